Source: an optimization exercise on an open RTL-to-GDS flow (aim: small area and a short achievable clock period). Production flows keep margins and buffers that such runs may drop. At most, simulation tests tie the RTL to the original design; equivalence was not proved. Order is by start time. A run may have started before the one above it ended, and the first run may already hold edits. Some runs may be left out. An edit can pass the tests and still lose a function that they never use. Function not checked in runs 2 to 4 and 7: the RTL went through the layout flow alone. The clock port is modelled as an ideal driver; clocking choices that lean on that would not hold on a real chip. Power figures rest on the tool's default switching activity, not on a simulated workload.

--- flow/design.v ---
module dac_frame_buffer #(
  parameter int DATA_W    = 12,
  parameter int FRAME_LEN = 80
) (
  input  logic              clk,
  input  logic              reset,
  input  logic [6:0]        ADR,
  input  logic              SEL,
  input  logic              wr_valid,
  input  logic [DATA_W-1:0] wr_data,
  output logic              wr_ready,
  output logic [DATA_W-1:0] dac_data,
  output logic              dac_strobe,
  output logic              underrun
);
  localparam int              AW       = $clog2(FRAME_LEN);
  localparam logic [AW-1:0]   LAST_PTR = AW'(FRAME_LEN - 1);
  localparam logic [6:0]      SYNC_ADR = 7'(FRAME_LEN);
  typedef enum logic {
    FILL = 1'b0,
    FULL = 1'b1
  } wr_state_t;
  logic [DATA_W-1:0] mem_r [0:1][0:FRAME_LEN-1];
  wr_state_t         state_r;
  logic              wr_ready_r;
  logic [AW-1:0]     wptr_r;
  logic              sel_q_r;
  logic [6:0]        adr_q_r;
  logic              underrun_r;
  logic [DATA_W-1:0] rd_data_r;
  logic              rd_strobe_r;
  logic [DATA_W-1:0] dac_data_r;
  logic              dac_strobe_r;
  logic              sel_change_s;
  logic              wr_accept_s;
  logic              last_write_s;
  logic              wr_bank_s;
  logic              adr_event_s;
  logic              data_event_s;
  logic [AW-1:0]     rd_idx_s;
  assign sel_change_s = (SEL != sel_q_r);
  assign wr_accept_s  = wr_ready_r & wr_valid & ~reset;
  assign last_write_s = (wptr_r == LAST_PTR);
  assign wr_bank_s    = ~sel_q_r;
  assign adr_event_s  = (ADR != adr_q_r);
  assign data_event_s = adr_event_s & (ADR < SYNC_ADR);
  assign rd_idx_s     = ADR[AW-1:0];
  always_ff @(posedge clk) begin
    if (reset) begin
      state_r    <= FILL;
      wr_ready_r <= 1'b1;
      wptr_r     <= '0;
      sel_q_r    <= SEL;
      underrun_r <= 1'b0;
    end else begin
      sel_q_r    <= SEL;
      underrun_r <= sel_change_s & (state_r == FILL) & ~(wr_accept_s & last_write_s);
      if (sel_change_s) begin
        state_r    <= FILL;
        wr_ready_r <= 1'b1;
        wptr_r     <= '0;
      end else begin
        case (state_r)
          FILL: begin
            if (wr_accept_s) begin
              if (last_write_s) begin
                state_r    <= FULL;
                wr_ready_r <= 1'b0;
                wptr_r     <= '0;
              end else begin
                wptr_r     <= wptr_r + AW'(1);
              end
            end
          end
          FULL: begin
            wr_ready_r <= 1'b0;
          end
          default: begin
            state_r    <= FILL;
            wr_ready_r <= 1'b1;
            wptr_r     <= '0;
          end
        endcase
      end
    end
  end
  always_ff @(posedge clk) begin
    if (wr_accept_s) begin
      mem_r[wr_bank_s][wptr_r] <= wr_data;
    end
  end
  always_ff @(posedge clk) begin
    if (reset) begin
      adr_q_r     <= ADR;
      rd_data_r   <= '0;
      rd_strobe_r <= 1'b0;
    end else begin
      adr_q_r     <= ADR;
      rd_strobe_r <= data_event_s;
      if (data_event_s) begin
        rd_data_r <= mem_r[sel_q_r][rd_idx_s];
      end
    end
  end
  always_ff @(posedge clk) begin
    if (reset) begin
      dac_data_r   <= '0;
      dac_strobe_r <= 1'b0;
    end else if (rd_strobe_r) begin
      dac_data_r   <= rd_data_r;
      dac_strobe_r <= 1'b1;
    end else begin
      dac_data_r   <= dac_data_r;
      dac_strobe_r <= 1'b0;
    end
  end
  assign wr_ready   = wr_ready_r & ~reset;
  assign dac_data   = dac_data_r;
  assign dac_strobe = dac_strobe_r;
  assign underrun   = underrun_r;
endmodule
--- flow/run.sh ---
#!/bin/bash
# synth_recipe.tcl (not shown) runs the flow's synth.tcl, then flattens the netlist and writes it again
# the make line also repeats each setting of config.mk as NAME=value (left out here)
make -C /OpenROAD-flow-scripts/flow DESIGN_CONFIG=/design/flow/config.mk WORK_HOME=/design/flow/orfs CLKGATE_MAP_FILE= SYNTH_SCRIPT=/design/flow/synth_recipe.tcl finish
--- flow/config.mk ---
export PLATFORM = sky130hd
export DESIGN_NAME = dac_frame_buffer
export DESIGN_NICKNAME = dac_frame_buffer
export VERILOG_FILES = /design/flow/design.v
export SDC_FILE = /design/flow/constraint.sdc
export NUM_CORES = 4
export LEC_CHECK = 0
export CAP_MARGIN = 20
export CORE_MARGIN = 2
export CORE_UTILIZATION = 40
export SLEW_MARGIN = 20
--- flow/constraint.sdc ---
create_clock -name core_clock -period 3.6 [get_ports {clk}]
set_input_delay 0.7200 -clock core_clock [delete_from_list [all_inputs] [get_ports {clk}]]
set_output_delay 0.7200 -clock core_clock [all_outputs]
set_load 0.01 [all_outputs]
==> impl_metrics.env, run 1 <==
export IMPL_critPathCaptureType="flip-flop"
export IMPL_ys_types=61
export IMPL_fillers=15631
export IMPL_preCtsSetupSlack_ns=-0.576
export IMPL_outcome="complete, no violations"
export IMPL_holdCritPathClass="in -> reg"
export IMPL_irDropWorstVdd_uv=558
export IMPL_grt_usage=0.206
export IMPL_period_needed_ns=3.36
export IMPL_clk_pin_slew_worst_paths_ns=0.06
export IMPL_power_density_nw_per_um2=536
export IMPL_cp_common_cell="buf_4"
export IMPL_grt_overflow_total=0
export IMPL_synth_edf_count=1920
export IMPL_routedWlPerCell_um=28.7
export IMPL_fp_dieW_um=440
export IMPL_synth_area_top_cells="edfxtp_1 76%, mux4_2 10%, mux2i_1 2.8%"
export IMPL_clock_sinks=1964
export IMPL_p_total_mw=47.8
export IMPL_initial_core_util=0.403
export IMPL_tightest_slew_ns=1.18
export IMPL_dp_final_hpwl_mm=129
export IMPL_setup_viol_count_final=0
export IMPL_pin_count=38
export IMPL_drc_errors=0
export IMPL_ys_seq_area_frac=0.771
export IMPL_rsz0062_at_grt="false"
export IMPL_antenna_left=0
export IMPL_layout_drive_gt1_share=0.272
export IMPL_crit_chain="clkdlybuf4s50_1 -> buf_4 -> ha_4 -> ha_1 -> buf_4 -> nor2b_1 -> or2b_1 -> buf_4 -> o22ai_1 -> nor4_1 -> buf_4 -> a211oi_1 -> o21ai_0"
export IMPL_cts_buffer_depth=3
export IMPL_synthArstFlopShare=0
export IMPL_drt_total_wl_mm=199
export IMPL_root_buffer="clkbuf_16"
export IMPL_fin_skew_ns=0.0415
export IMPL_leakage_nw=29.0
export IMPL_syn2layout_area_growth_pct=17.5
export IMPL_grt_max_degree=118
export IMPL_rows=159
export IMPL_cap_violations=0
export IMPL_hold_ws_ns=0.165
export IMPL_antenna_found_initial=0
export IMPL_slew_headroom=0.192
export IMPL_hold_viol=0
export IMPL_worstPathRequired_ns=4.25
export IMPL_ys_warnings_count=1
export IMPL_worst_slack_ns=0.239
export IMPL_clock_fmax_mhz=298
export IMPL_nets=4303
export IMPL_crit_family="buffers and inverters"
export IMPL_synth_seq_cells=1964
export IMPL_htree_levels=4
export IMPL_die_h_um=440
export IMPL_drt_pass1_iterations=5
export IMPL_cts_resized=0
export IMPL_critPathMaxFanout=11
export IMPL_timing_final_max_slew_violations=0
export IMPL_synth_area_um2=75900
export IMPL_first_global_vias=38738
export IMPL_cp_start_kind="input pin"
export IMPL_first_iter_violations=4846
export IMPL_num_vias=39438
export IMPL_post_route_util=0.474
export IMPL_cts_hold_buf=0
export IMPL_io_buffer_count=37
export IMPL_cpMaxStageDelayCell="a211oi_1"
export IMPL_dieArea_um2=193000
export IMPL_synth_area_per_cell_um2=20.4
export IMPL_postSynthCellCount=3723
export IMPL_syn_nets=3756
export IMPL_tritoncts="built"
export IMPL_cts_setup_buffers=0
export IMPL_grt_pass1_wl_mm=286
export IMPL_crit_arrival_ns=4.01
export IMPL_synth_top_area_cell="edfxtp_1"
export IMPL_synth_top_area_frac=0.760
export IMPL_fin_crit_sh=0.934
export IMPL_slowest_delay_ns=0.67
export IMPL_path_class="in -> reg"
export IMPL_synth_flop_cell="edfxtp_1"
export IMPL_crit_buf_inv=5
export IMPL_gp_congestion=0.957
export IMPL_core_area_um2=188000
export IMPL_insertion_delay_ns=0.83
export IMPL_cts_made_buffers=198
export IMPL_vias_per_cell=5.69
sequential cells by signal (all words and copies together) (netlist names):
register,count
state_r,1
dac_strobe_r,1
dac_data_r,12
underrun_r,1
rd_strobe_r,1
wr_ready_r,1
wptr_r,7
rd_data_r,12
adr_q_r,7
sel_q_r,1
mem_r,1920
Yosys cell counts, types with 3 or more instances:
cell type,instances
nor4_1,27
buf_2,46
nand4_1,16
buf_12,4
mux4_1,16
and3_1,9
o21ai_0,61
ha_1,10
xnor2_1,9
nand2_1,114
buf_4,50
a2111oi_0,5
mux4_2,351
o211ai_1,34
a21oi_1,60
mux2_2,23
buf_6,18
nor3b_1,3
and2_1,5
mux2i_1,214
a31oi_1,14
a221oi_2,7
a221oi_1,26
o22ai_1,63
nor2b_1,41
nor2_1,228
nand3_1,15
or3_1,4
nand2b_1,4
o221ai_1,12
nor3_1,21
dfxtp_1,44
xor2_1,3
edfxtp_1,1920
a211oi_1,37
inv_1,6
or4_1,3
a22oi_1,85
buf_1,11
clkbuf_1,77
power by group:
| group | internal (mW) | total, mW | switching [mW] |
|---|---|---|---|
| sequential | 25.1 | 25.2 | 0.0630 |
| clock | 11.4 | 19.9 | 8.54 |
| combinational | 1.03 | 2.71 | 1.68 |
final timing paths:
kind                  endpoint  slack, ns  cells past startpoint  startpoint
setup reg to reg  rd_data_r[0]       0.27                     11     sel_q_r
hold / removal      adr_q_r[2]       0.17                      1      ADR[2]
hold reg to reg     wr_ready_r       0.45                      1  wr_ready_r
setup / recovery  rd_data_r[0]       0.24                     13      ADR[4]
per-stage QoR:
step	cell area (um2)	TNS [ns]	cells
after global routing	89200	0	6929
final	89200	0	6930
after floorplan	75900	0	3723
after detailed placement	82900	-4.03	6565
after CTS	89200	0	6929
after global placement	82900	-3.68	6565
final cells by class:
| cell class | instances | area (um2) | share of cell area |
|---|---|---|---|
| Tap cell | 2495 | 3120 | 0.0350 |
| Timing Repair Buffer | 559 | 5170 | 0.0580 |
| Multi-Input combinational cell | 1540 | 16100 | 0.180 |
| Clock inverter | 110 | 997 | 0.0112 |
| Inverter | 7 | 26.3 | 0.000295 |
| Clock buffer | 254 | 5250 | 0.0589 |
| Antenna cell | 1 | 2.50 | 0.0000281 |
| Sequential cell | 1964 | 58500 | 0.656 |
cell families after synthesis:
family,synth area share
buf+inv,0.0173
simple gates,0.0294
fa+ha+maj,0.00165
compound gates,0.0375
xor+xnor,0.00139
mux,0.141
flops,0.771
per-layer routing:
metal	up-vias	GRT usage	share of wire
li1	16566	-	-
met1	20978	0.299	0.43
met2	1564	0.320	0.47
met3	330	0.0318	0.070
met4	0	0.0646	0.032
met5	-	0	0
cells in the final DEF (no fill, tap or decap), types with 9 or more instances in the layout:
cell,netlist,final
edfxtp_1,1920,1920
buf_4,50,454
mux4_2,351,351
nor2_1,228,227
mux2i_1,214,214
clkbuf_16,0,201
nand2_1,114,114
a22oi_1,85,85
buf_12,4,68
o22ai_1,63,63
o21ai_0,61,61
a21oi_1,60,60
clkbuf_1,77,51
dfxtp_1,44,44
nor2b_1,41,40
clkinv_2,0,39
clkinv_1,1,38
a211oi_1,37,37
o211ai_1,34,34
nor4_1,27,27
a221oi_1,26,26
mux2_2,23,23
clkdlybuf4s50_1,0,21
nor3_1,21,20
nand4_1,16,16
mux4_1,16,16
nand3_1,15,15
bufinv_16,0,15
a31oi_1,14,14
buf_6,18,13
o221ai_1,12,12
and3_1,9,9
xnor2_1,9,9
ha_1,10,9
==> run 2: changes to the inputs <==
==> flow/design.v (replaced) <==
module dac_frame_buffer #(
  parameter int DATA_W    = 12,
  parameter int FRAME_LEN = 80
) (
  input  logic              clk,
  input  logic              reset,
  input  logic [6:0]        ADR,
  input  logic              SEL,
  input  logic              wr_valid,
  input  logic [DATA_W-1:0] wr_data,
  output logic              wr_ready,
  output logic [DATA_W-1:0] dac_data,
  output logic              dac_strobe,
  output logic              underrun
);
  localparam int              AW       = $clog2(FRAME_LEN);
  localparam logic [AW-1:0]   LAST_PTR = AW'(FRAME_LEN - 1);
  localparam logic [6:0]      SYNC_ADR = 7'(FRAME_LEN);
  logic [FRAME_LEN-1:0][DATA_W-1:0] bank0_r;
  logic [FRAME_LEN-1:0][DATA_W-1:0] bank1_r;
  logic              wr_ready_r;
  logic [AW-1:0]     wptr_r;
  logic              sel_q_r;
  logic              underrun_r;
  logic              wacc_r;
  logic [AW-1:0]     wadr_r;
  logic [DATA_W-1:0] wdat_r;
  logic [6:0]        adr_q_r;
  logic              sel_d_r;      
  logic              rd_strobe_r;
  logic [DATA_W-1:0] dac_data_r;
  logic              dac_strobe_r;
  logic              sel_change_s;
  logic              wr_accept_s;
  logic              last_write_s;
  logic              data_event_s;
  assign sel_change_s = (SEL != sel_q_r);
  assign wr_accept_s  = wr_ready_r & wr_valid & ~reset;
  assign last_write_s = (wptr_r == LAST_PTR);
  assign data_event_s = ~reset & (ADR != adr_q_r) & (ADR < SYNC_ADR);
  always_ff @(posedge clk) begin
    sel_q_r <= SEL;
    if (reset) begin
      wr_ready_r <= 1'b1;
      wptr_r     <= '0;
      underrun_r <= 1'b0;
    end else begin
      underrun_r <= sel_change_s & wr_ready_r & ~(wr_valid & last_write_s);
      if (sel_change_s) begin
        wr_ready_r <= 1'b1;
        wptr_r     <= '0;
      end else if (wr_accept_s) begin
        if (last_write_s) begin
          wr_ready_r <= 1'b0;
          wptr_r     <= '0;
        end else begin
          wptr_r     <= wptr_r + AW'(1);
        end
      end
    end
  end
  always_ff @(posedge clk) begin
    wacc_r  <= wr_accept_s;
    wadr_r  <= wptr_r;
    wdat_r  <= wr_data;
    sel_d_r <= sel_q_r;
  end
  for (genvar i = 0; i < FRAME_LEN; i++) begin : g_slot
    logic hit_s;
    assign hit_s = wacc_r & (wadr_r == AW'(i));
    always_ff @(posedge clk) begin
      if (hit_s & sel_d_r) bank0_r[i] <= wdat_r;
      if (hit_s & ~sel_d_r) bank1_r[i] <= wdat_r;
    end
  end
  logic [FRAME_LEN-1:0] rsel_s;
  logic [DATA_W-1:0]    rd0_s, rd1_s, rd_s;
  for (genvar i = 0; i < FRAME_LEN; i++) begin : g_rdec
    assign rsel_s[i] = (adr_q_r == 7'(i));
  end
  always_comb begin
    rd0_s = '0;
    rd1_s = '0;
    for (int i = 0; i < FRAME_LEN; i++) begin
      rd0_s = rd0_s | (bank0_r[i] & {DATA_W{rsel_s[i]}});
      rd1_s = rd1_s | (bank1_r[i] & {DATA_W{rsel_s[i]}});
    end
    rd_s = sel_d_r ? rd1_s : rd0_s;
  end
  always_ff @(posedge clk) begin
    adr_q_r <= ADR;
    if (reset) begin
      rd_strobe_r  <= 1'b0;
      dac_data_r   <= '0;
      dac_strobe_r <= 1'b0;
    end else begin
      rd_strobe_r  <= data_event_s;
      dac_strobe_r <= rd_strobe_r;
      if (rd_strobe_r) dac_data_r <= rd_s;
    end
  end
  assign wr_ready   = wr_ready_r & ~reset;
  assign dac_data   = dac_data_r;
  assign dac_strobe = dac_strobe_r;
  assign underrun   = underrun_r;
endmodule
==> impl_metrics.env, run 2 <==
export IMPL_synth_top_area_cell="edfxtp_1"
export IMPL_worst_slack_ns=-0.190
export IMPL_yosysMostFrequentCell="edfxtp_1"
export IMPL_setup_viol_count_final=8
export IMPL_synth_edf_count=1920
export IMPL_final_common_cell="edfxtp_1"
export IMPL_synth_fa_ha_area_frac=0.000170
export IMPL_timing_rr_start="adr_q_r[3]"
export IMPL_fp_dieW_um=432
export IMPL_antenna_left=0
export IMPL_synth_xor_area_share=0.00155
export IMPL_layout_drive_gt1_share=0.246
export IMPL_io_buffer_count=37
export IMPL_cpMaxStageDelayCell="a22oi_1"
export IMPL_syn2layout_area_growth_pct=20.9
export IMPL_period_needed_ns=3.79
export IMPL_tritoncts="built"
export IMPL_synth_area_top_cells="edfxtp_1 79%, a22oi_1 6.2%, nor2_1 1.4%"
export IMPL_grt_max_degree=161
export IMPL_ys_warnings_count=1
export IMPL_grt_overflow_total=0
export IMPL_fin_crit_sh=1.05
export IMPL_ys_seq_area_frac=0.799
export IMPL_irDropWorstVdd_uv=518
export IMPL_critPathCaptureType="flip-flop"
export IMPL_dp_final_hpwl_mm=254
export IMPL_dieArea_um2=187000
export IMPL_power_density_nw_per_um2=542
export IMPL_die_h_um=432
export IMPL_final_cell_mix="1920 x edfxtp_1, 600 x a22oi_1, 598 x buf_4, 201 x clkbuf_16, 159 x nor2_1"
export IMPL_initial_core_util=0.402
export IMPL_drc_errors=0
export IMPL_gp_congestion=1.11
export IMPL_so_faults="negative setup slack"
export IMPL_insertion_delay_ns=0.89
export IMPL_rows=157
export IMPL_root_buffer="clkbuf_16"
export IMPL_clock_fmax_mhz=264
export IMPL_pin_count=38
export IMPL_final_area_um2=88800
export IMPL_synth_compound_area_frac=0.112
export IMPL_post_synth_and_or_nand_nor_area_fraction=0.0582
export IMPL_cp_common_cell="buf_4"
export IMPL_cts_setup_buffers=0
export IMPL_grt_usage=0.405
export IMPL_routedWlPerCell_um=51.7
export IMPL_synth_top_area_frac=0.785
export IMPL_drt_pass1_iterations=9
export IMPL_core_area_um2=183000
export IMPL_regToRegSetupSlack_ns=-0.19
export IMPL_synth_comb_area_leader="compound AO/OA/AOI/OAI gates"
export IMPL_cp_start_kind="flip-flop"
export IMPL_clk_pin_slew_worst_paths_ns=0.07
export IMPL_tightest_slew_ns=1.34
export IMPL_timing_final_max_slew_violations=0
export IMPL_slew_headroom=0.109
export IMPL_cts_buffer_depth=3
export IMPL_antenna_found_initial=41
export IMPL_synthArstFlopShare=0
export IMPL_postSynthCellCount=4183
export IMPL_hold_ws_ns=0.275
export IMPL_vias_per_cell=7.28
export IMPL_holdPathStages=1
export IMPL_synth_flop_cell="edfxtp_1"
export IMPL_htree_levels=4
export IMPL_synth_area_um2=73400
export IMPL_hold_viol=0
export IMPL_crit_arrival_ns=4.58
export IMPL_outcome="failed layout checks"
export IMPL_cts_made_buffers=197
export IMPL_synth_mux_area_frac=0.0117
export IMPL_largestRegisters="bank0_r (960), bank1_r (960)"
export IMPL_first_global_vias=47620
export IMPL_first_iter_violations=13319
export IMPL_nets=4868
export IMPL_num_vias=54141
export IMPL_cap_violations=0
export IMPL_synth_common_cells="1920 x edfxtp_1, 602 x a22oi_1, 279 x nor2_1, 113 x buf_2, 98 x nand2_1"
export IMPL_synth_seq_cells=1972
export IMPL_worstPathRequired_ns=4.39
export IMPL_drt_total_wl_mm=385
export IMPL_slowest_delay_ns=0.79
export IMPL_leakage_nw=28.3
export IMPL_worstRegToRegCells=11
export IMPL_ys_types=85
export IMPL_clock_sinks=1972
export IMPL_grt_pass1_wl_mm=487
export IMPL_critPathMaxFanout=16
export IMPL_path_class="reg -> reg"
export IMPL_holdCritPathClass="in -> reg"
export IMPL_fin_skew_ns=0.0345
export IMPL_cp_endpoint="dac_data_r[7]"
export IMPL_cp_startpoint="adr_q_r[3]"
export IMPL_syn_nets=4207
export IMPL_synth_area_per_cell_um2=17.6
export IMPL_r2r_end="dac_data_r[7]"
export IMPL_placed_area_um2=82200
export IMPL_crit_chain="buf_4 -> nand4bb_1 -> buf_4 -> nor2_1 -> buf_4 -> a22oi_1 -> nand3_1 -> nor4_1 -> nand4_1 -> buf_4 -> and3_1"
==> run 2: cell types whose count changed after synthesis, sizes merged, moves of 58 or more <==
| cell | change |
|---|---|
| a22oi | +517 |
| mux4 | -367 |
| mux2i | -182 |
| a22o | +86 |
| nor2 | +80 |
| nand4 | +78 |
| a32oi | +58 |
==> run 2: per-stage QoR <==
step                      power, mW  setup slack (ns)  TNS (ns)  instances  utilization
after floorplan                26.5             0.780         0       4183            -
after global placement         27.6            -0.685     -2.24       7029        0.450
after detailed placement       27.6            -0.804     -1.34       7029        0.450
after CTS                      47.8           0.00668         0       7397        0.485
after global routing           48.7          -0.00292  -0.00292       7403        0.485
final                          48.1            -0.190    -0.568       7439        0.486
==> run 2: critical path: cells and delay by family (launching register included) <==
family	cells	cell delay [ns]
and+or+nand+nor	6	1.51
buffers and inverters	4	0.90
AOI/OAI and AO/OA	1	0.79
DFF	1	0.47
==> run 2: layer usage <==
| metal | GRT usage | share of wire |
|---|---|---|
| met4 | 0.244 | 0.077 |
| met1 | 0.507 | 0.33 |
| met2 | 0.533 | 0.39 |
| met3 | 0.233 | 0.20 |
| met5 | 0.0247 | 0.0023 |
==> run 2: how the worst min path moves through the flow <==
stage | from | endpoint | slack [ns]
final | wr_data[10] | wdat_r[10] | 0.27
after global routing | wr_data[10] | wdat_r[10] | 0.27
after CTS | wr_data[10] | wdat_r[10] | 0.25
after detailed placement | sel_q_r | sel_d_r | 0.37
after global placement | sel_q_r | sel_d_r | 0.37
after floorplan | sel_q_r | sel_d_r | 0.35
==> run 2: power breakdown <==
group / switching [mW] / internal [mW] / leakage, nW / total [mW]
registers: 0.171 / 25.2 / 17.7 / 25.4
logic: 1.41 / 0.514 / 7.48 / 1.93
clock network: 9.14 / 11.7 / 3.10 / 20.8
==> run 2: cells by family (layout without fill, tap and decap cells) <==
logic type | Yosys count | after routing
multiplexers | 80 | 80
adder cells (fa/ha/maj) | 1 | 1
AO/OA/AOI/OAI | 1072 | 1072
AND/OR/NAND/NOR | 788 | 788
flip-flops | 1972 | 1972
other | 0 | 41
buffers and inverters | 257 | 1087
XOR/XNOR | 13 | 13
==> run 2: area by class of cell <==
class                      instances  area, um2
inverter                           4       15.0
antenna                           41        103
clock inverter                   122       1130
sequential                      1972      58800
multi-input combinational       1954      14100
timing repair buffer             715       6460
tap                             2385       2980
fill                           15276      93900
clock buffer                     246       5240
==> run 2: repair_timing <==
item | in CTS | in global routing
resized for setup | 11 | 11
cloned | 0 | 0
setup endpoints to repair | 6 | 7
hold buffers | 0 | 0
pin swaps | 0 | 1
endpoints found under the hold margin | 0 | 0
==> run 3: changes to the inputs <==
--- a/flow/design.v
+++ b/flow/design.v
@@ -16,17 +16,19 @@
   localparam int              AW       = $clog2(FRAME_LEN);
   localparam logic [AW-1:0]   LAST_PTR = AW'(FRAME_LEN - 1);
   localparam logic [6:0]      SYNC_ADR = 7'(FRAME_LEN);
+  localparam int              NLO      = 8;                           
+  localparam int              NHI      = (FRAME_LEN + NLO - 1) / NLO;  
+  localparam int              NSLOT    = 2 * FRAME_LEN;               
+  localparam int              NGRP     = (NSLOT + 2) / 3;             
   logic [FRAME_LEN-1:0][DATA_W-1:0] bank0_r;
   logic [FRAME_LEN-1:0][DATA_W-1:0] bank1_r;
   logic              wr_ready_r;
   logic [AW-1:0]     wptr_r;
   logic              sel_q_r;
   logic              underrun_r;
-  logic              wacc_r;
-  logic [AW-1:0]     wadr_r;
-  logic [DATA_W-1:0] wdat_r;
   logic [6:0]        adr_q_r;
-  logic              sel_d_r;      
+  logic [NLO-1:0]    lo_n_r;       
+  logic [2*NHI-1:0]  hb_n_r;       
   logic              rd_strobe_r;
   logic [DATA_W-1:0] dac_data_r;
   logic              dac_strobe_r;
@@ -59,36 +61,52 @@
       end
     end
   end
-  always_ff @(posedge clk) begin
-    wacc_r  <= wr_accept_s;
-    wadr_r  <= wptr_r;
-    wdat_r  <= wr_data;
-    sel_d_r <= sel_q_r;
-  end
   for (genvar i = 0; i < FRAME_LEN; i++) begin : g_slot
     logic hit_s;
-    assign hit_s = wacc_r & (wadr_r == AW'(i));
+    assign hit_s = wr_accept_s & (wptr_r == AW'(i));
     always_ff @(posedge clk) begin
-      if (hit_s & sel_d_r) bank0_r[i] <= wdat_r;
-      if (hit_s & ~sel_d_r) bank1_r[i] <= wdat_r;
+      if (hit_s & sel_q_r)  bank0_r[i] <= wr_data;
+      if (hit_s & ~sel_q_r) bank1_r[i] <= wr_data;
     end
-  end
-  logic [FRAME_LEN-1:0] rsel_s;
-  logic [DATA_W-1:0]    rd0_s, rd1_s, rd_s;
-  for (genvar i = 0; i < FRAME_LEN; i++) begin : g_rdec
-    assign rsel_s[i] = (adr_q_r == 7'(i));
-  end
-  always_comb begin
-    rd0_s = '0;
-    rd1_s = '0;
-    for (int i = 0; i < FRAME_LEN; i++) begin
-      rd0_s = rd0_s | (bank0_r[i] & {DATA_W{rsel_s[i]}});
-      rd1_s = rd1_s | (bank1_r[i] & {DATA_W{rsel_s[i]}});
-    end
-    rd_s = sel_d_r ? rd1_s : rd0_s;
   end
   always_ff @(posedge clk) begin
     adr_q_r <= ADR;
+    for (int j = 0; j < NLO; j++)
+      lo_n_r[j] <= ~(ADR[2:0] == 3'(j));
+    for (int h = 0; h < NHI; h++) begin
+      hb_n_r[h]       <= ~((ADR[6:3] == 4'(h)) & ~sel_q_r);
+      hb_n_r[NHI + h] <= ~((ADR[6:3] == 4'(h)) &  sel_q_r);
+    end
+  end
+  logic [NSLOT-1:0]            rsel_s;
+  logic [NSLOT-1:0][DATA_W-1:0] rdat_s;
+  logic [DATA_W-1:0][NGRP-1:0]  grp_n_s;
+  logic [DATA_W-1:0]            rd_s;
+  for (genvar s = 0; s < NSLOT; s++) begin : g_rsel
+    localparam int B = s / FRAME_LEN;
+    localparam int I = s % FRAME_LEN;
+    assign rsel_s[s] = ~(lo_n_r[I % NLO] | hb_n_r[B * NHI + I / NLO]);
+    assign rdat_s[s] = (B == 0) ? bank0_r[I] : bank1_r[I];
+  end
+  for (genvar k = 0; k < DATA_W; k++) begin : g_rbit
+    for (genvar g = 0; g < NGRP; g++) begin : g_grp
+      if (3 * g + 2 < NSLOT) begin : g_full
+        dfb_aoi222 u_aoi (
+          .a0(rsel_s[3*g]),   .b0(rdat_s[3*g][k]),
+          .a1(rsel_s[3*g+1]), .b1(rdat_s[3*g+1][k]),
+          .a2(rsel_s[3*g+2]), .b2(rdat_s[3*g+2][k]),
+          .y (grp_n_s[k][g])
+        );
+      end else if (3 * g + 1 < NSLOT) begin : g_two
+        assign grp_n_s[k][g] = ~((rsel_s[3*g] & rdat_s[3*g][k]) |
+                                 (rsel_s[3*g+1] & rdat_s[3*g+1][k]));
+      end else begin : g_one
+        assign grp_n_s[k][g] = ~(rsel_s[3*g] & rdat_s[3*g][k]);
+      end
+    end
+    assign rd_s[k] = ~&grp_n_s[k];
+  end
+  always_ff @(posedge clk) begin
     if (reset) begin
       rd_strobe_r  <= 1'b0;
       dac_data_r   <= '0;
@@ -104,3 +122,9 @@
   assign dac_strobe = dac_strobe_r;
   assign underrun   = underrun_r;
 endmodule
+module dfb_aoi222 (
+  input  logic a0, b0, a1, b1, a2, b2,
+  output logic y
+);
+  assign y = ~((a0 & b0) | (a1 & b1) | (a2 & b2));
+endmodule
--- a/flow/config.mk
+++ b/flow/config.mk
@@ -9,3 +9,4 @@
 export CORE_MARGIN = 2
 export CORE_UTILIZATION = 40
 export SLEW_MARGIN = 20
+export SYNTH_HIERARCHICAL = 1
==> impl_metrics.env, run 3 <==
export IMPL_fp_dieW_um=419
export IMPL_slew_headroom=0.252
export IMPL_p_total_mw=46.6
export IMPL_timing_final_max_slew_violations=0
export IMPL_die_h_um=419
export IMPL_grt_max_degree=95
export IMPL_yosysMostFrequentCell="edfxtp_1"
export IMPL_clock_fmax_mhz=285
export IMPL_holdCritPathClass="in -> reg"
export IMPL_critPathMaxFanout=12
export IMPL_initial_core_util=0.402
export IMPL_dieArea_um2=176000
export IMPL_clk_pin_slew_worst_paths_ns=0.06
export IMPL_ys_seq_area_frac=0.853
export IMPL_syn_nets=3403
export IMPL_synth_area_um2=69000
export IMPL_dp_final_hpwl_mm=121
export IMPL_hold_viol=0
export IMPL_syn2layout_area_growth_pct=17.4
export IMPL_holdPathStages=1
export IMPL_ys_warnings_count=7
export IMPL_outcome="complete, no violations"
export IMPL_period_needed_ns=3.51
export IMPL_preCtsSetupSlack_ns=-0.217
export IMPL_fin_crit_sh=0.975
export IMPL_grt_overflow_total=0
export IMPL_drt_total_wl_mm=193
export IMPL_timing_rr_start="lo_n_r[7]"
export IMPL_tightest_slew_ns=1.12
export IMPL_synth_seq_cells=1979
export IMPL_crit_arrival_ns=4.19
export IMPL_regToRegSetupSlack_ns=0.09
export IMPL_first_global_vias=37669
export IMPL_tritoncts="built"
export IMPL_crit_chain="nor2_1 -> buf_4 -> a222oi_1 -> nand4_1 -> or4_1 -> a2111oi_2 -> a31oi_1"
export IMPL_insertion_delay_ns=0.83
export IMPL_synth_common_cells="1920 x edfxtp_1, 636 x a222oi_1, 330 x nor2_1, 164 x nand4_1, 63 x clkbuf_1"
export IMPL_io_buffer_count=37
export IMPL_path_class="reg -> reg"
export IMPL_worstPathRequired_ns=4.28
export IMPL_leakage_nw=25.0
export IMPL_largestRegisters="bank0_r (960), bank1_r (960), hb_n_r (20)"
export IMPL_irDropWorstVdd_uv=383
export IMPL_postSynthCellCount=3376
export IMPL_power_density_nw_per_um2=575
export IMPL_rows=152
export IMPL_cts_made_buffers=192
export IMPL_core_area_um2=172000
export IMPL_synth_top_area_cell="edfxtp_1"
export IMPL_num_vias=39196
export IMPL_synth_flop_cell="edfxtp_1"
export IMPL_antenna_found_initial=8
export IMPL_nets=3883
export IMPL_slowest_delay_ns=0.70
export IMPL_root_buffer="clkbuf_16"
export IMPL_cts_setup_buffers=0
export IMPL_fin_skew_ns=0.0475
export IMPL_cpMaxStageDelayCell="dfxtp_1"
export IMPL_antenna_left=0
export IMPL_rsz0062_at_grt="false"
export IMPL_synth_area_top_cells="edfxtp_1 84%, a222oi_1 9.2%, nor2_1 1.8%"
export IMPL_final_common_cell="edfxtp_1"
export IMPL_pin_count=38
export IMPL_ys_types=39
export IMPL_clock_sinks=1979
export IMPL_critPathCaptureType="flip-flop"
export IMPL_hp_start="wr_data[11]"
export IMPL_layout_drive_gt1_share=0.156
export IMPL_synthArstFlopShare=0
export IMPL_synth_area_per_cell_um2=20.4
export IMPL_worstRegToRegCells=7
export IMPL_vias_per_cell=6.19
export IMPL_worst_slack_ns=0.0892
export IMPL_grt_pass1_wl_mm=272
export IMPL_cap_violations=0
export IMPL_final_cell_mix="1920 x edfxtp_1, 636 x a222oi_1, 326 x nor2_1, 310 x buf_4, 194 x clkbuf_16"
export IMPL_cts_buffer_depth=3
export IMPL_setup_viol_count_final=0
export IMPL_htree_levels=4
export IMPL_first_iter_violations=7590
export IMPL_synth_edf_count=1920
export IMPL_drc_errors=0
export IMPL_synth_top_area_frac=0.835
export IMPL_grt_usage=0.216
export IMPL_drt_pass1_iterations=10
export IMPL_holdPathEnd="bank1_r[767]"
export IMPL_r2r_end="dac_data_r[7]"
export IMPL_cp_start_kind="flip-flop"
export IMPL_gp_congestion=0.874
export IMPL_routedWlPerCell_um=30.5
[run 3: cell count changes after synthesis, sizes merged, moves of 58 or more]
cell,before,now
a22oi,602,0
nand4,94,164
nand2,98,37
a32oi,58,0
a222oi,48,636
buf,156,10
a22o,86,0
[run 3: stage by stage]
step / area (um2) / util / std cells / TNS [ns] / hold slack (ns)
3_3_place_gp: 74600 / 0.435 / 5972 / -0.563 / 0.493
3_5_place_dp: 74600 / 0.435 / 5972 / -0.516 / 0.494
5_1_grt: 81000 / 0.472 / 6331 / 0 / 0.367
6_report: 81000 / 0.472 / 6333 / 0 / 0.365
4_1_cts: 81000 / 0.472 / 6331 / 0 / 0.336
2_1_floorplan: 69000 / - / 3376 / 0 / 0.457
[run 3: where the power goes]
part           internal [mW]  switching [mW]
clock                   11.7            8.60
sequential              25.3          0.0750
combinational          0.206           0.717
total                   37.2            9.39
[run 3: Yosys stat by module, one instance, submodules excluded]
module	area (um2)	cells
dfb_aoi222	10.0	1
dac_frame_buffer	62600	2740
[run 3: cell families (layout without fill, tap and decap cells)]
logic type | Yosys count | count (layout) | synth area share
AO/OA/AOI/OAI | 677 | 677 | 0.0969
AND/OR/NAND/NOR | 629 | 629 | 0.0438
adder cells (fa/ha/maj) | 4 | 4 | 0.000725
other | 0 | 2 | 0
XOR/XNOR | 12 | 12 | 0.00152
flip-flops | 1979 | 1979 | 0.853
buffers and inverters | 75 | 720 | 0.00450
[run 3: metal layers]
layer,track usage,vias up,wire length (um)
li1,-,16297,-
met1,0.301,20315,75600
met2,0.335,2202,90000
met3,0.0395,378,19200
met4,0.0868,4,8280
met5,0,-,27
[run 3: critical path, delay by kind of cell (launching register included)]
kind / cells / cell delay [ns]
DFF: 1 / 0.70
AOI/OAI and AO/OA: 3 / 1.40
buffers and inverters: 1 / 0.21
and+or+nand+nor: 3 / 1.05
[run 3: how the worst max path moves through the flow]
stage                   start             end  slack [ns]
finish              lo_n_r[7]   dac_data_r[7]        0.09
global route        lo_n_r[4]   dac_data_r[3]        0.01
CTS                 lo_n_r[4]   dac_data_r[7]        0.09
detailed placement  lo_n_r[1]  dac_data_r[10]       -0.22
global placement    lo_n_r[1]   dac_data_r[6]       -0.25
floorplan               reset    bank0_r[528]        1.10
[run 3: area by class of cell]
cell class | count | area [um2]
Antenna cell | 2 | 5.00
Clock buffer | 252 | 5200
Clock inverter | 107 | 1210
Fill cell | 14347 | 90500
Inverter | 2 | 7.51
Multi-Input combinational cell | 1322 | 9900
Sequential cell | 1979 | 58800
Tap cell | 2310 | 2890
Timing Repair Buffer | 359 | 2950
[run 3: timing repair]
| action | 4_1_cts | 5_1_grt |
|---|---|---|
| endpoints found under the setup margin | 3 | 0 |
| gates resized for setup | 3 | 0 |
| hold buffers | 0 | 0 |
==> run 4: changes to the inputs <==
--- a/flow/config.mk
+++ b/flow/config.mk
@@ -8,5 +8,7 @@
 export CAP_MARGIN = 20
 export CORE_MARGIN = 2
 export CORE_UTILIZATION = 40
+export CTS_BUF_LIST = sky130_fd_sc_hd__clkbuf_4 sky130_fd_sc_hd__clkbuf_8
+export CTS_CLUSTER_SIZE = 20
 export SLEW_MARGIN = 20
 export SYNTH_HIERARCHICAL = 1
==> impl_metrics.env, run 4 <==
export IMPL_gr_usage_met3=0.0445
export IMPL_fin_crit_sh=0.974
export IMPL_fp_dieW_um=419
export IMPL_fin_skew_ns=0.0966
export IMPL_final_common_cell="edfxtp_1"
export IMPL_largestRegisters="bank0_r (960), bank1_r (960), hb_n_r (20)"
export IMPL_critPathCaptureType="flip-flop"
export IMPL_register_area_um2=58800
export IMPL_nets=4022
export IMPL_outcome="complete, no violations"
export IMPL_clk_pin_slew_worst_paths_ns=0.06
export IMPL_first_iter_violations=7190
export IMPL_die_h_um=419
export IMPL_leakage_nw=25.3
export IMPL_htree_levels=5
export IMPL_crit_arrival_ns=4.40
export IMPL_cts_buffer_depth=4
export IMPL_root_buffer="clkbuf_8"
export IMPL_grt_max_degree=95
export IMPL_grt_pass1_wl_mm=275
export IMPL_grt_usage=0.218
export IMPL_cts_setup_buffers=0
export IMPL_gp_congestion=0.874
export IMPL_antenna_left=0
export IMPL_ys_warnings_count=7
export IMPL_ys_types=39
export IMPL_final_cell_mix="1920 x edfxtp_1, 636 x a222oi_1, 343 x clkbuf_8, 326 x nor2_1, 310 x buf_4"
export IMPL_yosysMostFrequentCell="edfxtp_1"
export IMPL_pin_count=38
export IMPL_placed_area_um2=74600
export IMPL_ys_seq_area_frac=0.853
export IMPL_fillers=14466
export IMPL_synth_area_top_cells="edfxtp_1 84%, a222oi_1 9.2%, nor2_1 1.8%"
export IMPL_hold_viol=0
export IMPL_holdCritPathClass="in -> reg"
export IMPL_clock_sinks=1979
export IMPL_antenna_found_initial=11
export IMPL_synth_top_area_cell="edfxtp_1"
export IMPL_p_total_mw=45.6
export IMPL_clock_fmax_mhz=285
export IMPL_worstPathRequired_ns=4.50
export IMPL_power_density_nw_per_um2=563
export IMPL_synth_edf_count=1920
export IMPL_num_vias=39757
export IMPL_dieArea_um2=176000
export IMPL_final_area_um2=80900
export IMPL_postSynthCellCount=3376
export IMPL_insertion_delay_ns=1.03
export IMPL_timing_final_max_slew_violations=0
export IMPL_core_area_um2=172000
export IMPL_drc_errors=0
export IMPL_irDropWorstVdd_uv=343
export IMPL_synth_flop_cell="edfxtp_1"
export IMPL_cap_violations=0
export IMPL_fin_cells=6542
export IMPL_grt_busiest_layer="met2"
export IMPL_synth_seq_cells=1979
export IMPL_syn_nets=3403
export IMPL_io_buffer_count=37
export IMPL_layout_drive_gt1_share=0.201
export IMPL_setup_viol_count_final=0
export IMPL_rows=152
export IMPL_synth_top_area_frac=0.835
export IMPL_drt_pass1_iterations=7
export IMPL_cp_start_kind="flip-flop"
export IMPL_synth_common_cells="1920 x edfxtp_1, 636 x a222oi_1, 330 x nor2_1, 164 x nand4_1, 63 x clkbuf_1"
export IMPL_first_global_vias=38764
export IMPL_routedWlPerCell_um=29.8
export IMPL_drt_total_wl_mm=195
export IMPL_grt_overflow_total=0
export IMPL_path_class="reg -> reg"
export IMPL_critPathMaxFanout=12
export IMPL_multi_input_area_um2=9910
export IMPL_slew_headroom=0.239
export IMPL_met2_usage=0.337
export IMPL_period_needed_ns=3.50
export IMPL_synth_area_um2=69000
export IMPL_dpl_cell_count=5972
export IMPL_vias_per_cell=6.08
export IMPL_syn2layout_area_growth_pct=17.2
export IMPL_met1_usage=0.300
export IMPL_initial_core_util=0.402
export IMPL_dp_final_hpwl_mm=121
export IMPL_synthArstFlopShare=0
export IMPL_tritoncts="built"
export IMPL_cts_made_buffers=331
export IMPL_tightest_slew_ns=1.14
export IMPL_synth_area_per_cell_um2=20.4
-- run 4: changes by cell type in the layout (fill, tap and decap cells not counted), sizes merged --
cell      change
inv           -6
clkbuf      +194
bufinv        -9
diode         +2
clkinv       +30
clkinvlp      -2
-- run 4: Yosys stat by module, one instance, submodules excluded --
| module | cell area (um2) | flip-flops and latches | cells inside | times used |
|---|---|---|---|---|
| dac_frame_buffer | 62600 | 1979 | 2740 | 1 |
| dfb_aoi222 | 10.0 | 0 | 1 | 636 |
-- run 4: through the flow --
step                      hold WS [ns]  setup slack [ns]   TNS, ns   util
after floorplan                  0.457              1.10         0      -
after global placement           0.493            -0.246    -0.563  0.435
after detailed placement         0.494            -0.217    -0.516  0.435
after CTS                        0.127            0.0852         0  0.472
after global routing             0.158          -0.00475  -0.00475  0.472
final                            0.169            0.0952         0  0.472
-- run 4: area by class of cell --
| type | count | area share |
|---|---|---|
| diodes | 4 | 0.000124 |
| clock buffers | 446 | 0.0679 |
| clock inverters | 120 | 0.0101 |
| inverters | 2 | 0.0000928 |
| multi-input cells | 1322 | 0.122 |
| flip-flops and latches | 1979 | 0.727 |
| well taps | 2310 | 0.0357 |
| repair buffers | 359 | 0.0365 |
-- run 4: cell families (layout without fill, tap and decap cells) --
kind of cell	after synthesis	count (layout)	synth area share
fa+ha+maj	4	4	0.000725
simple gates	629	629	0.0438
flops	1979	1979	0.853
other cells	0	4	0
compound gates	677	677	0.0969
buf+inv	75	927	0.00450
xor+xnor	12	12	0.00152
-- run 4: path summary, 6_finish.rpt --
path | start | end | slack (ns) | cells past startpoint
max | lo_n_r[4] | dac_data_r[7] | 0.1 | 7
max reg2reg | lo_n_r[4] | dac_data_r[7] | 0.1 | 7
min | wr_data[11] | bank1_r[755] | 0.17 | 1
min reg2reg | wr_ready_r | wr_ready_r | 0.51 | 1
-- run 4: routing by layer --
| layer | vias to the layer above | routed length, um | part of all wire |
|---|---|---|---|
| met5 | - | 56 | 0.00029 |
| met4 | 8 | 8330 | 0.043 |
| met3 | 404 | 19100 | 0.098 |
| met2 | 2353 | 91000 | 0.47 |
| met1 | 20397 | 76500 | 0.39 |
| li1 | 16595 | - | - |
-- run 4: critical path, cell delays in order, from the launching register on --
cell and delay, ns:
dfxtp_1 0.59, buf_12 0.24, nor2_1 0.23, a222oi_1 0.52
nand4_1 0.35, or4_1 0.68, a2111oi_2 0.61, a31oi_1 0.15
-- run 4: timing repair --
item / 4_1_cts / 5_1_grt
cloned: 0 / 0
hold buffers: 0 / 0
resized for setup: 3 / 1
endpoints found under the setup margin: 3 / 2
pin swaps: 2 / 2
-- run 4: where the power goes --
group	total, mW	internal (mW)	switching, mW	leakage, nW
clock	19.3	10.6	8.66	3.35
combinational	0.920	0.206	0.714	4.18
sequential	25.4	25.3	0.0740	17.7
total	45.6	36.1	9.45	25.3
==> run 5: changes to the inputs <==
==> flow/design.v (replaced) <==
module dac_frame_buffer #(
  parameter int DATA_W    = 12,
  parameter int FRAME_LEN = 80
) (
  input  logic              clk,
  input  logic              reset,
  input  logic [6:0]        ADR,
  input  logic              SEL,
  input  logic              wr_valid,
  input  logic [DATA_W-1:0] wr_data,
  output logic              wr_ready,
  output logic [DATA_W-1:0] dac_data,
  output logic              dac_strobe,
  output logic              underrun
);
  localparam int              AW       = $clog2(FRAME_LEN);
  localparam logic [AW-1:0]   LAST_PTR = AW'(FRAME_LEN - 1);
  localparam logic [6:0]      SYNC_ADR = 7'(FRAME_LEN);
  localparam int              NL1      = (FRAME_LEN + 2) / 3;   
  localparam int              NL2      = (NL1 + 2) / 3;
  localparam int              NL3      = (NL2 + 2) / 3;
  logic [FRAME_LEN-1:0][DATA_W-1:0] bank0_r;
  logic [FRAME_LEN-1:0][DATA_W-1:0] bank1_r;
  logic              wr_ready_r;
  logic [AW-1:0]     wptr_r;
  logic              sel_q_r;
  logic              underrun_r;
  logic [6:0]           adr_q_r;
  logic [FRAME_LEN-1:0] rsel_r;      
  logic                 rbank_r;     
  logic                 rd_strobe_r;
  logic [DATA_W-1:0]    dac_data_r;
  logic                 dac_strobe_r;
  logic              sel_change_s;
  logic              wr_accept_s;
  logic              last_write_s;
  logic              data_event_s;
  assign sel_change_s = (SEL != sel_q_r);
  assign wr_accept_s  = wr_ready_r & wr_valid & ~reset;
  assign last_write_s = (wptr_r == LAST_PTR);
  assign data_event_s = ~reset & (ADR != adr_q_r) & (ADR < SYNC_ADR);
  always_ff @(posedge clk) begin
    sel_q_r <= SEL;
    if (reset) begin
      wr_ready_r <= 1'b1;
      wptr_r     <= '0;
      underrun_r <= 1'b0;
    end else begin
      underrun_r <= sel_change_s & wr_ready_r & ~(wr_valid & last_write_s);
      if (sel_change_s) begin
        wr_ready_r <= 1'b1;
        wptr_r     <= '0;
      end else if (wr_accept_s) begin
        if (last_write_s) begin
          wr_ready_r <= 1'b0;
          wptr_r     <= '0;
        end else begin
          wptr_r     <= wptr_r + AW'(1);
        end
      end
    end
  end
  for (genvar i = 0; i < FRAME_LEN; i++) begin : g_slot
    logic hit_s;
    assign hit_s = wr_accept_s & (wptr_r == AW'(i));
    always_ff @(posedge clk) begin
      if (hit_s & sel_q_r)  bank0_r[i] <= wr_data;
      if (hit_s & ~sel_q_r) bank1_r[i] <= wr_data;
    end
  end
  always_ff @(posedge clk) begin
    adr_q_r <= ADR;
    rbank_r <= sel_q_r;
    for (int i = 0; i < FRAME_LEN; i++)
      rsel_r[i] <= (ADR == 7'(i));
  end
  logic [DATA_W-1:0] rd0_s, rd1_s, rd_s;
  for (genvar b = 0; b < 2; b++) begin : g_rbank
    for (genvar k = 0; k < DATA_W; k++) begin : g_rbit
      logic [FRAME_LEN-1:0] d;
      logic [NL1-1:0]       l1_n;
      logic [NL2-1:0]       l2;
      logic [NL3-1:0]       l3_n;
      logic                 l4;
      for (genvar i = 0; i < FRAME_LEN; i++) begin : g_d
        assign d[i] = (b == 0) ? bank0_r[i][k] : bank1_r[i][k];
      end
      for (genvar g = 0; g < NL1; g++) begin : g_l1
        if (3 * g + 2 < FRAME_LEN) begin : g_full
          dfb_aoi222 u_aoi (
            .a0(rsel_r[3*g]),   .b0(d[3*g]),
            .a1(rsel_r[3*g+1]), .b1(d[3*g+1]),
            .a2(rsel_r[3*g+2]), .b2(d[3*g+2]),
            .y (l1_n[g])
          );
        end else if (3 * g + 1 < FRAME_LEN) begin : g_two
          dfb_aoi22 u_aoi (
            .a0(rsel_r[3*g]),   .b0(d[3*g]),
            .a1(rsel_r[3*g+1]), .b1(d[3*g+1]),
            .y (l1_n[g])
          );
        end else begin : g_one
          dfb_nand2 u_nand (.a(rsel_r[3*g]), .b(d[3*g]), .y(l1_n[g]));
        end
      end
      for (genvar g = 0; g < NL2; g++) begin : g_l2
        dfb_nand3 u_n (.a(l1_n[3*g]), .b(l1_n[3*g+1]), .c(l1_n[3*g+2]), .y(l2[g]));
      end
      for (genvar g = 0; g < NL3; g++) begin : g_l3
        dfb_nor3 u_n (.a(l2[3*g]), .b(l2[3*g+1]), .c(l2[3*g+2]), .y(l3_n[g]));
      end
      dfb_nand3 u_l4 (.a(l3_n[0]), .b(l3_n[1]), .c(l3_n[2]), .y(l4));
      if (b == 0) begin : g_o0
        assign rd0_s[k] = l4;
      end else begin : g_o1
        assign rd1_s[k] = l4;
      end
    end
  end
  assign rd_s = rbank_r ? rd1_s : rd0_s;
  always_ff @(posedge clk) begin
    if (reset) begin
      rd_strobe_r  <= 1'b0;
      dac_data_r   <= '0;
      dac_strobe_r <= 1'b0;
    end else begin
      rd_strobe_r  <= data_event_s;
      dac_strobe_r <= rd_strobe_r;
      if (rd_strobe_r) dac_data_r <= rd_s;
    end
  end
  assign wr_ready   = wr_ready_r & ~reset;
  assign dac_data   = dac_data_r;
  assign dac_strobe = dac_strobe_r;
  assign underrun   = underrun_r;
endmodule
module dfb_aoi222 (
  input  logic a0, b0, a1, b1, a2, b2,
  output logic y
);
  assign y = ~((a0 & b0) | (a1 & b1) | (a2 & b2));
endmodule
module dfb_aoi22 (
  input  logic a0, b0, a1, b1,
  output logic y
);
  assign y = ~((a0 & b0) | (a1 & b1));
endmodule
module dfb_nand2 (
  input  logic a, b,
  output logic y
);
  assign y = ~(a & b);
endmodule
module dfb_nand3 (
  input  logic a, b, c,
  output logic y
);
  assign y = ~(a & b & c);
endmodule
module dfb_nor3 (
  input  logic a, b, c,
  output logic y
);
  assign y = ~(a | b | c);
endmodule
--- a/flow/config.mk
+++ b/flow/config.mk
@@ -7,8 +7,10 @@
 export LEC_CHECK = 0
 export CAP_MARGIN = 20
 export CORE_MARGIN = 2
-export CORE_UTILIZATION = 40
-export CTS_BUF_LIST = sky130_fd_sc_hd__clkbuf_4 sky130_fd_sc_hd__clkbuf_8
-export CTS_CLUSTER_SIZE = 20
+export CORE_UTILIZATION = 60
+export CTS_BUF_LIST = sky130_fd_sc_hd__clkbuf_16
+export CTS_CLUSTER_DIAMETER = 100
+export CTS_CLUSTER_SIZE = 25
+export SETUP_SLACK_MARGIN = 1.4
 export SLEW_MARGIN = 20
 export SYNTH_HIERARCHICAL = 1
==> impl_metrics.env, run 5 <==
export IMPL_holdCritPathClass="in -> reg"
export IMPL_die_h_um=347
export IMPL_initial_core_util=0.606
export IMPL_grt_pass1_wl_mm=273
export IMPL_tightest_slew_ns=1.01
export IMPL_critPathCaptureType="flip-flop"
export IMPL_first_iter_violations=8547
export IMPL_drc_errors=0
export IMPL_drt_total_wl_mm=195
export IMPL_core_area_um2=116000
export IMPL_first_global_vias=36941
export IMPL_vias_per_cell=7.24
export IMPL_cap_violations=0
export IMPL_largestRegisters="bank0_r (960), bank1_r (960), rsel_r (80)"
export IMPL_tritoncts="built"
export IMPL_top_layer="met5"
export IMPL_antenna_left=0
export IMPL_synth_common_cells="1920 x edfxtp_1, 624 x a222oi_1, 261 x nor2_1, 250 x nand3_1, 112 x dfxtp_1"
export IMPL_yosysMostFrequentCell="edfxtp_1"
export IMPL_ys_warnings_count=7
export IMPL_leakage_nw=25.0
export IMPL_synth_edf_count=1920
export IMPL_multi_input_area_um2=11700
export IMPL_p_seq_frac=0.668
export IMPL_preCtsSetupSlack_ns=0.351
export IMPL_rsz0062_at_grt="true"
export IMPL_synth_top_area_cell="edfxtp_1"
export IMPL_register_area_um2=60100
export IMPL_fin_tns_setup_ns=0
export IMPL_cts_hold_buf=0
export IMPL_synth_area_per_cell_um2=20.5
export IMPL_cp_start_kind="flip-flop"
export IMPL_clock_fmax_mhz=387
export IMPL_grt_max_degree=81
export IMPL_insertion_delay_ns=0.71
export IMPL_syn2layout_area_growth_pct=12.1
export IMPL_synth_top_area_frac=0.818
export IMPL_routedWlPerCell_um=36.2
export IMPL_fillers=7479
export IMPL_num_vias=38954
export IMPL_grt_overflow_total=0
export IMPL_outcome="complete, no violations"
export IMPL_grt_usage=0.323
export IMPL_power_density_nw_per_um2=491
export IMPL_nets=3803
export IMPL_p_comb_frac=0.029
export IMPL_path_class="reg -> reg"
export IMPL_synth_flop_cell="edfxtp_1"
export IMPL_ys_types=43
export IMPL_htree_levels=3
export IMPL_wl_met2_mm=93.3
export IMPL_postSynthCellCount=3432
export IMPL_swShare=0.200
export IMPL_syn_nets=3459
export IMPL_setup_viol_count_final=0
export IMPL_drt_pass1_iterations=10
export IMPL_intPower_mw=31.0
export IMPL_layout_drive_gt1_share=0.187
export IMPL_antenna_found_initial=10
export IMPL_synth_seq_cells=2032
export IMPL_synthArstFlopShare=0
export IMPL_final_common_cell="edfxtp_1"
export IMPL_io_buffer_count=37
export IMPL_critPathMaxFanout=7
export IMPL_pin_count=38
export IMPL_ys_seq_area_frac=0.850
export IMPL_route_met3_wl_mm=20.9
export IMPL_met1_length_mm=73.2
export IMPL_timing_final_max_slew_violations=0
export IMPL_fin_skew_ns=0.0243
export IMPL_fin_crit_sh=0.718
export IMPL_final_cell_mix="1920 x edfxtp_1, 624 x a222oi_1, 214 x buf_4, 198 x nand3_1, 167 x nor2_1"
export IMPL_dieArea_um2=120000
export IMPL_worstPathRequired_ns=4.16
export IMPL_crit_arrival_ns=3.14
export IMPL_synth_area_top_cells="edfxtp_1 82%, a222oi_1 8.9%, dfxtp_1 3.2%"
export IMPL_synth_area_um2=70500
export IMPL_gp_congestion=0.924
export IMPL_p_switching_mw=7.77
export IMPL_cts_buffer_depth=3
export IMPL_dp_final_hpwl_mm=124
export IMPL_root_buffer="clkbuf_16"
export IMPL_fp_dieW_um=347
export IMPL_irDropWorstVdd_uv=462
export IMPL_hold_viol=0
export IMPL_worst_slack_ns=1.02
export IMPL_clock_sinks=2032
export IMPL_rows=125
export IMPL_period_needed_ns=2.58
export IMPL_clkPwrFrac=0.303
export IMPL_slew_headroom=0.329
export IMPL_cts_made_buffers=91
export IMPL_clk_pin_slew_worst_paths_ns=0.10
## run 5: changes by cell type in the layout (fill, tap and decap cells not counted), sizes merged, moves of 13 or more
cell and change:
nand4 -159, clkbuf -348, nor4 -24, clkdlybuf4s50 -16, dfxtp +53, nand3 +241, dlygate4sd2 +14, nor3 +66
nor2 -69, buf -72, inv +73, clkinv -101, mux2i +13, a22oi +24
## run 5: final cells by class
type	instances	area share
Sequential cell	2032	0.760
Multi-Input combinational cell	1360	0.148
Timing Repair Buffer	287	0.0329
Clock buffer	97	0.0307
Tap cell	1524	0.0241
Clock inverter	73	0.00367
Inverter	4	0.000190
Antenna cell	4	0.000127
## run 5: critical path, stage by stage, from the launching register on
cell and delay [ns]:
dfxtp_4 0.39, a222oi_1 0.71, nand3_2 0.32, nor3_4 0.43
nand3_1 0.15, mux2i_1 0.17, buf_4 0.18, a211oi_1 0.07
## run 5: per-layer routing
metal | up-vias | GRT usage
li1 | 16020 | -
met1 | 20152 | 0.468
met2 | 2485 | 0.516
met3 | 289 | 0.0443
met4 | 8 | 0.106
met5 | - | 0
## run 5: logic make-up after synthesis
group	count (synthesis)	synth area share
flip-flops	2032	0.850
AO/OA/AOI/OAI	673	0.0954
AND/OR/NAND/NOR	660	0.0489
buffers and inverters	40	0.00240
multiplexers	13	0.00185
XOR/XNOR	10	0.00124
adder cells (fa/ha/maj)	4	0.000710
## run 5: what timing repair did
action,in CTS,in global routing
setup endpoints to repair,1436,695
gates resized for setup,287,59
setup buffers,35,4
pin swaps,123,54
hold endpoints to repair,0,0
gates cloned,1,0
## run 5: stage by stage
| step | hold slack (ns) | utilization | std cells | power (mW) | cell area, um2 |
|---|---|---|---|---|---|
| after detailed placement | 0.485 | 0.642 | 5167 | 27.5 | 74700 |
| after floorplan | 0.326 | - | 3432 | 26.7 | 70800 |
| after CTS | 0.447 | 0.677 | 5373 | 38.9 | 78800 |
| after global placement | 0.495 | 0.642 | 5167 | 27.5 | 74700 |
| after global routing | 0.449 | 0.679 | 5379 | 39.7 | 79000 |
| final | 0.477 | 0.679 | 5381 | 38.8 | 79000 |
## run 5: final timing paths
path                                     from       endpoint  slack, ns  cells past startpoint
worst max register to register     rsel_r[42]  dac_data_r[6]       1.02                      7
worst min-delay path               wr_data[3]   bank1_r[183]       0.48                      1
worst min register to register  dac_data_r[0]  dac_data_r[0]       0.49                      2
worst max-delay path               rsel_r[42]  dac_data_r[6]       1.02                      7
## run 5: modules after synthesis, one instance, submodules excluded
module            cell area, um2  copies in the design  flops+latches
dac_frame_buffer           62000                     1           2032
dfb_aoi222                  10.0                   624              0
dfb_nand3                   5.00                   240              0
dfb_nor3                    10.0                    72              0
dfb_aoi22                   12.5                    24              0
## run 5: power by group through the flow
stage | clock (mW) | combinational (mW) | sequential (mW)
2_1_floorplan | 0 | 0.260 | 26.4
3_3_place_gp | 0 | 1.04 | 26.4
3_5_place_dp | 0 | 1.06 | 26.4
4_1_cts | 11.9 | 1.11 | 25.9
5_1_grt | 12.7 | 1.16 | 25.9
6_report | 11.8 | 1.13 | 25.9
==> run 6: changes to the inputs <==
==> flow/flow/run.sh (new file) <==
#!/bin/bash
set -euo pipefail
W=$(pwd)
bash standard.sh synth > synth.log 2>&1
sed "s|\"\${@:-finish}\"|POST_CTS_TCL=$W/flow/post_cts.tcl \"\${@:-finish}\"|" standard.sh > own_standard.sh
grep -q "POST_CTS_TCL=" own_standard.sh
bash own_standard.sh > layout.log 2>&1
==> flow/flow/post_cts.tcl (new file) <==
# Useful skew for the read path: insert a clock buffer in front of the clock
# pins of the DAC output registers (dac_data_r), one per leaf clock net that
# feeds them, placed at the registers' centroid; then legalize.
set skew_cell sky130_fd_sc_hd__clkbuf_2
set block [ord::get_db_block]
array set groups {}
foreach cell [get_cells dac_data_r*] {
  set pin [get_pins -of_objects $cell -filter "lib_pin_name == CLK"]
  set net [get_nets -of_objects $pin]
  lappend groups([get_full_name $net]) $cell
}
set i 0
foreach netname [lsort [array names groups]] {
  set flops $groups($netname)
  set sx 0
  set sy 0
  set pins {}
  foreach f $flops {
    lassign [[sta::sta_to_db_inst $f] getLocation] fx fy
    set sx [expr {$sx + $fx}]
    set sy [expr {$sy + $fy}]
    lappend pins [get_pins -of_objects $f -filter "lib_pin_name == CLK"]
  }
  set n [llength $flops]
  set dbu [$block getDbUnitsPerMicron]
  set x [expr {double($sx) / $n / $dbu}]
  set y [expr {double($sy) / $n / $dbu}]
  puts "skew: net $netname, $n registers, buffer at $x $y"
  insert_buffer -buffer_cell $skew_cell -net [get_nets $netname] -load_pins $pins \
    -location [list $x $y] -buffer_name skew_buf_$i -net_name skew_clk_$i
  incr i
}
global_connect
detailed_placement
check_placement -verbose
estimate_parasitics -placement
report_clock_skew
report_worst_slack -max
report_checks -path_delay max -group_path_count 3 -format end
==> flow/standard.sh (new file) <==
#!/bin/bash
# synth_recipe.tcl (not shown) runs the flow's synth.tcl, then flattens the netlist and writes it again
# the make line also repeats each setting of config.mk as NAME=value (left out here)
make -C /OpenROAD-flow-scripts/flow DESIGN_CONFIG=/design/flow/config.mk WORK_HOME=/design/flow/orfs CLKGATE_MAP_FILE= SYNTH_SCRIPT=/design/flow/synth_recipe.tcl "${@:-finish}"
removed: flow/run.sh
==> impl_metrics.env, run 6 <==
export IMPL_outcome="complete, no violations"
export IMPL_synth_flop_cell="edfxtp_1"
export IMPL_core_area_um2=116000
export IMPL_gp_congestion=0.924
export IMPL_syn_nets=3459
export IMPL_critPathCaptureType="flip-flop"
export IMPL_dp_final_hpwl_mm=124
export IMPL_grt_pass1_wl_mm=273
export IMPL_final_cell_mix="1920 x edfxtp_1, 624 x a222oi_1, 213 x buf_4, 198 x nand3_1, 167 x nor2_1"
export IMPL_period_needed_ns=2.44
export IMPL_fin_tns_setup_ns=0
export IMPL_synthArstFlopShare=0
export IMPL_ys_types=43
export IMPL_clock_sinks=2032
export IMPL_cp_start_kind="flip-flop"
export IMPL_first_iter_violations=8435
export IMPL_drc_errors=0
export IMPL_ys_seq_area_frac=0.850
export IMPL_crit_arrival_ns=3.14
export IMPL_clock_fmax_mhz=409
export IMPL_setup_viol_count_final=0
export IMPL_rsz0062_at_grt="true"
export IMPL_initial_core_util=0.606
export IMPL_synth_area_top_cells="edfxtp_1 82%, a222oi_1 8.9%, dfxtp_1 3.2%"
export IMPL_vias_per_cell=7.22
export IMPL_drt_total_wl_mm=195
export IMPL_critPathMaxFanout=7
export IMPL_grt_overflow_total=0
export IMPL_fp_dieW_um=347
export IMPL_tightest_slew_ns=1.01
export IMPL_ys_warnings_count=7
export IMPL_post_route_util=0.679
export IMPL_timing_rr_start="rsel_r[42]"
export IMPL_antenna_found_initial=10
export IMPL_synth_top_area_cell="edfxtp_1"
export IMPL_rows=125
export IMPL_worstPathRequired_ns=4.29
export IMPL_io_buffer_count=37
export IMPL_r2r_end="dac_data_r[6]"
export IMPL_synth_seq_cells=2032
export IMPL_yosysMostFrequentCell="edfxtp_1"
export IMPL_routedWlPerCell_um=36.3
export IMPL_timing_final_max_slew_violations=0
export IMPL_antenna_left=0
export IMPL_num_vias=38882
export IMPL_fin_skew_ns=0.189
export IMPL_power_density_nw_per_um2=492
export IMPL_synth_top_area_frac=0.818
export IMPL_nets=3807
export IMPL_drt_pass1_iterations=9
export IMPL_synth_common_cells="1920 x edfxtp_1, 624 x a222oi_1, 261 x nor2_1, 250 x nand3_1, 112 x dfxtp_1"
export IMPL_regToRegSetupSlack_ns=1.16
export IMPL_tritoncts="built"
export IMPL_synth_area_per_cell_um2=20.5
export IMPL_cp_startpoint="rsel_r[42]"
export IMPL_cap_violations=0
export IMPL_first_global_vias=36952
export IMPL_dieArea_um2=120000
export IMPL_final_common_cell="edfxtp_1"
export IMPL_path_class="reg -> reg"
export IMPL_irDropWorstVdd_uv=462
export IMPL_die_h_um=347
export IMPL_pin_count=38
export IMPL_hold_viol=0
export IMPL_largestRegisters="bank0_r (960), bank1_r (960), rsel_r (80)"
export IMPL_layout_drive_gt1_share=0.190
export IMPL_holdPathEnd="bank0_r[116]"
export IMPL_holdPathStages=1
export IMPL_synth_edf_count=1920
export IMPL_insertion_delay_ns=0.88
export IMPL_clk_pin_slew_worst_paths_ns=0.09
export IMPL_worstRegToRegCells=7
export IMPL_fillers=7489
export IMPL_holdCritPathClass="in -> reg"
export IMPL_fin_crit_sh=0.679
export IMPL_grt_max_degree=81
export IMPL_synth_area_um2=70500
export IMPL_leakage_nw=25.0
export IMPL_final_area_um2=79000
export IMPL_syn2layout_area_growth_pct=12.0
export IMPL_postSynthCellCount=3432
export IMPL_slew_headroom=0.324
export IMPL_hp_start="wr_data[8]"
export IMPL_placed_area_um2=74700
export IMPL_grt_usage=0.323
run 6: cell types whose count changed in the layout (fill, tap and decap cells not counted), sizes merged:
cell,change
buf,-2
clkbuf,+15
clkdlybuf4s15,+1
dlygate4sd2,-10
run 6: worst max-delay path: stages (launching register included):
cell,delay [ns]
dfxtp_4,0.39
a222oi_1,0.70
nand3_2,0.32
nor3_4,0.43
nand3_1,0.15
mux2i_1,0.17
buf_4,0.18
a211oi_1,0.07
run 6: report_power, final:
| part | total, mW | switching [mW] | leakage [nW] | internal [mW] |
|---|---|---|---|---|
| clock | 11.8 | 6.87 | 1.61 | 4.96 |
| sequential | 25.9 | 0.0712 | 18.2 | 25.8 |
| combinational | 1.12 | 0.860 | 5.18 | 0.264 |
| total | 38.8 | 7.80 | 25.0 | 31.0 |
run 6: cell type report, clock buffers not listed:
type | count | area [um2] | area share
multi-input cells | 1360 | 11700 | 0.148
diodes | 4 | 10.0 | 0.000127
flip-flops and latches | 2032 | 60100 | 0.761
inverters | 4 | 15.0 | 0.000190
clock inverters | 73 | 290 | 0.00368
repair buffers | 286 | 2540 | 0.0322
well taps | 1524 | 1910 | 0.0241
run 6: how the worst max path moves through the flow:
stage | to | depth (start not counted)
after floorplan | bank0_r[300] | 5
after global placement | bank1_r[444] | 5
after detailed placement | bank0_r[450] | 5
after global routing | dac_data_r[1] | 7
final | dac_data_r[6] | 7
run 6: stage by stage:
stage / hold slack (ns) / setup slack [ns] / instances / total power [mW]
2_1_floorplan: 0.326 / 1.21 / 3432 / 26.7
3_3_place_gp: 0.495 / 0.458 / 5167 / 27.5
3_5_place_dp: 0.485 / 0.351 / 5167 / 27.5
5_1_grt: 0.454 / 1.11 / 5383 / 39.8
6_report: 0.476 / 1.16 / 5385 / 38.8
run 6: kinds of logic after synthesis:
family,count (synthesis),share of synthesized area
and+or+nand+nor,660,0.0489
buffers and inverters,40,0.00240
adders and majority gates,4,0.000710
DFF,2032,0.850
muxes,13,0.00185
AOI/OAI and AO/OA,673,0.0954
xor gates and xnor gates,10,0.00124
run 6: metal layers:
layer | global-route usage | part of all wire | vias up
met4 | 0.104 | 0.039 | 8
met2 | 0.518 | 0.48 | 2503
met5 | 0 | 0.00027 | -
met3 | 0.0440 | 0.11 | 293
li1 | - | - | 16028
met1 | 0.468 | 0.37 | 20050
run 6: Yosys stat by module, one instance, submodules excluded:
module	cell area [um2]	times used	flip-flops and latches	cells
dac_frame_buffer	62000	1	2032	2472
dfb_aoi22	12.5	24	0	1
dfb_aoi222	10.0	624	0	1
dfb_nand3	5.00	240	0	1
dfb_nor3	10.0	72	0	1
==> run 7: changes to the inputs <==
--- a/flow/design.v
+++ b/flow/design.v
@@ -22,6 +22,7 @@
   logic [FRAME_LEN-1:0][DATA_W-1:0] bank0_r;
   logic [FRAME_LEN-1:0][DATA_W-1:0] bank1_r;
   logic              wr_ready_r;
+  logic              wr_full_o_r;
   logic [AW-1:0]     wptr_r;
   logic              sel_q_r;
   logic              underrun_r;
@@ -42,18 +43,21 @@
   always_ff @(posedge clk) begin
     sel_q_r <= SEL;
     if (reset) begin
-      wr_ready_r <= 1'b1;
-      wptr_r     <= '0;
-      underrun_r <= 1'b0;
+      wr_ready_r  <= 1'b1;
+      wr_full_o_r <= 1'b0;
+      wptr_r      <= '0;
+      underrun_r  <= 1'b0;
     end else begin
       underrun_r <= sel_change_s & wr_ready_r & ~(wr_valid & last_write_s);
       if (sel_change_s) begin
-        wr_ready_r <= 1'b1;
-        wptr_r     <= '0;
+        wr_ready_r  <= 1'b1;
+        wr_full_o_r <= 1'b0;
+        wptr_r      <= '0;
       end else if (wr_accept_s) begin
         if (last_write_s) begin
-          wr_ready_r <= 1'b0;
-          wptr_r     <= '0;
+          wr_ready_r  <= 1'b0;
+          wr_full_o_r <= 1'b1;
+          wptr_r      <= '0;
         end else begin
           wptr_r     <= wptr_r + AW'(1);
         end
@@ -129,7 +133,7 @@
       if (rd_strobe_r) dac_data_r <= rd_s;
     end
   end
-  assign wr_ready   = wr_ready_r & ~reset;
+  assign wr_ready   = ~(wr_full_o_r | reset);
   assign dac_data   = dac_data_r;
   assign dac_strobe = dac_strobe_r;
   assign underrun   = underrun_r;
==> flow/flow/run.sh (replaced) <==
#!/bin/bash
set -euo pipefail
W=$(pwd)
bash standard.sh synth > synth.log 2>&1
sed "s|\"\${@:-finish}\"|POST_CTS_TCL=$W/flow/post_cts.tcl 'BUFFER_PORTS_ARGS=-buffer_cell sky130_fd_sc_hd__buf_4' \"\${@:-finish}\"|" standard.sh > own_standard.sh
grep -q "POST_CTS_TCL=.*BUFFER_PORTS_ARGS=" own_standard.sh
bash own_standard.sh > layout.log 2>&1
--- a/flow/flow/post_cts.tcl
+++ b/flow/flow/post_cts.tcl
@@ -1,7 +1,11 @@
-# Useful skew for the read path: insert a clock buffer in front of the clock
-# pins of the DAC output registers (dac_data_r), one per leaf clock net that
-# feeds them, placed at the registers' centroid; then legalize.
-set skew_cell sky130_fd_sc_hd__clkbuf_2
+# Useful skew for the read path: insert a short chain of clock buffers in
+# front of the clock pins of the DAC output registers (dac_data_r), one chain
+# per leaf clock net that feeds them, placed at the registers' centroid;
+# then legalize.
+# Each buffer is inserted next to the registers, so the last one listed
+# drives them; it is a strong one,
+# so that the registers' clock slew stays low.
+set skew_cells {sky130_fd_sc_hd__clkbuf_2 sky130_fd_sc_hd__clkbuf_8}
 set block [ord::get_db_block]
 array set groups {}
 foreach cell [get_cells dac_data_r*] {
@@ -26,8 +30,13 @@
   set x [expr {double($sx) / $n / $dbu}]
   set y [expr {double($sy) / $n / $dbu}]
   puts "skew: net $netname, $n registers, buffer at $x $y"
-  insert_buffer -buffer_cell $skew_cell -net [get_nets $netname] -load_pins $pins \
-    -location [list $x $y] -buffer_name skew_buf_$i -net_name skew_clk_$i
+  set k 0
+  foreach skew_cell $skew_cells {
+    insert_buffer -buffer_cell $skew_cell -net [get_nets -of_objects [lindex $pins 0]] \
+      -load_pins $pins -location [list $x $y] -buffer_name skew_buf_${i}_$k \
+      -net_name skew_clk_${i}_$k
+    incr k
+  }
   incr i
 }
 global_connect
==> impl_metrics.env, run 7 <==
export IMPL_outcome="complete, no violations"
export IMPL_clk_pin_slew_worst_paths_ns=0.10
export IMPL_synth_top_area_cell="edfxtp_1"
export IMPL_synth_area_top_cells="edfxtp_1 82%, a222oi_1 8.9%, dfxtp_1 3.2%"
export IMPL_route_met3_wl_mm=21.0
export IMPL_multi_input_area_um2=11200
export IMPL_synth_seq_cells=2033
export IMPL_fillers=7552
export IMPL_cp_start_kind="flip-flop"
export IMPL_cap_violations=0
export IMPL_rows=125
export IMPL_worst_slack_ns=1.36
export IMPL_ys_seq_area_frac=0.850
export IMPL_leakage_nw=24.9
export IMPL_wl_met2_mm=93.1
export IMPL_first_iter_violations=8356
export IMPL_grt_usage=0.321
export IMPL_ys_warnings_count=7
export IMPL_gp_congestion=0.959
export IMPL_synth_edf_count=1920
export IMPL_final_area_um2=78700
export IMPL_final_common_cell="edfxtp_1"
export IMPL_nets=3840
export IMPL_postSynthCellCount=3434
export IMPL_core_area_um2=116000
export IMPL_routedWlPerCell_um=35.9
export IMPL_irDropWorstVdd_uv=574
export IMPL_drt_pass1_iterations=7
export IMPL_vias_per_cell=7.20
export IMPL_clock_sinks=2033
export IMPL_layout_drive_gt1_share=0.189
export IMPL_die_h_um=347
export IMPL_path_class="reg -> reg"
export IMPL_fin_skew_ns=0.259
export IMPL_setup_viol_count_final=0
export IMPL_insertion_delay_ns=0.95
export IMPL_critPathMaxFanout=15
export IMPL_dp_final_hpwl_mm=125
export IMPL_num_vias=38980
export IMPL_dpl_cell_count=5206
export IMPL_antenna_left=0
export IMPL_grt_overflow_total=0
export IMPL_fin_cells=5416
export IMPL_syn2layout_area_growth_pct=11.6
export IMPL_tightest_slew_ns=1.09
export IMPL_final_cell_mix="1920 x edfxtp_1, 624 x a222oi_1, 268 x buf_4, 226 x nand3_1, 180 x nor2_1"
export IMPL_drc_errors=0
export IMPL_hold_viol=0
export IMPL_synth_area_um2=70500
export IMPL_holdCritPathClass="in -> reg"
export IMPL_synth_flop_cell="edfxtp_1"
export IMPL_tritoncts="built"
export IMPL_first_global_vias=37345
export IMPL_drt_total_wl_mm=195
export IMPL_top_layer="met5"
export IMPL_yosysMostFrequentCell="edfxtp_1"
export IMPL_io_buffer_count=37
export IMPL_fin_tns_setup_ns=0
export IMPL_initial_core_util=0.606
export IMPL_synth_common_cells="1920 x edfxtp_1, 624 x a222oi_1, 263 x nor2_1, 252 x nand3_1, 113 x dfxtp_1"
export IMPL_synth_area_per_cell_um2=20.5
export IMPL_critPathCaptureType="flip-flop"
export IMPL_fin_crit_sh=0.622
export IMPL_slew_headroom=0.274
export IMPL_grt_max_degree=84
export IMPL_pin_count=38
export IMPL_clock_fmax_mhz=447
export IMPL_rsz0062_at_grt="true"
export IMPL_ys_types=42
export IMPL_grt_pass1_wl_mm=274
export IMPL_power_density_nw_per_um2=493
export IMPL_register_area_um2=60100
export IMPL_placed_area_um2=74800
export IMPL_syn_nets=3461
export IMPL_dieArea_um2=120000
export IMPL_preCtsSetupSlack_ns=0.546
export IMPL_antenna_found_initial=7
export IMPL_synth_top_area_frac=0.818
export IMPL_worstPathRequired_ns=4.39
export IMPL_period_needed_ns=2.24
export IMPL_largestRegisters="bank0_r (960), bank1_r (960), rsel_r (80)"
export IMPL_timing_final_max_slew_violations=0
export IMPL_fp_dieW_um=347
export IMPL_synthArstFlopShare=0
export IMPL_crit_arrival_ns=3.03
export IMPL_met1_length_mm=74.1
run 7: stage by stage:
step | util | power [mW] | hold slack, ns
after global placement | 0.643 | 27.4 | 0.456
after floorplan | - | 26.7 | 0.326
after detailed placement | 0.643 | 27.5 | 0.451
final | 0.676 | 38.8 | 0.167
after global routing | 0.676 | 39.8 | 0.165
run 7: worst paths after layout:
kind | startpoint | to | slack, ns | cells after the start
worst max-delay path | rsel_r[18] | dac_data_r[7] | 1.36 | 7
worst min-delay path | ADR[6] | adr_q_r[6] | 0.17 | 1
worst max register to register | rsel_r[18] | dac_data_r[7] | 1.36 | 7
worst min register to register | sel_q_r | rbank_r | 0.48 | 0
run 7: cell families after synthesis:
logic type | Yosys count | synth area share
mux | 13 | 0.00185
buf+inv | 40 | 0.00231
fa+ha+maj | 4 | 0.000710
compound gates | 675 | 0.0955
simple gates | 659 | 0.0485
flops | 2033 | 0.850
xor+xnor | 10 | 0.00124
run 7: worst max-delay path, cell delays in order (launching register included):
cell	delay, ns
dfxtp_1	0.48
buf_4	0.28
a222oi_1	0.67
nand3_1	0.31
nor3_2	0.24
nand3_1	0.11
mux2i_1	0.15
a211oi_1	0.09
run 7: routing by layer:
metal  track usage  vias up
met3        0.0478      249
met4         0.103        6
li1              -    16090
met2         0.510     2398
met1         0.468    20237
met5             0        -
run 7: area by class of cell, clock buffers not listed:
cell class,instances,share of cell area
Antenna cell,4,0.000127
Clock inverter,73,0.00375
Inverter,5,0.000238
Multi-Input combinational cell,1361,0.142
Sequential cell,2033,0.764
Tap cell,1524,0.0242
Timing Repair Buffer,315,0.0345
run 7: report_power, final:
| part | leakage [nW] | internal [mW] | switching (mW) |
|---|---|---|---|
| Combinational | 5.09 | 0.253 | 0.809 |
| Sequential | 18.2 | 25.8 | 0.0846 |
| Clock | 1.60 | 4.93 | 6.90 |
run 7: modules after synthesis, one instance, submodules excluded:
module	cell area [um2]	cells inside	flops+latches	copies in the design
dac_frame_buffer	62000	2474	2033	1
dfb_aoi22	12.5	1	0	24
dfb_nor3	10.0	1	0	72
dfb_nand3	5.00	1	0	240
dfb_aoi222	10.0	1	0	624
==> run 8: changes to the inputs <==
--- a/flow/design.v
+++ b/flow/design.v
@@ -13,8 +13,6 @@
   output logic              dac_strobe,
   output logic              underrun
 );
-  localparam int              AW       = $clog2(FRAME_LEN);
-  localparam logic [AW-1:0]   LAST_PTR = AW'(FRAME_LEN - 1);
   localparam logic [6:0]      SYNC_ADR = 7'(FRAME_LEN);
   localparam int              NL1      = (FRAME_LEN + 2) / 3;   
   localparam int              NL2      = (NL1 + 2) / 3;
@@ -23,7 +21,8 @@
   logic [FRAME_LEN-1:0][DATA_W-1:0] bank1_r;
   logic              wr_ready_r;
   logic              wr_full_o_r;
-  logic [AW-1:0]     wptr_r;
+  logic [7:0]        wlo_r;
+  logic [FRAME_LEN/8-1:0] whi_r;
   logic              sel_q_r;
   logic              underrun_r;
   logic [6:0]           adr_q_r;
@@ -38,35 +37,39 @@
   logic              data_event_s;
   assign sel_change_s = (SEL != sel_q_r);
   assign wr_accept_s  = wr_ready_r & wr_valid & ~reset;
-  assign last_write_s = (wptr_r == LAST_PTR);
+  assign last_write_s = wlo_r[7] & whi_r[FRAME_LEN/8-1];
   assign data_event_s = ~reset & (ADR != adr_q_r) & (ADR < SYNC_ADR);
   always_ff @(posedge clk) begin
     sel_q_r <= SEL;
     if (reset) begin
       wr_ready_r  <= 1'b1;
       wr_full_o_r <= 1'b0;
-      wptr_r      <= '0;
+      wlo_r       <= 8'd1;
+      whi_r       <= (FRAME_LEN/8)'(1);
       underrun_r  <= 1'b0;
     end else begin
       underrun_r <= sel_change_s & wr_ready_r & ~(wr_valid & last_write_s);
       if (sel_change_s) begin
         wr_ready_r  <= 1'b1;
         wr_full_o_r <= 1'b0;
-        wptr_r      <= '0;
+        wlo_r       <= 8'd1;
+        whi_r       <= (FRAME_LEN/8)'(1);
       end else if (wr_accept_s) begin
         if (last_write_s) begin
           wr_ready_r  <= 1'b0;
           wr_full_o_r <= 1'b1;
-          wptr_r      <= '0;
+          wlo_r       <= 8'd1;
+          whi_r       <= (FRAME_LEN/8)'(1);
         end else begin
-          wptr_r     <= wptr_r + AW'(1);
+          wlo_r <= {wlo_r[6:0], wlo_r[7]};
+          if (wlo_r[7]) whi_r <= {whi_r[FRAME_LEN/8-2:0], 1'b0};
         end
       end
     end
   end
   for (genvar i = 0; i < FRAME_LEN; i++) begin : g_slot
     logic hit_s;
-    assign hit_s = wr_accept_s & (wptr_r == AW'(i));
+    assign hit_s = wr_accept_s & wlo_r[i % 8] & whi_r[i / 8];
     always_ff @(posedge clk) begin
       if (hit_s & sel_q_r)  bank0_r[i] <= wr_data;
       if (hit_s & ~sel_q_r) bank1_r[i] <= wr_data;
--- a/flow/flow/post_cts.tcl
+++ b/flow/flow/post_cts.tcl
@@ -3,9 +3,8 @@
 # per leaf clock net that feeds them, placed at the registers' centroid;
 # then legalize.
 # Each buffer is inserted next to the registers, so the last one listed
-# drives them; it is a strong one,
-# so that the registers' clock slew stays low.
-set skew_cells {sky130_fd_sc_hd__clkbuf_2 sky130_fd_sc_hd__clkbuf_8}
+# drives them; it is a strong one, so that their clock slew stays low.
+set skew_cells {sky130_fd_sc_hd__clkbuf_2 sky130_fd_sc_hd__clkbuf_4}
 set block [ord::get_db_block]
 array set groups {}
 foreach cell [get_cells dac_data_r*] {
==> impl_metrics.env, run 8 <==
export IMPL_fillers=7713
export IMPL_fin_cells=5289
export IMPL_dieArea_um2=121000
export IMPL_vias_per_cell=7.38
export IMPL_irDropWorstVdd_uv=423
export IMPL_holdCritPathClass="in -> reg"
export IMPL_ys_warnings_count=7
export IMPL_fp_dieW_um=348
export IMPL_preCtsSetupSlack_ns=0.560
export IMPL_antenna_left=0
export IMPL_ys_seq_area_frac=0.846
export IMPL_crit_buf_inv=1
export IMPL_final_area_um2=78100
export IMPL_grt_pass1_wl_mm=277
export IMPL_routedWlPerCell_um=37.5
export IMPL_dpl_cell_count=5053
export IMPL_power_density_nw_per_um2=499
export IMPL_crit_arrival_ns=3.05
export IMPL_clock_fmax_mhz=439
export IMPL_synth_edf_count=1920
export IMPL_insertion_delay_ns=0.94
export IMPL_synth_flop_cell="edfxtp_1"
export IMPL_tritoncts="built"
export IMPL_synth_top_area_frac=0.811
export IMPL_grt_overflow_total=0
export IMPL_nets=3687
export IMPL_ys_types=38
export IMPL_grt_max_degree=86
export IMPL_leakage_nw=25.0
export IMPL_outcome="complete, no violations"
export IMPL_first_global_vias=37114
export IMPL_cpMaxStageDelayCell="a222oi_1"
export IMPL_syn2layout_area_growth_pct=9.85
export IMPL_largestRegisters="bank0_r (960), bank1_r (960), rsel_r (80)"
export IMPL_dp_final_hpwl_mm=124
export IMPL_io_buffer_count=37
export IMPL_hold_ws_ns=0.167
export IMPL_fin_tns_setup_ns=0
export IMPL_slowest_delay_ns=0.71
export IMPL_rsz0062_at_grt="true"
export IMPL_tightest_slew_ns=1.06
export IMPL_drc_errors=0
export IMPL_syn_nets=3478
export IMPL_hold_viol=0
export IMPL_cap_violations=0
export IMPL_synth_seq_cells=2044
export IMPL_final_cell_mix="1920 x edfxtp_1, 624 x a222oi_1, 214 x nand3_1, 138 x and3_2, 109 x buf_4"
export IMPL_worstPathRequired_ns=4.37
export IMPL_post_route_util=0.663
export IMPL_slew_headroom=0.291
export IMPL_clkPwrFrac=0.304
export IMPL_pin_count=38
export IMPL_synth_area_um2=71100
export IMPL_period_needed_ns=2.28
export IMPL_setup_viol_count_final=0
export IMPL_antenna_found_initial=13
export IMPL_critPathMaxFanout=6
export IMPL_placed_area_um2=74100
export IMPL_fin_skew_ns=0.262
export IMPL_p_switching_mw=7.85
export IMPL_num_vias=39043
export IMPL_synth_common_cells="1920 x edfxtp_1, 624 x a222oi_1, 254 x nand3_1, 141 x and3_1, 124 x dfxtp_1"
export IMPL_final_common_cell="edfxtp_1"
export IMPL_regToRegSetupSlack_ns=1.32
export IMPL_crit_chain="buf_4 -> a222oi_1 -> nand3_1 -> nor3_4 -> nand3_1 -> mux2i_1 -> a211oi_1"
export IMPL_synth_area_top_cells="edfxtp_1 81%, a222oi_1 8.8%, dfxtp_1 3.5%"
export IMPL_rows=126
export IMPL_core_area_um2=118000
export IMPL_first_iter_violations=7618
export IMPL_timing_final_max_slew_violations=0
export IMPL_swShare=0.202
export IMPL_grt_usage=0.326
export IMPL_synthArstFlopShare=0
export IMPL_drt_total_wl_mm=198
export IMPL_fin_crit_sh=0.632
export IMPL_gp_congestion=0.905
export IMPL_layout_drive_gt1_share=0.173
export IMPL_synth_top_area_cell="edfxtp_1"
export IMPL_worst_slack_ns=1.32
export IMPL_drt_pass1_iterations=10
export IMPL_yosysMostFrequentCell="edfxtp_1"
export IMPL_critPathCaptureType="flip-flop"
export IMPL_postSynthCellCount=3455
export IMPL_synth_area_per_cell_um2=20.6
export IMPL_p_comb_frac=0.029
export IMPL_clk_pin_slew_worst_paths_ns=0.10
export IMPL_cp_common_cell="nand3_1"
export IMPL_die_h_um=348
export IMPL_p_seq_frac=0.667
export IMPL_clock_sinks=2044
export IMPL_crit_family="simple AND/OR/NAND/NOR gates"
export IMPL_p_total_mw=39.0
export IMPL_path_class="reg -> reg"
export IMPL_cp_start_kind="flip-flop"
export IMPL_initial_core_util=0.604
export IMPL_intPower_mw=31.1
run 8: cell types whose count changed after synthesis, moves of 6 or more:
| cell | change |
|---|---|
| and2_1 | +18 |
| dfxtp_1 | +11 |
| nand3_2 | -6 |
| nor2_1 | -163 |
| nand3b_1 | +10 |
| nand4_1 | -6 |
| clkbuf_1 | +14 |
| and3_1 | +141 |
| a21oi_1 | +13 |
| nor2b_1 | -6 |
| clkbuf_2 | +14 |
run 8: path summary, 6_finish.rpt:
| check | to | startpoint | depth (start not counted) |
|---|---|---|---|
| min | sel_q_r | SEL | 1 |
| max | dac_data_r[1] | rsel_r[51] | 7 |
| min reg2reg | rbank_r | sel_q_r | 0 |
| max reg2reg | dac_data_r[1] | rsel_r[51] | 7 |
run 8: cells by family after synthesis:
kind of cell / count (synthesis) / synth area share
compound gates: 681 / 0.0950
xor+xnor: 8 / 0.000986
buf+inv: 64 / 0.00382
flops: 2044 / 0.846
mux: 12 / 0.00169
simple gates: 646 / 0.0525
run 8: power by group through the flow:
stage / Combinational [mW] / Sequential (mW) / Clock, mW
2_1_floorplan: 0.258 / 26.5 / 0
3_3_place_gp: 1.04 / 26.6 / 0
3_5_place_dp: 1.06 / 26.6 / 0
5_1_grt: 1.16 / 26.0 / 12.8
6_report: 1.12 / 26.0 / 11.8
run 8: area by class of cell, clock buffers not listed:
cell class | instances | area [um2] | share of cell area
inverters | 2 | 7.51 | 0.0000961
diodes | 22 | 55.1 | 0.000705
repair buffers | 166 | 1720 | 0.0220
multi-input cells | 1347 | 11400 | 0.146
clock inverters | 65 | 254 | 0.00325
well taps | 1536 | 1920 | 0.0246
flip-flops and latches | 2044 | 60300 | 0.772
run 8: per-layer routing:
metal	up-vias	wire, um	global-route usage
met5	-	41	0
met4	6	7890	0.122
met3	317	22500	0.0602
met2	2596	92500	0.501
met1	20183	75500	0.472
li1	15941	-	-
run 8: Yosys stat by module (local to each module, per instance):
module            cell area [um2]  cells  flip-flops and latches
dac_frame_buffer            62600   2495                    2044
dfb_aoi22                    12.5      1                       0
dfb_aoi222                   10.0      1                       0
dfb_nand3                    5.00      1                       0
dfb_nor3                     10.0      1                       0
==> run 9: changes to the inputs <==
--- a/flow/flow/post_cts.tcl
+++ b/flow/flow/post_cts.tcl
@@ -4,7 +4,7 @@
 # then legalize.
 # Each buffer is inserted next to the registers, so the last one listed
 # drives them; it is a strong one, so that their clock slew stays low.
-set skew_cells {sky130_fd_sc_hd__clkbuf_2 sky130_fd_sc_hd__clkbuf_4}
+set skew_cells {sky130_fd_sc_hd__clkbuf_1 sky130_fd_sc_hd__clkbuf_8}
 set block [ord::get_db_block]
 array set groups {}
 foreach cell [get_cells dac_data_r*] {
==> impl_metrics.env, run 9 <==
export IMPL_outcome="complete, no violations"
export IMPL_synth_top_area_cell="edfxtp_1"
export IMPL_fin_tns_setup_ns=0
export IMPL_grt_overflow_total=0
export IMPL_nets=3683
export IMPL_grt_max_degree=86
export IMPL_syn2layout_area_growth_pct=9.81
export IMPL_cp_start_kind="flip-flop"
export IMPL_pin_count=38
export IMPL_crit_arrival_ns=3.02
export IMPL_critPathMaxFanout=6
export IMPL_power_density_nw_per_um2=500
export IMPL_drt_pass1_iterations=7
export IMPL_largestRegisters="bank0_r (960), bank1_r (960), rsel_r (80)"
export IMPL_initial_core_util=0.604
export IMPL_tritoncts="built"
export IMPL_hold_viol=0
export IMPL_antenna_found_initial=13
export IMPL_grt_pass1_wl_mm=277
export IMPL_synthArstFlopShare=0
export IMPL_timing_final_max_slew_violations=0
export IMPL_synth_area_top_cells="edfxtp_1 81%, a222oi_1 8.8%, dfxtp_1 3.5%"
export IMPL_p_total_mw=39.1
export IMPL_rsz0062_at_grt="true"
export IMPL_die_h_um=348
export IMPL_first_iter_violations=7849
export IMPL_routedWlPerCell_um=37.6
export IMPL_synth_common_cells="1920 x edfxtp_1, 624 x a222oi_1, 254 x nand3_1, 141 x and3_1, 124 x dfxtp_1"
export IMPL_vias_per_cell=7.39
export IMPL_num_vias=39028
export IMPL_layout_drive_gt1_share=0.170
export IMPL_syn_nets=3478
export IMPL_slew_headroom=0.290
export IMPL_period_needed_ns=2.26
export IMPL_holdCritPathClass="in -> reg"
export IMPL_synth_area_um2=71100
export IMPL_fp_dieW_um=348
export IMPL_io_buffer_count=37
export IMPL_dieArea_um2=121000
export IMPL_synth_edf_count=1920
export IMPL_yosysMostFrequentCell="edfxtp_1"
export IMPL_final_cell_mix="1920 x edfxtp_1, 624 x a222oi_1, 215 x nand3_1, 138 x and3_2, 106 x buf_4"
export IMPL_ys_types=38
export IMPL_core_area_um2=118000
export IMPL_irDropWorstVdd_uv=428
export IMPL_drt_total_wl_mm=198
export IMPL_worstPathRequired_ns=4.36
export IMPL_ys_warnings_count=7
export IMPL_grt_usage=0.326
export IMPL_rows=126
export IMPL_clk_pin_slew_worst_paths_ns=0.10
export IMPL_multi_input_area_um2=11400
export IMPL_tightest_slew_ns=1.06
export IMPL_critPathCaptureType="flip-flop"
export IMPL_fin_crit_sh=0.627
export IMPL_cap_violations=0
export IMPL_antenna_left=0
export IMPL_path_class="reg -> reg"
export IMPL_insertion_delay_ns=0.95
export IMPL_setup_viol_count_final=0
export IMPL_leakage_nw=24.9
export IMPL_synth_top_area_frac=0.811
export IMPL_register_area_um2=60300
export IMPL_drc_errors=0
export IMPL_ys_seq_area_frac=0.846
export IMPL_regToRegSetupSlack_ns=1.34
export IMPL_first_global_vias=37113
export IMPL_synth_seq_cells=2044
export IMPL_fillers=7713
export IMPL_gp_congestion=0.905
export IMPL_postSynthCellCount=3455
export IMPL_synth_flop_cell="edfxtp_1"
export IMPL_synth_area_per_cell_um2=20.6
export IMPL_clock_fmax_mhz=443
export IMPL_dp_final_hpwl_mm=124
export IMPL_clock_sinks=2044
export IMPL_final_common_cell="edfxtp_1"
export IMPL_fin_skew_ns=0.265
[run 9: cell counts after synthesis]
Identical to the previous run, type by type.
[run 9: worst paths after layout]
kind	from	end	cells past startpoint
hold reg to reg	sel_q_r	rbank_r	0
hold / removal	SEL	sel_q_r	1
setup / recovery	rsel_r[51]	dac_data_r[1]	7
setup reg to reg	rsel_r[51]	dac_data_r[1]	7
[run 9: worst max-delay path, cell delays in order (launching register included)]
cell and delay, ns:
dfxtp_4 0.40, buf_4 0.16, a222oi_1 0.69, nand3_1 0.25
nor3_4 0.43, nand3_1 0.13, mux2i_1 0.16, a211oi_1 0.09
[run 9: area by class of cell, clock buffers not listed]
cell class / instances / share of cell area
Timing Repair Buffer: 162 / 0.0216
Antenna cell: 15 / 0.000481
Inverter: 2 / 0.0000962
Clock inverter: 65 / 0.00325
Tap cell: 1536 / 0.0246
Multi-Input combinational cell: 1347 / 0.146
Sequential cell: 2044 / 0.773
[run 9: cell families (layout without fill, tap and decap cells)]
family,Yosys count,in the layout,share of synthesized area
other,0,15,0
multiplexers,12,12,0.00169
flip-flops,2044,2044,0.846
AO/OA/AOI/OAI,681,681,0.0950
buffers and inverters,64,336,0.00382
AND/OR/NAND/NOR,646,646,0.0525
XOR/XNOR,8,8,0.000986
[run 9: routing by layer]
layer	vias up	share of wire	track usage
met5	-	0.00021	0
met4	6	0.041	0.122
met3	310	0.12	0.0602
met2	2567	0.47	0.501
met1	20226	0.38	0.472
li1	15919	-	-
[run 9: per-stage QoR]
stage | setup slack, ns | instances | hold slack [ns] | util | instance area [um2]
after global placement | 0.640 | 5053 | 0.499 | 0.629 | 74100
after detailed placement | 0.560 | 5053 | 0.486 | 0.629 | 74100
after floorplan | 1.41 | 3455 | 0.426 | - | 71200
after global routing | 1.34 | 5272 | 0.137 | 0.663 | 78000
final | 1.34 | 5278 | 0.162 | 0.663 | 78100
[run 9: per-module statistics from Yosys (local to each module, per instance)]
module | times used | flops+latches
dfb_nor3 | 72 | 0
dac_frame_buffer | 1 | 2044
dfb_aoi22 | 24 | 0
dfb_nand3 | 240 | 0
dfb_aoi222 | 624 | 0
[run 9: where the power goes]
group	switching [mW]	total, mW	internal [mW]
Combinational	0.868	1.12	0.254
Sequential	0.0641	26.0	25.9
Clock	6.95	11.9	4.98
Total	7.88	39.1	31.2
==> run 10: changes to the inputs <==
--- a/flow/flow/post_cts.tcl
+++ b/flow/flow/post_cts.tcl
@@ -1,3 +1,4 @@
+# Post-CTS step of the own flow.
 # Useful skew for the read path: insert a short chain of clock buffers in
 # front of the clock pins of the DAC output registers (dac_data_r), one chain
 # per leaf clock net that feeds them, placed at the registers' centroid;
@@ -6,6 +7,18 @@
 # drives them; it is a strong one, so that their clock slew stays low.
 set skew_cells {sky130_fd_sc_hd__clkbuf_1 sky130_fd_sc_hd__clkbuf_8}
 set block [ord::get_db_block]
+
+# Drive strength: the registers that drive long wires (the one-hot word
+# selects, which fan out across the array, and the registers behind output
+# ports) get the strongest flip-flop of their type.
+foreach pat {rsel_r* dac_data_r* dac_strobe_r* underrun_r* wr_full_o_r* wr_ready_r*} {
+  foreach cell [get_cells $pat] {
+    if {[get_property [get_lib_cells -of_objects $cell] name] ne "sky130_fd_sc_hd__dfxtp_4"} {
+      replace_cell $cell sky130_fd_sc_hd__dfxtp_4
+    }
+  }
+}
+
 array set groups {}
 foreach cell [get_cells dac_data_r*] {
   set pin [get_pins -of_objects $cell -filter "lib_pin_name == CLK"]
==> impl_metrics.env, run 10 <==
export IMPL_outcome="complete, no violations"
export IMPL_setup_viol_count_final=0
export IMPL_gp_congestion=0.905
export IMPL_critPathMaxFanout=6
export IMPL_drt_total_wl_mm=198
export IMPL_synth_top_area_cell="edfxtp_1"
export IMPL_grt_pass1_wl_mm=277
export IMPL_postSynthCellCount=3455
export IMPL_grt_max_degree=86
export IMPL_synth_common_cells="1920 x edfxtp_1, 624 x a222oi_1, 254 x nand3_1, 141 x and3_1, 124 x dfxtp_1"
export IMPL_power_density_nw_per_um2=499
export IMPL_nets=3684
export IMPL_final_cell_mix="1920 x edfxtp_1, 624 x a222oi_1, 215 x nand3_1, 140 x and3_2, 108 x buf_4"
export IMPL_register_area_um2=60500
export IMPL_ys_seq_area_frac=0.846
export IMPL_holdCritPathClass="in -> reg"
export IMPL_pin_count=38
export IMPL_layout_drive_gt1_share=0.177
export IMPL_tritoncts="built"
export IMPL_antenna_left=0
export IMPL_fin_skew_ns=0.258
export IMPL_clock_fmax_mhz=437
export IMPL_p_total_mw=39.0
export IMPL_synth_flop_cell="edfxtp_1"
export IMPL_period_needed_ns=2.29
export IMPL_cp_start_kind="flip-flop"
export IMPL_fin_crit_sh=0.635
export IMPL_synth_edf_count=1920
export IMPL_synthArstFlopShare=0
export IMPL_tightest_slew_ns=1.06
export IMPL_syn2layout_area_growth_pct=10.1
export IMPL_synth_area_per_cell_um2=20.6
export IMPL_vias_per_cell=7.37
export IMPL_hold_ws_ns=0.162
export IMPL_antenna_found_initial=12
export IMPL_initial_core_util=0.604
export IMPL_grt_overflow_total=0
export IMPL_final_common_cell="edfxtp_1"
export IMPL_grt_usage=0.326
export IMPL_path_class="reg -> reg"
export IMPL_yosysMostFrequentCell="edfxtp_1"
export IMPL_worstPathRequired_ns=4.37
export IMPL_core_area_um2=118000
export IMPL_first_global_vias=37227
export IMPL_placed_area_um2=74100
export IMPL_slew_headroom=0.290
export IMPL_leakage_nw=25.0
export IMPL_rows=126
export IMPL_multi_input_area_um2=11400
export IMPL_clk_pin_slew_worst_paths_ns=0.10
export IMPL_cap_violations=0
export IMPL_post_route_util=0.664
export IMPL_synth_area_um2=71100
export IMPL_timing_final_max_slew_violations=0
export IMPL_largestRegisters="bank0_r (960), bank1_r (960), rsel_r (80)"
export IMPL_crit_arrival_ns=3.05
export IMPL_dp_final_hpwl_mm=124
export IMPL_syn_nets=3478
export IMPL_first_iter_violations=7758
export IMPL_drc_errors=0
export IMPL_final_area_um2=78200
export IMPL_ys_types=38
export IMPL_drt_pass1_iterations=7
export IMPL_die_h_um=348
export IMPL_irDropWorstVdd_uv=424
export IMPL_synth_area_top_cells="edfxtp_1 81%, a222oi_1 8.8%, dfxtp_1 3.5%"
export IMPL_fp_dieW_um=348
export IMPL_clock_sinks=2044
export IMPL_insertion_delay_ns=0.95
export IMPL_io_buffer_count=37
export IMPL_critPathCaptureType="flip-flop"
export IMPL_regToRegSetupSlack_ns=1.31
export IMPL_routedWlPerCell_um=37.7
export IMPL_rsz0062_at_grt="true"
export IMPL_fin_tns_setup_ns=0
export IMPL_synth_top_area_frac=0.811
export IMPL_ys_warnings_count=7
export IMPL_synth_seq_cells=2044
export IMPL_fillers=7696
export IMPL_dieArea_um2=121000
export IMPL_num_vias=38843
export IMPL_hold_viol=0
==> run 10: cell counts after synthesis <==
Identical to the previous run, type by type.
==> run 10: cells by family after synthesis <==
kind of cell / count (synthesis) / synth area share
xor gates and xnor gates: 8 / 0.000986
muxes: 12 / 0.00169
DFF: 2044 / 0.846
buffers and inverters: 64 / 0.00382
and+or+nand+nor: 646 / 0.0525
AOI/OAI and AO/OA: 681 / 0.0950
==> run 10: modules after synthesis (local to each module, per instance) <==
module,cells inside,copies in the design,area (um2),flops+latches
dfb_aoi22,1,24,12.5,0
dfb_nor3,1,72,10.0,0
dfb_nand3,1,240,5.00,0
dfb_aoi222,1,624,10.0,0
dac_frame_buffer,2495,1,62600,2044
==> run 10: power by group <==
group	switching [mW]	internal [mW]
sequential	0.0629	25.9
combinational	0.869	0.252
clock	6.95	4.98
total	7.88	31.1
==> run 10: per-layer routing <==
layer | track usage | vias up | routed length (um)
met5 | 0 | - | 56
met4 | 0.126 | 8 | 8390
met3 | 0.0636 | 320 | 22100
met2 | 0.500 | 2414 | 92200
met1 | 0.470 | 20185 | 75800
li1 | - | 15916 | -
==> run 10: stage by stage <==
| stage | worst slack [ns] | cells |
|---|---|---|
| 6_report | 1.31 | 5270 |
| 3_3_place_gp | 0.640 | 5053 |
| 2_1_floorplan | 1.41 | 3455 |
| 3_5_place_dp | 0.560 | 5053 |
| 5_1_grt | 1.35 | 5264 |
==> run 10: worst max-delay path: stages (launching register included) <==
cell and delay [ns]:
dfxtp_4 0.40, buf_4 0.16, a222oi_1 0.70, nand3_1 0.25, nor3_4 0.43, nand3_1 0.13, mux2i_1 0.16, a211oi_1 0.10
==> run 10: final timing paths <==
path,to,cells after the start,from
max,dac_data_r[1],7,rsel_r[51]
min,sel_q_r,1,SEL
max reg2reg,dac_data_r[1],7,rsel_r[51]
min reg2reg,rbank_r,0,sel_q_r
==> run 10: final cells by class, clock buffers not listed <==
cell class                      count  share of cell area
Antenna cell                        6            0.000192
Inverter                            2           0.0000960
Timing Repair Buffer              163              0.0216
Tap cell                         1536              0.0246
Clock inverter                     65             0.00325
Sequential cell                  2044               0.773
Multi-Input combinational cell   1347               0.145
==> run 11: changes to the inputs <==
--- a/flow/flow/post_cts.tcl
+++ b/flow/flow/post_cts.tcl
@@ -1,4 +1,3 @@
-# Post-CTS step of the own flow.
 # Useful skew for the read path: insert a short chain of clock buffers in
 # front of the clock pins of the DAC output registers (dac_data_r), one chain
 # per leaf clock net that feeds them, placed at the registers' centroid;
@@ -7,18 +6,6 @@
 # drives them; it is a strong one, so that their clock slew stays low.
 set skew_cells {sky130_fd_sc_hd__clkbuf_1 sky130_fd_sc_hd__clkbuf_8}
 set block [ord::get_db_block]
-
-# Drive strength: the registers that drive long wires (the one-hot word
-# selects, which fan out across the array, and the registers behind output
-# ports) get the strongest flip-flop of their type.
-foreach pat {rsel_r* dac_data_r* dac_strobe_r* underrun_r* wr_full_o_r* wr_ready_r*} {
-  foreach cell [get_cells $pat] {
-    if {[get_property [get_lib_cells -of_objects $cell] name] ne "sky130_fd_sc_hd__dfxtp_4"} {
-      replace_cell $cell sky130_fd_sc_hd__dfxtp_4
-    }
-  }
-}
-
 array set groups {}
 foreach cell [get_cells dac_data_r*] {
   set pin [get_pins -of_objects $cell -filter "lib_pin_name == CLK"]
--- a/flow/config.mk
+++ b/flow/config.mk
@@ -11,6 +11,6 @@
 export CTS_BUF_LIST = sky130_fd_sc_hd__clkbuf_16
 export CTS_CLUSTER_DIAMETER = 100
 export CTS_CLUSTER_SIZE = 25
-export SETUP_SLACK_MARGIN = 1.4
+export SETUP_SLACK_MARGIN = 1.6
 export SLEW_MARGIN = 20
 export SYNTH_HIERARCHICAL = 1
==> impl_metrics.env, run 11 <==
export IMPL_first_global_vias=36860
export IMPL_clock_sinks=2044
export IMPL_hold_ws_ns=0.179
export IMPL_fin_tns_setup_ns=0
export IMPL_gr_usage_met3=0.0739
export IMPL_cpMaxStageDelayCell="a222oi_1"
export IMPL_timing_final_max_slew_violations=0
export IMPL_syn2layout_area_growth_pct=10.7
export IMPL_dpl_cell_count=5039
export IMPL_setup_viol_count_final=0
export IMPL_outcome="complete, no violations"
export IMPL_slew_headroom=0.264
export IMPL_worstPathRequired_ns=4.42
export IMPL_dp_final_hpwl_mm=122
export IMPL_syn_nets=3478
export IMPL_insertion_delay_ns=0.97
export IMPL_met2_usage=0.494
export IMPL_gp_congestion=0.974
export IMPL_clk_pin_slew_worst_paths_ns=0.10
export IMPL_slowest_delay_ns=0.54
export IMPL_synth_edf_count=1920
export IMPL_fin_cells=5267
export IMPL_cp_depth=8
export IMPL_first_iter_violations=7857
export IMPL_synth_common_cells="1920 x edfxtp_1, 624 x a222oi_1, 254 x nand3_1, 141 x and3_1, 124 x dfxtp_1"
export IMPL_ys_warnings_count=7
export IMPL_cp_start_kind="flip-flop"
export IMPL_die_h_um=348
export IMPL_hold_viol=0
export IMPL_synth_area_top_cells="edfxtp_1 81%, a222oi_1 8.8%, dfxtp_1 3.5%"
export IMPL_layout_drive_gt1_share=0.176
export IMPL_drt_pass1_iterations=9
export IMPL_path_class="reg -> reg"
export IMPL_grt_busiest_layer="met2"
export IMPL_synth_area_per_cell_um2=20.6
export IMPL_rsz0062_at_grt="true"
export IMPL_r2r_end="dac_data_r[11]"
export IMPL_crit_buf_inv=2
export IMPL_critPathMaxFanout=6
export IMPL_grt_max_degree=102
export IMPL_drc_errors=0
export IMPL_num_vias=39041
export IMPL_clock_fmax_mhz=436
export IMPL_fp_dieW_um=348
export IMPL_final_cell_mix="1920 x edfxtp_1, 624 x a222oi_1, 215 x nand3_1, 136 x and3_4, 98 x nor2_1"
export IMPL_synth_top_area_frac=0.811
export IMPL_cp_common_cell="nand3_1"
export IMPL_dieArea_um2=121000
export IMPL_ys_types=38
export IMPL_tritoncts="built"
export IMPL_cp_startpoint="rsel_r[57]"
export IMPL_cp_endpoint="dac_data_r[11]"
export IMPL_period_needed_ns=2.30
export IMPL_vias_per_cell=7.41
export IMPL_synth_seq_cells=2044
export IMPL_synth_area_um2=71100
export IMPL_synth_top_area_cell="edfxtp_1"
export IMPL_final_common_cell="edfxtp_1"
export IMPL_irDropWorstVdd_uv=494
export IMPL_antenna_found_initial=9
export IMPL_rows=126
export IMPL_leakage_nw=24.8
export IMPL_initial_core_util=0.604
export IMPL_ys_seq_area_frac=0.846
export IMPL_fin_crit_sh=0.638
export IMPL_yosysMostFrequentCell="edfxtp_1"
export IMPL_antenna_left=0
export IMPL_tightest_slew_ns=1.10
export IMPL_largestRegisters="bank0_r (960), bank1_r (960), rsel_r (80)"
export IMPL_met1_usage=0.474
export IMPL_grt_usage=0.325
export IMPL_crit_family="simple AND/OR/NAND/NOR gates"
export IMPL_postSynthCellCount=3455
export IMPL_fillers=7607
export IMPL_timing_rr_start="rsel_r[57]"
export IMPL_cap_violations=0
export IMPL_nets=3678
export IMPL_holdCritPathClass="in -> reg"
export IMPL_synthArstFlopShare=0
export IMPL_synth_flop_cell="edfxtp_1"
export IMPL_routedWlPerCell_um=37.9
export IMPL_fin_skew_ns=0.282
export IMPL_critPathCaptureType="flip-flop"
export IMPL_io_buffer_count=37
export IMPL_grt_overflow_total=0
export IMPL_power_density_nw_per_um2=496
export IMPL_crit_chain="buf_6 -> clkbuf_16 -> a222oi_1 -> nand3_1 -> nor3_4 -> nand3_1 -> mux2i_1 -> a211oi_1"
export IMPL_worstRegToRegCells=8
export IMPL_grt_pass1_wl_mm=276
export IMPL_crit_arrival_ns=3.11
export IMPL_regToRegSetupSlack_ns=1.30
export IMPL_drt_total_wl_mm=200
export IMPL_core_area_um2=118000
export IMPL_p_total_mw=39.0
export IMPL_pin_count=38
==> run 11: worst register-to-register path, cell delays in order (launching register included) <==
cell and delay [ns]:
dfxtp_4 0.40, buf_6 0.15, clkbuf_16 0.16, a222oi_1 0.54
nand3_1 0.38, nor3_4 0.43, nand3_1 0.12, mux2i_1 0.14
a211oi_1 0.08
==> run 11: through the flow <==
| step | worst slack (ns) | util | area (um2) |
|---|---|---|---|
| finish | 1.30 | 0.668 | 78700 |
| global route | 1.35 | 0.668 | 78700 |
| detailed placement | 0.722 | 0.631 | 74300 |
| global placement | 0.625 | 0.631 | 74300 |
| floorplan | 1.53 | - | 71600 |
==> run 11: routing by layer <==
layer | part of all wire | vias up
li1 | - | 15904
met1 | 0.38 | 20289
met2 | 0.46 | 2552
met3 | 0.12 | 296
met4 | 0.034 | 0
met5 | 0 | -
==> run 11: cells by family after synthesis <==
group                     Yosys count  synth area share
DFF                              2044             0.846
AOI/OAI and AO/OA                 681            0.0950
and+or+nand+nor                   646            0.0525
muxes                              12           0.00169
xor gates and xnor gates            8          0.000986
buffers and inverters              64           0.00382
==> run 11: worst min path at each step <==
stage / cells past startpoint / start / to / slack, ns
floorplan: 2 / wr_full_o_r / wr_full_o_r / 0.43
global placement: 2 / wr_full_o_r / wr_full_o_r / 0.46
detailed placement: 2 / wr_full_o_r / wr_full_o_r / 0.46
global route: 1 / ADR[4] / adr_q_r[4] / 0.15
finish: 1 / ADR[4] / adr_q_r[4] / 0.18
==> run 11: area by class of cell, clock buffers not listed <==
type	instances	area, um2	area share
sequential	2044	60400	0.767
multi-input combinational	1349	12000	0.152
tap	1536	1920	0.0244
timing repair buffer	159	1700	0.0216
clock inverter	72	280	0.00356
inverter	2	7.51	0.0000954
antenna	2	5.00	0.0000636
==> run 11: power breakdown <==
part           internal, mW  leakage (nW)  switching, mW
sequential             25.9          18.3         0.0806
combinational         0.262          4.88          0.867
clock                  4.94          1.59           6.95
==> run 11: Yosys stat by module (local to each module, per instance) <==
module	area (um2)	flip-flops and latches
dac_frame_buffer	62600	2044
dfb_nor3	10.0	0
dfb_aoi222	10.0	0
dfb_nand3	5.00	0
dfb_aoi22	12.5	0
==> run 12: changes to the inputs <==
--- a/flow/flow/post_cts.tcl
+++ b/flow/flow/post_cts.tcl
@@ -1,11 +1,24 @@
+# Post-CTS step of the own flow.
 # Useful skew for the read path: insert a short chain of clock buffers in
 # front of the clock pins of the DAC output registers (dac_data_r), one chain
 # per leaf clock net that feeds them, placed at the registers' centroid;
 # then legalize.
 # Each buffer is inserted next to the registers, so the last one listed
 # drives them; it is a strong one, so that their clock slew stays low.
-set skew_cells {sky130_fd_sc_hd__clkbuf_1 sky130_fd_sc_hd__clkbuf_8}
+set skew_cells {sky130_fd_sc_hd__clkbuf_1 sky130_fd_sc_hd__clkbuf_1 sky130_fd_sc_hd__clkbuf_8}
 set block [ord::get_db_block]
+
+# Drive strength: the registers that drive long wires (the one-hot word
+# selects, which fan out across the array, and the registers behind output
+# ports) get the strongest flip-flop of their type.
+foreach pat {rsel_r* dac_data_r* dac_strobe_r* underrun_r* wr_full_o_r* wr_ready_r*} {
+  foreach cell [get_cells $pat] {
+    if {[get_property [get_lib_cells -of_objects $cell] name] ne "sky130_fd_sc_hd__dfxtp_4"} {
+      replace_cell $cell sky130_fd_sc_hd__dfxtp_4
+    }
+  }
+}
+
 array set groups {}
 foreach cell [get_cells dac_data_r*] {
   set pin [get_pins -of_objects $cell -filter "lib_pin_name == CLK"]
--- a/flow/config.mk
+++ b/flow/config.mk
@@ -11,6 +11,6 @@
 export CTS_BUF_LIST = sky130_fd_sc_hd__clkbuf_16
 export CTS_CLUSTER_DIAMETER = 100
 export CTS_CLUSTER_SIZE = 25
-export SETUP_SLACK_MARGIN = 1.6
+export SETUP_SLACK_MARGIN = 1.4
 export SLEW_MARGIN = 20
 export SYNTH_HIERARCHICAL = 1
==> impl_metrics.env, run 12 <==
export IMPL_tightest_slew_ns=1.07
export IMPL_first_global_vias=37213
export IMPL_r2r_end="dac_data_r[1]"
export IMPL_crit_arrival_ns=1.53
export IMPL_drc_errors=0
export IMPL_irDropWorstVdd_uv=426
export IMPL_p_seq_frac=0.664
export IMPL_hp_start="SEL"
export IMPL_hold_viol=0
export IMPL_crit_chain="buf_6"
export IMPL_grt_overflow_total=0
export IMPL_grt_usage=0.326
export IMPL_synthArstFlopShare=0
export IMPL_p_comb_frac=0.029
export IMPL_crit_buf_inv=1
export IMPL_slowest_delay_ns=0.37
export IMPL_outcome="complete, no violations"
export IMPL_rsz0062_at_grt="true"
export IMPL_dieArea_um2=121000
export IMPL_cp_start_kind="flip-flop"
export IMPL_final_common_cell="edfxtp_1"
export IMPL_tritoncts="built"
export IMPL_holdPathStages=1
export IMPL_synth_area_top_cells="edfxtp_1 81%, a222oi_1 8.8%, dfxtp_1 3.5%"
export IMPL_grt_max_degree=86
export IMPL_pin_count=38
export IMPL_fillers=7692
export IMPL_holdPathEnd="sel_q_r"
export IMPL_synth_area_per_cell_um2=20.6
export IMPL_largestRegisters="bank0_r (960), bank1_r (960), rsel_r (80)"
export IMPL_clock_sinks=2044
export IMPL_insertion_delay_ns=1.02
export IMPL_core_area_um2=118000
export IMPL_fin_tns_setup_ns=0
export IMPL_ys_warnings_count=7
export IMPL_critPathMaxFanout=2
export IMPL_fin_cells=5280
export IMPL_swShare=0.203
export IMPL_synth_edf_count=1920
export IMPL_grt_pass1_wl_mm=277
export IMPL_io_buffer_count=37
export IMPL_drt_pass1_iterations=10
export IMPL_postSynthCellCount=3455
export IMPL_p_switching_mw=7.92
export IMPL_yosysMostFrequentCell="edfxtp_1"
export IMPL_dp_final_hpwl_mm=124
export IMPL_timing_rr_start="rsel_r[51]"
export IMPL_rows=126
export IMPL_routedWlPerCell_um=37.6
export IMPL_drt_total_wl_mm=199
export IMPL_synth_top_area_cell="edfxtp_1"
export IMPL_cpMaxStageDelayCell="dfxtp_4"
export IMPL_crit_family="flip-flops"
export IMPL_die_h_um=348
export IMPL_first_iter_violations=7732
export IMPL_preCtsSetupSlack_ns=0.560
export IMPL_period_needed_ns=2.25
export IMPL_antenna_left=0
export IMPL_worstRegToRegCells=7
export IMPL_vias_per_cell=7.38
export IMPL_worstPathRequired_ns=2.88
export IMPL_synth_common_cells="1920 x edfxtp_1, 624 x a222oi_1, 254 x nand3_1, 141 x and3_1, 124 x dfxtp_1"
export IMPL_leakage_nw=25.0
export IMPL_synth_flop_cell="edfxtp_1"
export IMPL_initial_core_util=0.604
export IMPL_fin_skew_ns=0.335
export IMPL_synth_area_um2=71100
export IMPL_cap_violations=0
export IMPL_fp_dieW_um=348
export IMPL_p_total_mw=39.1
export IMPL_gp_congestion=0.905
export IMPL_clock_fmax_mhz=444
export IMPL_ys_seq_area_frac=0.846
export IMPL_holdCritPathClass="in -> reg"
export IMPL_regToRegSetupSlack_ns=1.38
export IMPL_clkPwrFrac=0.307
export IMPL_post_route_util=0.665
export IMPL_slew_headroom=0.283
export IMPL_antenna_found_initial=12
export IMPL_dpl_cell_count=5053
export IMPL_timing_final_max_slew_violations=0
export IMPL_fin_crit_sh=0.625
export IMPL_intPower_mw=31.2
export IMPL_synth_top_area_frac=0.811
export IMPL_nets=3692
export IMPL_clk_pin_slew_worst_paths_ns=0.10
export IMPL_worst_slack_ns=1.35
export IMPL_syn2layout_area_growth_pct=10.1
export IMPL_power_density_nw_per_um2=499
export IMPL_layout_drive_gt1_share=0.177
export IMPL_num_vias=38988
export IMPL_ys_types=38
export IMPL_synth_seq_cells=2044
export IMPL_critPathCaptureType="primary output"
export IMPL_final_cell_mix="1920 x edfxtp_1, 624 x a222oi_1, 217 x nand3_1, 140 x and3_2, 101 x buf_4"
export IMPL_setup_viol_count_final=0
export IMPL_path_class="reg -> out"
export IMPL_syn_nets=3478
[run 12: area by class of cell, clock buffers not listed]
class	count	area (um2)	share of cell area
clock inverters	65	254	0.00324
well taps	1536	1920	0.0245
diodes	8	20.0	0.000256
inverters	2	7.51	0.0000959
multi-input cells	1347	11300	0.145
repair buffers	165	1740	0.0222
flip-flops and latches	2044	60500	0.773
[run 12: worst max-delay path by stage]
stage	start	to	cells past startpoint
after floorplan	wr_valid	bank0_r[0]	5
after global placement	rsel_r[66]	dac_data_r[10]	6
after detailed placement	rsel_r[66]	dac_data_r[10]	6
after global routing	dac_data_r[5]	dac_data[5]	1
final	dac_data_r[7]	dac_data[7]	1
[run 12: power by group through the flow]
stage          combinational (mW)  sequential, mW  clock (mW)
6_report                     1.13            26.0        12.0
5_1_grt                      1.17            26.0        12.9
3_5_place_dp                 1.06            26.6           0
3_3_place_gp                 1.04            26.6           0
2_1_floorplan               0.258            26.5           0
[run 12: Yosys stat by module (local to each module, per instance)]
module,cells,times used
dfb_aoi222,1,624
dfb_nor3,1,72
dfb_nand3,1,240
dfb_aoi22,1,24
dac_frame_buffer,2495,1
[run 12: routing by layer]
metal,part of all wire,vias to the layer above,track usage
li1,-,15938,-
met1,0.38,20255,0.473
met2,0.46,2482,0.500
met3,0.11,305,0.0596
met4,0.041,8,0.125
met5,0.00029,-,0
[run 12: stage by stage]
stage	hold WS [ns]	instance area (um2)
3_3_place_gp	0.499	74100
2_1_floorplan	0.426	71200
3_5_place_dp	0.486	74100
5_1_grt	0.123	78300
6_report	0.157	78300
[run 12: logic make-up (layout without fill, tap and decap cells)]
group | Yosys count | count (layout) | share of synthesized area
buffers and inverters | 64 | 345 | 0.00382
flip-flops | 2044 | 2044 | 0.846
multiplexers | 12 | 12 | 0.00169
AO/OA/AOI/OAI | 681 | 681 | 0.0950
other | 0 | 8 | 0
XOR/XNOR | 8 | 8 | 0.000986
AND/OR/NAND/NOR | 646 | 646 | 0.0525
==> run 13: changes to the inputs <==
==> flow/flow/run.sh (replaced) <==
#!/bin/bash
set -euo pipefail
W=$(pwd)
bash standard.sh synth > synth.log 2>&1
sed "s|\"\${@:-finish}\"|POST_CTS_TCL=$W/flow/post_cts.tcl PRE_IO_PLACEMENT_TCL=$W/flow/pre_io.tcl 'BUFFER_PORTS_ARGS=-buffer_cell sky130_fd_sc_hd__buf_4' \"\${@:-finish}\"|" standard.sh > own_standard.sh
grep -q "POST_CTS_TCL=.*PRE_IO_PLACEMENT_TCL=.*BUFFER_PORTS_ARGS=" own_standard.sh
bash own_standard.sh > layout.log 2>&1
==> flow/flow/pre_io.tcl (new file) <==
# Before pin placement: keep the clock port near the middle of the left die
# edge, so that the clock tree's root is close to the centre of its sinks.
set block [ord::get_db_block]
set die [$block getDieArea]
set dbu [$block getDbUnitsPerMicron]
set mid [expr {([$die yMin] + [$die yMax]) / 2.0 / $dbu}]
set lo [expr {int($mid - 10)}]
set hi [expr {int($mid + 10)}]
puts "clk pin region: left:$lo-$hi"
set_io_pin_constraint -pin_names {clk} -region left:$lo-$hi
==> impl_metrics.env, run 13 <==
export IMPL_period_needed_ns=2.29
export IMPL_drt_pass1_iterations=7
export IMPL_first_iter_violations=7965
export IMPL_synth_area_per_cell_um2=20.6
export IMPL_power_density_nw_per_um2=501
export IMPL_synth_seq_cells=2044
export IMPL_crit_chain="buf_6"
export IMPL_gp_congestion=0.928
export IMPL_crit_buf_inv=1
export IMPL_largestRegisters="bank0_r (960), bank1_r (960), rsel_r (80)"
export IMPL_cpMaxStageDelayCell="dfxtp_4"
export IMPL_die_h_um=348
export IMPL_synth_edf_count=1920
export IMPL_timing_final_max_slew_violations=0
export IMPL_worst_slack_ns=1.31
export IMPL_core_area_um2=118000
export IMPL_ys_types=38
export IMPL_clock_fmax_mhz=437
export IMPL_ys_warnings_count=7
export IMPL_hold_viol=0
export IMPL_grt_overflow_total=0
export IMPL_fin_tns_setup_ns=0
export IMPL_initial_core_util=0.604
export IMPL_final_area_um2=78100
export IMPL_fp_dieW_um=348
export IMPL_tightest_slew_ns=1.18
export IMPL_preCtsSetupSlack_ns=0.495
export IMPL_rsz0062_at_grt="true"
export IMPL_postSynthCellCount=3455
export IMPL_fin_skew_ns=0.386
export IMPL_critPathMaxFanout=2
export IMPL_yosysMostFrequentCell="edfxtp_1"
export IMPL_pin_count=38
export IMPL_cap_violations=0
export IMPL_synth_flop_cell="edfxtp_1"
export IMPL_path_class="reg -> out"
export IMPL_grt_max_degree=81
export IMPL_rows=126
export IMPL_post_route_util=0.663
export IMPL_clk_pin_slew_worst_paths_ns=0.05
export IMPL_synth_area_top_cells="edfxtp_1 81%, a222oi_1 8.8%, dfxtp_1 3.5%"
export IMPL_worstRegToRegCells=7
export IMPL_synthArstFlopShare=0
export IMPL_multi_input_area_um2=11400
export IMPL_outcome="complete, no violations"
export IMPL_regToRegSetupSlack_ns=1.41
export IMPL_antenna_found_initial=12
export IMPL_drc_errors=0
export IMPL_critPathCaptureType="primary output"
export IMPL_fillers=7724
export IMPL_cp_depth=1
export IMPL_synth_area_um2=71100
export IMPL_final_common_cell="edfxtp_1"
export IMPL_drt_total_wl_mm=197
export IMPL_syn_nets=3478
export IMPL_crit_arrival_ns=1.57
export IMPL_synth_top_area_cell="edfxtp_1"
export IMPL_num_vias=39098
export IMPL_grt_usage=0.323
export IMPL_synth_top_area_frac=0.811
export IMPL_setup_viol_count_final=0
export IMPL_io_buffer_count=37
export IMPL_irDropWorstVdd_uv=509
export IMPL_layout_drive_gt1_share=0.173
export IMPL_crit_family="flip-flops"
export IMPL_worstPathRequired_ns=2.88
export IMPL_dp_final_hpwl_mm=123
export IMPL_dieArea_um2=121000
export IMPL_placed_area_um2=73900
export IMPL_vias_per_cell=7.42
export IMPL_cp_start_kind="flip-flop"
export IMPL_nets=3676
export IMPL_fin_crit_sh=0.635
export IMPL_first_global_vias=37023
export IMPL_grt_pass1_wl_mm=275
export IMPL_holdCritPathClass="in -> reg"
export IMPL_synth_common_cells="1920 x edfxtp_1, 624 x a222oi_1, 254 x nand3_1, 141 x and3_1, 124 x dfxtp_1"
export IMPL_insertion_delay_ns=1.08
export IMPL_leakage_nw=24.9
export IMPL_antenna_left=0
export IMPL_syn2layout_area_growth_pct=9.82
export IMPL_slew_headroom=0.210
export IMPL_routedWlPerCell_um=37.5
export IMPL_clock_sinks=2044
export IMPL_slowest_delay_ns=0.36
export IMPL_ys_seq_area_frac=0.846
export IMPL_holdPathStages=2
export IMPL_final_cell_mix="1920 x edfxtp_1, 624 x a222oi_1, 216 x nand3_1, 140 x and3_2, 99 x nor2_1"
export IMPL_register_area_um2=60500
export IMPL_tritoncts="built"
-- run 13: cell counts after synthesis --
Identical to the previous run, type by type.
-- run 13: modules after synthesis, one instance, submodules excluded --
module	area, um2	cells	times used	flip-flops and latches
dfb_aoi222	10.0	1	624	0
dfb_aoi22	12.5	1	24	0
dfb_nor3	10.0	1	72	0
dfb_nand3	5.00	1	240	0
dac_frame_buffer	62600	2495	1	2044
-- run 13: cells by family (layout without fill, tap and decap cells) --
family / Yosys count / in the layout / share of synthesized area
other: 0 / 9 / 0
muxes: 12 / 12 / 0.00169
DFF: 2044 / 2044 / 0.846
xor gates and xnor gates: 8 / 8 / 0.000986
AOI/OAI and AO/OA: 681 / 681 / 0.0950
and+or+nand+nor: 646 / 646 / 0.0525
buffers and inverters: 64 / 330 / 0.00382
-- run 13: path summary, 6_finish.rpt --
| kind | to | startpoint |
|---|---|---|
| max | dac_data[9] | dac_data_r[9] |
| min | dac_data_r[10] | reset |
| max reg2reg | dac_data_r[11] | rsel_r[33] |
| min reg2reg | rbank_r | sel_q_r |
-- run 13: layout make-up, clock buffers not listed --
cell class                      count  share of cell area
Timing Repair Buffer              146              0.0189
Inverter                            2           0.0000962
Multi-Input combinational cell   1347               0.145
Sequential cell                  2044               0.775
Clock inverter                     66             0.00330
Antenna cell                        9            0.000289
Tap cell                         1536              0.0246
-- run 13: layer usage --
metal	global-route usage	up-vias	part of all wire
met5	0	-	0.00011
met4	0.103	4	0.035
met2	0.515	2494	0.48
met3	0.0591	281	0.11
li1	-	15899	-
met1	0.460	20420	0.38
-- run 13: metrics by stage --
stage                     std cells  power [mW]  hold slack, ns
after floorplan                3455        26.8           0.426
after global placement         5046        27.6           0.458
final                          5266        39.1           0.170
after global routing           5257        40.1           0.134
after detailed placement       5046        27.6           0.483
-- run 13: power breakdown --
group | switching (mW) | internal [mW] | leakage, nW
sequential | 0.0700 | 25.9 | 18.3
clock | 6.98 | 5.04 | 1.59
combinational | 0.868 | 0.258 | 4.93
total | 7.92 | 31.2 | 24.9
==> run 14: changes to the inputs <==
==> flow/flow/run.sh (replaced) <==
#!/bin/bash
set -euo pipefail
W=$(pwd)
bash standard.sh synth > synth.log 2>&1
sed "s|\"\${@:-finish}\"|POST_CTS_TCL=$W/flow/post_cts.tcl 'BUFFER_PORTS_ARGS=-buffer_cell sky130_fd_sc_hd__buf_4' \"\${@:-finish}\"|" standard.sh > own_standard.sh
grep -q "POST_CTS_TCL=.*BUFFER_PORTS_ARGS=" own_standard.sh
bash own_standard.sh > layout.log 2>&1
--- a/flow/config.mk
+++ b/flow/config.mk
@@ -11,6 +11,6 @@
 export CTS_BUF_LIST = sky130_fd_sc_hd__clkbuf_16
 export CTS_CLUSTER_DIAMETER = 100
 export CTS_CLUSTER_SIZE = 25
-export SETUP_SLACK_MARGIN = 1.4
+export SETUP_SLACK_MARGIN = 1.7
 export SLEW_MARGIN = 20
 export SYNTH_HIERARCHICAL = 1
removed: flow/flow/pre_io.tcl
==> impl_metrics.env, run 14 <==
export IMPL_slew_headroom=0.202
export IMPL_cpMaxStageDelayCell="dfxtp_4"
export IMPL_postSynthCellCount=3455
export IMPL_synth_common_cells="1920 x edfxtp_1, 624 x a222oi_1, 254 x nand3_1, 141 x and3_1, 124 x dfxtp_1"
export IMPL_dieArea_um2=121000
export IMPL_dp_final_hpwl_mm=127
export IMPL_fin_cells=5349
export IMPL_drc_errors=0
export IMPL_synth_seq_cells=2044
export IMPL_timing_final_max_slew_violations=0
export IMPL_insertion_delay_ns=1.07
export IMPL_final_common_cell="edfxtp_1"
export IMPL_timing_rr_start="rsel_r[7]"
export IMPL_grt_overflow_total=0
export IMPL_path_class="reg -> out"
export IMPL_synthArstFlopShare=0
export IMPL_crit_chain="buf_6"
export IMPL_slowest_delay_ns=0.43
export IMPL_fp_dieW_um=348
export IMPL_outcome="complete, no violations"
export IMPL_tightest_slew_ns=1.19
export IMPL_fin_tns_setup_ns=0
export IMPL_core_area_um2=118000
export IMPL_critPathCaptureType="primary output"
export IMPL_rows=126
export IMPL_syn2layout_area_growth_pct=12.3
export IMPL_io_buffer_count=37
export IMPL_worstPathRequired_ns=2.88
export IMPL_final_cell_mix="1920 x edfxtp_1, 624 x a222oi_1, 203 x nand3_1, 175 x and3_4, 105 x clkbuf_16"
export IMPL_gp_congestion=0.925
export IMPL_initial_core_util=0.604
export IMPL_tritoncts="built"
export IMPL_layout_drive_gt1_share=0.202
export IMPL_holdPathEnd="dac_data_r[3]"
export IMPL_power_density_nw_per_um2=491
export IMPL_worstRegToRegCells=6
export IMPL_irDropWorstVdd_uv=469
export IMPL_setup_viol_count_final=0
export IMPL_hold_ws_ns=0.111
export IMPL_fin_crit_sh=0.651
export IMPL_pin_count=38
export IMPL_synth_area_um2=71100
export IMPL_clock_fmax_mhz=427
export IMPL_synth_top_area_frac=0.811
export IMPL_grt_pass1_wl_mm=286
export IMPL_holdCritPathClass="in -> reg"
export IMPL_regToRegSetupSlack_ns=1.42
export IMPL_critPathMaxFanout=2
export IMPL_first_iter_violations=8966
export IMPL_n_antenna_cell=0
export IMPL_hp_start="reset"
export IMPL_first_global_vias=37290
export IMPL_drt_total_wl_mm=212
export IMPL_yosysMostFrequentCell="edfxtp_1"
export IMPL_grt_max_degree=115
export IMPL_grt_usage=0.339
export IMPL_crit_buf_inv=1
export IMPL_routedWlPerCell_um=39.6
export IMPL_cap_violations=0
export IMPL_antenna_found_initial=9
export IMPL_die_h_um=348
export IMPL_holdPathStages=2
export IMPL_p_total_mw=39.2
export IMPL_cp_start_kind="flip-flop"
export IMPL_synth_area_top_cells="edfxtp_1 81%, a222oi_1 8.8%, dfxtp_1 3.5%"
export IMPL_drt_pass1_iterations=10
export IMPL_synth_edf_count=1920
export IMPL_crit_family="flip-flops"
export IMPL_syn_nets=3478
export IMPL_period_needed_ns=2.34
export IMPL_final_area_um2=79800
export IMPL_clk_pin_slew_worst_paths_ns=0.06
export IMPL_vias_per_cell=7.56
export IMPL_synth_top_area_cell="edfxtp_1"
export IMPL_antenna_left=0
export IMPL_hold_viol=0
export IMPL_synth_area_per_cell_um2=20.6
export IMPL_r2r_end="dac_data_r[10]"
export IMPL_cp_depth=1
export IMPL_largestRegisters="bank0_r (960), bank1_r (960), rsel_r (80)"
export IMPL_clock_sinks=2044
export IMPL_synth_flop_cell="edfxtp_1"
export IMPL_nets=3758
export IMPL_ys_types=38
export IMPL_dpl_cell_count=5040
export IMPL_ys_seq_area_frac=0.846
export IMPL_crit_arrival_ns=1.62
export IMPL_ys_warnings_count=7
export IMPL_rsz0062_at_grt="true"
export IMPL_fin_skew_ns=0.377
export IMPL_placed_area_um2=74500
export IMPL_num_vias=40462
export IMPL_leakage_nw=25.3
run 14: cell counts after synthesis:
No cell type changed its count.
run 14: modules after synthesis, one instance, submodules excluded:
module,area (um2),copies in the design
dfb_aoi22,12.5,24
dfb_nand3,5.00,240
dac_frame_buffer,62600,1
dfb_nor3,10.0,72
dfb_aoi222,10.0,624
run 14: power by group:
part | switching [mW] | total [mW] | internal (mW)
combinational | 0.913 | 1.20 | 0.285
sequential | 0.0967 | 26.0 | 25.9
clock | 6.97 | 12.0 | 5.01
run 14: layout make-up, clock buffers not listed:
cell class	instances	area [um2]
clock inverter	74	283
multi-input combinational	1399	12500
timing repair buffer	188	2100
fill	7507	37900
sequential	2044	60500
inverter	2	10.0
tap	1536	1920
run 14: routing by layer:
layer	vias to the layer above	GRT usage	wire length, um
li1	16185	-	-
met1	20991	0.501	78600
met2	2917	0.512	96300
met3	361	0.0742	29200
met4	8	0.105	7740
met5	-	0	59
run 14: worst max-delay path by stage:
| stage | from | endpoint |
|---|---|---|
| finish | dac_data_r[4] | dac_data[4] |
| global route | dac_data_r[6] | dac_data[6] |
| detailed placement | rsel_r[42] | dac_data_r[5] |
| global placement | rsel_r[42] | dac_data_r[5] |
| floorplan | wr_valid | bank1_r[0] |
run 14: cells by family after synthesis:
group / count (synthesis) / share of synthesized area
and+or+nand+nor: 646 / 0.0525
muxes: 12 / 0.00169
DFF: 2044 / 0.846
AOI/OAI and AO/OA: 681 / 0.0950
xor gates and xnor gates: 8 / 0.000986
buffers and inverters: 64 / 0.00382
run 14: through the flow:
step	worst slack (ns)	util
2_1_floorplan	1.53	-
3_3_place_gp	0.620	0.633
3_5_place_dp	0.668	0.633
5_1_grt	1.22	0.678
6_report	1.26	0.678
==> run 15: changes to the inputs <==
--- a/flow/config.mk
+++ b/flow/config.mk
@@ -11,6 +11,6 @@
 export CTS_BUF_LIST = sky130_fd_sc_hd__clkbuf_16
 export CTS_CLUSTER_DIAMETER = 100
 export CTS_CLUSTER_SIZE = 25
-export SETUP_SLACK_MARGIN = 1.7
+export SETUP_SLACK_MARGIN = 1.2
 export SLEW_MARGIN = 20
 export SYNTH_HIERARCHICAL = 1
==> impl_metrics.env, run 15 <==
export IMPL_synth_edf_count=1920
export IMPL_insertion_delay_ns=1.07
export IMPL_io_buffer_count=37
export IMPL_synth_flop_cell="edfxtp_1"
export IMPL_rows=126
export IMPL_grt_pass1_wl_mm=276
export IMPL_final_common_cell="edfxtp_1"
export IMPL_fin_crit_sh=0.653
export IMPL_holdCritPathClass="in -> reg"
export IMPL_slowest_delay_ns=0.37
export IMPL_p_total_mw=39.0
export IMPL_grt_max_degree=101
export IMPL_ys_warnings_count=7
export IMPL_fp_dieW_um=348
export IMPL_antenna_left=0
export IMPL_drc_errors=0
export IMPL_layout_drive_gt1_share=0.149
export IMPL_num_vias=39139
export IMPL_rsz0062_at_grt="true"
export IMPL_crit_buf_inv=1
export IMPL_post_route_util=0.659
export IMPL_slew_headroom=0.230
export IMPL_synth_area_top_cells="edfxtp_1 81%, a222oi_1 8.8%, dfxtp_1 3.5%"
export IMPL_cap_violations=0
export IMPL_tritoncts="built"
export IMPL_power_density_nw_per_um2=502
export IMPL_p_switching_mw=7.88
export IMPL_dieArea_um2=121000
export IMPL_crit_chain="buf_4"
export IMPL_synth_top_area_cell="edfxtp_1"
export IMPL_holdPathStages=2
export IMPL_setup_viol_count_final=0
export IMPL_first_global_vias=36396
export IMPL_syn2layout_area_growth_pct=9.10
export IMPL_tightest_slew_ns=1.15
export IMPL_regToRegSetupSlack_ns=1.26
export IMPL_r2r_end="bank0_r[170]"
export IMPL_hold_viol=0
export IMPL_synth_top_area_frac=0.811
export IMPL_nets=3648
export IMPL_die_h_um=348
export IMPL_hp_start="reset"
export IMPL_path_class="reg -> out"
export IMPL_irDropWorstVdd_uv=429
export IMPL_antenna_found_initial=12
export IMPL_grt_usage=0.325
export IMPL_fin_cells=5244
export IMPL_critPathCaptureType="primary output"
export IMPL_yosysMostFrequentCell="edfxtp_1"
export IMPL_synth_area_per_cell_um2=20.6
export IMPL_synthArstFlopShare=0
export IMPL_vias_per_cell=7.46
export IMPL_dpl_cell_count=5043
export IMPL_routedWlPerCell_um=37.9
export IMPL_cp_start_kind="flip-flop"
export IMPL_ys_types=38
export IMPL_synth_seq_cells=2044
export IMPL_synth_common_cells="1920 x edfxtp_1, 624 x a222oi_1, 254 x nand3_1, 141 x and3_1, 124 x dfxtp_1"
export IMPL_core_area_um2=118000
export IMPL_pin_count=38
export IMPL_p_comb_frac=0.029
export IMPL_clkPwrFrac=0.304
export IMPL_gp_congestion=0.933
export IMPL_leakage_nw=24.6
export IMPL_worstPathRequired_ns=2.88
export IMPL_p_seq_frac=0.666
export IMPL_critPathMaxFanout=2
export IMPL_final_cell_mix="1920 x edfxtp_1, 624 x a222oi_1, 228 x nand3_1, 99 x nor2_1"
export IMPL_clk_pin_slew_worst_paths_ns=0.06
export IMPL_hold_ws_ns=0.111
export IMPL_timing_rr_start="sel_q_r"
export IMPL_holdPathEnd="dac_data_r[2]"
export IMPL_period_needed_ns=2.35
export IMPL_clock_fmax_mhz=425
export IMPL_outcome="complete, no violations"
export IMPL_drt_pass1_iterations=11
export IMPL_intPower_mw=31.1
export IMPL_synth_area_um2=71100
export IMPL_worstRegToRegCells=4
export IMPL_first_iter_violations=8373
export IMPL_crit_arrival_ns=1.63
export IMPL_fin_skew_ns=0.387
export IMPL_fin_tns_setup_ns=0
export IMPL_grt_overflow_total=0
export IMPL_largestRegisters="bank0_r (960), bank1_r (960), rsel_r (80)"
export IMPL_syn_nets=3478
export IMPL_dp_final_hpwl_mm=125
export IMPL_cpMaxStageDelayCell="dfxtp_4"
export IMPL_crit_family="flip-flops"
export IMPL_initial_core_util=0.604
export IMPL_postSynthCellCount=3455
export IMPL_ys_seq_area_frac=0.846
export IMPL_clock_sinks=2044
export IMPL_swShare=0.202
export IMPL_timing_final_max_slew_violations=0
export IMPL_drt_total_wl_mm=199
-- run 15: worst max path at each step --
stage	from	depth (start not counted)	slack (ns)	to
floorplan	wr_valid	5	1.30	bank1_r[948]
global placement	reset	5	0.56	bank0_r[283]
detailed placement	reset	5	0.55	bank0_r[285]
global route	sel_q_r	4	1.18	bank0_r[164]
finish	dac_data_r[7]	1	1.25	dac_data[7]
-- run 15: power groups by stage --
| stage | Combinational (mW) | Clock (mW) | Sequential, mW |
|---|---|---|---|
| final | 1.14 | 11.9 | 26.0 |
| after global routing | 1.17 | 12.8 | 26.0 |
| after global placement | 1.06 | 0 | 26.6 |
| after floorplan | 0.258 | 0 | 26.5 |
| after detailed placement | 1.09 | 0 | 26.6 |
-- run 15: cells by family (layout without fill, tap and decap cells) --
logic type / after synthesis / count (layout) / share of synthesized area
flip-flops: 2044 / 2044 / 0.846
AO/OA/AOI/OAI: 681 / 681 / 0.0950
AND/OR/NAND/NOR: 646 / 646 / 0.0525
buffers and inverters: 64 / 301 / 0.00382
multiplexers: 12 / 12 / 0.00169
XOR/XNOR: 8 / 8 / 0.000986
other: 0 / 16 / 0
-- run 15: cell type report, clock buffers not listed --
cell class	count	area [um2]
Sequential cell	2044	60500
Inverter	2	7.51
Multi-Input combinational cell	1347	11100
Fill cell	7668	40200
Timing Repair Buffer	127	1240
Tap cell	1536	1920
Antenna cell	16	40.0
Clock inverter	65	254
-- run 15: layer usage --
layer  routed length [um]  global-route usage  up-vias  part of all wire
met2                91400               0.494     2713              0.46
met4                 5330              0.0908        2             0.027
met5                   13                   0        -          0.000065
li1                     -                   -    15853                 -
met3                26000              0.0729      239              0.13
met1                75800               0.483    20332              0.38
-- run 15: Yosys stat by module, one instance, submodules excluded --
module | flip-flops and latches | cell area [um2] | cells inside | times used
dac_frame_buffer | 2044 | 62600 | 2495 | 1
dfb_aoi222 | 0 | 10.0 | 1 | 624
dfb_nand3 | 0 | 5.00 | 1 | 240
dfb_aoi22 | 0 | 12.5 | 1 | 24
dfb_nor3 | 0 | 10.0 | 1 | 72
-- run 15: per-stage QoR --
stage,instance area [um2],setup WS [ns]
floorplan,71100,1.30
global placement,73900,0.557
global route,77500,1.18
finish,77600,1.25
detailed placement,73900,0.551
==> run 16: changes to the inputs <==
--- a/flow/flow/run.sh
+++ b/flow/flow/run.sh
@@ -1,4 +1,12 @@
 #!/bin/bash
+# Own layout flow: the standard flow (standard.sh) with two changes:
+# - the port buffers that placement inserts on every input and output are
+#   sky130_fd_sc_hd__buf_4 (buffer_ports -buffer_cell) instead of the
+#   default choice, a slow delay cell;
+# - one extra step after clock tree synthesis (flow/post_cts.tcl) gives the
+#   registers that drive long wires the strongest flip-flop of their type.
+# Synthesis is the standard one, unchanged. Each tool's output goes to the
+# ORFS logs under orfs/logs/, and each make run's output to a log here.
 set -euo pipefail
 W=$(pwd)
 bash standard.sh synth > synth.log 2>&1
==> flow/flow/post_cts.tcl (replaced) <==
# Post-CTS step of the own flow.
# Drive strength: the registers that drive long wires (the one-hot word
# selects, which fan out across the array, and the registers behind output
# ports) get the strongest flip-flop of their type; then legalize.
foreach pat {rsel_r* dac_data_r* dac_strobe_r* underrun_r* wr_full_o_r* wr_ready_r*} {
  foreach cell [get_cells $pat] {
    if {[get_property [get_lib_cells -of_objects $cell] name] ne "sky130_fd_sc_hd__dfxtp_4"} {
      replace_cell $cell sky130_fd_sc_hd__dfxtp_4
    }
  }
}
detailed_placement
check_placement -verbose
estimate_parasitics -placement
report_worst_slack -max
report_checks -path_delay max -group_path_count 3 -format end
--- a/flow/config.mk
+++ b/flow/config.mk
@@ -11,6 +11,6 @@
 export CTS_BUF_LIST = sky130_fd_sc_hd__clkbuf_16
 export CTS_CLUSTER_DIAMETER = 100
 export CTS_CLUSTER_SIZE = 25
-export SETUP_SLACK_MARGIN = 1.2
+export SETUP_SLACK_MARGIN = 1.4
 export SLEW_MARGIN = 20
 export SYNTH_HIERARCHICAL = 1
==> impl_metrics.env, run 16 <==
export IMPL_final_common_cell="edfxtp_1"
export IMPL_grt_overflow_total=0
export IMPL_synth_seq_cells=2044
export IMPL_fin_tns_setup_ns=0
export IMPL_antenna_left=0
export IMPL_rows=126
export IMPL_hold_viol=0
export IMPL_holdCritPathClass="in -> reg"
export IMPL_clkPwrFrac=0.301
export IMPL_met1_usage=0.470
export IMPL_leakage_nw=25.1
export IMPL_swShare=0.202
export IMPL_outcome="complete, no violations"
export IMPL_synth_edf_count=1920
export IMPL_p_switching_mw=7.81
export IMPL_gr_usage_met3=0.0610
export IMPL_grt_usage=0.325
export IMPL_synth_area_top_cells="edfxtp_1 81%, a222oi_1 8.8%, dfxtp_1 3.5%"
export IMPL_fin_crit_sh=0.701
export IMPL_insertion_delay_ns=0.71
export IMPL_cpMaxStageDelayCell="a222oi_1"
export IMPL_critPathMaxFanout=8
export IMPL_syn_nets=3478
export IMPL_die_h_um=348
export IMPL_crit_arrival_ns=3.08
export IMPL_initial_core_util=0.604
export IMPL_yosysMostFrequentCell="edfxtp_1"
export IMPL_setup_viol_count_final=0
export IMPL_p_seq_frac=0.669
export IMPL_synth_top_area_cell="edfxtp_1"
export IMPL_fin_skew_ns=0.0233
export IMPL_num_vias=39099
export IMPL_hold_ws_ns=0.163
export IMPL_timing_final_max_slew_violations=0
export IMPL_synth_area_um2=71100
export IMPL_layout_drive_gt1_share=0.181
export IMPL_io_buffer_count=37
export IMPL_syn2layout_area_growth_pct=10.2
export IMPL_rsz0062_at_grt="true"
export IMPL_intPower_mw=31.0
export IMPL_drt_total_wl_mm=199
export IMPL_drc_errors=0
export IMPL_crit_chain="buf_12 -> a222oi_1 -> nand3_1 -> nor3_4 -> nand3_2 -> mux2i_1 -> a211oi_1"
export IMPL_dp_final_hpwl_mm=124
export IMPL_irDropWorstVdd_uv=419
export IMPL_pin_count=38
export IMPL_power_density_nw_per_um2=495
export IMPL_first_iter_violations=7739
export IMPL_tritoncts="built"
export IMPL_clk_pin_slew_worst_paths_ns=0.10
export IMPL_vias_per_cell=7.41
export IMPL_clock_sinks=2044
export IMPL_clock_fmax_mhz=396
export IMPL_critPathCaptureType="flip-flop"
export IMPL_synth_top_area_frac=0.811
export IMPL_ys_types=38
export IMPL_fp_dieW_um=348
export IMPL_routedWlPerCell_um=37.8
export IMPL_first_global_vias=37148
export IMPL_slew_headroom=0.267
export IMPL_period_needed_ns=2.52
export IMPL_gp_congestion=0.905
export IMPL_worstPathRequired_ns=4.15
export IMPL_grt_max_degree=86
export IMPL_ys_warnings_count=7
export IMPL_p_total_mw=38.8
export IMPL_postSynthCellCount=3455
export IMPL_path_class="reg -> reg"
export IMPL_met2_usage=0.500
export IMPL_synthArstFlopShare=0
export IMPL_synth_area_per_cell_um2=20.6
export IMPL_crit_buf_inv=1
export IMPL_post_route_util=0.665
export IMPL_grt_pass1_wl_mm=277
export IMPL_final_cell_mix="1920 x edfxtp_1, 624 x a222oi_1, 211 x nand3_1, 140 x and3_2, 121 x buf_4"
export IMPL_antenna_found_initial=11
export IMPL_crit_family="simple AND/OR/NAND/NOR gates"
export IMPL_core_area_um2=118000
export IMPL_dieArea_um2=121000
export IMPL_drt_pass1_iterations=14
export IMPL_p_comb_frac=0.029
export IMPL_synth_common_cells="1920 x edfxtp_1, 624 x a222oi_1, 254 x nand3_1, 141 x and3_1, 124 x dfxtp_1"
export IMPL_grt_busiest_layer="met2"
export IMPL_slowest_delay_ns=0.58
export IMPL_cap_violations=0
export IMPL_nets=3689
export IMPL_tightest_slew_ns=1.10
export IMPL_largestRegisters="bank0_r (960), bank1_r (960), rsel_r (80)"
export IMPL_cp_start_kind="flip-flop"
export IMPL_ys_seq_area_frac=0.846
export IMPL_synth_flop_cell="edfxtp_1"
run 16: cell types whose count changed in the layout (fill, tap and decap cells not counted), sizes merged:
cell,previous run,this run
buf,127,176
bufbuf,0,2
clkbuf,107,97
diode,16,9
run 16: path summary, 6_finish.rpt:
kind         startpoint             to  slack [ns]  cells after the start
max reg2reg  rsel_r[36]  dac_data_r[5]        1.08                      7
min reg2reg     sel_q_r        rbank_r        0.48                      0
max          rsel_r[36]  dac_data_r[5]        1.08                      7
min                 SEL        sel_q_r        0.16                      1
run 16: area by class of cell:
class	instances	area (um2)
repair buffers	180	1880
diodes	9	22.5
clock buffers	95	2380
well taps	1536	1920
multi-input cells	1347	11400
fillers	7679	39400
flip-flops and latches	2044	60500
inverters	2	7.51
clock inverters	65	254
run 16: kinds of logic (layout without fill, tap and decap cells):
| family | after synthesis | count (layout) | synth area share |
|---|---|---|---|
| multiplexers | 12 | 12 | 0.00169 |
| flip-flops | 2044 | 2044 | 0.846 |
| buffers and inverters | 64 | 342 | 0.00382 |
| XOR/XNOR | 8 | 8 | 0.000986 |
| AO/OA/AOI/OAI | 681 | 681 | 0.0950 |
| other | 0 | 9 | 0 |
| AND/OR/NAND/NOR | 646 | 646 | 0.0525 |
run 16: routing by layer:
metal / wire (um) / vias to the layer above / part of all wire
met5: 43 / - / 0.00022
met4: 8330 / 6 / 0.042
met3: 22600 / 321 / 0.11
met2: 92700 / 2527 / 0.47
met1: 75700 / 20305 / 0.38
li1: - / 15940 / -
run 16: through the flow:
stage                     area (um2)  worst slack, ns  cells
after floorplan                71200             1.41   3455
after global placement         74100            0.640   5053
after detailed placement       74100            0.560   5053
after global routing           78300             1.10   5269
final                          78400             1.08   5278
run 16: Yosys stat by module (local to each module, per instance):
module,flip-flops and latches,copies in the design
dfb_nand3,0,240
dac_frame_buffer,2044,1
dfb_aoi22,0,24
dfb_nor3,0,72
dfb_aoi222,0,624
run 16: worst reg2reg max path: cells and delay by family, from the launching register on:
family,cells,cell delay [ns]
AOI/OAI and AO/OA,2,0.67
buffers and inverters,1,0.14
DFF,1,0.37
muxes,1,0.16
and+or+nand+nor,3,1.03
run 16: power by group through the flow:
stage / Sequential (mW) / Clock, mW / Combinational (mW)
floorplan: 26.5 / 0 / 0.258
global route: 26.0 / 12.6 / 1.16
global placement: 26.6 / 0 / 1.04
finish: 26.0 / 11.7 / 1.13
detailed placement: 26.6 / 0 / 1.06

## re-timing with driven ports
How much do the figures lean on ideal ports? The routed layouts below were timed once more, with nothing changed but the port constraints.
Step 1 sets driving cells, clkbuf_16 on the clock port and buf_2 on the other inputs (assumed; they add their load-dependent delay and slew).
Step 2, shift: input delay + t, output delay - t, t = (earliest + latest rising clock arrival at the registers) / 2. This alone moves slack from input paths to output paths.
Slacks: ideal ports / drivers / drivers and shift; pairs: ideal ports / drivers.
run | t, ns | setup WS [ns] | clock arrival spread, ns | worst slew at a driven data input, ns | pins driven straight from the clock port
run 1 | 0.894 | 0.239 / 0.268 / -0.595 | 0.047 / 0.046 | 0.06 | 1
run 2 | 0.972 | -0.190 / -0.190 / -0.190 | 0.036 / 0.036 | 0.04 | 1
run 3 | 0.887 | 0.089 / 0.089 / 0.089 | 0.063 / 0.063 | 0.05 | 1
run 4 | 1.068 | 0.095 / 0.095 / 0.095 | 0.100 / 0.100 | 0.05 | 1
run 5 | 0.776 | 1.016 / 1.016 / 0.554 | 0.031 / 0.031 | 0.16 | 1
run 6 | 0.859 | 1.156 / 1.088 / 0.501 | 0.190 / 0.191 | 0.16 | 1
run 7 | 0.902 | 1.362 / 1.324 / 0.727 | 0.260 / 0.260 | 0.15 | 1
run 8 | 0.892 | 1.323 / 1.296 / 0.842 | 0.262 / 0.261 | 0.16 | 1
run 9 | 0.895 | 1.344 / 1.292 / 0.853 | 0.266 / 0.266 | 0.16 | 1
run 10 | 0.897 | 1.313 / 1.313 / 0.839 | 0.259 / 0.259 | 0.16 | 1
run 11 | 0.915 | 1.304 / 1.304 / 0.856 | 0.282 / 0.283 | 0.19 | 1
run 12 | 0.934 | 1.350 / 1.272 / 0.806 | 0.336 / 0.336 | 0.15 | 1
run 13 | 0.936 | 1.314 / 1.259 / 0.791 | 0.386 / 0.387 | 0.15 | 1
run 14 | 0.962 | 1.256 / 1.173 / 0.858 | 0.377 / 0.377 | 0.10 | 1
run 15 | 0.960 | 1.248 / 1.166 / 0.607 | 0.387 / 0.387 | 0.11 | 1
run 16 | 0.780 | 1.077 / 1.077 / 0.955 | 0.031 / 0.031 | 0.15 | 1
In run 12, run 13, run 14 and run 15 the clock reaches the registers at very different times; t lies between them, and the last value is a rough guide only. With both steps, setup timing fails in run 1, where it was met with ideal ports. For run 1, which loses most, drivers alone change the setup slack by +0.029 ns; drivers and shift together by -0.834 ns.
